This design comes from an exercise in tuning for small area and a short achievable clock period on the open sky130 flow, not from production work. The RTL was checked by simulation tests, not by an equivalence proof against the original design. The runs stand in the order in which they began. Some may have run side by side, so a run need not build on the results above it, and the first need not be the original design. Not every run is shown, and edits may drop behaviour that the tests do not exercise. No activity file was given, so power comes from the tool's default toggle rates.

### design/flow/config.mk
export PLATFORM = sky130hd
export DESIGN_NAME = dmaSystemTop
export DESIGN_NICKNAME = dmaSystemTop
export VERILOG_FILES = /design/flow/design.v
export SDC_FILE = /design/flow/constraint.sdc
export NUM_CORES = 8
export LEC_CHECK = 0
export CAP_MARGIN = 20
export CORE_MARGIN = 2
export CORE_UTILIZATION = 45
export PLACE_DENSITY = 0.6
export SLEW_MARGIN = 20
### design/flow/constraint.sdc
create_clock -name core_clock -period 10.0 [get_ports {clock}]
set_input_delay 2.0000 -clock core_clock [delete_from_list [all_inputs] [get_ports {clock}]]
set_output_delay 2.0000 -clock core_clock [all_outputs]
set_load 0.01 [all_outputs]
### design/flow/design.v
`default_nettype none
package dmaSystemPkg;
    localparam int wordWidth = 32;
    localparam int regAddrWidth = 5;
    localparam int byteAddrWidth = 32;
    localparam logic [5:0] functAdd = 6'd32;
    localparam logic [5:0] functSub = 6'd34;
    localparam logic [5:0] functAnd = 6'd36;
    localparam logic [5:0] functOr = 6'd37;
    typedef struct packed {
        logic [5:0] op;
        logic [regAddrWidth-1:0] rs;
        logic [regAddrWidth-1:0] rt;
        logic [regAddrWidth-1:0] rd;
        logic [4:0] shamt;
        logic [5:0] funct;
    } rInstr_t;
    typedef union packed {
        logic [wordWidth-1:0] word;
        logic [wordWidth/8-1:0][7:0] lanes;
    } memWord_t;
    typedef struct packed {
        logic toRam;
        logic [byteAddrWidth-1:0] byteAddress;
        logic [byteAddrWidth-1:0] byteCount;
    } dmaDescriptor_t;
    typedef struct packed {
        logic valid;
        logic toRam;
        logic [byteAddrWidth-1:0] byteAddress;
        logic [7:0] value;
    } byteTransfer_t;
    typedef struct packed {
        logic valid;
        logic [regAddrWidth-1:0] rd;
        logic [wordWidth-1:0] value;
    } commitRecord_t;
endpackage
`default_nettype wire
`timescale 1ns/10ps
`default_nettype none
module registerFile (
    input wire logic clock,
    input wire logic reset,
    input wire logic [dmaSystemPkg::regAddrWidth-1:0] rsIndex,
    input wire logic [dmaSystemPkg::regAddrWidth-1:0] rtIndex,
    input wire logic regWrite,
    input wire logic [dmaSystemPkg::regAddrWidth-1:0] regWriteIndex,
    input wire logic [dmaSystemPkg::wordWidth-1:0] regWriteValue,
    output logic [dmaSystemPkg::wordWidth-1:0] rsValue,
    output logic [dmaSystemPkg::wordWidth-1:0] rtValue
);
    localparam int regCount = 2 ** dmaSystemPkg::regAddrWidth;
    logic [dmaSystemPkg::wordWidth-1:0] registers [regCount];
    always_ff @(posedge clock) begin
        if (reset) begin
            for (int i = 0; i < regCount; i++) begin
                registers[i] <= dmaSystemPkg::wordWidth'(i);
            end
        end else if (regWrite) begin
            registers[regWriteIndex] <= regWriteValue;
        end
    end
    assign rsValue = registers[rsIndex];
    assign rtValue = registers[rtIndex];
endmodule
`default_nettype wire
`timescale 1ns/10ps
`default_nettype none
module wordMemory #(
    parameter int memWords = 32,
    parameter bit descendingFill = 1'b0
) (
    input wire logic clock,
    input wire logic reset,
    input wire logic [$clog2(memWords*4)-1:0] byteAddress,
    input wire logic byteWrite,
    input wire logic [7:0] writeByte,
    input wire logic loadWrite,
    input wire logic [$clog2(memWords*4)-1:0] loadAddress,
    input wire logic [7:0] loadByte,
    output logic [7:0] readByte
);
    localparam int memAddrWidth = $clog2(memWords * 4);
    logic [dmaSystemPkg::wordWidth-1:0] storage [memWords];
    logic [dmaSystemPkg::wordWidth-1:0] readWord;
    logic [memAddrWidth-3:0] wordIndex;
    logic [1:0] laneIndex;
    assign wordIndex = byteAddress[memAddrWidth-1:2];
    assign laneIndex = byteAddress[1:0];
    always_ff @(posedge clock) begin
        if (reset) begin
            for (int j = 0; j < memWords; j++) begin
                if (descendingFill) begin
                    storage[j] <= dmaSystemPkg::wordWidth'(memWords - 1 - j);
                end else begin
                    storage[j] <= dmaSystemPkg::wordWidth'(j);
                end
            end
        end else begin
            for (int j = 0; j < memWords; j++) begin
                for (int lane = 0; lane < 4; lane++) begin
                    if (byteWrite && wordIndex == (memAddrWidth-2)'(j) &&
                        laneIndex == 2'(lane)) begin
                        storage[j][8*lane +: 8] <= writeByte;
                    end else if (loadWrite &&
                                 loadAddress == memAddrWidth'(4 * j + lane)) begin
                        storage[j][8*lane +: 8] <= loadByte;
                    end
                end
            end
        end
    end
    assign readWord = storage[wordIndex];
    assign readByte = readWord[8*laneIndex +: 8];
endmodule
`default_nettype wire
`timescale 1ns/10ps
`default_nettype none
module byteMover #(
    parameter int memWords = 32
) (
    input wire logic clock,
    input wire logic reset,
    input wire logic moveStart,
    input wire dmaSystemPkg::dmaDescriptor_t activeDescriptor,
    input wire logic [7:0] ramByte,
    input wire logic [7:0] diskByte,
    output logic [$clog2(memWords*4)-1:0] byteAddress,
    output logic ramWrite,
    output logic diskWrite,
    output logic [7:0] writeByte,
    output logic moveLast,
    output dmaSystemPkg::byteTransfer_t byteStrobe
);
    localparam int memBytes = memWords * 4;
    localparam int memAddrWidth = $clog2(memBytes);
    logic active;
    logic toRam;
    logic [memAddrWidth-1:0] address;
    logic [memAddrWidth-1:0] startAddress;
    logic [dmaSystemPkg::byteAddrWidth-1:0] remaining;
    logic [7:0] sourceByte;
    assign startAddress = memAddrWidth'(activeDescriptor.byteAddress %
                          dmaSystemPkg::byteAddrWidth'(memBytes));
    always_ff @(posedge clock) begin
        if (reset) begin
            active <= 1'b0;
            toRam <= 1'b0;
            address <= '0;
            remaining <= '0;
        end else if (moveStart) begin
            active <= (activeDescriptor.byteCount != '0);
            toRam <= activeDescriptor.toRam;
            address <= startAddress;
            remaining <= activeDescriptor.byteCount;
        end else if (active) begin
            if (address == memAddrWidth'(memBytes - 1)) begin
                address <= '0;
            end else begin
                address <= address + memAddrWidth'(1);
            end
            remaining <= remaining - dmaSystemPkg::byteAddrWidth'(1);
            active <= (remaining != dmaSystemPkg::byteAddrWidth'(1));
        end
    end
    assign moveLast = active && (remaining == dmaSystemPkg::byteAddrWidth'(1));
    assign byteAddress = address;
    assign sourceByte = toRam ? diskByte : ramByte;
    assign writeByte = sourceByte;
    assign ramWrite = active && toRam;
    assign diskWrite = active && !toRam;
    always_comb begin
        byteStrobe.valid = active;
        byteStrobe.toRam = toRam;
        byteStrobe.byteAddress = dmaSystemPkg::byteAddrWidth'(address);
        byteStrobe.value = sourceByte;
    end
endmodule
`default_nettype wire
`timescale 1ns/10ps
`default_nettype none
module busController (
    input wire logic clock,
    input wire logic reset,
    input wire logic dmaRequest,
    input wire dmaSystemPkg::dmaDescriptor_t dmaDescriptor,
    input wire logic holdAck,
    input wire logic moveLast,
    output logic holdRequest,
    output logic moveStart,
    output dmaSystemPkg::dmaDescriptor_t activeDescriptor,
    output logic dmaBusy,
    output logic dmaDone
);
    typedef enum logic [1:0] {
        stateIdle,
        stateRequesting,
        stateMoving,
        stateFinishing
    } busState_t;
    busState_t state;
    busState_t nextState;
    logic acceptRequest;
    assign dmaBusy = (state == stateRequesting) || (state == stateMoving);
    assign holdRequest = dmaBusy;
    assign dmaDone = (state == stateFinishing);
    assign moveStart = (state == stateRequesting) && holdAck;
    assign acceptRequest = dmaRequest && !dmaBusy;
    always_comb begin
        nextState = state;
        case (state)
            stateIdle: begin
                if (acceptRequest) begin
                    nextState = stateRequesting;
                end
            end
            stateRequesting: begin
                if (holdAck) begin
                    if (activeDescriptor.byteCount == '0) begin
                        nextState = stateFinishing;
                    end else begin
                        nextState = stateMoving;
                    end
                end
            end
            stateMoving: begin
                if (moveLast) begin
                    nextState = stateFinishing;
                end
            end
            stateFinishing: begin
                nextState = acceptRequest ? stateRequesting : stateIdle;
            end
            default: nextState = stateIdle;
        endcase
    end
    always_ff @(posedge clock) begin
        if (reset) begin
            state <= stateIdle;
        end else begin
            state <= nextState;
        end
    end
    always_ff @(posedge clock) begin
        if (acceptRequest) begin
            activeDescriptor <= dmaDescriptor;
        end
    end
endmodule
`default_nettype wire
`timescale 1ns/10ps
`default_nettype none
module cpuPipeline #(
    parameter int imemWords = 64
) (
    input wire logic clock,
    input wire logic reset,
    input wire logic progWrite,
    input wire logic [$clog2(imemWords)-1:0] progAddr,
    input wire dmaSystemPkg::rInstr_t progData,
    input wire logic holdRequest,
    input wire logic [dmaSystemPkg::wordWidth-1:0] rsValue,
    input wire logic [dmaSystemPkg::wordWidth-1:0] rtValue,
    output logic holdAck,
    output logic [dmaSystemPkg::regAddrWidth-1:0] rsIndex,
    output logic [dmaSystemPkg::regAddrWidth-1:0] rtIndex,
    output logic regWrite,
    output logic [dmaSystemPkg::regAddrWidth-1:0] regWriteIndex,
    output logic [dmaSystemPkg::wordWidth-1:0] regWriteValue,
    output dmaSystemPkg::commitRecord_t commit
);
    localparam int imemAddrWidth = $clog2(imemWords);
    localparam int pcWidth = imemAddrWidth + 2;
    logic [dmaSystemPkg::wordWidth-1:0] programMemory [imemWords];
    logic [pcWidth-1:0] pc;
    logic [pcWidth-1:0] pcNext;
    dmaSystemPkg::rInstr_t instrReg;
    logic instrValid;
    logic [dmaSystemPkg::wordWidth-1:0] aluResult;
    logic writesReg;
    logic exValid;
    logic [dmaSystemPkg::regAddrWidth-1:0] exRd;
    logic [dmaSystemPkg::wordWidth-1:0] exResult;
    logic freeze;
    always_ff @(posedge clock) begin
        if (progWrite) begin
            programMemory[progAddr] <= progData;
        end
    end
    assign freeze = holdRequest;
    always_ff @(posedge clock) begin
        if (reset) begin
            holdAck <= 1'b0;
        end else begin
            holdAck <= holdRequest;
        end
    end
    assign pcNext = (pc[pcWidth-1:2] == imemAddrWidth'(imemWords - 1)) ?
                    '0 : pc + pcWidth'(4);
    always_ff @(posedge clock) begin
        if (reset) begin
            pc <= '0;
            instrValid <= 1'b0;
        end else if (!freeze) begin
            pc <= pcNext;
            instrValid <= 1'b1;
        end
    end
    always_ff @(posedge clock) begin
        if (!freeze) begin
            instrReg <= programMemory[pc[pcWidth-1:2]];
        end
    end
    assign rsIndex = instrReg.rs;
    assign rtIndex = instrReg.rt;
    always_comb begin
        case (instrReg.funct)
            dmaSystemPkg::functAdd: aluResult = rsValue + rtValue;
            dmaSystemPkg::functSub: aluResult = rsValue - rtValue;
            dmaSystemPkg::functAnd: aluResult = rsValue & rtValue;
            dmaSystemPkg::functOr: aluResult = rsValue | rtValue;
            default: aluResult = '0;
        endcase
    end
    assign writesReg = instrValid && (instrReg.op == '0) && (instrReg.shamt == '0);
    always_ff @(posedge clock) begin
        if (reset) begin
            exValid <= 1'b0;
        end else if (!freeze) begin
            exValid <= writesReg;
        end
    end
    always_ff @(posedge clock) begin
        if (!freeze) begin
            exResult <= aluResult;
            exRd <= instrReg.rd;
        end
    end
    assign regWrite = exValid && !freeze;
    assign regWriteIndex = exRd;
    assign regWriteValue = exResult;
    always_ff @(posedge clock) begin
        if (reset) begin
            commit <= '0;
        end else begin
            commit.valid <= regWrite;
            commit.rd <= exRd;
            commit.value <= exResult;
        end
    end
endmodule
`default_nettype wire
`timescale 1ns/10ps
`default_nettype none
module dmaSystemTop #(
    parameter int imemWords = 64,
    parameter int memWords = 32
) (
    input wire logic clock,
    input wire logic reset,
    input wire logic progWrite,
    input wire logic [$clog2(imemWords)-1:0] progAddr,
    input wire logic [31:0] progData,
    input wire logic dmaRequest,
    input wire logic [64:0] dmaDescriptor,
    input wire logic diskLoad,
    input wire logic [$clog2(memWords*4)-1:0] diskLoadAddr,
    input wire logic [7:0] diskLoadByte,
    output logic [37:0] commit,
    output logic [41:0] byteStrobe,
    output logic busHeld,
    output logic dmaBusy,
    output logic dmaDone
);
    localparam int memAddrWidth = $clog2(memWords * 4);
    logic [dmaSystemPkg::regAddrWidth-1:0] rsIndex;
    logic [dmaSystemPkg::regAddrWidth-1:0] rtIndex;
    logic [dmaSystemPkg::wordWidth-1:0] rsValue;
    logic [dmaSystemPkg::wordWidth-1:0] rtValue;
    logic regWrite;
    logic [dmaSystemPkg::regAddrWidth-1:0] regWriteIndex;
    logic [dmaSystemPkg::wordWidth-1:0] regWriteValue;
    logic holdRequest;
    logic moveStart;
    logic moveLast;
    dmaSystemPkg::dmaDescriptor_t activeDescriptor;
    logic [memAddrWidth-1:0] byteAddress;
    logic ramWrite;
    logic diskWrite;
    logic [7:0] writeByte;
    logic [7:0] ramByte;
    logic [7:0] diskByte;
    cpuPipeline #(
        .imemWords(imemWords)
    ) i_cpuPipeline (
        .clock(clock),
        .reset(reset),
        .progWrite(progWrite),
        .progAddr(progAddr),
        .progData(progData),
        .holdRequest(holdRequest),
        .rsValue(rsValue),
        .rtValue(rtValue),
        .holdAck(busHeld),
        .rsIndex(rsIndex),
        .rtIndex(rtIndex),
        .regWrite(regWrite),
        .regWriteIndex(regWriteIndex),
        .regWriteValue(regWriteValue),
        .commit(commit)
    );
    registerFile i_registerFile (
        .clock(clock),
        .reset(reset),
        .rsIndex(rsIndex),
        .rtIndex(rtIndex),
        .regWrite(regWrite),
        .regWriteIndex(regWriteIndex),
        .regWriteValue(regWriteValue),
        .rsValue(rsValue),
        .rtValue(rtValue)
    );
    busController i_busController (
        .clock(clock),
        .reset(reset),
        .dmaRequest(dmaRequest),
        .dmaDescriptor(dmaDescriptor),
        .holdAck(busHeld),
        .moveLast(moveLast),
        .holdRequest(holdRequest),
        .moveStart(moveStart),
        .activeDescriptor(activeDescriptor),
        .dmaBusy(dmaBusy),
        .dmaDone(dmaDone)
    );
    byteMover #(
        .memWords(memWords)
    ) i_byteMover (
        .clock(clock),
        .reset(reset),
        .moveStart(moveStart),
        .activeDescriptor(activeDescriptor),
        .ramByte(ramByte),
        .diskByte(diskByte),
        .byteAddress(byteAddress),
        .ramWrite(ramWrite),
        .diskWrite(diskWrite),
        .writeByte(writeByte),
        .moveLast(moveLast),
        .byteStrobe(byteStrobe)
    );
    wordMemory #(
        .memWords(memWords),
        .descendingFill(1'b0)
    ) ramMemory (
        .clock(clock),
        .reset(reset),
        .byteAddress(byteAddress),
        .byteWrite(ramWrite),
        .writeByte(writeByte),
        .loadWrite(1'b0),
        .loadAddress('0),
        .loadByte('0),
        .readByte(ramByte)
    );
    wordMemory #(
        .memWords(memWords),
        .descendingFill(1'b1)
    ) diskMemory (
        .clock(clock),
        .reset(reset),
        .byteAddress(byteAddress),
        .byteWrite(diskWrite),
        .writeByte(writeByte),
        .loadWrite(diskLoad),
        .loadAddress(diskLoadAddr),
        .loadByte(diskLoadByte),
        .readByte(diskByte)
    );
endmodule
`default_nettype wire
### design/flow/run.sh
#!/bin/bash
# synth_recipe.tcl (not shown) runs the flow's synth.tcl, then flattens the netlist and writes it again
# the make line also repeats each setting of config.mk as NAME=value (left out here)
make -C /OpenROAD-flow-scripts/flow DESIGN_CONFIG=/design/flow/config.mk WORK_HOME=/design/flow/orfs CLKGATE_MAP_FILE= SYNTH_SCRIPT=/design/flow/synth_recipe.tcl finish
==> results of run 1 <==
-- kinds of logic (layout without fill, tap and decap cells) --
family | count (synthesis) | in the layout | synth area share [%]
buf+inv | 1862 | 1739 | 3.22
compound gates | 4090 | 4090 | 11.3
simple gates | 6540 | 6540 | 12.4
flops | 5319 | 5319 | 58.1
mux | 1865 | 1865 | 14.3
fa+ha+maj | 76 | 76 | 0.372
xor+xnor | 85 | 85 | 0.313
other cells | 1 | 92 | 0.00158
-- metrics by stage --
stage | area, µm² | hold slack (ps)
floorplan | 238000 | 400
global placement | 246000 | 404
detailed placement | 247000 | 405
CTS | 265000 | 419
global route | 266000 | 441
finish | 266000 | 419
-- worst max-delay path by stage --
stage	start	to	slack [ps]	cells after the start
5_1_grt	i_byteMover.address[6]	byteStrobe[5]	500	13
2_1_floorplan	i_busController.state[0]	i_registerFile.registers[0][0]	3610	9
6_report	i_byteMover.address[3]	byteStrobe[7]	430	10
4_1_cts	i_byteMover.address[6]	byteStrobe[5]	740	13
3_3_place_gp	i_byteMover.address[5]	byteStrobe[5]	1930	12
3_5_place_dp	i_byteMover.address[6]	byteStrobe[5]	1940	13
-- state kept, by name (all words and copies together) (netlist names) --
name,count
i_cpuPipeline.instrValid,1
i_cpuPipeline.exResult,32
ramMemory.storage,1024
i_cpuPipeline.holdAck,1
i_cpuPipeline.pc,6
i_cpuPipeline.programMemory,2048
i_byteMover.remaining,32
i_cpuPipeline.exValid,1
i_byteMover.toRam,1
i_registerFile.registers,1024
i_byteMover.address,7
diskMemory.storage,1024
i_byteMover.active,1
i_busController.activeDescriptor,40
i_cpuPipeline.instrReg,32
i_cpuPipeline.exRd,5
i_busController.state,2
i_cpuPipeline.commit,38
-- cells in the mapped netlist, types with 167 or more instances --
cell type and count:
sky130_fd_sc_hd__a311oi_1 584, sky130_fd_sc_hd__a211oi_1 433, sky130_fd_sc_hd__o21ai_0 1423, sky130_fd_sc_hd__a21oi_1 519
sky130_fd_sc_hd__buf_1 203, sky130_fd_sc_hd__buf_2 336, sky130_fd_sc_hd__mux4_2 1225, sky130_fd_sc_hd__and2_1 982
sky130_fd_sc_hd__nand3_1 457, sky130_fd_sc_hd__dfxtp_1 2138, sky130_fd_sc_hd__mux2i_1 595, sky130_fd_sc_hd__nor3_1 167
sky130_fd_sc_hd__clkbuf_1 1231, sky130_fd_sc_hd__a22oi_1 793, sky130_fd_sc_hd__edfxtp_1 3181, sky130_fd_sc_hd__nor2_1 2800
sky130_fd_sc_hd__nand2_1 1489
-- area by class of cell --
type,instances,area [µm²]
Tap cell,6994,8750
Antenna cell,67,168
Multi-Input combinational cell,12700,93700
Timing Repair Buffer,660,5770
Clock inverter,282,2810
Sequential cell,5319,138000
Inverter,34,150
Clock buffer,763,16000
Fill cell,45300,262000
-- report_power, final --
group | leakage (nW) | internal [mW] | total [mW] | switching [mW]
sequential | 47.1 | 23.8 | 24.5 | 0.699
combinational | 34.7 | 7.28 | 20.5 | 13.2
clock | 9.26 | 12.3 | 21.6 | 9.30
-- cells in the final DEF, fill, tap and decap left out, types with 94 or more instances in the layout --
cell type / instances
sky130_fd_sc_hd__a22oi_1: 793
sky130_fd_sc_hd__mux2i_1: 595
sky130_fd_sc_hd__buf_4: 488
sky130_fd_sc_hd__nand4_1: 165
sky130_fd_sc_hd__clkdlybuf4s50_1: 114
sky130_fd_sc_hd__o21ai_0: 1390
sky130_fd_sc_hd__a311oi_1: 584
sky130_fd_sc_hd__dfxtp_1: 2125
sky130_fd_sc_hd__clkbuf_1: 108
sky130_fd_sc_hd__nand3_1: 452
sky130_fd_sc_hd__nor2_4: 117
sky130_fd_sc_hd__mux4_2: 1223
sky130_fd_sc_hd__nand2_1: 1484
sky130_fd_sc_hd__nor2_1: 2667
sky130_fd_sc_hd__a211oi_1: 433
sky130_fd_sc_hd__clkbuf_16: 590
sky130_fd_sc_hd__clkinv_2: 94
sky130_fd_sc_hd__or3_1: 118
sky130_fd_sc_hd__a21oi_1: 519
sky130_fd_sc_hd__edfxtp_1: 3181
sky130_fd_sc_hd__and2_1: 962
sky130_fd_sc_hd__nor3_1: 164
-- layer usage --
metal | up-vias | GRT usage, % | share of wire [%]
li1 | 73700 | - | -
met1 | 89500 | 45.5 | 39
met2 | 12400 | 48.0 | 43
met3 | 2414 | 8.49 | 13
met4 | 32 | 15.0 | 5.3
met5 | - | 0 | 0.025
-- critical path: stages (launching register included) --
cell	delay (ps)
sky130_fd_sc_hd__dfxtp_2	860
sky130_fd_sc_hd__and3b_2	1150
sky130_fd_sc_hd__and2_4	740
sky130_fd_sc_hd__buf_4	580
sky130_fd_sc_hd__a22oi_1	130
sky130_fd_sc_hd__nand2_1	180
sky130_fd_sc_hd__nor4_1	120
sky130_fd_sc_hd__a21oi_1	880
sky130_fd_sc_hd__mux4_2	440
sky130_fd_sc_hd__mux2_8	490
sky130_fd_sc_hd__clkdlybuf4s50_1	650
==> load_flow_metrics.sql, run 1 <==
INSERT INTO impl_metrics (metric_group, metric, value, unit) VALUES
('global_routing', 'grt_first_pass_wirelength', '1270', 'mm'),
('clocking', 'total_clock_buffers_created_by_cts', '579', ''),
('yosys', 'synth_seq_cells', '5319', ''),
('hold_path', 'holdPathEnd', 'i_cpuPipeline.exRd[2]', ''),
('worst_setup_path', 'criticalPathCategory', 'register to output pin', ''),
('die', 'std_cell_rows', '267', ''),
('die', 'fp.coreArea', '528000', 'µm²'),
('sta', 'timing.final.hold_violations', '0', ''),
('yosys', 'edff_count_synth', '3181', ''),
('job', 'max_cap_violations', '0', ''),
('sta', 'max_freq', '0.104', 'GHz'),
('sta', 'setup_slack', '427', 'ps'),
('sta', 'worst-slew-pin-transition', '1320', 'ps'),
('detailed_routing', 'wl', '899', 'mm'),
('yosys', 'synth_async_sr_flop_share', '0', '%'),
('sta', 'final.period_utilization', '95.7', '%'),
('pwr', 'max-vdd-ir-drop', '317', 'µV'),
('finish', 'final_core_util', '50.3', '%'),
('worst_setup_path', 'cp.required', '8000', 'ps'),
('sta', 'clock-skew-final', '53.1', 'ps'),
('clocking', 'clk_transition_reported_paths', '60', 'ps'),
('sta', 'tns', '0', 'ps'),
('yosys', 'synth.yosys.seq_area_share', '58.1', '%'),
('worst_setup_path', 'worst_r2r_endpoint', 'ramMemory.storage[23][4]', ''),
('clocking', 'cts_repair_resize_count', '0', ''),
('hold_path', 'hold_path.startpoint', 'i_cpuPipeline.instrReg[13]', ''),
('die', 'io_pins', '206', ''),
('finish', 'fin_cells', '26800', ''),
('sta', 'finalMaxSlewViolations', '0', ''),
('die', 'die_width', '731', 'µm'),
('pwr', 'cellLeakagePower', '91.0', 'nW'),
('clocking', 'clock_tree.htree_level_count', '6', ''),
('hold_path', 'holdPathStages', '0', ''),
('detailed_routing', 'via_to_cell_ratio', '6.64', ''),
('worst_setup_path', 'worstReg2RegStart', 'i_byteMover.address[3]', ''),
('worst_setup_path', 'worst_ep_arrival', '7570', 'ps'),
('global_routing', 'grt_antenna_before_repair', '101', ''),
('detailed_routing', 'routed_wire_length_per_instance', '33.5', 'µm'),
('yosys', 'syn-mean-instance-area', '12.0', 'µm²'),
('run_status', 'result_of_the_run', 'timing/DRC/antenna clean', ''),
('finish', 'synthToLayoutAreaGrowth', '11.6', '%'),
('die', 'starting_utilization_of_the_core_area', '45.1', '%'),
('clocking', 'hold_fix_buffer_count_after_cts', '0', ''),
('yosys', 'synth.cell_area', '238000', 'µm²'),
('yosys', 'synth_cell_type_count', '87', ''),
('global_routing', 'maximum_number_of_pins_on_one_net_before_global_route_repair', '218', ''),
('worst_setup_path', 'worst-r2r-cell-count', '14', ''),
('placement', 'rd_place_congestion', '0.959', ''),
('global_routing', 'groute.usage.overall', '32.7', '%'),
('yosys', 'synth_warnings', '8', ''),
('finish', 'final_nets', '19400', ''),
('global_routing', 'globalRoute.totalOverflow', '0', ''),
('clocking', 'tritoncts_num_sinks', '5319', ''),
('finish', 'drive_above_1_share', '14.9', '%'),
('detailed_routing', 'post-route-drc-count', '0', ''),
('placement', 'numPortBuffers', '155', ''),
('die', 'dieHeight', '731', 'µm'),
('worst_setup_path', 'worstSetupEndpointType', 'output pin', ''),
('yosys', 'synth_top_cells_by_area', 'sky130_fd_sc_hd__edfxtp_1, sky130_fd_sc_hd__dfxtp_1, sky130_fd_sc_hd__mux4_2, sky130_fd_sc_hd__nor2_1, sky130_fd_sc_hd__o21ai_0', ''),
('detailed_routing', 'antenna_violating_nets_post_route', '0', ''),
('clocking', 'ctsRootBufferMaster', 'sky130_fd_sc_hd__clkbuf_16', ''),
('die', 'die_area', '535000', 'µm²'),
('yosys', 'netlist_instances', '19800', ''),
('clocking', 'cts_post_setup_buffers_inserted', '0', ''),
('sta', 'final_setup_fails', '0', ''),
('worst_setup_path', 'worstPathMaxFanout', '52', ''),
('clocking', 'cts_tree', 'built', ''),
('yosys', 'netlist.top_cell.by_area', 'sky130_fd_sc_hd__edfxtp_1', ''),
('sta', 'post_route_minimum_period', '9570', 'ps'),
('detailed_routing', 'drt_pre_antenna_iters', '7', ''),
('pwr', 'total_power', '66.5', 'mW');
==> run 2: changes to the inputs <==
==> design/flow/design.v (replaced) <==
`default_nettype none
package dmaSystemPkg;
    localparam int wordWidth = 32;
    localparam int regAddrWidth = 5;
    localparam int byteAddrWidth = 32;
    localparam logic [5:0] functAdd = 6'd32;
    localparam logic [5:0] functSub = 6'd34;
    localparam logic [5:0] functAnd = 6'd36;
    localparam logic [5:0] functOr = 6'd37;
    localparam logic [1:0] clsAdd = 2'd0;
    localparam logic [1:0] clsSub = 2'd1;
    localparam logic [1:0] clsAnd = 2'd2;
    localparam logic [1:0] clsOr = 2'd3;
    localparam int codeWidth = 2 + 3 * regAddrWidth;
    function automatic logic [codeWidth-1:0] encodeInstr(input logic [31:0] w);
        logic [1:0] c;
        logic [4:0] rs;
        logic [4:0] rt;
        rs = w[25:21];
        rt = w[20:16];
        if (w[31:26] != 6'd0 || w[10:6] != 5'd0) begin
            c = clsAnd;
            rs = 5'd1;
            rt = 5'd0;
        end else begin
            case (w[5:0])
                functAdd: c = clsAdd;
                functSub: c = clsSub;
                functAnd: begin
                    c = clsAnd;
                    if (rs == 5'd1 && rt == 5'd0) begin
                        rs = 5'd0;
                        rt = 5'd1;
                    end
                end
                functOr: c = clsOr;
                default: begin
                    c = clsSub;
                    rs = 5'd0;
                    rt = 5'd0;
                end
            endcase
        end
        encodeInstr = {c, rs, rt, w[15:11]};
    endfunction
    function automatic logic isNop(input logic [codeWidth-1:0] c);
        isNop = c[codeWidth-1:codeWidth-2] == clsAnd && c[14:5] == {5'd1, 5'd0};
    endfunction
endpackage
`default_nettype wire
`timescale 1ns/10ps
`default_nettype none
module registerFile (
    input wire logic clock,
    input wire logic fill,
    input wire logic [4:0] rsIndex,
    input wire logic [4:0] rtIndex,
    input wire logic regWrite,
    input wire logic [4:0] regWriteIndex,
    input wire logic [31:0] regWriteValue,
    output logic [31:0] rsValue,
    output logic [31:0] rtValue
);
    logic [31:0] registers [32];
    logic [31:0] wordEnable;
    logic [31:0] oneFill;
    assign oneFill = regWriteValue | {32{fill}};
    always_comb begin
        for (int i = 0; i < 32; i++) begin
            wordEnable[i] = fill || (regWrite && regWriteIndex == 5'(i));
        end
    end
    always_ff @(posedge clock) begin
        for (int i = 0; i < 32; i++) begin
            if (wordEnable[i]) begin
                for (int b = 0; b < 32; b++) begin
                    registers[i][b] <= (b < 5 && ((i >> b) & 1) == 1) ?
                                       oneFill[b] : regWriteValue[b];
                end
            end
        end
    end
    always_comb begin
        rsValue = {27'd0, rsIndex & {5{fill}}};
        rtValue = {27'd0, rtIndex & {5{fill}}};
        for (int i = 0; i < 32; i++) begin
            rsValue = rsValue | ({32{!fill && rsIndex == 5'(i)}} & registers[i]);
            rtValue = rtValue | ({32{!fill && rtIndex == 5'(i)}} & registers[i]);
        end
    end
endmodule
`default_nettype wire
`timescale 1ns/10ps
`default_nettype none
module wordMemory #(
    parameter bit descendingFill = 1'b0,
    parameter bit hasLoad = 1'b0
) (
    input wire logic clock,
    input wire logic fill,
    input wire logic [6:0] byteAddress,
    input wire logic byteWrite,
    input wire logic [7:0] writeByte,
    input wire logic loadWrite,
    input wire logic [6:0] loadAddress,
    input wire logic [7:0] loadByte,
    input wire logic [31:0] readSelect,
    output logic [31:0] readWord
);
    logic [7:0] storage [128];
    logic [127:0] moveHit;
    logic [127:0] loadHit;
    logic [127:0] takeMove;
    logic [7:0] oneFill;
    assign oneFill = writeByte | {8{fill}};
    always_comb begin
        for (int k = 0; k < 128; k++) begin
            moveHit[k] = byteWrite && byteAddress == 7'(k);
            loadHit[k] = hasLoad && loadWrite && loadAddress == 7'(k);
            takeMove[k] = moveHit[k] || !loadHit[k];
        end
    end
    function automatic logic fillBit(input int k, input int b);
        int v;
        v = (k % 4 != 0) ? 0 : (descendingFill ? 31 - k / 4 : k / 4);
        fillBit = ((v >> b) & 1) == 1;
    endfunction
    always_ff @(posedge clock) begin
        for (int k = 0; k < 128; k++) begin
            if (fill || moveHit[k] || loadHit[k]) begin
                for (int b = 0; b < 8; b++) begin
                    if (takeMove[k]) begin
                        storage[k][b] <= fillBit(k, b) ? oneFill[b] : writeByte[b];
                    end else begin
                        storage[k][b] <= loadByte[b];
                    end
                end
            end
        end
    end
    always_comb begin
        readWord = '0;
        for (int j = 0; j < 32; j++) begin
            readWord = readWord | ({32{readSelect[j]}} &
                       {storage[4*j+3], storage[4*j+2], storage[4*j+1], storage[4*j]});
        end
    end
endmodule
`default_nettype wire
`timescale 1ns/10ps
`default_nettype none
module byteMover (
    input wire logic clock,
    input wire logic reset,
    input wire logic acceptRequest,
    input wire logic moveStart,
    input wire logic [64:0] dmaDescriptor,
    input wire logic diskLoad,
    input wire logic [6:0] diskLoadAddr,
    input wire logic [7:0] diskLoadByte,
    input wire logic [31:0] sourceWord,
    output logic [4:0] readWord,
    output logic toRam,
    output logic active,
    output logic [6:0] address,
    output logic [7:0] currentByte,
    output logic [41:0] byteStrobe,
    output logic countZero,
    output logic moveLast
);
    logic [31:0] remaining;
    logic [4:0] raWord;
    logic [1:0] raLane;
    logic [4:0] raWordPlus;
    logic advance;
    logic crossing;
    logic [31:0] heldWord;
    logic [31:0] nextWord;
    logic [7:0] nextByte;
    logic loadHere;
    assign advance = moveStart || active;
    assign crossing = advance && raLane == 2'd3;
    assign readWord = crossing ? raWordPlus : raWord;
    always_ff @(posedge clock) begin
        if (reset) begin
            active <= 1'b0;
        end else if (moveStart) begin
            active <= !countZero;
        end else if (moveLast) begin
            active <= 1'b0;
        end
    end
    always_ff @(posedge clock) begin
        if (acceptRequest) begin
            toRam <= dmaDescriptor[64];
            address <= dmaDescriptor[38:32];
            raWord <= dmaDescriptor[38:34];
            raLane <= dmaDescriptor[33:32];
            remaining <= dmaDescriptor[31:0];
        end else begin
            if (advance) begin
                raLane <= raLane + 2'd1;
                if (raLane == 2'd3) begin
                    raWord <= raWordPlus;
                end
            end
            if (active) begin
                address <= {raWord, raLane};
                remaining <= remaining - 32'd1;
            end
        end
        if (!advance) begin
            raWordPlus <= raWord + 5'd1;
        end else if (raLane == 2'd3) begin
            raWordPlus <= raWordPlus + 5'd1;
        end
    end
    always_comb begin
        nextWord = sourceWord;
        if (toRam && diskLoad && diskLoadAddr[6:2] == readWord) begin
            nextWord[8*diskLoadAddr[1:0] +: 8] = diskLoadByte;
        end
    end
    always_ff @(posedge clock) begin
        heldWord <= nextWord;
    end
    assign loadHere = toRam && diskLoad && diskLoadAddr == {raWord, raLane};
    assign nextByte = loadHere ? diskLoadByte : heldWord[8*raLane +: 8];
    always_ff @(posedge clock) begin
        if (reset) begin
            currentByte <= 8'd0;
        end else begin
            currentByte <= nextByte;
        end
    end
    logic activeOut;
    logic toRamOut;
    logic [6:0] addressOut;
    logic [7:0] byteOut;
    always_ff @(posedge clock) begin
        if (reset) begin
            activeOut <= 1'b0;
        end else begin
            activeOut <= (moveStart && !countZero) ||
                         (activeOut && remaining != 32'd1);
        end
        if (moveStart) begin
            toRamOut <= toRam;
            addressOut <= address;
        end else if (active) begin
            addressOut <= {raWord, raLane};
        end
        byteOut <= nextByte;
    end
    assign byteStrobe = {activeOut, toRamOut, 25'd0, addressOut, byteOut};
    assign countZero = (remaining == 32'd0);
    assign moveLast = active && (remaining == 32'd1);
endmodule
`default_nettype wire
`timescale 1ns/10ps
`default_nettype none
module busController (
    input wire logic clock,
    input wire logic reset,
    input wire logic dmaRequest,
    input wire logic holdAck,
    input wire logic moving,
    input wire logic countZero,
    input wire logic moveLast,
    output logic acceptRequest,
    output logic moveStart,
    output logic dmaBusy,
    output logic dmaDone,
    output logic dmaBusyOut,
    output logic busHeldOut
);
    logic requesting;
    assign requesting = dmaBusy && !moving;
    assign moveStart = requesting && holdAck;
    assign acceptRequest = dmaRequest && !dmaBusy;
    always_ff @(posedge clock) begin
        if (reset) begin
            dmaBusy <= 1'b0;
            dmaDone <= 1'b0;
        end else begin
            dmaBusy <= acceptRequest ||
                       (dmaBusy && !moveLast && !(moveStart && countZero));
            dmaDone <= moveLast || (moveStart && countZero);
        end
    end
    always_ff @(posedge clock) begin
        if (reset) begin
            dmaBusyOut <= 1'b0;
            busHeldOut <= 1'b0;
        end else begin
            dmaBusyOut <= (dmaRequest && !dmaBusyOut) ||
                          (dmaBusyOut && !moveLast && !(moveStart && countZero));
            busHeldOut <= dmaBusyOut;
        end
    end
endmodule
`default_nettype wire
`timescale 1ns/10ps
`default_nettype none
module cpuPipeline (
    input wire logic clock,
    input wire logic reset,
    input wire logic progWrite,
    input wire logic [5:0] progAddr,
    input wire logic [31:0] progData,
    input wire logic holdRequest,
    input wire logic [31:0] rsValue,
    input wire logic [31:0] rtValue,
    output logic holdAck,
    output logic [4:0] rsIndex,
    output logic [4:0] rtIndex,
    output logic regWrite,
    output logic [4:0] regWriteIndex,
    output logic [31:0] regWriteValue,
    output logic [37:0] commit
);
    localparam int cw = dmaSystemPkg::codeWidth;
    logic [cw-1:0] programMemory [64];
    logic [cw-1:0] progCode;
    logic [5:0] pc;
    logic [5:0] pcPlus;
    logic [cw-1:0] fetchWord;
    logic [cw-1:0] fetchRead;
    logic freeze;
    logic [1:0] xCls;
    logic [4:0] xRd;
    logic xWrites;
    logic [31:0] opA;
    logic [31:0] opB;
    logic [31:0] aluResult;
    logic exValid;
    logic [4:0] exRd;
    logic [31:0] exResult;
    assign freeze = holdRequest;
    assign progCode = dmaSystemPkg::encodeInstr(progData);
    always_ff @(posedge clock) begin
        for (int j = 0; j < 64; j++) begin
            if (progWrite && progAddr == 6'(j)) begin
                programMemory[j] <= progCode;
            end
        end
    end
    always_ff @(posedge clock) begin
        if (reset) begin
            holdAck <= 1'b0;
        end else begin
            holdAck <= holdRequest;
        end
    end
    always_comb begin
        fetchRead = '0;
        for (int j = 0; j < 64; j++) begin
            fetchRead = fetchRead | ({cw{pcPlus == 6'(j)}} & programMemory[j]);
        end
    end
    always_ff @(posedge clock) begin
        if (reset) begin
            pc <= 6'd0;
            pcPlus <= 6'd1;
        end else if (!freeze) begin
            pc <= pcPlus;
            pcPlus <= pcPlus + 6'd1;
        end
    end
    always_ff @(posedge clock) begin
        if (reset) begin
            fetchWord <= (progWrite && progAddr == 6'd0) ? progCode : programMemory[0];
        end else if (freeze) begin
            if (progWrite && progAddr == pc) begin
                fetchWord <= progCode;
            end
        end else if (progWrite && progAddr == pcPlus) begin
            fetchWord <= progCode;
        end else begin
            fetchWord <= fetchRead;
        end
    end
    assign rsIndex = fetchWord[14:10];
    assign rtIndex = fetchWord[9:5];
    always_ff @(posedge clock) begin
        if (reset) begin
            xWrites <= 1'b0;
        end else if (!freeze) begin
            xWrites <= !dmaSystemPkg::isNop(fetchWord);
        end
    end
    always_ff @(posedge clock) begin
        if (!freeze) begin
            xCls <= fetchWord[cw-1:cw-2];
            xRd <= fetchWord[4:0];
            opA <= (exValid && exRd == rsIndex) ? exResult : rsValue;
            opB <= (exValid && exRd == rtIndex) ? exResult : rtValue;
        end
    end
    always_comb begin
        if (xCls[1]) begin
            aluResult = xCls[0] ? (opA | opB) : (opA & opB);
        end else begin
            aluResult = opA + (xCls[0] ? ~opB : opB) + 32'(xCls[0]);
        end
    end
    always_ff @(posedge clock) begin
        if (reset) begin
            exValid <= 1'b0;
        end else if (!freeze) begin
            exValid <= xWrites;
        end
    end
    always_ff @(posedge clock) begin
        if (reset) begin
            exResult <= '0;
        end else if (!freeze) begin
            exResult <= aluResult;
        end
        if (!freeze) begin
            exRd <= xRd;
        end
    end
    assign regWrite = exValid && !freeze;
    assign regWriteIndex = exRd;
    assign regWriteValue = exResult;
    always_ff @(posedge clock) begin
        if (reset) begin
            commit[37] <= 1'b0;
        end else begin
            commit[37] <= regWrite;
        end
        commit[36:32] <= exRd;
        commit[31:0] <= exResult;
    end
endmodule
`default_nettype wire
`timescale 1ns/10ps
`default_nettype none
module dmaSystemTop #(
    parameter int imemWords = 64,
    parameter int memWords = 32
) (
    input wire logic clock,
    input wire logic reset,
    input wire logic progWrite,
    input wire logic [$clog2(imemWords)-1:0] progAddr,
    input wire logic [31:0] progData,
    input wire logic dmaRequest,
    input wire logic [64:0] dmaDescriptor,
    input wire logic diskLoad,
    input wire logic [$clog2(memWords*4)-1:0] diskLoadAddr,
    input wire logic [7:0] diskLoadByte,
    output logic [37:0] commit,
    output logic [41:0] byteStrobe,
    output logic busHeld,
    output logic dmaBusy,
    output logic dmaDone
);
    logic [4:0] rsIndex;
    logic [4:0] rtIndex;
    logic [31:0] rsValue;
    logic [31:0] rtValue;
    logic regWrite;
    logic [4:0] regWriteIndex;
    logic [31:0] regWriteValue;
    logic acceptRequest;
    logic holdRequest;
    logic holdAck;
    logic moveStart;
    logic moveLast;
    logic countZero;
    logic active;
    logic toRam;
    logic [6:0] address;
    logic [4:0] readWord;
    logic [7:0] currentByte;
    logic [31:0] sourceWord;
    logic [31:0] ramWord;
    logic [31:0] diskWord;
    logic [31:0] ramSelect;
    logic [31:0] diskSelect;
    cpuPipeline i_cpuPipeline (
        .clock(clock),
        .reset(reset),
        .progWrite(progWrite),
        .progAddr(progAddr),
        .progData(progData),
        .holdRequest(holdRequest),
        .rsValue(rsValue),
        .rtValue(rtValue),
        .holdAck(holdAck),
        .rsIndex(rsIndex),
        .rtIndex(rtIndex),
        .regWrite(regWrite),
        .regWriteIndex(regWriteIndex),
        .regWriteValue(regWriteValue),
        .commit(commit)
    );
    logic fill;
    always_ff @(posedge clock) begin
        fill <= reset;
    end
    registerFile i_registerFile (
        .clock(clock),
        .fill(fill),
        .rsIndex(rsIndex),
        .rtIndex(rtIndex),
        .regWrite(regWrite),
        .regWriteIndex(regWriteIndex),
        .regWriteValue(regWriteValue),
        .rsValue(rsValue),
        .rtValue(rtValue)
    );
    busController i_busController (
        .clock(clock),
        .reset(reset),
        .dmaRequest(dmaRequest),
        .holdAck(holdAck),
        .moving(active),
        .countZero(countZero),
        .moveLast(moveLast),
        .acceptRequest(acceptRequest),
        .moveStart(moveStart),
        .dmaBusy(holdRequest),
        .dmaDone(dmaDone),
        .dmaBusyOut(dmaBusy),
        .busHeldOut(busHeld)
    );
    byteMover i_byteMover (
        .clock(clock),
        .reset(reset),
        .acceptRequest(acceptRequest),
        .moveStart(moveStart),
        .dmaDescriptor(dmaDescriptor),
        .diskLoad(diskLoad),
        .diskLoadAddr(diskLoadAddr),
        .diskLoadByte(diskLoadByte),
        .sourceWord(sourceWord),
        .readWord(readWord),
        .toRam(toRam),
        .active(active),
        .address(address),
        .currentByte(currentByte),
        .byteStrobe(byteStrobe),
        .countZero(countZero),
        .moveLast(moveLast)
    );
    always_comb begin
        for (int j = 0; j < 32; j++) begin
            ramSelect[j] = !toRam && readWord == 5'(j);
            diskSelect[j] = toRam && readWord == 5'(j);
        end
    end
    assign sourceWord = ramWord | diskWord;
    wordMemory #(
        .descendingFill(1'b0),
        .hasLoad(1'b0)
    ) ramMemory (
        .clock(clock),
        .fill(fill),
        .byteAddress(address),
        .byteWrite(active && toRam),
        .writeByte(currentByte),
        .loadWrite(1'b0),
        .loadAddress('0),
        .loadByte('0),
        .readSelect(ramSelect),
        .readWord(ramWord)
    );
    wordMemory #(
        .descendingFill(1'b1),
        .hasLoad(1'b1)
    ) diskMemory (
        .clock(clock),
        .fill(fill),
        .byteAddress(address),
        .byteWrite(active && !toRam),
        .writeByte(currentByte),
        .loadWrite(diskLoad && !reset),
        .loadAddress(diskLoadAddr),
        .loadByte(diskLoadByte),
        .readSelect(diskSelect),
        .readWord(diskWord)
    );
endmodule
`default_nettype wire
==> design/flow/flow/run.sh (new file) <==
#!/bin/bash
# Standard layout, with timing repair aiming past the clock period.
set -o pipefail
export SETUP_SLACK_MARGIN=${SETUP_SLACK_MARGIN_OVERRIDE:-6.5}
cp standard.sh standard_copy.sh.txt 2>/dev/null
bash standard.sh > standard.log 2>&1
==> design/flow/standard.sh (new file) <==
#!/bin/bash
# synth_recipe.tcl (not shown) runs the flow's synth.tcl, then flattens the netlist and writes it again
# the make line also repeats each setting of config.mk as NAME=value (left out here)
make -C /OpenROAD-flow-scripts/flow DESIGN_CONFIG=/design/flow/config.mk WORK_HOME=/design/flow/orfs CLKGATE_MAP_FILE= SYNTH_SCRIPT=/design/flow/synth_recipe.tcl "${@:-finish}"
--- a/design/flow/config.mk
+++ b/design/flow/config.mk
@@ -5,6 +5,7 @@
 export SDC_FILE = /design/flow/constraint.sdc
 export NUM_CORES = 8
 export LEC_CHECK = 0
+export ABC_CLOCK_PERIOD_IN_PS = 3000
 export CAP_MARGIN = 20
 export CORE_MARGIN = 2
 export CORE_UTILIZATION = 45
removed: design/flow/run.sh
==> run 2 against run 1 <==
Effect of this change: area after synthesis is 22% lower; routed wire length is 3.6% higher; non-clock buffer count is 657 higher; clock power is about 20% lower; critical endpoint is now i_byteMover.heldWord[15]; largest power group unchanged.
==> load_flow_metrics.sql, run 2 <==
INSERT INTO impl_metrics (metric_group, metric, value, unit) VALUES
('run_status', 'result_of_the_run', 'timing/DRC/antenna clean', ''),
('finish', 'layout.cell_area.non_filler', '231000', 'µm²'),
('global_routing', 'maximum_number_of_pins_on_one_net_before_global_route_repair', '145', ''),
('die', 'std_cell_rows', '236', ''),
('pwr', 'p_comb_share', '16.9', '%'),
('hold_path', 'worst_hold_path_type', 'register to register', ''),
('detailed_routing', 'antenna_violating_nets_post_route', '0', ''),
('clocking', 'clk_transition_reported_paths', '60', 'ps'),
('global_routing', 'globalRoute.totalOverflow', '0', ''),
('yosys', 'synth_cell_type_count', '91', ''),
('clocking', 'tritoncts_num_sinks', '4453', ''),
('placement', 'placed_cell_area', '203000', 'µm²'),
('yosys', 'post-synth-top-count-cell', 'sky130_fd_sc_hd__edfxtp_1', ''),
('global_routing', 'grt_antenna_before_repair', '57', ''),
('worst_setup_path', 'worstSetupStartpoint', 'i_byteMover.raLane[1]', ''),
('yosys', 'synth_common_cells', 'sky130_fd_sc_hd__edfxtp_1, sky130_fd_sc_hd__a22oi_1, sky130_fd_sc_hd__mux2_2, sky130_fd_sc_hd__clkbuf_1, sky130_fd_sc_hd__nand2_1', ''),
('yosys', 'synth_warnings', '11', ''),
('worst_setup_path', 'worst_ep_arrival', '4890', 'ps'),
('detailed_routing', 'drt_pre_antenna_iters', '13', ''),
('sta', 'max_freq', '0.251', 'GHz'),
('die', 'starting_utilization_of_the_core_area', '45.1', '%'),
('clocking', 'clock_latency', '1090', 'ps'),
('sta', 'tns', '0', 'ps'),
('worst_setup_path', 'worst_reg_to_reg_setup_slack', '6010', 'ps'),
('yosys', 'synth.cell_area', '186000', 'µm²'),
('global_routing', 'groute.usage.overall', '42.7', '%'),
('die', 'fp.coreArea', '413000', 'µm²'),
('pwr', 'max-vdd-ir-drop', '187', 'µV'),
('clocking', 'cts_tree', 'built', ''),
('die', 'die_width', '647', 'µm'),
('placement', 'post-dp-hpwl', '519', 'mm'),
('placement', 'rd_place_congestion', '0.991', ''),
('global_routing', 'first_global_vias', '134000', ''),
('job', 'max_cap_violations', '0', ''),
('yosys', 'edff_count_synth', '4296', ''),
('worst_setup_path', 'crit_end', 'i_byteMover.heldWord[15]', ''),
('finish', 'final_nets', '13200', ''),
('finish', 'synthToLayoutAreaGrowth', '23.9', '%'),
('pwr', 'net-switching-power', '15.4', 'mW'),
('detailed_routing', 'routed_wire_length_per_instance', '49.0', 'µm'),
('pwr', 'p_seq_share', '50.9', '%'),
('yosys', 'synth_top_cells_by_area', 'sky130_fd_sc_hd__edfxtp_1, sky130_fd_sc_hd__mux2_2, sky130_fd_sc_hd__a22oi_1, sky130_fd_sc_hd__a221oi_1, sky130_fd_sc_hd__a22o_1', ''),
('sta', 'finalMaxSlewViolations', '0', ''),
('clocking', 'cts_max_path_buffers', '4', ''),
('pwr', 'power_density', '231', 'nW/µm²'),
('worst_setup_path', 'worst_r2r_endpoint', 'i_byteMover.heldWord[15]', ''),
('sta', 'final.period_utilization', '39.9', '%'),
('die', 'dieHeight', '647', 'µm'),
('worst_setup_path', 'cp.required', '10900', 'ps'),
('detailed_routing', 'drt_first_iter_violations', '31200', ''),
('clocking', 'ctsRootBufferMaster', 'sky130_fd_sc_hd__clkbuf_16', ''),
('sta', 'clock-skew-final', '59.9', 'ps'),
('worst_setup_path', 'worst-r2r-cell-count', '12', ''),
('detailed_routing', 'post-route-drc-count', '0', ''),
('yosys', 'netlist_instances', '12300', ''),
('finish', 'most_common_cell_after_layout_fill_and_taps_aside', 'sky130_fd_sc_hd__edfxtp_1', ''),
('yosys', 'synth_async_sr_flop_share', '0', '%'),
('yosys', 'yosys.area.top_type_share', '69.3', '%'),
('clocking', 'total_clock_buffers_created_by_cts', '454', ''),
('worst_setup_path', 'worstReg2RegStart', 'i_byteMover.raLane[1]', ''),
('sta', 'timing.max_slew.rel_slack', '15.0', '%'),
('sta', 'final_setup_fails', '0', ''),
('detailed_routing', 'via_to_cell_ratio', '7.67', ''),
('pwr', 'intPower', '37.9', 'mW'),
('worst_setup_path', 'setup.worst_path.start_class', 'register', ''),
('sta', 'timing.final.hold_violations', '0', ''),
('finish', 'layout_common_cells', 'sky130_fd_sc_hd__edfxtp_1, sky130_fd_sc_hd__a22oi_1, sky130_fd_sc_hd__mux2_4', ''),
('sta', 'worst-slew-pin-transition', '1270', 'ps'),
('yosys', 'synth_seq_cells', '4453', ''),
('yosys', 'synth.yosys.seq_area_share', '71.0', '%'),
('yosys', 'syn-mean-instance-area', '15.2', 'µm²'),
('detailed_routing', 'wl', '931', 'mm'),
('hold_path', 'hold_path.startpoint', 'i_cpuPipeline.fetchWord[3]', ''),
('sta', 'grt_setup_unrepaired', 'yes', ''),
('yosys', 'netlist.top_cell.by_area', 'sky130_fd_sc_hd__edfxtp_1', ''),
('yosys', 'ys_dominant_reg_cell', 'sky130_fd_sc_hd__edfxtp_1', ''),
('clocking', 'clock_tree.htree_level_count', '5', ''),
('worst_setup_path', 'criticalPathCategory', 'register to register', ''),
('sta', 'setup_slack', '6010', 'ps'),
('worst_setup_path', 'worstPathMaxFanout', '9', ''),
('sta', 'post_route_minimum_period', '3990', 'ps'),
('die', 'die_area', '419000', 'µm²'),
('placement', 'numPortBuffers', '155', ''),
('placement', 'placement.setup.worst_slack', '3980', 'ps'),
('clocking', 'hold_fix_buffer_count_after_cts', '0', ''),
('die', 'io_pins', '206', ''),
('detailed_routing', 'via_count', '146000', ''),
('finish', 'max_flop_register', 'i_cpuPipeline.programMemory', ''),
('pwr', 'cellLeakagePower', '79.3', 'nW'),
('finish', 'largest_reg_flops', '1088', ''),
('pwr', 'switching_part_of_the_total', '28.9', '%'),
('worst_setup_path', 'worstSetupEndpointType', 'register', ''),
('finish', 'drive_above_1_share', '30.4', '%'),
('pwr', 'power_frac_clock', '32.3', '%'),
('global_routing', 'grt_first_pass_wirelength', '1200', 'mm'),
('finish', 'fillCellCount', '31600', '');
-- run 2: changes by cell type after synthesis, moves of 950 or more --
cell / delta
sky130_fd_sc_hd__dfxtp_1: -1981
sky130_fd_sc_hd__nor2_1: -2316
sky130_fd_sc_hd__edfxtp_1: +1115
sky130_fd_sc_hd__o21ai_0: -1192
sky130_fd_sc_hd__mux4_2: -1215
sky130_fd_sc_hd__and2_1: -950
-- run 2: repair_timing --
item                                    in CTS  in global routing
pin swaps                                  201                168
setup buffers                              383                189
endpoints found under the setup margin    3576               1071
gates cloned                                20                 15
resized for setup                         1140                397
-- run 2: power by group through the flow --
| stage | Combinational (mW) | Clock [mW] | Sequential (mW) |
|---|---|---|---|
| 6_report | 9.00 | 17.2 | 27.1 |
| 5_1_grt | 9.06 | 17.7 | 27.3 |
| 4_1_cts | 8.23 | 17.0 | 27.0 |
| 3_5_place_dp | 7.65 | 0 | 27.2 |
| 3_3_place_gp | 7.51 | 0 | 27.1 |
| 2_1_floorplan | 4.34 | 0 | 26.4 |
-- run 2: worst max-delay path, cell delays in order (launching register included) --
cell and delay (ps):
sky130_fd_sc_hd__edfxtp_1 430, sky130_fd_sc_hd__ha_4 230, sky130_fd_sc_hd__buf_6 130, sky130_fd_sc_hd__a21boi_4 290
sky130_fd_sc_hd__buf_4 180, sky130_fd_sc_hd__a211oi_2 30, sky130_fd_sc_hd__buf_4 280, sky130_fd_sc_hd__nand4_1 170
sky130_fd_sc_hd__nand4_1 630, sky130_fd_sc_hd__nor4_4 810, sky130_fd_sc_hd__nand4_1 250, sky130_fd_sc_hd__o31ai_4 270
sky130_fd_sc_hd__o21ai_1 110
-- run 2: cell type report --
| class | instances | area [µm²] | share of cell area [%] |
|---|---|---|---|
| Clock inverter | 256 | 2340 | 1.02 |
| Inverter | 47 | 214 | 0.0927 |
| Timing Repair Buffer | 1317 | 15100 | 6.52 |
| Tap cell | 5474 | 6850 | 2.97 |
| Antenna cell | 56 | 140 | 0.0607 |
| Multi-Input combinational cell | 6792 | 61500 | 26.6 |
| Sequential cell | 4453 | 132000 | 57.4 |
| Clock buffer | 592 | 12300 | 5.34 |
| Timing Repair inverter | 1 | 6.26 | 0.00271 |
-- run 2: worst min-delay path by stage --
stage / to / slack [ps] / depth (start not counted)
4_1_cts: i_cpuPipeline.xRd[3] / 420 / 0
5_1_grt: i_cpuPipeline.xRd[3] / 430 / 0
3_5_place_dp: i_cpuPipeline.exRd[3] / 410 / 0
6_report: i_cpuPipeline.xRd[3] / 420 / 0
2_1_floorplan: i_cpuPipeline.commit[32] / 350 / 0
3_3_place_gp: i_cpuPipeline.exRd[1] / 400 / 0
-- run 2: cell families (layout without fill, tap and decap cells) --
group           after synthesis  after routing  synth area share, %
compound gates             3433           3433                 14.1
xor+xnor                    123            123                0.579
fa+ha+maj                    66             66                0.418
buf+inv                    1038           2213                 2.25
flops                      4453           4453                 71.0
mux                         954            954                 5.80
other cells                   1             81              0.00201
simple gates               2189           2191                 5.92
-- run 2: through the flow --
step,total power [mW],std cells,util (%),hold WS (ps)
after global placement,34.7,17500,49.1,402
after floorplan,30.8,12300,-,346
after global routing,54.1,19000,55.9,425
after detailed placement,34.9,17500,49.2,405
final,53.4,19000,55.9,419
after CTS,52.3,18700,54.9,419
-- run 2: routing by layer --
layer | vias to the layer above | wire (µm) | GRT usage, %
met5 | - | 565 | 0.197
met1 | 72000 | 296000 | 51.4
met3 | 4894 | 156000 | 17.2
li1 | 52200 | - | -
met4 | 47 | 99500 | 35.0
met2 | 16500 | 379000 | 60.2
==> run 3: changes to the inputs <==
--- a/design/flow/design.v
+++ b/design/flow/design.v
@@ -125,16 +125,29 @@
         v = (k % 4 != 0) ? 0 : (descendingFill ? 31 - k / 4 : k / 4);
         fillBit = ((v >> b) & 1) == 1;
     endfunction
+    logic [127:0] takeLoad;
+    logic [127:0] keep;
+    always_comb begin
+        for (int k = 0; k < 128; k++) begin
+            takeLoad[k] = loadHit[k] && !moveHit[k];
+            keep[k] = !(fill || moveHit[k] || loadHit[k]);
+        end
+    end
     always_ff @(posedge clock) begin
         for (int k = 0; k < 128; k++) begin
-            if (fill || moveHit[k] || loadHit[k]) begin
-                for (int b = 0; b < 8; b++) begin
-                    if (takeMove[k]) begin
+            if (!hasLoad) begin
+                if (fill || moveHit[k]) begin
+                    for (int b = 0; b < 8; b++) begin
                         storage[k][b] <= fillBit(k, b) ? oneFill[b] : writeByte[b];
-                    end else begin
-                        storage[k][b] <= loadByte[b];
                     end
                 end
+            end else begin
+                for (int b = 0; b < 8; b++) begin
+                    storage[k][b] <= (takeMove[k] && !keep[k] &&
+                                      (fillBit(k, b) ? oneFill[b] : writeByte[b])) ||
+                                     (takeLoad[k] && loadByte[b]) ||
+                                     (keep[k] && storage[k][b]);
+                end
             end
         end
     end
@@ -154,6 +167,8 @@
     input wire logic reset,
     input wire logic acceptRequest,
     input wire logic moveStart,
+    input wire logic busy,
+    input wire logic busyNext,
     input wire logic [64:0] dmaDescriptor,
     input wire logic diskLoad,
     input wire logic [6:0] diskLoadAddr,
@@ -180,39 +195,55 @@
     logic loadHere;
     assign advance = moveStart || active;
     assign crossing = advance && raLane == 2'd3;
-    assign readWord = crossing ? raWordPlus : raWord;
-    always_ff @(posedge clock) begin
+    logic activeNext;
+    logic [4:0] raWordNext;
+    logic [1:0] raLaneNext;
+    logic [4:0] raWordPlusNext;
+    logic advanceNext;
+    always_comb begin
         if (reset) begin
-            active <= 1'b0;
+            activeNext = 1'b0;
         end else if (moveStart) begin
-            active <= !countZero;
+            activeNext = !countZero;
         end else if (moveLast) begin
-            active <= 1'b0;
+            activeNext = 1'b0;
+        end else begin
+            activeNext = active;
         end
+        if (acceptRequest) begin
+            raWordNext = dmaDescriptor[38:34];
+            raLaneNext = dmaDescriptor[33:32];
+        end else if (advance) begin
+            raWordNext = crossing ? raWordPlus : raWord;
+            raLaneNext = raLane + 2'd1;
+        end else begin
+            raWordNext = raWord;
+            raLaneNext = raLane;
+        end
+        if (!advance) begin
+            raWordPlusNext = raWord + 5'd1;
+        end else if (crossing) begin
+            raWordPlusNext = raWordPlus + 5'd1;
+        end else begin
+            raWordPlusNext = raWordPlus;
+        end
+        advanceNext = activeNext || (busyNext && busy);
+    end
+    always_ff @(posedge clock) begin
+        active <= activeNext;
+        raWord <= raWordNext;
+        raLane <= raLaneNext;
+        raWordPlus <= raWordPlusNext;
+        readWord <= (advanceNext && raLaneNext == 2'd3) ? raWordPlusNext : raWordNext;
     end
     always_ff @(posedge clock) begin
         if (acceptRequest) begin
             toRam <= dmaDescriptor[64];
             address <= dmaDescriptor[38:32];
-            raWord <= dmaDescriptor[38:34];
-            raLane <= dmaDescriptor[33:32];
             remaining <= dmaDescriptor[31:0];
-        end else begin
-            if (advance) begin
-                raLane <= raLane + 2'd1;
-                if (raLane == 2'd3) begin
-                    raWord <= raWordPlus;
-                end
-            end
-            if (active) begin
-                address <= {raWord, raLane};
-                remaining <= remaining - 32'd1;
-            end
-        end
-        if (!advance) begin
-            raWordPlus <= raWord + 5'd1;
-        end else if (raLane == 2'd3) begin
-            raWordPlus <= raWordPlus + 5'd1;
+        end else if (active) begin
+            address <= {raWord, raLane};
+            remaining <= remaining - 32'd1;
         end
     end
     always_comb begin
@@ -244,12 +275,8 @@
             activeOut <= (moveStart && !countZero) ||
                          (activeOut && remaining != 32'd1);
         end
-        if (moveStart) begin
-            toRamOut <= toRam;
-            addressOut <= address;
-        end else if (active) begin
-            addressOut <= {raWord, raLane};
-        end
+        toRamOut <= toRam;
+        addressOut <= {raWord, raLane};
         byteOut <= nextByte;
     end
     assign byteStrobe = {activeOut, toRamOut, 25'd0, addressOut, byteOut};
@@ -270,6 +297,7 @@
     output logic acceptRequest,
     output logic moveStart,
     output logic dmaBusy,
+    output logic busyNext,
     output logic dmaDone,
     output logic dmaBusyOut,
     output logic busHeldOut
@@ -278,13 +306,14 @@
     assign requesting = dmaBusy && !moving;
     assign moveStart = requesting && holdAck;
     assign acceptRequest = dmaRequest && !dmaBusy;
+    assign busyNext = !reset && (acceptRequest ||
+                      (dmaBusy && !moveLast && !(moveStart && countZero)));
     always_ff @(posedge clock) begin
         if (reset) begin
             dmaBusy <= 1'b0;
             dmaDone <= 1'b0;
         end else begin
-            dmaBusy <= acceptRequest ||
-                       (dmaBusy && !moveLast && !(moveStart && countZero));
+            dmaBusy <= busyNext;
             dmaDone <= moveLast || (moveStart && countZero);
         end
     end
@@ -309,6 +338,7 @@
     input wire logic [5:0] progAddr,
     input wire logic [31:0] progData,
     input wire logic holdRequest,
+    input wire logic holdNext,
     input wire logic [31:0] rsValue,
     input wire logic [31:0] rtValue,
     output logic holdAck,
@@ -352,29 +382,34 @@
             holdAck <= holdRequest;
         end
     end
+    logic [5:0] pcNext;
+    logic [5:0] pcPlusNext;
+    logic [5:0] fetchAddress;
     always_comb begin
         fetchRead = '0;
         for (int j = 0; j < 64; j++) begin
-            fetchRead = fetchRead | ({cw{pcPlus == 6'(j)}} & programMemory[j]);
+            fetchRead = fetchRead | ({cw{fetchAddress == 6'(j)}} & programMemory[j]);
         end
-    end
-    always_ff @(posedge clock) begin
         if (reset) begin
-            pc <= 6'd0;
-            pcPlus <= 6'd1;
-        end else if (!freeze) begin
-            pc <= pcPlus;
-            pcPlus <= pcPlus + 6'd1;
+            pcNext = 6'd0;
+            pcPlusNext = 6'd1;
+        end else if (freeze) begin
+            pcNext = pc;
+            pcPlusNext = pcPlus;
+        end else begin
+            pcNext = pcPlus;
+            pcPlusNext = pcPlus + 6'd1;
         end
     end
     always_ff @(posedge clock) begin
+        pc <= pcNext;
+        pcPlus <= pcPlusNext;
+        fetchAddress <= holdNext ? pcNext : pcPlusNext;
+    end
+    always_ff @(posedge clock) begin
         if (reset) begin
             fetchWord <= (progWrite && progAddr == 6'd0) ? progCode : programMemory[0];
-        end else if (freeze) begin
-            if (progWrite && progAddr == pc) begin
-                fetchWord <= progCode;
-            end
-        end else if (progWrite && progAddr == pcPlus) begin
+        end else if (progWrite && progAddr == fetchAddress) begin
             fetchWord <= progCode;
         end else begin
             fetchWord <= fetchRead;
@@ -466,6 +501,7 @@
     logic [31:0] regWriteValue;
     logic acceptRequest;
     logic holdRequest;
+    logic busyNext;
     logic holdAck;
     logic moveStart;
     logic moveLast;
@@ -487,6 +523,7 @@
         .progAddr(progAddr),
         .progData(progData),
         .holdRequest(holdRequest),
+        .holdNext(busyNext),
         .rsValue(rsValue),
         .rtValue(rtValue),
         .holdAck(holdAck),
@@ -523,6 +560,7 @@
         .acceptRequest(acceptRequest),
         .moveStart(moveStart),
         .dmaBusy(holdRequest),
+        .busyNext(busyNext),
         .dmaDone(dmaDone),
         .dmaBusyOut(dmaBusy),
         .busHeldOut(busHeld)
@@ -532,6 +570,8 @@
         .reset(reset),
         .acceptRequest(acceptRequest),
         .moveStart(moveStart),
+        .busy(holdRequest),
+        .busyNext(busyNext),
         .dmaDescriptor(dmaDescriptor),
         .diskLoad(diskLoad),
         .diskLoadAddr(diskLoadAddr),
==> design/flow/flow/run.sh (replaced) <==
#!/bin/bash
# The standard layout (standard.sh), with two changes to how it is made:
# timing repair aims 6.3 ns past the clock period's slack, and the clock
# tree uses larger sink clusters and no dummy loads.
set -o pipefail
export SETUP_SLACK_MARGIN=6.3
export CTS_ARGS="-sink_clustering_enable -repair_clock_nets -sink_clustering_size 24 -sink_clustering_max_diameter 80 -dont_use_dummy_load"
bash standard.sh > standard.log 2>&1
--- a/design/flow/config.mk
+++ b/design/flow/config.mk
@@ -5,7 +5,6 @@
 export SDC_FILE = /design/flow/constraint.sdc
 export NUM_CORES = 8
 export LEC_CHECK = 0
-export ABC_CLOCK_PERIOD_IN_PS = 3000
 export CAP_MARGIN = 20
 export CORE_MARGIN = 2
 export CORE_UTILIZATION = 45
==> run 3 against run 2 <==
Effect of this change: combinational power decreased by 14%; via count is essentially flat; non-clock buffer count down 623; critical path depth fell by 3; global-route usage down 1.3 points; hold slack worse by 25 ps; register-to-register slack better by 50 ps; sequential share of layout area is 4.4 points higher; first-iteration DRC count up 21%; final cell count fell by 2.4%; routed wire length is 6.2% lower.
==> load_flow_metrics.sql, run 3 <==
INSERT INTO impl_metrics (metric_group, metric, value, unit) VALUES
('run_status', 'result_of_the_run', 'timing/DRC/antenna clean', ''),
('sta', 'timing.final.hold_violations', '0', ''),
('detailed_routing', 'via_to_cell_ratio', '7.86', ''),
('yosys', 'synth_common_cells', 'sky130_fd_sc_hd__edfxtp_1, sky130_fd_sc_hd__a22oi_1, sky130_fd_sc_hd__dfxtp_1, sky130_fd_sc_hd__a222oi_1, sky130_fd_sc_hd__inv_1', ''),
('finish', 'largest_reg_flops', '1088', ''),
('hold_path', 'worst_hold_path_type', 'register to register', ''),
('yosys', 'synth_async_sr_flop_share', '0', '%'),
('sta', 'max_freq', '0.254', 'GHz'),
('worst_setup_path', 'critical-path-slowest-cell', 'sky130_fd_sc_hd__or4_1', ''),
('worst_setup_path', 'criticalPathCategory', 'register to register', ''),
('yosys', 'netlist.top_cell.by_area', 'sky130_fd_sc_hd__edfxtp_1', ''),
('sta', 'finalMaxSlewViolations', '0', ''),
('yosys', 'edff_count_synth', '3235', ''),
('placement', 'numPlacedInstances', '18200', ''),
('global_routing', 'maximum_number_of_pins_on_one_net_before_global_route_repair', '162', ''),
('worst_setup_path', 'cp_cell_sequence', 'nand2_1 -> nor3b_1 -> and2_2 -> buf_4 -> a22oi_2 -> nand4_1 -> or4_1 -> nor4_4 -> o21ai_1', ''),
('pwr', 'max-vdd-ir-drop', '175', 'µV'),
('clocking', 'clk_transition_reported_paths', '100', 'ps'),
('finish', 'drive_above_1_share', '11.7', '%'),
('finish', 'most_common_cell_after_layout_fill_and_taps_aside', 'sky130_fd_sc_hd__edfxtp_1', ''),
('worst_setup_path', 'worst-path-buf-inv', '1', ''),
('worst_setup_path', 'worstPathMaxFanout', '17', ''),
('sta', 'tns', '0', 'ps'),
('finish', 'fin_cells', '18500', ''),
('sta', 'grt_setup_unrepaired', 'yes', ''),
('clocking', 'tritoncts_num_sinks', '4464', ''),
('job', 'max_cap_violations', '0', ''),
('worst_setup_path', 'cp.required', '10920', 'ps'),
('worst_setup_path', 'worst_ep_arrival', '4850', 'ps'),
('finish', 'max_flop_register', 'i_cpuPipeline.programMemory', ''),
('detailed_routing', 'post-route-drc-count', '0', ''),
('yosys', 'synth.cell_area', '179000', 'µm²'),
('sta', 'final.period_utilization', '39.3', '%'),
('die', 'fp.coreArea', '396000', 'µm²'),
('sta', 'post_route_minimum_period', '3930', 'ps'),
('yosys', 'synth_seq_cells', '4464', ''),
('die', 'die_area', '403000', 'µm²'),
('sta', 'worst-slew-pin-transition', '1310', 'ps'),
('yosys', 'synth_warnings', '11', ''),
('clocking', 'clock_tree.htree_level_count', '4', ''),
('detailed_routing', 'routed-wl-met3', '154', 'mm'),
('detailed_routing', 'via_count', '146000', ''),
('clocking', 'ctsRootBufferMaster', 'sky130_fd_sc_hd__clkbuf_16', ''),
('yosys', 'post-synth-top-count-cell', 'sky130_fd_sc_hd__edfxtp_1', ''),
('detailed_routing', 'route.met2.wl', '353', 'mm'),
('detailed_routing', 'drt_pre_antenna_iters', '22', ''),
('sta', 'clock-skew-final', '101', 'ps'),
('worst_setup_path', 'setup.worst_path.start_class', 'register', ''),
('sta', 'timing.max_slew.rel_slack', '12.9', '%'),
('yosys', 'syn-mean-instance-area', '13.4', 'µm²'),
('die', 'std_cell_rows', '231', ''),
('die', 'io_pins', '206', ''),
('global_routing', 'groute.usage.overall', '41.4', '%'),
('worst_setup_path', 'timing.critical_path.slowest_cell_delay', '630', 'ps'),
('clocking', 'total_clock_buffers_created_by_cts', '221', ''),
('detailed_routing', 'wl', '874', 'mm'),
('yosys', 'ys_dominant_reg_cell', 'sky130_fd_sc_hd__edfxtp_1', ''),
('clocking', 'clock_latency', '1050', 'ps'),
('global_routing', 'globalRoute.totalOverflow', '0', ''),
('pwr', 'power_density', '224', 'nW/µm²'),
('finish', 'final_nets', '13400', ''),
('die', 'dieHeight', '635', 'µm'),
('placement', 'rd_place_congestion', '1.01', ''),
('global_routing', 'grt_antenna_before_repair', '69', ''),
('clocking', 'cts_tree', 'built', ''),
('worst_setup_path', 'worstSetupEndpointType', 'register', ''),
('placement', 'post-dp-hpwl', '506', 'mm'),
('detailed_routing', 'detailed_routing_wirelength_on_met1', '277', 'mm'),
('yosys', 'synth_cell_type_count', '92', ''),
('global_routing', 'first_global_vias', '135000', ''),
('detailed_routing', 'top_routing_layer_used', 'met5', ''),
('finish', 'synthToLayoutAreaGrowth', '10.2', '%'),
('detailed_routing', 'drt_first_iter_violations', '37600', ''),
('sta', 'final_setup_fails', '0', ''),
('die', 'starting_utilization_of_the_core_area', '45.2', '%'),
('worst_setup_path', 'cp_top_family', 'simple AND/OR/NAND/NOR gates', ''),
('yosys', 'synth.yosys.seq_area_share', '67.9', '%'),
('yosys', 'yosys.area.top_type_share', '54.2', '%'),
('pwr', 'cellLeakagePower', '72.2', 'nW'),
('detailed_routing', 'routed_wire_length_per_instance', '47.2', 'µm'),
('yosys', 'synth_top_cells_by_area', 'sky130_fd_sc_hd__edfxtp_1, sky130_fd_sc_hd__dfxtp_1, sky130_fd_sc_hd__a222oi_1, sky130_fd_sc_hd__a22oi_1, sky130_fd_sc_hd__a221oi_1', ''),
('placement', 'numPortBuffers', '155', ''),
('detailed_routing', 'antenna_violating_nets_post_route', '0', ''),
('finish', 'layout_common_cells', 'sky130_fd_sc_hd__edfxtp_1, sky130_fd_sc_hd__a22oi_1, sky130_fd_sc_hd__dfxtp_1', ''),
('clocking', 'cts_max_path_buffers', '4', ''),
('die', 'die_width', '635', 'µm'),
('global_routing', 'grt_first_pass_wirelength', '1150', 'mm'),
('yosys', 'netlist_instances', '13400', '');
run 3: changes by cell type in the layout (fill, tap and decap cells not counted), moves of 303 or more:
cell / change
sky130_fd_sc_hd__inv_1: +1022
sky130_fd_sc_hd__edfxtp_1: -1061
sky130_fd_sc_hd__mux2_4: -803
sky130_fd_sc_hd__a22oi_1: +303
sky130_fd_sc_hd__dfxtp_1: +1082
sky130_fd_sc_hd__a222oi_1: +1025
run 3: final cells by class:
class	count	area, µm²
inverter	1056	3970
clock buffer	221	5530
fill	33600	199000
sequential	4464	122000
antenna	50	125
timing repair buffer	694	6110
tap	5242	6560
multi-input combinational	6801	53200
run 3: worst paths after layout:
| kind | startpoint | end | slack, ps | cells after the start |
|---|---|---|---|---|
| worst max register to register | i_byteMover.readWord[1] | i_byteMover.heldWord[23] | 6070 | 9 |
| worst min-delay path | i_cpuPipeline.fetchWord[2] | i_cpuPipeline.xRd[2] | 390 | 0 |
| worst min register to register | i_cpuPipeline.fetchWord[2] | i_cpuPipeline.xRd[2] | 390 | 0 |
| worst max-delay path | i_byteMover.readWord[1] | i_byteMover.heldWord[23] | 6070 | 9 |
run 3: power by group:
part           total (mW)  leakage (nW)  internal, mW  switching [mW]
Combinational        7.74          28.6          2.43            5.31
Clock                9.93          2.72          3.93            6.00
Sequential           26.5          40.9          23.8            2.73
Total                44.2          72.2          30.2            14.0
run 3: cell families after synthesis:
| kind of cell | synth area share [%] |
|---|---|
| AOI/OAI and AO/OA | 20.1 |
| xor gates and xnor gates | 0.582 |
| adders and majority gates | 0.370 |
| buffers and inverters | 4.60 |
| DFF | 67.9 |
| muxes | 0.467 |
| other | 0.00209 |
| and+or+nand+nor | 5.96 |
run 3: per-stage QoR:
| stage | cell area (µm²) | setup slack [ps] | util [%] | hold WS, ps | total power, mW |
|---|---|---|---|---|---|
| after global placement | 189000 | 3780 | 47.8 | 391 | 33.6 |
| after detailed placement | 190000 | 3750 | 47.8 | 391 | 33.9 |
| after CTS | 196000 | 6280 | 49.5 | 395 | 43.4 |
| final | 197000 | 6070 | 49.8 | 394 | 44.2 |
| after global routing | 197000 | 6150 | 49.8 | 406 | 45.0 |
| after floorplan | 181000 | 6000 | - | 329 | 29.8 |
run 3: metal layers:
layer	global-route usage, %	up-vias
li1	-	53700
met1	50.4	71100
met2	57.9	16300
met3	16.6	4391
met4	33.5	58
met5	0.331	-
run 3: worst reg2reg max path, delay by kind of cell (launching register included):
kind	cells	cell delay (ps)
flip-flops	1	440
AO/OA/AOI/OAI	2	620
buffers and inverters	1	450
AND/OR/NAND/NOR	6	2320
run 3: timing repair:
action | in CTS | in global routing
setup buffers | 38 | 52
pin swaps | 25 | 34
resized for setup | 347 | 111
gates cloned | 2 | 0
endpoints found under the setup margin | 1351 | 1013
hold buffers | 0 | 0
==> run 4: changes to the inputs <==
--- a/design/flow/design.v
+++ b/design/flow/design.v
@@ -55,6 +55,10 @@
     input wire logic fill,
     input wire logic [4:0] rsIndex,
     input wire logic [4:0] rtIndex,
+    input wire logic [3:0] rsHigh,
+    input wire logic [7:0] rsLow,
+    input wire logic [3:0] rtHigh,
+    input wire logic [7:0] rtLow,
     input wire logic regWrite,
     input wire logic [4:0] regWriteIndex,
     input wire logic [31:0] regWriteValue,
@@ -84,8 +88,8 @@
         rsValue = {27'd0, rsIndex & {5{fill}}};
         rtValue = {27'd0, rtIndex & {5{fill}}};
         for (int i = 0; i < 32; i++) begin
-            rsValue = rsValue | ({32{!fill && rsIndex == 5'(i)}} & registers[i]);
-            rtValue = rtValue | ({32{!fill && rtIndex == 5'(i)}} & registers[i]);
+            rsValue = rsValue | ({32{rsHigh[i / 8] && rsLow[i % 8]}} & registers[i]);
+            rtValue = rtValue | ({32{rtHigh[i / 8] && rtLow[i % 8]}} & registers[i]);
         end
     end
 endmodule
@@ -174,7 +178,10 @@
     input wire logic [6:0] diskLoadAddr,
     input wire logic [7:0] diskLoadByte,
     input wire logic [31:0] sourceWord,
-    output logic [4:0] readWord,
+    output logic [63:0] readSelect,
+    output logic pendingLoad,
+    output logic [6:0] pendingAddr,
+    output logic [7:0] pendingByte,
     output logic toRam,
     output logic active,
     output logic [6:0] address,
@@ -184,6 +191,9 @@
     output logic moveLast
 );
     logic [31:0] remaining;
+    logic [4:0] readWord;
+    logic toRamNext;
+    logic [4:0] readWordNext;
     logic [4:0] raWord;
     logic [1:0] raLane;
     logic [4:0] raWordPlus;
@@ -229,16 +239,19 @@
         end
         advanceNext = activeNext || (busyNext && busy);
     end
+    assign toRamNext = acceptRequest ? dmaDescriptor[64] : toRam;
+    assign readWordNext = (advanceNext && raLaneNext == 2'd3) ? raWordPlusNext : raWordNext;
     always_ff @(posedge clock) begin
         active <= activeNext;
         raWord <= raWordNext;
         raLane <= raLaneNext;
         raWordPlus <= raWordPlusNext;
-        readWord <= (advanceNext && raLaneNext == 2'd3) ? raWordPlusNext : raWordNext;
+        readWord <= readWordNext;
+        readSelect <= 64'd1 << {toRamNext, readWordNext};
     end
     always_ff @(posedge clock) begin
+        toRam <= toRamNext;
         if (acceptRequest) begin
-            toRam <= dmaDescriptor[64];
             address <= dmaDescriptor[38:32];
             remaining <= dmaDescriptor[31:0];
         end else if (active) begin
@@ -246,17 +259,33 @@
             remaining <= remaining - 32'd1;
         end
     end
+    always_ff @(posedge clock) begin
+        pendingLoad <= diskLoad && !reset &&
+                       !(active && !toRam && address == diskLoadAddr);
+        pendingAddr <= diskLoadAddr;
+        pendingByte <= diskLoadByte;
+    end
     always_comb begin
         nextWord = sourceWord;
-        if (toRam && diskLoad && diskLoadAddr[6:2] == readWord) begin
-            nextWord[8*diskLoadAddr[1:0] +: 8] = diskLoadByte;
+        if (toRam && pendingLoad && pendingAddr[6:2] == readWord) begin
+            nextWord[8*pendingAddr[1:0] +: 8] = pendingByte;
         end
     end
     always_ff @(posedge clock) begin
         heldWord <= nextWord;
     end
+    logic pendingHere;
     assign loadHere = toRam && diskLoad && diskLoadAddr == {raWord, raLane};
-    assign nextByte = loadHere ? diskLoadByte : heldWord[8*raLane +: 8];
+    assign pendingHere = toRam && pendingLoad && pendingAddr == {raWord, raLane};
+    always_comb begin
+        if (loadHere) begin
+            nextByte = diskLoadByte;
+        end else if (pendingHere) begin
+            nextByte = pendingByte;
+        end else begin
+            nextByte = heldWord[8*raLane +: 8];
+        end
+    end
     always_ff @(posedge clock) begin
         if (reset) begin
             currentByte <= 8'd0;
@@ -344,6 +373,10 @@
     output logic holdAck,
     output logic [4:0] rsIndex,
     output logic [4:0] rtIndex,
+    output logic [3:0] rsHigh,
+    output logic [7:0] rsLow,
+    output logic [3:0] rtHigh,
+    output logic [7:0] rtLow,
     output logic regWrite,
     output logic [4:0] regWriteIndex,
     output logic [31:0] regWriteValue,
@@ -384,11 +417,13 @@
     end
     logic [5:0] pcNext;
     logic [5:0] pcPlusNext;
+    logic [5:0] fetchAddressNext;
     logic [5:0] fetchAddress;
+    logic [63:0] fetchSelect;
     always_comb begin
         fetchRead = '0;
         for (int j = 0; j < 64; j++) begin
-            fetchRead = fetchRead | ({cw{fetchAddress == 6'(j)}} & programMemory[j]);
+            fetchRead = fetchRead | ({cw{fetchSelect[j]}} & programMemory[j]);
         end
         if (reset) begin
             pcNext = 6'd0;
@@ -401,20 +436,30 @@
             pcPlusNext = pcPlus + 6'd1;
         end
     end
+    assign fetchAddressNext = holdNext ? pcNext : pcPlusNext;
     always_ff @(posedge clock) begin
         pc <= pcNext;
         pcPlus <= pcPlusNext;
-        fetchAddress <= holdNext ? pcNext : pcPlusNext;
+        fetchAddress <= fetchAddressNext;
+        fetchSelect <= 64'd1 << fetchAddressNext;
     end
-    always_ff @(posedge clock) begin
+    logic [cw-1:0] fetchWordNext;
+    always_comb begin
         if (reset) begin
-            fetchWord <= (progWrite && progAddr == 6'd0) ? progCode : programMemory[0];
+            fetchWordNext = (progWrite && progAddr == 6'd0) ? progCode : programMemory[0];
         end else if (progWrite && progAddr == fetchAddress) begin
-            fetchWord <= progCode;
+            fetchWordNext = progCode;
         end else begin
-            fetchWord <= fetchRead;
+            fetchWordNext = fetchRead;
         end
     end
+    always_ff @(posedge clock) begin
+        fetchWord <= fetchWordNext;
+        rsHigh <= reset ? 4'd0 : 4'd1 << fetchWordNext[14:13];
+        rsLow <= 8'd1 << fetchWordNext[12:10];
+        rtHigh <= reset ? 4'd0 : 4'd1 << fetchWordNext[9:8];
+        rtLow <= 8'd1 << fetchWordNext[7:5];
+    end
     assign rsIndex = fetchWord[14:10];
     assign rtIndex = fetchWord[9:5];
     always_ff @(posedge clock) begin
@@ -494,6 +539,10 @@
 );
     logic [4:0] rsIndex;
     logic [4:0] rtIndex;
+    logic [3:0] rsHigh;
+    logic [7:0] rsLow;
+    logic [3:0] rtHigh;
+    logic [7:0] rtLow;
     logic [31:0] rsValue;
     logic [31:0] rtValue;
     logic regWrite;
@@ -509,7 +558,10 @@
     logic active;
     logic toRam;
     logic [6:0] address;
-    logic [4:0] readWord;
+    logic [63:0] readSelect;
+    logic pendingLoad;
+    logic [6:0] pendingAddr;
+    logic [7:0] pendingByte;
     logic [7:0] currentByte;
     logic [31:0] sourceWord;
     logic [31:0] ramWord;
@@ -529,6 +581,10 @@
         .holdAck(holdAck),
         .rsIndex(rsIndex),
         .rtIndex(rtIndex),
+        .rsHigh(rsHigh),
+        .rsLow(rsLow),
+        .rtHigh(rtHigh),
+        .rtLow(rtLow),
         .regWrite(regWrite),
         .regWriteIndex(regWriteIndex),
         .regWriteValue(regWriteValue),
@@ -543,6 +599,10 @@
         .fill(fill),
         .rsIndex(rsIndex),
         .rtIndex(rtIndex),
+        .rsHigh(rsHigh),
+        .rsLow(rsLow),
+        .rtHigh(rtHigh),
+        .rtLow(rtLow),
         .regWrite(regWrite),
         .regWriteIndex(regWriteIndex),
         .regWriteValue(regWriteValue),
@@ -577,7 +637,10 @@
         .diskLoadAddr(diskLoadAddr),
         .diskLoadByte(diskLoadByte),
         .sourceWord(sourceWord),
-        .readWord(readWord),
+        .readSelect(readSelect),
+        .pendingLoad(pendingLoad),
+        .pendingAddr(pendingAddr),
+        .pendingByte(pendingByte),
         .toRam(toRam),
         .active(active),
         .address(address),
@@ -588,8 +651,8 @@
     );
     always_comb begin
         for (int j = 0; j < 32; j++) begin
-            ramSelect[j] = !toRam && readWord == 5'(j);
-            diskSelect[j] = toRam && readWord == 5'(j);
+            ramSelect[j] = readSelect[j];
+            diskSelect[j] = readSelect[32 + j];
         end
     end
     assign sourceWord = ramWord | diskWord;
@@ -617,9 +680,9 @@
         .byteAddress(address),
         .byteWrite(active && !toRam),
         .writeByte(currentByte),
-        .loadWrite(diskLoad && !reset),
-        .loadAddress(diskLoadAddr),
-        .loadByte(diskLoadByte),
+        .loadWrite(pendingLoad),
+        .loadAddress(pendingAddr),
+        .loadByte(pendingByte),
         .readSelect(diskSelect),
         .readWord(diskWord)
     );
==> run 4 against run 3 <==
Effect of this change: still clean; first-iteration DRC count down 1.1%; final cell count rose by 0.91%; routed wire length is 2.9% higher; utilization fell by 0.88 points; hold slack better by 18 ps; critical path type unchanged; highest routed layer unchanged.
==> load_flow_metrics.sql, run 4 <==
INSERT INTO impl_metrics (metric_group, metric, value, unit) VALUES
('yosys', 'synth_warnings', '11', ''),
('finish', 'fillCellCount', '34700', ''),
('detailed_routing', 'post-route-drc-count', '0', ''),
('hold_path', 'holdPathStages', '0', ''),
('worst_setup_path', 'worstSetupEndpointType', 'register', ''),
('clocking', 'clock_tree.htree_level_count', '4', ''),
('clocking', 'total_clock_buffers_created_by_cts', '226', ''),
('detailed_routing', 'detailed_routing_wirelength_on_met1', '287', 'mm'),
('die', 'die_width', '642', 'µm'),
('placement', 'rd_place_congestion', '1.01', ''),
('yosys', 'synth_top_cells_by_area', 'sky130_fd_sc_hd__edfxtp_1, sky130_fd_sc_hd__dfxtp_1, sky130_fd_sc_hd__a222oi_1, sky130_fd_sc_hd__a22o_1, sky130_fd_sc_hd__a221oi_1', ''),
('clocking', 'clk_transition_reported_paths', '90', 'ps'),
('yosys', 'synth.yosys.seq_area_share', '68.3', '%'),
('yosys', 'edff_count_synth', '3234', ''),
('die', 'fp.coreArea', '406000', 'µm²'),
('worst_setup_path', 'worstPathMaxFanout', '11', ''),
('hold_path', 'holdPathEnd', 'i_cpuPipeline.xRd[0]', ''),
('worst_setup_path', 'worstReg2RegStart', 'i_byteMover.readSelect[61]', ''),
('detailed_routing', 'antenna_violating_nets_post_route', '0', ''),
('yosys', 'yosys.area.top_type_share', '53.0', '%'),
('yosys', 'synth_common_cells', 'sky130_fd_sc_hd__edfxtp_1, sky130_fd_sc_hd__dfxtp_1, sky130_fd_sc_hd__inv_1, sky130_fd_sc_hd__a222oi_1, sky130_fd_sc_hd__clkbuf_1', ''),
('worst_setup_path', 'cp.required', '10880', 'ps'),
('die', 'std_cell_rows', '234', ''),
('yosys', 'post_synth_and_or_nand_nor_area_fraction', '5.14', '%'),
('finish', 'most_common_cell_after_layout_fill_and_taps_aside', 'sky130_fd_sc_hd__edfxtp_1', ''),
('yosys', 'syn-mean-instance-area', '13.6', 'µm²'),
('worst_setup_path', 'worst_r2r_endpoint', 'i_byteMover.heldWord[8]', ''),
('detailed_routing', 'drt_first_iter_violations', '37200', ''),
('yosys', 'synth_async_sr_flop_share', '0', '%'),
('finish', 'final_nets', '13400', ''),
('yosys', 'synth.area.mux_share', '0.290', '%'),
('finish', 'synthToLayoutAreaGrowth', '8.47', '%'),
('yosys', 'netlist.top_cell.by_area', 'sky130_fd_sc_hd__edfxtp_1', ''),
('pwr', 'power_density', '228', 'nW/µm²'),
('yosys', 'synth_compound_gate_area_share', '20.5', '%'),
('placement', 'numPortBuffers', '155', ''),
('sta', 'final_setup_fails', '0', ''),
('global_routing', 'globalRoute.totalOverflow', '0', ''),
('finish', 'max_flop_register', 'i_cpuPipeline.programMemory', ''),
('sta', 'max_freq', '0.255', 'GHz'),
('clocking', 'clock_latency', '1070', 'ps'),
('finish', 'largest_reg_flops', '1088', ''),
('sta', 'finalMaxSlewViolations', '0', ''),
('global_routing', 'first_global_vias', '135000', ''),
('job', 'max_cap_violations', '0', ''),
('worst_setup_path', 'worst_reg_to_reg_setup_slack', '6070', 'ps'),
('global_routing', 'grt_antenna_before_repair', '90', ''),
('global_routing', 'groute.usage.overall', '41.6', '%'),
('detailed_routing', 'routed_wire_length_per_instance', '48.1', 'µm'),
('finish', 'drive_above_1_share', '9.86', '%'),
('global_routing', 'maximum_number_of_pins_on_one_net_before_global_route_repair', '146', ''),
('detailed_routing', 'route.met2.wl', '364', 'mm'),
('sta', 'final.period_utilization', '39.3', '%'),
('clocking', 'cts_max_path_buffers', '4', ''),
('clocking', 'hold_fix_buffer_count_after_cts', '0', ''),
('global_routing', 'grt_first_pass_wirelength', '1180', 'mm'),
('yosys', 'largest_family_of_logic_cells_by_synthesized_area', 'compound AO/OA/AOI/OAI gates', ''),
('finish', 'layout_common_cells', 'sky130_fd_sc_hd__edfxtp_1, sky130_fd_sc_hd__dfxtp_1, sky130_fd_sc_hd__inv_1', ''),
('detailed_routing', 'drt_pre_antenna_iters', '22', ''),
('die', 'dieHeight', '642', 'µm'),
('pwr', 'total_power', '45.3', 'mW'),
('detailed_routing', 'via_to_cell_ratio', '7.96', ''),
('worst_setup_path', 'critical-path-slowest-cell', 'sky130_fd_sc_hd__a221oi_1', ''),
('yosys', 'parity_gate_share_of_the_synthesized_area_counting_xor_and_xnor_cells', '0.646', '%'),
('clocking', 'cts_tree', 'built', ''),
('detailed_routing', 'via_count', '149000', ''),
('sta', 'timing.final.hold_violations', '0', ''),
('clocking', 'ctsRootBufferMaster', 'sky130_fd_sc_hd__clkbuf_16', ''),
('sta', 'tns', '0', 'ps'),
('hold_path', 'hold_path.startpoint', 'i_cpuPipeline.fetchWord[0]', ''),
('pwr', 'cellLeakagePower', '72.7', 'nW'),
('worst_setup_path', 'worst-r2r-cell-count', '7', ''),
('yosys', 'synth_seq_cells', '4632', ''),
('worst_setup_path', 'setup.worst_path.start_class', 'register', ''),
('sta', 'clock-skew-final', '110', 'ps'),
('yosys', 'synth.cell_area', '183000', 'µm²'),
('worst_setup_path', 'worst_ep_arrival', '4810', 'ps'),
('hold_path', 'worst_hold_path_type', 'register to register', ''),
('sta', 'worst-slew-pin-transition', '1310', 'ps'),
('placement', 'post-dp-hpwl', '512', 'mm'),
('sta', 'post_route_minimum_period', '3930', 'ps'),
('yosys', 'synth_cell_type_count', '87', ''),
('clocking', 'tritoncts_num_sinks', '4632', ''),
('yosys', 'post-synth-top-count-cell', 'sky130_fd_sc_hd__edfxtp_1', ''),
('sta', 'timing.max_slew.rel_slack', '12.7', '%'),
('yosys', 'netlist_instances', '13500', ''),
('worst_setup_path', 'criticalPathCategory', 'register to register', ''),
('run_status', 'result_of_the_run', 'timing/DRC/antenna clean', ''),
('worst_setup_path', 'cp_cell_sequence', 'buf_4 -> a22o_1 -> a221oi_1 -> nand3_1 -> or4_1 -> o31ai_1 -> o21ai_0', ''),
('sta', 'grt_setup_unrepaired', 'yes', ''),
('detailed_routing', 'top_routing_layer_used', 'met5', ''),
('detailed_routing', 'wl', '899', 'mm'),
('worst_setup_path', 'timing.critical_path.slowest_cell_delay', '930', 'ps'),
('yosys', 'synth_adder_area_share', '0.403', '%'),
('yosys', 'ys_dominant_reg_cell', 'sky130_fd_sc_hd__edfxtp_1', ''),
('die', 'starting_utilization_of_the_core_area', '45.1', '%'),
('die', 'io_pins', '206', ''),
('pwr', 'max-vdd-ir-drop', '160', 'µV'),
('die', 'die_area', '412000', 'µm²'),
('detailed_routing', 'routed-wl-met3', '156', 'mm');
==> run 4: metal layers <==
| metal | vias to the layer above | global-route usage, % |
|---|---|---|
| met3 | 4814 | 16.5 |
| met2 | 17200 | 58.5 |
| met4 | 48 | 33.5 |
| li1 | 54000 | - |
| met1 | 72800 | 50.4 |
| met5 | - | 0.324 |
==> run 4: final cells by class <==
type	instances	area (µm²)	share of cell area (%)
Sequential cell	4632	125000	63.1
Multi-Input combinational cell	6618	51000	25.7
Tap cell	5428	6790	3.42
Clock buffer	226	5660	2.85
Timing Repair Buffer	641	5540	2.79
Inverter	1059	4010	2.02
Antenna cell	85	213	0.107
Timing Repair inverter	7	47.5	0.0239
==> run 4: worst max-delay path, delay by kind of cell, from the launching register on <==
| kind | cells | cell delay (ps) |
|---|---|---|
| AOI/OAI and AO/OA | 4 | 2060 |
| buffers and inverters | 1 | 330 |
| DFF | 1 | 530 |
| and+or+nand+nor | 2 | 880 |
==> run 4: logic make-up after synthesis <==
| kind of cell | after synthesis |
|---|---|
| AO/OA/AOI/OAI | 4484 |
| XOR/XNOR | 135 |
| adder cells (fa/ha/maj) | 62 |
| buffers and inverters | 2258 |
| flip-flops | 4632 |
| multiplexers | 41 |
| other | 1 |
| AND/OR/NAND/NOR | 1867 |
==> run 4: repair_timing <==
| action | in CTS | in global routing |
|---|---|---|
| pin swaps | 6 | 20 |
| setup buffers | 11 | 22 |
| resized for setup | 177 | 87 |
| cloned | 9 | 8 |
| endpoints found under the setup margin | 622 | 614 |
==> run 4: power breakdown <==
group	internal (mW)	switching (mW)	total, mW
Sequential	24.5	2.64	27.1
Clock	4.02	6.18	10.2
Combinational	2.48	5.53	8.01
==> run 4: how the worst max path moves through the flow <==
| stage | slack [ps] | from | endpoint |
|---|---|---|---|
| 6_report | 6070 | i_byteMover.readSelect[61] | i_byteMover.heldWord[8] |
| 5_1_grt | 6220 | progData[29] | i_cpuPipeline.rsLow[3] |
| 4_1_cts | 5960 | progAddr[2] | i_cpuPipeline.rsLow[3] |
| 3_5_place_dp | 4800 | progData[22] | i_cpuPipeline.rsLow[3] |
| 3_3_place_gp | 4880 | progData[0] | i_cpuPipeline.rsLow[2] |
| 2_1_floorplan | 5870 | progData[28] | i_cpuPipeline.rtLow[1] |
==> run 4: through the flow <==
stage / instances / setup slack (ps) / area [µm²] / utilization [%] / hold slack (ps)
final: 18700 / 6070 / 199000 / 48.9 / 412
after global placement: 18300 / 4880 / 191000 / 47.2 / 392
after CTS: 18600 / 5960 / 198000 / 48.7 / 412
after detailed placement: 18300 / 4800 / 192000 / 47.2 / 390
after global routing: 18600 / 6220 / 198000 / 48.9 / 420
after floorplan: 13500 / 5870 / 184000 / - / 329
==> run 5: changes to the inputs <==
==> design/flow/flow/run.sh (replaced) <==
#!/bin/bash
# The standard layout (standard.sh), with two changes to how it is made:
# timing repair aims 6.6 ns past the clock period's slack, and the clock
# tree uses larger sink clusters and no dummy loads.
set -o pipefail
export SETUP_SLACK_MARGIN=6.6
export CTS_ARGS="-sink_clustering_enable -repair_clock_nets -sink_clustering_size 24 -sink_clustering_max_diameter 80 -dont_use_dummy_load"
bash standard.sh > standard.log 2>&1
==> run 5 against run 4 <==
Effect of this change: total power rose by 1.1%; still clean on timing, DRC and antenna; die area did not move; area after synthesis did not move; critical path type unchanged; largest power group unchanged; utilization rose by 0.55 points; worst setup slack improved by 280 ps; first-iteration DRC count rose by 1.8%; cell area rose by 1.1%; non-clock buffer count rose by 73.
==> load_flow_metrics.sql, run 5 <==
INSERT INTO impl_metrics (metric_group, metric, value, unit) VALUES
('yosys', 'synth_cell_type_count', '87', ''),
('yosys', 'synth_seq_cells', '4632', ''),
('die', 'starting_utilization_of_the_core_area', '45.1', '%'),
('yosys', 'synth_warnings', '11', ''),
('global_routing', 'global_route.peak_usage_layer', 'met2', ''),
('pwr', 'cellLeakagePower', '73.4', 'nW'),
('die', 'std_cell_rows', '234', ''),
('die', 'io_pins', '206', ''),
('sta', 'timing.final.hold_violations', '0', ''),
('global_routing', 'groute.layer.met3.usage', '16.5', '%'),
('sta', 'timing.max_slew.rel_slack', '12.0', '%'),
('hold_path', 'hold_path.startpoint', 'i_cpuPipeline.xRd[2]', ''),
('die', 'die_area', '412000', 'µm²'),
('placement', 'rd_place_congestion', '1.02', ''),
('sta', 'grt_setup_unrepaired', 'yes', ''),
('finish', 'max_flop_register', 'i_cpuPipeline.programMemory', ''),
('clocking', 'clock_tree.htree_level_count', '4', ''),
('finish', 'most_common_cell_after_layout_fill_and_taps_aside', 'sky130_fd_sc_hd__edfxtp_1', ''),
('finish', 'layout_common_cells', 'sky130_fd_sc_hd__edfxtp_1, sky130_fd_sc_hd__dfxtp_1, sky130_fd_sc_hd__inv_1', ''),
('sta', 'worst_hold_slack', '398', 'ps'),
('placement', 'numPortBuffers', '155', ''),
('global_routing', 'first_global_vias', '136000', ''),
('clocking', 'hold_fix_buffer_count_after_cts', '0', ''),
('clocking', 'cts_max_path_buffers', '4', ''),
('pwr', 'max-vdd-ir-drop', '163', 'µV'),
('worst_setup_path', 'worst-r2r-cell-count', '7', ''),
('die', 'fp.coreArea', '406000', 'µm²'),
('detailed_routing', 'wl', '906', 'mm'),
('sta', 'clock-skew-final', '131', 'ps'),
('yosys', 'syn-mean-instance-area', '13.6', 'µm²'),
('yosys', 'edff_count_synth', '3234', ''),
('yosys', 'synth.cell_area', '183000', 'µm²'),
('global_routing', 'grt_antenna_before_repair', '74', ''),
('finish', 'largest_reg_flops', '1088', ''),
('sta', 'finalMaxSlewViolations', '0', ''),
('job', 'max_cap_violations', '0', ''),
('yosys', 'post_synth_and_or_nand_nor_area_fraction', '5.14', '%'),
('yosys', 'synth_compound_gate_area_share', '20.5', '%'),
('worst_setup_path', 'worst_ep_arrival', '4580', 'ps'),
('placement', 'placed_cell_area', '192000', 'µm²'),
('hold_path', 'holdPathStages', '0', ''),
('worst_setup_path', 'worst_r2r_endpoint', 'i_byteMover.heldWord[19]', ''),
('clocking', 'clock_latency', '1070', 'ps'),
('sta', 'worst-slew-pin-transition', '1320', 'ps'),
('yosys', 'synth_adder_area_share', '0.403', '%'),
('sta', 'tns', '0', 'ps'),
('global_routing', 'maximum_number_of_pins_on_one_net_before_global_route_repair', '142', ''),
('yosys', 'netlist_instances', '13500', ''),
('clocking', 'clk_transition_reported_paths', '100', 'ps'),
('worst_setup_path', 'cp.required', '10930', 'ps'),
('yosys', 'post-synth-top-count-cell', 'sky130_fd_sc_hd__edfxtp_1', ''),
('yosys', 'parity_gate_share_of_the_synthesized_area_counting_xor_and_xnor_cells', '0.646', '%'),
('clocking', 'ctsRootBufferMaster', 'sky130_fd_sc_hd__clkbuf_16', ''),
('clocking', 'total_clock_buffers_created_by_cts', '227', ''),
('clocking', 'tritoncts_num_sinks', '4632', ''),
('worst_setup_path', 'worstSetupEndpointType', 'register', ''),
('worst_setup_path', 'criticalPathCategory', 'register to register', ''),
('worst_setup_path', 'worstPathMaxFanout', '18', ''),
('detailed_routing', 'drt_pre_antenna_iters', '17', ''),
('yosys', 'largest_family_of_logic_cells_by_synthesized_area', 'compound AO/OA/AOI/OAI gates', ''),
('finish', 'fillCellCount', '34600', ''),
('hold_path', 'worst_hold_path_type', 'register to register', ''),
('sta', 'post_route_minimum_period', '3650', 'ps'),
('clocking', 'cts_tree', 'built', ''),
('detailed_routing', 'via_count', '149000', ''),
('worst_setup_path', 'setup.worst_path.start_class', 'register', ''),
('sta', 'final_setup_fails', '0', ''),
('yosys', 'ys_dominant_reg_cell', 'sky130_fd_sc_hd__edfxtp_1', ''),
('global_routing', 'globalRoute.totalOverflow', '0', ''),
('yosys', 'synth_common_cells', 'sky130_fd_sc_hd__edfxtp_1, sky130_fd_sc_hd__dfxtp_1, sky130_fd_sc_hd__inv_1, sky130_fd_sc_hd__a222oi_1, sky130_fd_sc_hd__clkbuf_1', ''),
('detailed_routing', 'via_to_cell_ratio', '7.93', ''),
('finish', 'layout.cell_area.non_filler', '201000', 'µm²'),
('die', 'die_width', '642', 'µm'),
('run_status', 'result_of_the_run', 'timing/DRC/antenna clean', ''),
('detailed_routing', 'antenna_violating_nets_post_route', '0', ''),
('yosys', 'synth_top_cells_by_area', 'sky130_fd_sc_hd__edfxtp_1, sky130_fd_sc_hd__dfxtp_1, sky130_fd_sc_hd__a222oi_1, sky130_fd_sc_hd__a22o_1, sky130_fd_sc_hd__a221oi_1', ''),
('finish', 'final_nets', '13400', ''),
('detailed_routing', 'drt_first_iter_violations', '37800', ''),
('finish', 'drive_above_1_share', '12.1', '%'),
('yosys', 'netlist.top_cell.by_area', 'sky130_fd_sc_hd__edfxtp_1', ''),
('sta', 'max_freq', '0.274', 'GHz'),
('finish', 'synthToLayoutAreaGrowth', '9.69', '%'),
('hold_path', 'holdPathEnd', 'i_cpuPipeline.exRd[2]', ''),
('yosys', 'yosys.area.top_type_share', '53.0', '%'),
('detailed_routing', 'post-route-drc-count', '0', ''),
('die', 'dieHeight', '642', 'µm'),
('detailed_routing', 'routed_wire_length_per_instance', '48.3', 'µm'),
('placement', 'numPlacedInstances', '18300', ''),
('global_routing', 'grt_first_pass_wirelength', '1190', 'mm'),
('placement', 'post-dp-hpwl', '520', 'mm'),
('sta', 'final.period_utilization', '36.5', '%'),
('global_routing', 'grtUsageMet2', '58.6', '%'),
('yosys', 'synth.yosys.seq_area_share', '68.3', '%'),
('finish', 'fin_cells', '18700', ''),
('finish', 'final_core_util', '49.5', '%'),
('yosys', 'synth.area.mux_share', '0.290', '%'),
('global_routing', 'global_route.usage.met1', '51.6', '%'),
('yosys', 'synth_async_sr_flop_share', '0', '%'),
('worst_setup_path', 'worst_reg_to_reg_setup_slack', '6350', 'ps'),
('pwr', 'power_density', '228', 'nW/µm²'),
('global_routing', 'groute.usage.overall', '42.0', '%'),
('worst_setup_path', 'worstReg2RegStart', 'i_byteMover.readSelect[10]', '');
## run 5: cell count changes in the layout (fill, tap and decap cells not counted), sizes merged, moves of 4 or more
cell / change
buf: +131
diode: -31
dlygate4sd2: -24
clkdlybuf4s50: -20
clkdlybuf4s15: -13
clkinvlp: +6
bufbuf: +4
dlymetal6s2s: -4
## run 5: cell type report
cell class,count,area [µm²],share of cell area [%]
Sequential cell,4632,125000,62.5
Tap cell,5428,6790,3.38
Timing Repair Buffer,714,6770,3.37
Inverter,1059,4020,2.00
Clock buffer,227,5680,2.83
Multi-Input combinational cell,6621,51900,25.8
Timing Repair inverter,13,95.1,0.0474
Antenna cell,54,135,0.0673
## run 5: per-stage QoR
stage	total power [mW]	setup WS, ps
2_1_floorplan	30.6	5880
3_3_place_gp	34.5	4530
3_5_place_dp	34.8	4450
4_1_cts	44.7	6180
5_1_grt	46.6	6390
6_report	45.8	6350
## run 5: worst max-delay path by stage
stage	from	to	depth (start not counted)
6_report	i_byteMover.readSelect[10]	i_byteMover.heldWord[19]	7
5_1_grt	i_cpuPipeline.commit[4]	commit[4]	1
4_1_cts	progData[1]	i_cpuPipeline.rtHigh[0]	8
3_5_place_dp	dmaRequest	i_byteMover.readSelect[45]	10
3_3_place_gp	dmaRequest	i_byteMover.readSelect[46]	10
2_1_floorplan	progData[28]	i_cpuPipeline.rtLow[1]	7
## run 5: cells by family (layout without fill, tap and decap cells)
| group | Yosys count | after routing |
|---|---|---|
| compound gates | 4484 | 4487 |
| xor+xnor | 135 | 135 |
| fa+ha+maj | 62 | 62 |
| buf+inv | 2258 | 2013 |
| flops | 4632 | 4632 |
| mux | 41 | 41 |
| other cells | 1 | 79 |
| simple gates | 1867 | 1871 |
## run 5: critical path: stages (launching register included)
cell,delay [ps]
sky130_fd_sc_hd__dfxtp_2,310
sky130_fd_sc_hd__buf_4,300
sky130_fd_sc_hd__buf_4,390
sky130_fd_sc_hd__a22o_1,270
sky130_fd_sc_hd__a221oi_1,950
sky130_fd_sc_hd__nand4_1,440
sky130_fd_sc_hd__or4_1,600
sky130_fd_sc_hd__a22o_1,220
## run 5: per-layer routing
metal  up-vias  wire (µm)
met2     16900     362000
met5         -        386
met3      4744     159000
met4        50      96200
li1      54100          -
met1     72900     288000
## run 5: timing repair
| action | CTS | global route |
|---|---|---|
| resized for setup | 538 | 210 |
| endpoints found under the setup margin | 3223 | 1633 |
| gates cloned | 22 | 5 |
| pin swaps | 48 | 45 |
| setup buffers | 67 | 42 |
## run 5: where the power goes
part           internal, mW  switching, mW
combinational          2.74           5.63
sequential             24.5           2.72
clock                  4.04           6.20
==> run 6: changes to the inputs <==
==> design/flow/flow/run.sh (replaced) <==
#!/bin/bash
# The standard layout (standard.sh), with two changes to how it is made:
# timing repair aims 6.8 ns past the clock period's slack, and the clock
# tree uses larger sink clusters and no dummy loads.
set -o pipefail
export SETUP_SLACK_MARGIN=6.8
export CTS_ARGS="-sink_clustering_enable -repair_clock_nets -sink_clustering_size 24 -sink_clustering_max_diameter 80 -dont_use_dummy_load"
bash standard.sh > standard.log 2>&1
==> run 6 against run 5 <==
Effect of this change: area after synthesis is the same; clock skew up 1.3 ps; hold slack about the same; register-to-register slack gained 260 ps; still clean; critical path type is now register to output pin; flip-flop and latch count unchanged; utilization grew 0.24 points; largest power group unchanged; combinational power up 2%; total power grew 0.23%; clock power is essentially flat.
==> load_flow_metrics.sql, run 6 <==
INSERT INTO impl_metrics (metric_group, metric, value, unit) VALUES
('run_status', 'result_of_the_run', 'timing/DRC/antenna clean', ''),
('sta', 'timing.final.hold_violations', '0', ''),
('finish', 'area_occupied_by_multi_input_gates', '53000', 'µm²'),
('worst_setup_path', 'critical-path-slowest-cell', 'sky130_fd_sc_hd__dfxtp_4', ''),
('yosys', 'post-synth-top-count-cell', 'sky130_fd_sc_hd__edfxtp_1', ''),
('worst_setup_path', 'worst_ep_arrival', '1670', 'ps'),
('sta', 'tns', '0', 'ps'),
('die', 'starting_utilization_of_the_core_area', '45.1', '%'),
('pwr', 'switching_part_of_the_total', '31.9', '%'),
('pwr', 'intPower', '31.3', 'mW'),
('die', 'dieHeight', '642', 'µm'),
('clocking', 'hold_fix_buffer_count_after_cts', '0', ''),
('finish', 'largest_reg_flops', '1088', ''),
('detailed_routing', 'antenna_violating_nets_post_route', '0', ''),
('worst_setup_path', 'worstPathMaxFanout', '1', ''),
('finish', 'layout_common_cells', 'sky130_fd_sc_hd__edfxtp_1, sky130_fd_sc_hd__dfxtp_1, sky130_fd_sc_hd__inv_1', ''),
('worst_setup_path', 'worst-r2r-cell-count', '8', ''),
('finish', 'synthToLayoutAreaGrowth', '10.2', '%'),
('clocking', 'ctsRootBufferMaster', 'sky130_fd_sc_hd__clkbuf_16', ''),
('yosys', 'synth_warnings', '11', ''),
('worst_setup_path', 'timing.critical_path.slowest_cell_delay', '460', 'ps'),
('yosys', 'netlist_instances', '13500', ''),
('detailed_routing', 'drt_first_iter_violations', '39600', ''),
('finish', 'sequential_cell_area', '125000', 'µm²'),
('placement', 'numPortBuffers', '155', ''),
('pwr', 'p_seq_share', '59.3', '%'),
('finish', 'fillCellCount', '34600', ''),
('global_routing', 'grt_first_pass_wirelength', '1180', 'mm'),
('yosys', 'synth_async_sr_flop_share', '0', '%'),
('die', 'io_pins', '206', ''),
('worst_setup_path', 'setup.worst_path.start_class', 'register', ''),
('yosys', 'synth_seq_cells', '4632', ''),
('global_routing', 'globalRoute.totalOverflow', '0', ''),
('clocking', 'clock_tree.htree_level_count', '4', ''),
('sta', 'final_setup_fails', '0', ''),
('sta', 'max_freq', '0.273', 'GHz'),
('worst_setup_path', 'worst-path-buf-inv', '1', ''),
('yosys', 'synth_common_cells', 'sky130_fd_sc_hd__edfxtp_1, sky130_fd_sc_hd__dfxtp_1, sky130_fd_sc_hd__inv_1, sky130_fd_sc_hd__a222oi_1, sky130_fd_sc_hd__clkbuf_1', ''),
('finish', 'drive_above_1_share', '12.9', '%'),
('worst_setup_path', 'worstReg2RegStart', 'i_byteMover.readSelect[22]', ''),
('clocking', 'clk_transition_reported_paths', '90', 'ps'),
('yosys', 'ys_dominant_reg_cell', 'sky130_fd_sc_hd__edfxtp_1', ''),
('sta', 'finalMaxSlewViolations', '0', ''),
('sta', 'worst-slew-pin-transition', '1330', 'ps'),
('hold_path', 'worst_hold_path_type', 'register to register', ''),
('yosys', 'synth_top_cells_by_area', 'sky130_fd_sc_hd__edfxtp_1, sky130_fd_sc_hd__dfxtp_1, sky130_fd_sc_hd__a222oi_1, sky130_fd_sc_hd__a22o_1, sky130_fd_sc_hd__a221oi_1', ''),
('worst_setup_path', 'cp_top_family', 'flip-flops', ''),
('pwr', 'power_density', '228', 'nW/µm²'),
('pwr', 'max-vdd-ir-drop', '194', 'µV'),
('yosys', 'synth_cell_type_count', '87', ''),
('detailed_routing', 'routed_wire_length_per_instance', '47.9', 'µm'),
('yosys', 'netlist.top_cell.by_area', 'sky130_fd_sc_hd__edfxtp_1', ''),
('detailed_routing', 'post-route-drc-count', '0', ''),
('worst_setup_path', 'criticalPathCategory', 'register to output pin', ''),
('global_routing', 'grt_antenna_before_repair', '62', ''),
('sta', 'clock-skew-final', '132', 'ps'),
('finish', 'layout.cell_area.non_filler', '202000', 'µm²'),
('sta', 'timing.max_slew.rel_slack', '11.6', '%'),
('die', 'std_cell_rows', '234', ''),
('yosys', 'yosys.area.top_type_share', '53.0', '%'),
('clocking', 'clock_latency', '1070', 'ps'),
('clocking', 'tritoncts_num_sinks', '4632', ''),
('detailed_routing', 'wl', '897', 'mm'),
('global_routing', 'groute.usage.overall', '41.4', '%'),
('pwr', 'cellLeakagePower', '73.6', 'nW'),
('detailed_routing', 'via_to_cell_ratio', '7.92', ''),
('die', 'die_area', '412000', 'µm²'),
('detailed_routing', 'via_count', '148000', ''),
('yosys', 'syn-mean-instance-area', '13.6', 'µm²'),
('worst_setup_path', 'cp.required', '8000', 'ps'),
('die', 'fp.coreArea', '406000', 'µm²'),
('yosys', 'synth.yosys.seq_area_share', '68.3', '%'),
('pwr', 'p_comb_share', '18.5', '%'),
('pwr', 'net-switching-power', '14.6', 'mW'),
('hold_path', 'holdPathStages', '0', ''),
('sta', 'post_route_minimum_period', '3670', 'ps'),
('detailed_routing', 'drt_pre_antenna_iters', '23', ''),
('placement', 'post-dp-hpwl', '504', 'mm'),
('sta', 'grt_setup_unrepaired', 'yes', ''),
('finish', 'final_nets', '13400', ''),
('worst_setup_path', 'worst_reg_to_reg_setup_slack', '6610', 'ps'),
('job', 'max_cap_violations', '0', ''),
('placement', 'placed_cell_area', '192000', 'µm²'),
('global_routing', 'first_global_vias', '136000', ''),
('yosys', 'synth.cell_area', '183000', 'µm²'),
('pwr', 'power_frac_clock', '22.1', '%'),
('hold_path', 'holdPathEnd', 'i_cpuPipeline.commit[28]', ''),
('clocking', 'cts_max_path_buffers', '4', ''),
('clocking', 'cts_tree', 'built', ''),
('clocking', 'total_clock_buffers_created_by_cts', '224', ''),
('die', 'die_width', '642', 'µm'),
('hold_path', 'hold_path.startpoint', 'i_cpuPipeline.exResult[28]', ''),
('global_routing', 'maximum_number_of_pins_on_one_net_before_global_route_repair', '146', ''),
('finish', 'final_core_util', '49.7', '%'),
('sta', 'final.period_utilization', '36.7', '%'),
('worst_setup_path', 'worstSetupEndpointType', 'output pin', ''),
('placement', 'rd_place_congestion', '1.01', ''),
('finish', 'max_flop_register', 'i_cpuPipeline.programMemory', ''),
('worst_setup_path', 'worst_r2r_endpoint', 'i_byteMover.heldWord[13]', ''),
('yosys', 'edff_count_synth', '3234', ''),
('worst_setup_path', 'cp_cell_sequence', 'buf_6', ''),
('finish', 'most_common_cell_after_layout_fill_and_taps_aside', 'sky130_fd_sc_hd__edfxtp_1', '');
-- run 6: cell counts after synthesis --
No cell type changed its count.
-- run 6: routing by layer --
layer / vias to the layer above / wire length (µm) / GRT usage [%]
li1: 54100 / - / -
met1: 72200 / 283000 / 50.5
met2: 16900 / 356000 / 57.5
met3: 4888 / 161000 / 17.1
met4: 74 / 96300 / 33.3
met5: - / 917 / 0.948
-- run 6: stage by stage --
step	std cells	hold slack (ps)	power (mW)	setup slack [ps]
after floorplan	13500	329	30.7	5890
after global placement	18300	387	34.6	4590
after detailed placement	18300	388	34.9	4590
after CTS	18600	392	44.8	6330
after global routing	18700	393	46.7	6360
final	18700	399	45.9	6330
-- run 6: power groups by stage --
| stage | Combinational [mW] | Clock, mW | Sequential (mW) |
|---|---|---|---|
| after floorplan | 4.35 | 0 | 26.3 |
| after global placement | 7.29 | 0 | 27.3 |
| after detailed placement | 7.42 | 0 | 27.4 |
| after CTS | 7.75 | 10.0 | 27.0 |
| after global routing | 8.66 | 10.6 | 27.4 |
| final | 8.51 | 10.2 | 27.3 |
-- run 6: worst max-delay path by stage --
stage                            from                         end  slack (ps)  cells past startpoint
2_1_floorplan            progData[28]      i_cpuPipeline.rtLow[1]        5890                      7
3_3_place_gp               dmaRequest  i_byteMover.readSelect[14]        4590                     10
3_5_place_dp               dmaRequest   i_byteMover.readSelect[6]        4590                     10
4_1_cts        i_byteMover.byteOut[5]               byteStrobe[5]        6330                      1
5_1_grt        i_byteMover.byteOut[5]               byteStrobe[5]        6360                      1
6_report       i_byteMover.byteOut[5]               byteStrobe[5]        6330                      1
-- run 6: area by class of cell --
type / count / area share (%)
antenna: 50 / 0.0620
clock buffer: 224 / 2.78
inverter: 1059 / 2.00
multi-input combinational: 6623 / 26.3
sequential: 4632 / 62.2
tap: 5428 / 3.37
timing repair buffer: 691 / 3.37
timing repair inverter: 6 / 0.0223
-- run 6: cells by family after synthesis --
group / Yosys count / share of synthesized area, %
AO/OA/AOI/OAI: 4484 / 20.5
XOR/XNOR: 135 / 0.646
adder cells (fa/ha/maj): 62 / 0.403
buffers and inverters: 2258 / 4.72
flip-flops: 4632 / 68.3
multiplexers: 41 / 0.290
other: 1 / 0.00205
AND/OR/NAND/NOR: 1867 / 5.14
-- run 6: timing repair --
item                        CTS  global route
cloned                       26             8
setup buffers                61            42
hold endpoints to repair      0             0
pin swaps                    42            61
setup endpoints to repair  4844          1506
gates resized for setup     757           243
==> run 7: changes to the inputs <==
==> design/flow/flow/run.sh (replaced) <==
#!/bin/bash
# The standard layout (standard.sh), with two changes to how it is made:
# timing repair aims 7.0 ns past the clock period's slack, and the clock
# tree uses larger sink clusters and no dummy loads.
set -o pipefail
export SETUP_SLACK_MARGIN=7.0
export CTS_ARGS="-sink_clustering_enable -repair_clock_nets -sink_clustering_size 24 -sink_clustering_max_diameter 80 -dont_use_dummy_load"
bash standard.sh > standard.log 2>&1
==> run 7 against run 6 <==
Effect of this change: utilization up 0.72 points; clock power is essentially flat; final cell count rose by 0.83%; total power up 0.96%; clock-buffer cell count fell by 1; register-to-register slack worse by 100 ps; area after synthesis stayed put; global-route usage up 0.38 points; worst setup slack got worse by 85 ps; die area is the same; flip-flop and latch count is the same; largest cell class unchanged.
==> load_flow_metrics.sql, run 7 <==
INSERT INTO impl_metrics (metric_group, metric, value, unit) VALUES
('global_routing', 'first_global_vias', '137000', ''),
('global_routing', 'global_route.peak_usage_layer', 'met2', ''),
('global_routing', 'global_route.usage.met1', '50.4', '%'),
('run_status', 'result_of_the_run', 'timing/DRC/antenna clean', ''),
('detailed_routing', 'routed_wire_length_per_instance', '47.9', 'µm'),
('pwr', 'p_comb_share', '19.4', '%'),
('global_routing', 'grt_first_pass_wirelength', '1190', 'mm'),
('detailed_routing', 'via_to_cell_ratio', '7.96', ''),
('yosys', 'synth.cell_area', '183000', 'µm²'),
('worst_setup_path', 'critical-path-slowest-cell', 'sky130_fd_sc_hd__dfxtp_4', ''),
('sta', 'timing.final.hold_violations', '0', ''),
('global_routing', 'groute.layer.met3.usage', '19.2', '%'),
('global_routing', 'grt_antenna_before_repair', '78', ''),
('sta', 'final.period_utilization', '37.5', '%'),
('sta', 'finalMaxSlewViolations', '0', ''),
('finish', 'layout_common_cells', 'sky130_fd_sc_hd__edfxtp_1, sky130_fd_sc_hd__dfxtp_1, sky130_fd_sc_hd__inv_1', ''),
('worst_setup_path', 'setup.worst_path.start_class', 'register', ''),
('job', 'max_cap_violations', '0', ''),
('global_routing', 'globalRoute.totalOverflow', '0', ''),
('yosys', 'netlist_instances', '13500', ''),
('yosys', 'syn-mean-instance-area', '13.6', 'µm²'),
('sta', 'clock-skew-final', '124', 'ps'),
('clocking', 'hold_fix_buffer_count_after_cts', '0', ''),
('clocking', 'clock_latency', '1110', 'ps'),
('pwr', 'power_density', '227', 'nW/µm²'),
('yosys', 'yosys.area.top_type_share', '53.0', '%'),
('clocking', 'total_clock_buffers_created_by_cts', '223', ''),
('finish', 'largest_reg_flops', '1088', ''),
('clocking', 'clock_tree.htree_level_count', '4', ''),
('yosys', 'synth_async_sr_flop_share', '0', '%'),
('yosys', 'synth_cell_type_count', '87', ''),
('detailed_routing', 'antenna_violating_nets_post_route', '0', ''),
('worst_setup_path', 'worst-path-buf-inv', '1', ''),
('pwr', 'net-switching-power', '14.8', 'mW'),
('global_routing', 'maximum_number_of_pins_on_one_net_before_global_route_repair', '138', ''),
('worst_setup_path', 'criticalPathCategory', 'register to output pin', ''),
('clocking', 'cts_tree', 'built', ''),
('yosys', 'synth_top_cells_by_area', 'sky130_fd_sc_hd__edfxtp_1, sky130_fd_sc_hd__dfxtp_1, sky130_fd_sc_hd__a222oi_1, sky130_fd_sc_hd__a22o_1, sky130_fd_sc_hd__a221oi_1', ''),
('yosys', 'post-synth-top-count-cell', 'sky130_fd_sc_hd__edfxtp_1', ''),
('sta', 'post_route_minimum_period', '3750', 'ps'),
('finish', 'fillCellCount', '34100', ''),
('sta', 'worst_hold_slack', '408', 'ps'),
('sta', 'timing.max_slew.rel_slack', '15.2', '%'),
('finish', 'final_nets', '13500', ''),
('clocking', 'clk_transition_reported_paths', '90', 'ps'),
('pwr', 'intPower', '31.5', 'mW'),
('placement', 'numPortBuffers', '155', ''),
('pwr', 'total_power', '46.4', 'mW'),
('worst_setup_path', 'worst_ep_arrival', '1750', 'ps'),
('detailed_routing', 'drt_first_iter_violations', '38500', ''),
('hold_path', 'worst_hold_path_type', 'register to register', ''),
('yosys', 'synth_warnings', '11', ''),
('finish', 'max_flop_register', 'i_cpuPipeline.programMemory', ''),
('sta', 'tns', '0', 'ps'),
('worst_setup_path', 'worstSetupStartpoint', 'i_byteMover.byteOut[1]', ''),
('sta', 'worst-slew-pin-transition', '1270', 'ps'),
('global_routing', 'groute.usage.overall', '41.8', '%'),
('die', 'io_pins', '206', ''),
('global_routing', 'grtUsageMet2', '57.5', '%'),
('yosys', 'netlist.top_cell.by_area', 'sky130_fd_sc_hd__edfxtp_1', ''),
('detailed_routing', 'wl', '903', 'mm'),
('sta', 'max_freq', '0.267', 'GHz'),
('worst_setup_path', 'cp.required', '8000', 'ps'),
('finish', 'fin_cells', '18900', ''),
('sta', 'final_setup_fails', '0', ''),
('yosys', 'edff_count_synth', '3234', ''),
('placement', 'rd_place_congestion', '1.01', ''),
('clocking', 'tritoncts_num_sinks', '4632', ''),
('detailed_routing', 'via_count', '150000', ''),
('die', 'fp.coreArea', '406000', 'µm²'),
('pwr', 'max-vdd-ir-drop', '154', 'µV'),
('worst_setup_path', 'worstSetupEndpointType', 'output pin', ''),
('worst_setup_path', 'worstPathMaxFanout', '1', ''),
('pwr', 'p_seq_share', '58.8', '%'),
('yosys', 'synth_seq_cells', '4632', ''),
('sta', 'grt_setup_unrepaired', 'yes', ''),
('pwr', 'switching_part_of_the_total', '32.0', '%'),
('die', 'die_area', '412000', 'µm²'),
('die', 'std_cell_rows', '234', ''),
('finish', 'most_common_cell_after_layout_fill_and_taps_aside', 'sky130_fd_sc_hd__edfxtp_1', ''),
('yosys', 'synth.yosys.seq_area_share', '68.3', '%'),
('finish', 'drive_above_1_share', '14.8', '%'),
('die', 'die_width', '642', 'µm'),
('finish', 'synthToLayoutAreaGrowth', '11.8', '%'),
('die', 'starting_utilization_of_the_core_area', '45.1', '%'),
('die', 'dieHeight', '642', 'µm'),
('placement', 'post-dp-hpwl', '500', 'mm'),
('yosys', 'ys_dominant_reg_cell', 'sky130_fd_sc_hd__edfxtp_1', ''),
('clocking', 'ctsRootBufferMaster', 'sky130_fd_sc_hd__clkbuf_16', ''),
('clocking', 'cts_max_path_buffers', '4', ''),
('worst_setup_path', 'worstReg2RegStart', 'i_cpuPipeline.xCls[0]', ''),
('worst_setup_path', 'timing.critical_path.slowest_cell_delay', '500', 'ps'),
('detailed_routing', 'post-route-drc-count', '0', ''),
('pwr', 'power_frac_clock', '21.8', '%'),
('pwr', 'cellLeakagePower', '74.8', 'nW'),
('placement', 'numPlacedInstances', '18300', ''),
('yosys', 'synth_common_cells', 'sky130_fd_sc_hd__edfxtp_1, sky130_fd_sc_hd__dfxtp_1, sky130_fd_sc_hd__inv_1, sky130_fd_sc_hd__a222oi_1, sky130_fd_sc_hd__clkbuf_1', ''),
('worst_setup_path', 'cp_cell_sequence', 'buf_6', ''),
('detailed_routing', 'drt_pre_antenna_iters', '17', ''),
('hold_path', 'hold_path.startpoint', 'i_cpuPipeline.fetchWord[1]', ''),
('worst_setup_path', 'cp_top_family', 'flip-flops', '');
==> run 7: logic make-up after synthesis <==
| kind of cell | after synthesis | synth area share [%] |
|---|---|---|
| AOI/OAI and AO/OA | 4484 | 20.5 |
| buffers and inverters | 2258 | 4.72 |
| adders and majority gates | 62 | 0.403 |
| muxes | 41 | 0.290 |
| other | 1 | 0.00205 |
| and+or+nand+nor | 1867 | 5.14 |
| xor gates and xnor gates | 135 | 0.646 |
| DFF | 4632 | 68.3 |
==> run 7: final cells by class <==
| class | count | area, µm² | share of cell area, % |
|---|---|---|---|
| diodes | 75 | 188 | 0.0917 |
| clock buffers | 223 | 5580 | 2.73 |
| inverters | 1059 | 4030 | 1.97 |
| multi-input cells | 6624 | 54100 | 26.4 |
| flip-flops and latches | 4632 | 125000 | 61.3 |
| well taps | 5428 | 6790 | 3.32 |
| repair buffers | 822 | 8480 | 4.14 |
| repair inverters | 6 | 45.0 | 0.0220 |
==> run 7: timing repair <==
action / 4_1_cts / 5_1_grt
gates resized for setup: 960 / 338
gates cloned: 34 / 2
pin swaps: 103 / 109
setup buffers: 126 / 101
setup endpoints to repair: 4696 / 2419
==> run 7: path summary, 6_finish.rpt <==
| kind | end | slack [ps] | cells past startpoint |
|---|---|---|---|
| min reg2reg | i_cpuPipeline.xRd[1] | 410 | 0 |
| max | byteStrobe[1] | 6250 | 1 |
| min | i_cpuPipeline.xRd[1] | 410 | 0 |
| max reg2reg | i_cpuPipeline.exResult[24] | 6510 | 12 |
==> run 7: stage by stage <==
step | util [%] | instance area, µm² | worst slack (ps)
floorplan | - | 185000 | 5890
global route | 50.4 | 205000 | 6260
global placement | 47.3 | 192000 | 4450
finish | 50.4 | 205000 | 6250
detailed placement | 47.4 | 192000 | 4400
CTS | 49.8 | 202000 | 6310
==> run 7: power groups by stage <==
stage / Clock [mW] / Combinational, mW / Sequential, mW
after floorplan: 0 / 4.40 / 26.3
after global placement: 0 / 7.31 / 27.3
after detailed placement: 0 / 7.46 / 27.4
after CTS: 9.98 / 8.03 / 27.0
after global routing: 10.6 / 9.11 / 27.4
final: 10.1 / 8.98 / 27.3
==> run 7: per-layer routing <==
| metal | vias to the layer above | routed length, µm | part of all wire (%) |
|---|---|---|---|
| li1 | 54300 | - | - |
| met1 | 73100 | 284000 | 32 |
| met2 | 17600 | 359000 | 40 |
| met3 | 5055 | 164000 | 18 |
| met4 | 76 | 94200 | 10 |
| met5 | - | 896 | 0.099 |
==> run 8: changes to the inputs <==
==> design/flow/flow/run.sh (replaced) <==
#!/bin/bash
# The standard layout (standard.sh), with two changes to how it is made:
# timing repair aims 6.6 ns past the clock period's slack, and the clock
# tree uses larger sink clusters and no dummy loads.
set -o pipefail
export SETUP_SLACK_MARGIN=6.6
export CTS_ARGS="-sink_clustering_enable -repair_clock_nets -sink_clustering_size 24 -sink_clustering_max_diameter 80 -dont_use_dummy_load"
bash standard.sh > standard.log 2>&1
--- a/design/flow/config.mk
+++ b/design/flow/config.mk
@@ -7,6 +7,6 @@
 export LEC_CHECK = 0
 export CAP_MARGIN = 20
 export CORE_MARGIN = 2
-export CORE_UTILIZATION = 45
-export PLACE_DENSITY = 0.6
+export CORE_UTILIZATION = 50
+export PLACE_DENSITY = 0.65
 export SLEW_MARGIN = 20
==> run 8 against run 7 <==
Effect of this change: still clean; clock-buffer cell count increased by 1; first-iteration DRC count up 4.4%; worst setup slack improved by 120 ps; final cell count fell by 3.9%; clock power is essentially flat; fmax rose by 3.2%; hold slack improved by 4.0 ps; synthesized cell count unchanged; flip-flop and latch count unchanged; via count decreased by 0.48%.
==> load_flow_metrics.sql, run 8 <==
INSERT INTO impl_metrics (metric_group, metric, value, unit) VALUES
('yosys', 'synth_seq_cells', '4632', ''),
('clocking', 'clock_latency', '1040', 'ps'),
('yosys', 'syn-mean-instance-area', '13.6', 'µm²'),
('die', 'std_cell_rows', '222', ''),
('yosys', 'ys_dominant_reg_cell', 'sky130_fd_sc_hd__edfxtp_1', ''),
('clocking', 'clk_transition_reported_paths', '90', 'ps'),
('detailed_routing', 'via_count', '149000', ''),
('worst_setup_path', 'cp.required', '8000', 'ps'),
('yosys', 'synth_common_cells', 'sky130_fd_sc_hd__edfxtp_1, sky130_fd_sc_hd__dfxtp_1, sky130_fd_sc_hd__inv_1, sky130_fd_sc_hd__a222oi_1, sky130_fd_sc_hd__clkbuf_1', ''),
('placement', 'placed_cell_area', '191000', 'µm²'),
('detailed_routing', 'drt_first_iter_violations', '40100', ''),
('placement', 'post-dp-hpwl', '501', 'mm'),
('worst_setup_path', 'worst_ep_arrival', '1640', 'ps'),
('detailed_routing', 'post-route-drc-count', '0', ''),
('clocking', 'cts_max_path_buffers', '4', ''),
('sta', 'final_setup_fails', '0', ''),
('hold_path', 'holdPathStages', '0', ''),
('yosys', 'yosys.area.top_type_share', '53.0', '%'),
('run_status', 'result_of_the_run', 'timing/DRC/antenna clean', ''),
('die', 'die_area', '371000', 'µm²'),
('sta', 'tns', '0', 'ps'),
('detailed_routing', 'drt_pre_antenna_iters', '30', ''),
('yosys', 'synth_async_sr_flop_share', '0', '%'),
('finish', 'final_nets', '13400', ''),
('die', 'fp.coreArea', '365000', 'µm²'),
('global_routing', 'globalRoute.totalOverflow', '0', ''),
('finish', 'most_common_cell_after_layout_fill_and_taps_aside', 'sky130_fd_sc_hd__edfxtp_1', ''),
('hold_path', 'worst_hold_path_type', 'register to register', ''),
('placement', 'numPlacedInstances', '17700', ''),
('sta', 'clock-skew-final', '74.6', 'ps'),
('clocking', 'hold_fix_buffer_count_after_cts', '0', ''),
('finish', 'largest_reg_flops', '1088', ''),
('detailed_routing', 'routed_wire_length_per_instance', '49.1', 'µm'),
('sta', 'max_freq', '0.275', 'GHz'),
('finish', 'layout_common_cells', 'sky130_fd_sc_hd__edfxtp_1, sky130_fd_sc_hd__dfxtp_1, sky130_fd_sc_hd__inv_1', ''),
('pwr', 'power_density', '228', 'nW/µm²'),
('worst_setup_path', 'worst-r2r-cell-count', '6', ''),
('yosys', 'synth.yosys.seq_area_share', '68.3', '%'),
('die', 'die_width', '609', 'µm'),
('finish', 'drive_above_1_share', '12.0', '%'),
('global_routing', 'grt_antenna_before_repair', '72', ''),
('placement', 'numPortBuffers', '155', ''),
('global_routing', 'first_global_vias', '137000', ''),
('yosys', 'synth.cell_area', '183000', 'µm²'),
('finish', 'max_flop_register', 'i_cpuPipeline.programMemory', ''),
('global_routing', 'groute.usage.overall', '46.1', '%'),
('detailed_routing', 'wl', '890', 'mm'),
('die', 'starting_utilization_of_the_core_area', '50.2', '%'),
('global_routing', 'grt_first_pass_wirelength', '1170', 'mm'),
('die', 'io_pins', '206', ''),
('finish', 'layout.cell_area.non_filler', '200000', 'µm²'),
('yosys', 'netlist_instances', '13500', ''),
('detailed_routing', 'via_to_cell_ratio', '8.24', ''),
('clocking', 'ctsRootBufferMaster', 'sky130_fd_sc_hd__clkbuf_16', ''),
('sta', 'finalMaxSlewViolations', '0', ''),
('yosys', 'netlist.top_cell.by_area', 'sky130_fd_sc_hd__edfxtp_1', ''),
('finish', 'synthToLayoutAreaGrowth', '9.31', '%'),
('worst_setup_path', 'worstPathMaxFanout', '2', ''),
('yosys', 'synth_top_cells_by_area', 'sky130_fd_sc_hd__edfxtp_1, sky130_fd_sc_hd__dfxtp_1, sky130_fd_sc_hd__a222oi_1, sky130_fd_sc_hd__a22o_1, sky130_fd_sc_hd__a221oi_1', ''),
('yosys', 'post-synth-top-count-cell', 'sky130_fd_sc_hd__edfxtp_1', ''),
('sta', 'worst-slew-pin-transition', '1340', 'ps'),
('yosys', 'synth_cell_type_count', '87', ''),
('finish', 'fin_cells', '18100', ''),
('sta', 'grt_setup_unrepaired', 'yes', ''),
('clocking', 'clock_tree.htree_level_count', '4', ''),
('sta', 'timing.max_slew.rel_slack', '9.76', '%'),
('sta', 'timing.final.hold_violations', '0', ''),
('sta', 'final.period_utilization', '36.4', '%'),
('worst_setup_path', 'setup.worst_path.start_class', 'register', ''),
('placement', 'rd_place_congestion', '1.02', ''),
('detailed_routing', 'antenna_violating_nets_post_route', '0', ''),
('clocking', 'cts_tree', 'built', ''),
('pwr', 'cellLeakagePower', '73.3', 'nW'),
('die', 'dieHeight', '609', 'µm'),
('yosys', 'edff_count_synth', '3234', ''),
('yosys', 'synth_warnings', '11', ''),
('clocking', 'total_clock_buffers_created_by_cts', '224', ''),
('job', 'max_cap_violations', '0', ''),
('pwr', 'total_power', '45.7', 'mW'),
('pwr', 'max-vdd-ir-drop', '170', 'µV'),
('global_routing', 'maximum_number_of_pins_on_one_net_before_global_route_repair', '153', ''),
('clocking', 'tritoncts_num_sinks', '4632', ''),
('worst_setup_path', 'criticalPathCategory', 'register to output pin', ''),
('worst_setup_path', 'worstSetupEndpointType', 'output pin', ''),
('sta', 'post_route_minimum_period', '3640', 'ps');
-- run 8: cell counts after synthesis --
No cell type changed its count.
-- run 8: cells by family after synthesis --
logic type                 count (synthesis)  share of synthesized area, %
DFF                                     4632                          68.3
AOI/OAI and AO/OA                       4484                          20.5
buffers and inverters                   2258                          4.72
and+or+nand+nor                         1867                          5.14
xor gates and xnor gates                 135                         0.646
adders and majority gates                 62                         0.403
muxes                                     41                         0.290
other                                      1                       0.00205
-- run 8: per-stage QoR --
step | setup WS (ps) | hold WS, ps | util, %
6_report | 6360 | 412 | 54.8
5_1_grt | 6360 | 428 | 54.8
4_1_cts | 6360 | 414 | 54.5
3_5_place_dp | 4510 | 390 | 52.3
3_3_place_gp | 4540 | 393 | 52.3
2_1_floorplan | 5880 | 329 | -
-- run 8: repair_timing --
| action | CTS | global route |
|---|---|---|
| setup endpoints to repair | 3119 | 1370 |
| setup buffers | 111 | 27 |
| pin swaps | 72 | 52 |
| resized for setup | 558 | 166 |
| cloned | 17 | 7 |
-- run 8: metal layers --
metal | vias up | global-route usage (%) | wire [µm]
li1 | 54100 | - | -
met1 | 72300 | 55.6 | 276000
met2 | 17800 | 63.2 | 351000
met3 | 5214 | 20.5 | 164000
met4 | 56 | 38.1 | 97300
met5 | - | 0.452 | 574
-- run 8: layout make-up --
cell class              count  area (µm²)
diodes                     78         195
clock buffers             224        5610
fillers                 29400      165000
inverters                1059        4020
multi-input cells        6617       52000
flip-flops and latches   4632      125000
well taps                4816        6030
repair buffers            701        6820
repair inverters           11        77.6
-- run 8: worst paths after layout --
| path | start | end | slack, ps |
|---|---|---|---|
| worst max-delay path | i_busController.dmaBusyOut | dmaBusy | 6360 |
| worst min-delay path | i_cpuPipeline.fetchWord[0] | i_cpuPipeline.xRd[0] | 410 |
| worst max register to register | i_byteMover.readSelect[38] | i_byteMover.heldWord[16] | 6410 |
| worst min register to register | i_cpuPipeline.fetchWord[0] | i_cpuPipeline.xRd[0] | 410 |
-- run 8: where the power goes --
part,switching (mW),internal [mW]
registers,2.67,24.5
clock network,6.14,3.99
logic,5.63,2.78
-- run 8: worst max-delay path: stages (launching register included) --
cell and delay (ps):
sky130_fd_sc_hd__dfxtp_2 350, sky130_fd_sc_hd__buf_12 150, sky130_fd_sc_hd__buf_8 120
==> run 9: changes to the inputs <==
==> design/flow/flow/run.sh (replaced) <==
#!/bin/bash
# The standard layout (standard.sh), with three changes to how it is made:
# timing repair aims 6.6 ns past the clock period's slack, the clock tree
# uses larger sink clusters and no dummy loads, and the port buffers start
# as buf_2 cells.
set -o pipefail
export SETUP_SLACK_MARGIN=6.6
export CTS_ARGS="-sink_clustering_enable -repair_clock_nets -sink_clustering_size 28 -sink_clustering_max_diameter 80 -dont_use_dummy_load"
export BUFFER_PORTS_ARGS="-buffer_cell sky130_fd_sc_hd__buf_2"
bash standard.sh > standard.log 2>&1
--- a/design/flow/config.mk
+++ b/design/flow/config.mk
@@ -7,6 +7,6 @@
 export LEC_CHECK = 0
 export CAP_MARGIN = 20
 export CORE_MARGIN = 2
-export CORE_UTILIZATION = 50
-export PLACE_DENSITY = 0.65
+export CORE_UTILIZATION = 45
+export PLACE_DENSITY = 0.6
 export SLEW_MARGIN = 20
==> run 9 against run 8 <==
Effect of this change: global-route usage fell by 4.5 points; cell area fell by 0.69%; still clean on timing, DRC and antenna; sequential share of layout area rose by 0.44 points; hold slack improved by 11 ps; sequential power barely moved; critical path type is now register to register; clock-buffer cell count fell by 20; largest power group unchanged; fmax fell by 1.2%; highest routed layer unchanged; clock skew rose by 110 ps; final cell count rose by 2.9%.
==> load_flow_metrics.sql, run 9 <==
INSERT INTO impl_metrics (metric_group, metric, value, unit) VALUES
('run_status', 'result_of_the_run', 'timing/DRC/antenna clean', ''),
('sta', 'max_freq', '0.272', 'GHz'),
('die', 'die_width', '642', 'µm'),
('pwr', 'max-vdd-ir-drop', '166', 'µV'),
('die', 'fp.coreArea', '406000', 'µm²'),
('detailed_routing', 'post-route-drc-count', '0', ''),
('sta', 'final_setup_fails', '0', ''),
('sta', 'tns', '0', 'ps'),
('detailed_routing', 'antenna_violating_nets_post_route', '0', ''),
('sta', 'final.period_utilization', '36.8', '%'),
('placement', 'post-dp-hpwl', '507', 'mm'),
('sta', 'worst-slew-pin-transition', '1330', 'ps'),
('finish', 'most_common_cell_after_layout_fill_and_taps_aside', 'sky130_fd_sc_hd__edfxtp_1', ''),
('pwr', 'p_comb_share', '18.3', '%'),
('pwr', 'p_seq_share', '60.2', '%'),
('placement', 'placed_cell_area', '191000', 'µm²'),
('clocking', 'hold_fix_buffer_count_after_cts', '0', ''),
('finish', 'drive_above_1_share', '12.0', '%'),
('worst_setup_path', 'criticalPathCategory', 'register to register', ''),
('pwr', 'intPower', '30.9', 'mW'),
('sta', 'finalMaxSlewViolations', '0', ''),
('detailed_routing', 'wl', '898', 'mm'),
('worst_setup_path', 'cp.required', '10900', 'ps'),
('sta', 'grt_setup_unrepaired', 'yes', ''),
('worst_setup_path', 'crit_path_most_repeated_cell', 'sky130_fd_sc_hd__buf_4', ''),
('sta', 'setup_slack', '6320', 'ps'),
('yosys', 'synth_top_cells_by_area', 'sky130_fd_sc_hd__edfxtp_1, sky130_fd_sc_hd__dfxtp_1, sky130_fd_sc_hd__a222oi_1, sky130_fd_sc_hd__a22o_1, sky130_fd_sc_hd__a221oi_1', ''),
('global_routing', 'global_route.peak_usage_layer', 'met2', ''),
('finish', 'fin_cells', '18700', ''),
('sta', 'timing.final.hold_violations', '0', ''),
('yosys', 'synth_cell_type_count', '87', ''),
('detailed_routing', 'drt_pre_antenna_iters', '17', ''),
('clocking', 'clock_latency', '1110', 'ps'),
('yosys', 'synth.cell_area', '183000', 'µm²'),
('sta', 'clock-skew-final', '181', 'ps'),
('global_routing', 'groute.layer.met3.usage', '17.3', '%'),
('finish', 'sequential_cell_area', '125000', 'µm²'),
('detailed_routing', 'drt_first_iter_violations', '38000', ''),
('pwr', 'power_density', '228', 'nW/µm²'),
('clocking', 'clock_tree.htree_level_count', '4', ''),
('finish', 'max_flop_register', 'i_cpuPipeline.programMemory', ''),
('global_routing', 'groute.usage.overall', '41.6', '%'),
('clocking', 'cts_max_path_buffers', '4', ''),
('global_routing', 'grtUsageMet2', '57.5', '%'),
('finish', 'largest_reg_flops', '1088', ''),
('sta', 'post_route_minimum_period', '3680', 'ps'),
('sta', 'worst_hold_slack', '423', 'ps'),
('clocking', 'ctsRootBufferMaster', 'sky130_fd_sc_hd__clkbuf_16', ''),
('pwr', 'power_frac_clock', '21.5', '%'),
('pwr', 'switching_part_of_the_total', '31.8', '%'),
('detailed_routing', 'via_count', '148000', ''),
('hold_path', 'worst_hold_path_type', 'register to register', ''),
('pwr', 'total_power', '45.3', 'mW'),
('yosys', 'syn-mean-instance-area', '13.6', 'µm²'),
('die', 'starting_utilization_of_the_core_area', '45.1', '%'),
('pwr', 'net-switching-power', '14.4', 'mW'),
('placement', 'numPlacedInstances', '18300', ''),
('worst_setup_path', 'worstPathMaxFanout', '17', ''),
('global_routing', 'grt_first_pass_wirelength', '1180', 'mm'),
('worst_setup_path', 'critical-path-slowest-cell', 'sky130_fd_sc_hd__nor4_1', ''),
('yosys', 'synth_warnings', '11', ''),
('die', 'io_pins', '206', ''),
('die', 'std_cell_rows', '234', ''),
('placement', 'placement.setup.worst_slack', '4960', 'ps'),
('global_routing', 'grt_antenna_before_repair', '84', ''),
('detailed_routing', 'via_to_cell_ratio', '7.96', ''),
('global_routing', 'first_global_vias', '135000', ''),
('finish', 'layout_common_cells', 'sky130_fd_sc_hd__edfxtp_1, sky130_fd_sc_hd__dfxtp_1, sky130_fd_sc_hd__inv_1', ''),
('placement', 'rd_place_congestion', '1.01', ''),
('yosys', 'synth_seq_cells', '4632', ''),
('worst_setup_path', 'worstSetupEndpointType', 'register', ''),
('finish', 'area_occupied_by_multi_input_gates', '51800', 'µm²'),
('yosys', 'synth.yosys.seq_area_share', '68.3', '%'),
('yosys', 'edff_count_synth', '3234', ''),
('worst_setup_path', 'setup.worst_path.start_class', 'register', ''),
('worst_setup_path', 'worst_ep_arrival', '4580', 'ps'),
('placement', 'numPortBuffers', '155', ''),
('yosys', 'netlist_instances', '13500', ''),
('die', 'die_area', '412000', 'µm²'),
('worst_setup_path', 'cp_cell_sequence', 'buf_4 -> buf_4 -> a22o_1 -> a221oi_1 -> nand4_1 -> nor4_1 -> a21oi_1', ''),
('job', 'max_cap_violations', '0', ''),
('clocking', 'total_clock_buffers_created_by_cts', '204', ''),
('pwr', 'cellLeakagePower', '72.5', 'nW'),
('finish', 'final_nets', '13300', ''),
('clocking', 'clk_transition_reported_paths', '110', 'ps'),
('worst_setup_path', 'timing.critical_path.slowest_cell_delay', '920', 'ps'),
('global_routing', 'globalRoute.totalOverflow', '0', ''),
('die', 'dieHeight', '642', 'µm'),
('detailed_routing', 'routed_wire_length_per_instance', '48.1', 'µm'),
('clocking', 'cts_tree', 'built', ''),
('yosys', 'post-synth-top-count-cell', 'sky130_fd_sc_hd__edfxtp_1', ''),
('yosys', 'yosys.area.top_type_share', '53.0', '%'),
('finish', 'layout.cell_area.non_filler', '199000', 'µm²'),
('finish', 'fillCellCount', '34800', ''),
('yosys', 'netlist.top_cell.by_area', 'sky130_fd_sc_hd__edfxtp_1', ''),
('yosys', 'ys_dominant_reg_cell', 'sky130_fd_sc_hd__edfxtp_1', ''),
('finish', 'final_core_util', '49.0', '%'),
('yosys', 'synth_common_cells', 'sky130_fd_sc_hd__edfxtp_1, sky130_fd_sc_hd__dfxtp_1, sky130_fd_sc_hd__inv_1, sky130_fd_sc_hd__a222oi_1, sky130_fd_sc_hd__clkbuf_1', ''),
('yosys', 'synth_async_sr_flop_share', '0', '%'),
('sta', 'timing.max_slew.rel_slack', '11.4', '%'),
('finish', 'synthToLayoutAreaGrowth', '8.56', '%'),
('global_routing', 'maximum_number_of_pins_on_one_net_before_global_route_repair', '142', ''),
('clocking', 'tritoncts_num_sinks', '4632', ''),
('global_routing', 'global_route.usage.met1', '50.6', '%');
==> run 9: final timing paths <==
path         slack, ps  cells past startpoint                 endpoint                       start
max               6320                      7  i_byteMover.heldWord[7]  i_byteMover.readSelect[34]
min                420                      0     i_cpuPipeline.xRd[0]  i_cpuPipeline.fetchWord[0]
max reg2reg       6320                      7  i_byteMover.heldWord[7]  i_byteMover.readSelect[34]
min reg2reg        420                      0     i_cpuPipeline.xRd[0]  i_cpuPipeline.fetchWord[0]
==> run 9: logic make-up after synthesis <==
group / share of synthesized area [%]
muxes: 0.290
other: 0.00205
and+or+nand+nor: 5.14
buffers and inverters: 4.72
DFF: 68.3
AOI/OAI and AO/OA: 20.5
xor gates and xnor gates: 0.646
adders and majority gates: 0.403
==> run 9: layer usage <==
layer / vias up / share of wire [%] / routed length (µm)
li1: 53900 / - / -
met1: 72500 / 32 / 286000
met2: 17200 / 40 / 358000
met3: 4842 / 18 / 160000
met4: 52 / 11 / 94500
met5: - / 0.052 / 467
==> run 9: final cells by class <==
cell class / instances / area share (%)
antenna: 65 / 0.0818
clock buffer: 204 / 2.57
inverter: 1059 / 2.02
multi-input combinational: 6618 / 26.1
sequential: 4632 / 63.1
tap: 5428 / 3.42
timing repair buffer: 648 / 2.73
timing repair inverter: 6 / 0.0189
==> run 9: worst max-delay path: cells and delay by family, from the launching register on <==
family                 cells  cell delay (ps)
AOI/OAI and AO/OA          3             1130
buffers and inverters      2              640
and+or+nand+nor            2             1350
DFF                        1              320
==> run 9: power by group through the flow <==
stage / sequential [mW] / combinational [mW] / clock [mW]
final: 27.3 / 8.27 / 9.74
after global routing: 27.4 / 8.43 / 10.2
after CTS: 27.0 / 7.46 / 9.58
after detailed placement: 27.4 / 7.23 / 0
after global placement: 27.3 / 7.11 / 0
after floorplan: 26.3 / 4.26 / 0
==> run 9: repair_timing <==
item | CTS | global route
gates cloned | 10 | 3
gates resized for setup | 192 | 186
endpoints found under the setup margin | 1105 | 811
pin swaps | 19 | 39
setup buffers | 28 | 41

[re-timing with driven ports]
How much do the figures lean on ideal ports? The routed layouts below were timed once more, with nothing changed but the port constraints.
Step 1 sets driving cells, clkbuf_16 on the clock port and buf_2 on the other inputs (assumed; they add their load-dependent delay and slew).
Step 2 adds t to the input delays and takes it off the output delays; t is the mean of the earliest and latest rising clock arrival at the registers after step 1. Input paths then give back, and output paths get back, about the clock's delay inside the block.
a / b / c = ideal / step 1 / step 2; a / b = the first two.
| run | shift t [ns] | setup slack, ns | hold WS [ns] |
|---|---|---|---|
| run 1 | 1.238 | 0.427 / 0.290 / 1.528 | 0.419 / 0.419 / 0.419 |
| run 2 | 1.183 | 6.015 / 6.015 / 5.115 | 0.419 / 0.419 / 0.419 |
| run 3 | 1.137 | 6.068 / 6.068 / 4.977 | 0.394 / 0.394 / 0.394 |
| run 4 | 1.152 | 6.073 / 6.073 / 5.228 | 0.412 / 0.412 / 0.412 |
| run 5 | 1.125 | 6.349 / 6.255 / 5.493 | 0.398 / 0.398 / 0.398 |
| run 6 | 1.116 | 6.334 / 6.224 / 5.750 | 0.399 / 0.399 / 0.399 |
| run 7 | 1.143 | 6.249 / 6.155 / 5.817 | 0.408 / 0.408 / 0.408 |
| run 8 | 1.126 | 6.365 / 6.249 / 5.579 | 0.412 / 0.412 / 0.412 |
| run 9 | 1.127 | 6.321 / 6.237 / 5.377 | 0.423 / 0.423 / 0.423 |
After both steps setup and hold are still met in every run listed. For run 3, which loses most, drivers alone change the setup slack by 0.000 ns; drivers and shift together by -1.091 ns.
